From an optimization exercise on the open Yosys and OpenROAD flow, aimed at small area and a short achievable clock period; shortcuts taken in it are not production practice. RTL that was checked went through simulation tests only; none was proved equivalent to the original. Runs are listed by start time; runs that overlapped did not see each other's results, and the first one shown may already differ from the original design. Some runs may be left out. An edit can pass the tests and still lose a function that they never use. No functional check of the RTL was part of runs 3 to 6 and 24.

## config.mk

```make
export PLATFORM = sky130hd
export DESIGN_NAME = mul_issue_ctrl
export DESIGN_NICKNAME = mul_issue_ctrl
export VERILOG_FILES = /design/flow/design.v
export SDC_FILE = /design/flow/constraint.sdc
export NUM_CORES = 4
export LEC_CHECK = 0
export CAP_MARGIN = 20
export CORE_MARGIN = 2
export CORE_UTILIZATION = 40
export SLEW_MARGIN = 20
```

## constraint.sdc

```tcl
create_clock -name core_clock -period 10.0 [get_ports {clk}]
set_input_delay 2.0000 -clock core_clock [delete_from_list [all_inputs] [get_ports {clk}]]
set_output_delay 2.0000 -clock core_clock [all_outputs]
set_load 0.01 [all_outputs]
```

## design.v

```verilog
package m_extension;
   typedef enum logic [2:0] {
      F3_MUL    = 3'b000,
      F3_MULH   = 3'b001,
      F3_MULHSU = 3'b010,
      F3_MULHU  = 3'b011
   } m_funct3;
   typedef enum logic [1:0] {
      IDLE = 2'b00,
      BUSY = 2'b01,
      RESP = 2'b10
   } mul_ctrl_state_t;
   localparam int MUL_LAT_DEFAULT = 5;
endpackage
import m_extension::*;
module multiplier
#(
   parameter int MUL_LAT = m_extension::MUL_LAT_DEFAULT
) (
   input  logic        clk,
   input  logic        rst,
   input  logic        is_mul,
   input  logic [31:0] rs1_data,
   input  logic [31:0] rs2_data,
   input  m_extension::m_funct3     funct3,
   output logic        mul_done,
   output logic [31:0] mul_out
);
   function automatic logic [31:0] mul_select(input logic [31:0] a,
                                              input logic [31:0] b,
                                              input m_extension::m_funct3 f);
      logic signed [32:0] sa;
      logic signed [32:0] sb;
      logic signed [63:0] p;
      logic [31:0]        r;
      sa = signed'({((f == F3_MULH) || (f == F3_MULHSU)) ? a[31] : 1'b0, a});
      sb = signed'({(f == F3_MULH) ? b[31] : 1'b0, b});
      p  = sa * sb;
      case (f)
         F3_MUL:  r = p[31:0];
         default: r = p[63:32];
      endcase
      mul_select = r;
   endfunction
   localparam logic [7:0] LAST_CNT = 8'(MUL_LAT - 1);
   logic [7:0]  cnt_r;
   logic [31:0] mul_out_r;
   always_ff @(posedge clk) begin
      if (rst) begin
         cnt_r     <= 8'd0;
         mul_out_r <= 32'd0;
      end else if (!is_mul) begin
         cnt_r     <= 8'd0;
         mul_out_r <= mul_out_r;
      end else begin
         cnt_r     <= (cnt_r == LAST_CNT) ? cnt_r : cnt_r + 8'd1;
         mul_out_r <= mul_select(rs1_data, rs2_data, funct3);
      end
   end
   assign mul_done = is_mul && (cnt_r == LAST_CNT);
   assign mul_out  = mul_out_r;
endmodule
import m_extension::*;
module mul_issue_ctrl
#(
   parameter int MUL_LAT = m_extension::MUL_LAT_DEFAULT
) (
   input  logic        clk,
   input  logic        rst,
   input  logic        req_valid,
   output logic        req_ready,
   input  logic [31:0] req_rs1,
   input  logic [31:0] req_rs2,
   input  m_extension::m_funct3     req_funct3,
   input  logic        flush,
   output logic        resp_valid,
   output logic [31:0] resp_data,
   input  logic        resp_ready,
   output logic [15:0] hit_count
);
   function automatic logic op_match(input logic [31:0] rs1_a,
                                     input logic [31:0] rs2_a,
                                     input m_extension::m_funct3 f_a,
                                     input logic [31:0] rs1_b,
                                     input logic [31:0] rs2_b,
                                     input m_extension::m_funct3 f_b);
      op_match = (rs1_a == rs1_b) && (rs2_a == rs2_b) && (f_a == f_b);
   endfunction
   localparam logic [7:0] LAST_CNT = 8'(MUL_LAT - 1);
   m_extension::mul_ctrl_state_t state_r;
   m_extension::mul_ctrl_state_t next_state_s;
   logic [31:0] op_rs1_r;
   logic [31:0] op_rs2_r;
   m_extension::m_funct3     op_funct3_r;
   logic [31:0] result_r;
   logic [7:0]  busy_cnt_r;
   logic [31:0] last_rs1_r;
   logic [31:0] last_rs2_r;
   m_extension::m_funct3     last_funct3_r;
   logic [31:0] last_result_r;
   logic        last_valid_r;
   logic [15:0] hit_count_r;
   logic        proto_err;
   logic        req_ready_s;
   logic        accept_s;
   logic        hit_s;
   logic        complete_s;
   logic        is_mul;
   logic        mul_done;
   logic [31:0] mul_out;
   multiplier #(.MUL_LAT(MUL_LAT)) u_multiplier (
      .clk      (clk),
      .rst      (rst),
      .is_mul   (is_mul),
      .rs1_data (op_rs1_r),
      .rs2_data (op_rs2_r),
      .funct3   (op_funct3_r),
      .mul_done (mul_done),
      .mul_out  (mul_out)
   );
   always_ff @(posedge clk) begin
      if (rst) begin
         state_r <= IDLE;
      end else begin
         state_r <= next_state_s;
      end
   end
   always_comb begin
      req_ready_s  = ~flush & ((state_r == IDLE) | ((state_r == RESP) & resp_ready));
      accept_s     = req_valid & req_ready_s;
      hit_s        = accept_s & last_valid_r &
                     op_match(req_rs1, req_rs2, req_funct3,
                              last_rs1_r, last_rs2_r, last_funct3_r);
      complete_s   = ~flush & (state_r == BUSY) & mul_done;
      next_state_s = state_r;
      if (flush) begin
         next_state_s = IDLE;
      end else begin
         case (state_r)
            IDLE: begin
               if (accept_s) begin
                  next_state_s = hit_s ? RESP : BUSY;
               end else begin
                  next_state_s = IDLE;
               end
            end
            BUSY: begin
               if (mul_done) begin
                  next_state_s = RESP;
               end else begin
                  next_state_s = BUSY;
               end
            end
            RESP: begin
               if (accept_s) begin
                  next_state_s = hit_s ? RESP : BUSY;
               end else if (resp_ready) begin
                  next_state_s = IDLE;
               end else begin
                  next_state_s = RESP;
               end
            end
            default: next_state_s = IDLE;
         endcase
      end
   end
   always_ff @(posedge clk) begin
      if (rst) begin
         op_rs1_r      <= 32'd0;
         op_rs2_r      <= 32'd0;
         op_funct3_r   <= F3_MUL;
         result_r      <= 32'd0;
         busy_cnt_r    <= 8'd0;
         last_rs1_r    <= 32'd0;
         last_rs2_r    <= 32'd0;
         last_funct3_r <= F3_MUL;
         last_result_r <= 32'd0;
         last_valid_r  <= 1'b0;
         hit_count_r   <= 16'd0;
         proto_err     <= 1'b0;
      end else begin
         if (accept_s) begin
            op_rs1_r    <= req_rs1;
            op_rs2_r    <= req_rs2;
            op_funct3_r <= req_funct3;
            busy_cnt_r  <= 8'd0;
         end else if ((state_r == BUSY) && (busy_cnt_r != 8'hFF)) begin
            busy_cnt_r  <= busy_cnt_r + 8'd1;
         end
         if (hit_s) begin
            result_r <= last_result_r;
            if (hit_count_r != 16'hFFFF) begin
               hit_count_r <= hit_count_r + 16'd1;
            end
         end else if (complete_s) begin
            result_r      <= mul_out;
            last_rs1_r    <= op_rs1_r;
            last_rs2_r    <= op_rs2_r;
            last_funct3_r <= op_funct3_r;
            last_result_r <= mul_out;
            last_valid_r  <= 1'b1;
         end
         if (~flush && (state_r == BUSY) && (busy_cnt_r == LAST_CNT) && !mul_done) begin
            proto_err <= 1'b1;
         end
      end
   end
   assign is_mul     = (state_r == BUSY);
   assign req_ready  = req_ready_s;
   assign resp_valid = (state_r == RESP);
   assign resp_data  = result_r;
   assign hit_count  = hit_count_r;
endmodule
```

## run.sh

```bash
#!/bin/bash
# synth_recipe.tcl (not shown) runs the flow's synth.tcl, then flattens the netlist and writes it again
# the make line also repeats each setting of config.mk as NAME=value (left out here)
make -C /OpenROAD-flow-scripts/flow DESIGN_CONFIG=/design/flow/config.mk WORK_HOME=/design/flow/orfs CLKGATE_MAP_FILE= SYNTH_SCRIPT=/design/flow/synth_recipe.tcl finish
```

==> flow_metrics.py, run 1 <==
metrics = {
    "critical_path": {
        "crit_required_ps": 10470,
        "path_delay_family": "adder cells",
        "endpoint_kind": "flip-flop",
        "worstSetupPathType": "flip-flop to flip-flop",
        "critical_path.startpoint_type": "flip-flop",
        "crit_top_cell": "fa_1",
        "arrival_ps": 9460,
        "cp_num_buf_inv": 6,
        "cp_max_fo": 12,
        "slowest_stage": "dfxtp_1",
        "slowest_delay_ps": 1000,
    },
    "drt": {
        "wl_per_cell_um": 20.5,
        "ant_nets": 0,
        "wirelength_um": 146000,
        "drt_iter0_drc": 2525,
        "drc": 0,
        "vias": 36700,
        "via_per_inst": 5.14,
        "drtPass1Iterations": 6,
    },
    "timing": {
        "setup_viol": 0,
        "fin_ws_ps": 1010,
        "fin_crit_sh_pct": 89.9,
        "fin_setup_tns_ps": 0,
        "period_needed_ps": 8990,
        "skew_ps": 15.8,
        "drv_slew": 0,
        "fin_worst_hold_slack_ps": 455,
        "max_slew_margin_pct": 18.8,
        "rsz0062_at_grt": "false",
        "max_freq_mhz": 111,
        "hold_viol": 0,
        "tightest_slew_ps": 1220,
    },
    "synth": {
        "seq_area_frac_synth_pct": 10.6,
        "synth_cell_types": 72,
        "synth_top_cell_by_area": "fa_1",
        "synth_warnings": 2,
        "ys_async_sr_fraction_pct": 0,
        "syn_area_per_cell_um2": 8.64,
        "syn_inst": 5602,
        "synth_top_area_share_pct": 46.5,
        "ys.flop_type": "dfxtp_1",
        "synth-seq-cells": 257,
        "synthesis.area_um2": 48400,
        "synth_nets": 7014,
        "synth_edf_count": 0,
        "synth_area_leaders": "fa_1, dfxtp_1, nand2_1",
    },
    "finish": {
        "area_growth_pct": 7.79,
        "fin_nets": 6920,
        "fin_area_um2": 52200,
        "drive_above_1_share_pct": 3.33,
    },
    "floorplan": {
        "coreArea_um2": 120000,
        "die_h_um": 352,
        "fp-row-count": 127,
        "dieArea_um2": 124000,
        "io_pins": 122,
        "die_w_um": 352,
        "initial_core_util_pct": 40.4,
    },
    "clocking": {
        "root_buffer": "clkbuf_16",
        "htree_levels": 1,
        "tritoncts": "built",
        "cts_resized": 0,
        "clock_sinks": 257,
        "cts_inserted_buffers": 26,
        "insertion_delay_ps": 590,
        "clk_pin_slew_ps": 70,
        "holdBufCountCts": 0,
        "cts_max_path_buffers": 3,
        "postCtsSetupBuffers": 0,
    },
    "outcome": {
        "outcome": "no timing/DRC/antenna violations",
    },
    "global_routing": {
        "grt_pass1_wl_um": 230000,
        "grt_pass1_vias": 39200,
        "grt_max_degree": 109,
        "antenna_found_initial": 7,
        "grt.overflow.total": 0,
        "grt_util_all_layers_pct": 24.6,
    },
    "placed_design": {
        "placed_area_um2": 51300,
        "place.gp.congestion": 0.957,
        "pre_cts_ws_ps": 1130,
        "portBuffers": 121,
        "hpwlAfterDp_um": 118000,
    },
    "job": {
        "maxCapViolCount": 0,
    },
    "min_path": {
        "hold_class": "flip-flop to flip-flop",
    },
}
tightest hold or removal path, cell delays in order, from the launching register on:
cell,delay [ps]
dfxtp_1,310
nand2_1,50
a21oi_1,50
registers in the layout (all words and copies together), names as in the netlist:
signal                  cells
hit_count_r                16
last_funct3_r               3
last_result_r              32
last_rs1_r                 32
last_rs2_r                 32
last_valid_r                1
op_funct3_r                 3
op_rs1_r                   32
op_rs2_r                   32
result_r                   32
state_r                     2
u_multiplier.cnt_r          8
u_multiplier.mul_out_r     32
cells by family (layout without fill, tap and decap cells):
group	count (synthesis)	in the layout	share of synthesized area [%]
AOI/OAI and AO/OA	476	476	5.95
buffers and inverters	1553	1478	12.1
DFF	257	257	10.6
and+or+nand+nor	1843	1843	16.9
other	0	5	0
xor gates and xnor gates	126	126	2.28
adders and majority gates	1340	1340	52.1
muxes	7	7	0.147
per-stage QoR:
stage	util, %	instances
floorplan	-	5602
global placement	42.7	7092
detailed placement	42.7	7092
CTS	43.5	7139
global route	43.5	7140
finish	43.5	7144
cells in the mapped netlist (all sizes together), types with 8 or more instances:
library cell	n
and2	321
nand2	1218
nand4	23
xnor2	65
nor2b	17
o22ai	13
nor3	32
a21o	33
a2111oi	8
ha	215
dfxtp	257
nand3	35
xor2	61
inv	1194
o21a	13
or3	15
o21ai	48
nor2	115
nand2b	17
nor4	11
a211oi	18
and3	16
a31oi	52
clkbuf	352
fa	1125
a21oi	235
final cells by class:
| class | instances | area [um^2] |
|---|---|---|
| Timing Repair Buffer | 237 | 2160 |
| Fill cell | 11900 | 67800 |
| Multi-Input combinational cell | 3792 | 37500 |
| Antenna cell | 5 | 12.5 |
| Clock inverter | 14 | 183 |
| Inverter | 1194 | 4480 |
| Clock buffer | 33 | 717 |
| Sequential cell | 257 | 5150 |
| Tap cell | 1612 | 2020 |
path summary, 6_finish.rpt:
kind	startpoint	to	slack, ps	cells after the start
min	last_result_r[24]	last_result_r[24]	460	2
min reg2reg	last_result_r[24]	last_result_r[24]	460	2
max	op_rs1_r[23]	u_multiplier.mul_out_r[29]	1010	25
max reg2reg	op_rs1_r[23]	u_multiplier.mul_out_r[29]	1010	25
routing by layer:
layer,global-route usage (%),wire length (um),vias to the layer above
met4,10.5,7420,6
met5,0,44,-
met3,4.90,11300,312
met2,40.4,68900,1245
met1,31.6,58700,18900
li1,-,-,16200
cell usage in the layout, fill, tap and decap left out, types with 45 or more instances in the layout:
| master | instances |
|---|---|
| dfxtp_1 | 254 |
| xor2_1 | 61 |
| buf_4 | 110 |
| o21ai_0 | 45 |
| inv_1 | 1194 |
| nand2_1 | 1217 |
| xnor2_1 | 65 |
| nor2_1 | 114 |
| clkdlybuf4s50_1 | 120 |
| a21oi_1 | 235 |
| ha_1 | 215 |
| fa_1 | 1125 |
| a31oi_1 | 51 |
| and2_1 | 319 |
Power of run 1 is not shown: the default activity estimate is doubtful for this run.
==> run 2, diff against run 1 <==
==> design.v (replaced) <==
package m_extension;
   typedef enum logic [2:0] {
      F3_MUL    = 3'b000,
      F3_MULH   = 3'b001,
      F3_MULHSU = 3'b010,
      F3_MULHU  = 3'b011
   } m_funct3;
   typedef enum logic [1:0] {
      IDLE = 2'b00,
      BUSY = 2'b01,
      RESP = 2'b10
   } mul_ctrl_state_t;
   localparam int MUL_LAT_DEFAULT = 5;
endpackage
import m_extension::*;
module mul_issue_ctrl
#(
   parameter int MUL_LAT = m_extension::MUL_LAT_DEFAULT
) (
   input  logic        clk,
   input  logic        rst,
   input  logic        req_valid,
   output logic        req_ready,
   input  logic [31:0] req_rs1,
   input  logic [31:0] req_rs2,
   input  m_extension::m_funct3     req_funct3,
   input  logic        flush,
   output logic        resp_valid,
   output logic [31:0] resp_data,
   input  logic        resp_ready,
   output logic [15:0] hit_count
);
   logic        idle_r;
   logic        resp_r;
   logic [4:0]  step_r;
   logic        busy;
   logic [31:0] op_a_r;
   logic        op_as_r;       
   logic [31:0] op_b_r;
   logic        op_bs_r;       
   logic [2:0]  op_f_r;
   logic signed [32:0] acc_r;
   logic [27:0] lo_r;
   logic [31:0] last_rs1_r;
   logic [31:0] last_rs2_r;
   logic [2:0]  last_f_r;
   logic [31:0] last_result_r;
   logic        last_valid_r;
   logic [15:0] hit_count_r;
   logic        req_ready_s;
   logic        accept_s;
   logic        match_s;
   logic        hit_s;
   logic        miss_s;
   logic        complete_s;
   assign busy = |step_r;
   always_comb begin
      req_ready_s = ~flush & (idle_r | (resp_r & resp_ready));
      accept_s    = req_valid & req_ready_s;
      match_s     = last_valid_r & (req_rs1 == last_rs1_r) & (req_rs2 == last_rs2_r) &
                    (req_funct3 == last_f_r);
      hit_s       = accept_s & match_s;
      miss_s      = accept_s & ~match_s;
      complete_s  = ~flush & step_r[4];
   end
   always_ff @(posedge clk) begin
      if (rst || flush) begin
         idle_r <= 1'b1;
         resp_r <= 1'b0;
         step_r <= 5'd0;
      end else begin
         idle_r <= ~accept_s & (idle_r | (resp_r & resp_ready));
         resp_r <= hit_s | step_r[4] | (resp_r & ~resp_ready);
         step_r <= {step_r[3:0], miss_s};
      end
   end
   logic               last_step;
   logic [6:0]         chunk;
   logic signed [7:0]  chunk_s;
   logic signed [32:0] a_s;
   logic signed [39:0] t_s;
   logic [31:0]        result_s;
   assign last_step = step_r[4];
   assign chunk     = last_step ? {{3{op_bs_r}}, op_b_r[3:0]} : op_b_r[6:0];
   assign chunk_s   = {last_step & op_bs_r, chunk};
   assign a_s       = {op_as_r, op_a_r};
   assign t_s       = acc_r + a_s * chunk_s;
   assign result_s  = (op_f_r == F3_MUL) ? {t_s[3:0], lo_r} : t_s[35:4];
   always_ff @(posedge clk) begin
      if (!busy) begin
         op_a_r  <= req_rs1;
         op_as_r <= ((req_funct3 == F3_MULH) || (req_funct3 == F3_MULHSU)) & req_rs1[31];
         op_b_r  <= req_rs2;
         op_bs_r <= (req_funct3 == F3_MULH) & req_rs2[31];
         op_f_r  <= req_funct3;
         acc_r   <= 33'd0;
      end else begin
         op_b_r  <= {op_b_r[6:0], op_b_r[31:7]};
         acc_r   <= t_s[39:7];
         lo_r    <= {t_s[6:0], lo_r[27:7]};
      end
   end
   always_ff @(posedge clk) begin
      if (complete_s) begin
         last_rs1_r    <= op_a_r;
         last_rs2_r    <= {op_b_r[3:0], op_b_r[31:4]};
         last_f_r      <= op_f_r;
         last_result_r <= result_s;
      end
   end
   always_ff @(posedge clk) begin
      if (rst) begin
         last_valid_r <= 1'b0;
         hit_count_r  <= 16'd0;
      end else begin
         if (complete_s) begin
            last_valid_r <= 1'b1;
         end
         if (hit_s && (hit_count_r != 16'hFFFF)) begin
            hit_count_r <= hit_count_r + 16'd1;
         end
      end
   end
   assign req_ready  = req_ready_s;
   assign resp_valid = resp_r;
   assign resp_data  = last_result_r;
   assign hit_count  = hit_count_r;
endmodule
==> flow_metrics.py, run 2 <==
metrics = {
    "finish": {
        "multi_input_area_um2": 10600,
        "drive_above_1_share_pct": 5.99,
        "fin_nets": 2138,
        "fill_cells": 4197,
        "largest_reg_flops": 33,
        "top_register": "acc_r",
        "area_growth_pct": 15.7,
        "seqCellArea_um2": 6710,
        "layout_common_cells": "fa_1, inv_1, edfxtp_1",
        "final_common_cell": "fa_1",
    },
    "critical_path": {
        "endpoint_kind": "flip-flop",
        "critical_path.startpoint_type": "flip-flop",
        "crit_chain": "nand2_1 -> buf_4 -> o21ai_2 -> buf_4 -> nand2_1 -> fa_1 -> fa_1 -> inv_1 -> fa_1 -> fa_1 -> inv_1 -> fa_1 -> inv_1 -> ha_1 -> o21a_1 -> o31a_1 -> o311a_1 -> o31ai_1 -> o41ai_2 -> a211oi_1 -> xor2_1 -> o21ai_0",
        "crit_required_ps": 10290,
        "timing.rr.start": "step_r[4]",
        "crit_top_cell": "fa_1",
        "r2r_end": "last_result_r[30]",
        "worstSetupPathType": "flip-flop to flip-flop",
        "slowest_stage": "o31ai_1",
        "slowest_delay_ps": 710,
        "arrival_ps": 7320,
        "cp_max_fo": 39,
        "r2r_cells": 22,
        "ff2ff_setup_slack_ps": 2970,
    },
    "synth": {
        "synthesis.area_um2": 18200,
        "ys.flop_type": "edfxtp_1",
        "synth_area_leaders": "edfxtp_1, fa_1, dfxtp_1",
        "syn_area_per_cell_um2": 11.2,
        "seq_area_frac_synth_pct": 36.9,
        "yosysMostFrequentCell": "fa_1",
        "synth_top_area_share_pct": 27.1,
        "synth_edf_count": 164,
        "synth_warnings": 1,
        "syn_inst": 1631,
        "synth_cell_types": 57,
        "synth-seq-cells": 253,
        "ys_async_sr_fraction_pct": 0,
        "synth_top_cell_by_area": "edfxtp_1",
        "synth_nets": 2022,
        "synth_commonest_cells": "fa_1, inv_1, edfxtp_1",
    },
    "timing": {
        "fin_crit_sh_pct": 70.3,
        "skew_ps": 12.8,
        "hold_viol": 0,
        "period_needed_ps": 7030,
        "max_slew_margin_pct": 39.6,
        "max_freq_mhz": 142,
        "fin_setup_tns_ps": 0,
        "rsz0062_at_grt": "false",
        "drv_slew": 0,
        "setup_viol": 0,
        "tightest_slew_ps": 907,
    },
    "floorplan": {
        "initial_core_util_pct": 40.3,
        "die_w_um": 217,
        "dieArea_um2": 47200,
        "io_pins": 122,
        "coreArea_um2": 45200,
        "fp-row-count": 78,
        "die_h_um": 217,
    },
    "drt": {
        "wirelength_met1_um": 19100,
        "drtPass1Iterations": 5,
        "met3_length_um": 1670,
        "wirelength_um": 45000,
        "top_layer": "met4",
        "ant_nets": 0,
        "drt_iter0_drc": 620,
        "dr_wl_met2_um": 23100,
        "drc": 0,
        "wl_per_cell_um": 19.0,
        "vias": 11900,
        "via_per_inst": 5.04,
    },
    "min_path": {
        "min_to": "last_rs2_r[5]",
        "hold_depth": 0,
        "hp-start": "op_b_r[9]",
        "hold_class": "flip-flop to flip-flop",
    },
    "global_routing": {
        "grt_pass1_wl_um": 71600,
        "grt_util_all_layers_pct": 19.6,
        "grt_pass1_vias": 12800,
        "grt_max_degree": 62,
        "grt.overflow.total": 0,
        "antenna_found_initial": 1,
    },
    "clocking": {
        "clock_sinks": 253,
        "root_buffer": "clkbuf_16",
        "htree_levels": 1,
        "postCtsSetupBuffers": 0,
        "clk_pin_slew_ps": 60,
        "cts_resized": 0,
        "holdBufCountCts": 0,
        "tritoncts": "built",
        "cts_inserted_buffers": 29,
        "insertion_delay_ps": 570,
        "cts_max_path_buffers": 3,
    },
    "placed_design": {
        "hpwlAfterDp_um": 35100,
        "place.gp.congestion": 0.843,
        "portBuffers": 121,
    },
    "outcome": {
        "outcome": "no timing/DRC/antenna violations",
    },
    "job": {
        "maxCapViolCount": 0,
    },
}
[run 2: cell count changes in the layout (fill, tap and decap cells not counted), sizes merged, moves of 164 or more]
| cell | before | now |
|---|---|---|
| dfxtp | 257 | 89 |
| and2 | 321 | 90 |
| inv | 1196 | 210 |
| edfxtp | 0 | 164 |
| fa | 1125 | 235 |
| a21oi | 235 | 33 |
| nand2 | 1218 | 157 |
[run 2: metrics by stage]
stage	worst slack, ps	hold slack, ps	utilization [%]	cell area [um^2]	cells
after floorplan	2990	404	-	18200	1631
after global placement	2850	409	44.5	20100	2316
after detailed placement	2710	414	44.5	20100	2316
after CTS	2670	429	46.6	21100	2370
after global routing	2540	436	46.6	21100	2370
final	2970	424	46.6	21100	2371
[run 2: critical path, delay by kind of cell (launching register included)]
| family | cells | cell delay, ps |
|---|---|---|
| simple gates | 2 | 220 |
| flops | 1 | 510 |
| buf+inv | 5 | 800 |
| xor+xnor | 1 | 210 |
| fa+ha+maj | 6 | 2820 |
| compound gates | 8 | 2130 |
[run 2: final cells by class]
class                      instances  share of cell area, %
multi-input combinational       1124                   50.1
sequential                       253                   31.8
timing repair buffer             134                   6.21
clock buffer                      38                   3.90
inverter                         205                   3.67
tap                              600                   3.56
clock inverter                    16                  0.665
antenna                            1                 0.0119
[run 2: logic make-up (layout without fill, tap and decap cells)]
family                   Yosys count  after routing  share of synthesized area [%]
buffers and inverters            254            393                           5.25
flip-flops                       253            253                           36.9
AND/OR/NAND/NOR                  523            523                           14.4
AO/OA/AOI/OAI                    166            166                           5.84
multiplexers                      30             30                           1.86
other                              0              1                              0
XOR/XNOR                          86             86                           4.14
adder cells (fa/ha/maj)          319            319                           31.6
[run 2: how the worst max path moves through the flow]
stage / start / to / cells past startpoint
5_1_grt: step_r[4] / last_result_r[30] / 22
6_report: step_r[4] / last_result_r[30] / 22
4_1_cts: step_r[4] / last_result_r[30] / 18
3_3_place_gp: step_r[4] / last_result_r[30] / 20
3_5_place_dp: step_r[4] / last_result_r[30] / 18
2_1_floorplan: flush / last_f_r[0] / 1
[run 2: layer usage]
layer  track usage (%)  up-vias
li1                  -     5569
met1              25.8     6086
met2              34.3      215
met3              2.33       68
met4              5.43        0
met5                 0        -
Power of run 2 is not shown: the default activity estimate is doubtful for this run.
==> run 3, diff against run 2 <==
--- a/design.v
+++ b/design.v
@@ -39,8 +39,9 @@
    logic [31:0] op_b_r;
    logic        op_bs_r;       
    logic [2:0]  op_f_r;
-   logic signed [32:0] acc_r;
-   logic [27:0] lo_r;
+   logic [33:0] acc_r;
+   logic        ov_r;          
+   logic [31:0] lo_r;
    logic [31:0] last_rs1_r;
    logic [31:0] last_rs2_r;
    logic [2:0]  last_f_r;
@@ -74,18 +75,40 @@
          step_r <= {step_r[3:0], miss_s};
       end
    end
+   localparam logic [41:0] SIGN_FIX = 42'h35400000000;   
    logic               last_step;
-   logic [6:0]         chunk;
-   logic signed [7:0]  chunk_s;
-   logic signed [32:0] a_s;
-   logic signed [39:0] t_s;
+   logic [7:0]         chunk;
+   logic [8:0]         bits;
+   logic [32:0]        a_x;
+   logic [3:0]         b_neg;
+   logic [3:0]         b_one;
+   logic [3:0]         b_two;
+   logic [33:0]        row [4];
+   logic [41:0]        t_s;
+   logic [41:0]        t_sum;
    logic [31:0]        result_s;
    assign last_step = step_r[4];
-   assign chunk     = last_step ? {{3{op_bs_r}}, op_b_r[3:0]} : op_b_r[6:0];
-   assign chunk_s   = {last_step & op_bs_r, chunk};
-   assign a_s       = {op_as_r, op_a_r};
-   assign t_s       = acc_r + a_s * chunk_s;
-   assign result_s  = (op_f_r == F3_MUL) ? {t_s[3:0], lo_r} : t_s[35:4];
+   assign chunk     = last_step ? {8{op_bs_r}} : op_b_r[7:0];
+   assign bits      = {chunk, ov_r};
+   assign a_x       = {op_as_r, op_a_r};
+   always_comb begin
+      for (int i = 0; i < 4; i++) begin
+         b_neg[i] = bits[2*i+2];
+         b_one[i] = bits[2*i+1] ^ bits[2*i];
+         b_two[i] = (bits[2*i+2] & ~bits[2*i+1] & ~bits[2*i]) |
+                    (~bits[2*i+2] & bits[2*i+1] & bits[2*i]);
+         for (int j = 0; j < 33; j++) begin
+            row[i][j] = ((b_one[i] & a_x[j]) | (b_two[i] & ((j == 0) ? 1'b0 : a_x[j-1]))) ^ b_neg[i];
+         end
+         row[i][33] = ~(((b_one[i] | b_two[i]) & a_x[32]) ^ b_neg[i]);
+      end
+      t_sum = {8'd0, ~acc_r[33], acc_r[32:0]} +
+              {8'd0, row[0]} + {6'd0, row[1], 2'd0} + {4'd0, row[2], 4'd0} + {2'd0, row[3], 6'd0} +
+              {35'd0, b_neg[3], 1'b0, b_neg[2], 1'b0, b_neg[1], 1'b0, b_neg[0]} +
+              SIGN_FIX;
+   end
+   assign t_s      = t_sum;
+   assign result_s = (op_f_r == F3_MUL) ? lo_r : t_s[31:0];
    always_ff @(posedge clk) begin
       if (!busy) begin
          op_a_r  <= req_rs1;
@@ -93,17 +116,19 @@
          op_b_r  <= req_rs2;
          op_bs_r <= (req_funct3 == F3_MULH) & req_rs2[31];
          op_f_r  <= req_funct3;
-         acc_r   <= 33'd0;
+         acc_r   <= 34'd0;
+         ov_r    <= 1'b0;
       end else begin
-         op_b_r  <= {op_b_r[6:0], op_b_r[31:7]};
-         acc_r   <= t_s[39:7];
-         lo_r    <= {t_s[6:0], lo_r[27:7]};
+         op_b_r  <= {op_b_r[7:0], op_b_r[31:8]};
+         acc_r   <= t_s[41:8];
+         ov_r    <= op_b_r[7];
+         lo_r    <= {t_s[7:0], lo_r[31:8]};
       end
    end
    always_ff @(posedge clk) begin
       if (complete_s) begin
          last_rs1_r    <= op_a_r;
-         last_rs2_r    <= {op_b_r[3:0], op_b_r[31:4]};
+         last_rs2_r    <= op_b_r;
          last_f_r      <= op_f_r;
          last_result_r <= result_s;
       end
--- a/config.mk
+++ b/config.mk
@@ -5,7 +5,9 @@
 export SDC_FILE = /design/flow/constraint.sdc
 export NUM_CORES = 4
 export LEC_CHECK = 0
+export ABC_CLOCK_PERIOD_IN_PS = 5000
 export CAP_MARGIN = 20
 export CORE_MARGIN = 2
 export CORE_UTILIZATION = 40
+export SETUP_SLACK_MARGIN = 5.0
 export SLEW_MARGIN = 20
==> flow_metrics.py, run 3 <==
metrics = {
    "synth": {
        "synth_xor_area_share_pct": 8.67,
        "synth-seq-cells": 259,
        "synth_compound_area_share_pct": 16.0,
        "syn_inst": 1812,
        "yosysMostFrequentCell": "inv_1",
        "synth_comb_area_leader": "adder cells",
        "synth_commonest_cells": "inv_1, nand2_1, edfxtp_1",
        "muxShareOfSynthArea_pct": 0.581,
        "synth_nets": 2068,
        "synth_top_cell_by_area": "edfxtp_1",
        "synth_area_leaders": "edfxtp_1, fa_1, dfxtp_1",
        "synth-simple-area-share_pct": 10.3,
        "synth_top_area_share_pct": 28.5,
        "syn_area_per_cell_um2": 9.75,
        "synthesis.area_um2": 17700,
        "ys_async_sr_fraction_pct": 0,
        "synth_warnings": 2,
        "seq_area_frac_synth_pct": 38.9,
        "ys.flop_type": "edfxtp_1",
        "synth_edf_count": 168,
        "synth_adder_area_share_pct": 18.6,
        "synth_cell_types": 68,
    },
    "critical_path": {
        "critical_path.startpoint_type": "flip-flop",
        "worstSetupPathType": "flip-flop to flip-flop",
        "crit_required_ps": 10530,
        "endpoint_kind": "flip-flop",
        "arrival_ps": 6160,
        "cp_max_fo": 14,
    },
    "drt": {
        "wirelength_um": 51800,
        "drc": 0,
        "drtPass1Iterations": 6,
        "vias": 14200,
        "drt_iter0_drc": 1278,
        "wl_per_cell_um": 20.1,
        "ant_nets": 0,
        "via_per_inst": 5.53,
    },
    "job": {
        "maxCapViolCount": 0,
    },
    "placed_design": {
        "hpwlAfterDp_um": 35400,
        "placed_area_um2": 19600,
        "place.gp.congestion": 0.851,
        "portBuffers": 121,
        "dp.cells": 2430,
    },
    "floorplan": {
        "dieArea_um2": 45900,
        "initial_core_util_pct": 40.2,
        "io_pins": 122,
        "coreArea_um2": 43900,
        "fp-row-count": 77,
        "die_h_um": 214,
        "die_w_um": 214,
    },
    "finish": {
        "diodes": 0,
        "area_growth_pct": 27.4,
        "finalNonFillerCells": 2577,
        "largest_reg_flops": 34,
        "fin_area_um2": 22500,
        "drive_above_1_share_pct": 17.7,
        "top_register": "acc_r",
        "final_common_cell": "inv_1",
        "fin_util_pct": 51.2,
        "fin_nets": 2220,
        "layout_common_cells": "inv_1, nand2_1, edfxtp_1",
    },
    "timing": {
        "period_needed_ps": 5630,
        "tightest_slew_ps": 883,
        "setup_viol": 0,
        "max_freq_mhz": 178,
        "max_slew_margin_pct": 41.2,
        "fin_setup_tns_ps": 0,
        "fin_crit_sh_pct": 56.3,
        "rsz0062_at_grt": "true",
        "skew_ps": 13.7,
        "hold_viol": 0,
        "drv_slew": 0,
    },
    "outcome": {
        "outcome": "no timing/DRC/antenna violations",
    },
    "global_routing": {
        "grt_util_all_layers_pct": 21.5,
        "grt_pass1_vias": 13900,
        "grt_pass1_wl_um": 78600,
        "grt.overflow.total": 0,
        "grt_max_degree": 82,
        "antenna_found_initial": 0,
    },
    "clocking": {
        "clock_sinks": 259,
        "cts_inserted_buffers": 29,
        "tritoncts": "built",
        "clk_pin_slew_ps": 60,
        "insertion_delay_ps": 590,
        "holdBufCountCts": 0,
        "root_buffer": "clkbuf_16",
        "htree_levels": 1,
        "cts_max_path_buffers": 3,
    },
    "min_path": {
        "hold_class": "flip-flop to flip-flop",
    },
}
[run 3: cell count changes after synthesis, moves of 60 or more]
cell      previous run  this run
nor2b_1             83        11
fa_1               235        97
a22oi_1              0       131
xor2_1              23        99
and2_1              90        11
clkbuf_1            44       104
[run 3: critical path, cell delays in order (launching register included)]
cell and delay [ps]:
dfxtp_4 370, clkinvlp_4 170, buf_6 170, a21oi_4 170, buf_12 140, buf_4 130, nand2_8 100, o21ai_2 140
a21oi_2 90, fa_1 590, inv_2 50, fa_1 500, inv_1 50, fa_1 480, ha_4 290, o211ai_1 100
o211ai_1 450, a221oi_4 110, buf_6 150, o41ai_4 280, buf_4 190, a41o_1 200, a31oi_1 110, or4_1 420
nand2_1 80
[run 3: final timing paths]
| check | from | end | slack (ps) | cells after the start |
|---|---|---|---|---|
| worst min register to register | op_b_r[19] | last_rs2_r[19] | 430 | 0 |
| worst max-delay path | step_r[4] | acc_r[26] | 4370 | 24 |
| worst min-delay path | op_b_r[19] | last_rs2_r[19] | 430 | 0 |
| worst max register to register | step_r[4] | acc_r[26] | 4370 | 24 |
[run 3: cell type report]
| cell class | instances | area [um^2] |
|---|---|---|
| sequential | 259 | 6880 |
| multi-input combinational | 1235 | 10800 |
| clock inverter | 10 | 82.6 |
| fill | 3989 | 21400 |
| timing repair buffer | 227 | 2300 |
| tap | 592 | 741 |
| clock buffer | 42 | 867 |
| inverter | 212 | 801 |
[run 3: repair_timing]
item / in CTS / in global routing
setup buffers: 54 / 29
gates resized for setup: 131 / 119
cloned: 10 / 2
pin swaps: 70 / 70
endpoints found under the setup margin: 65 / 55
[run 3: metal layers]
metal  wire length, um  vias to the layer above  track usage (%)
met1             22300                     7005             28.8
met2             24400                      525             36.3
met3              2930                      143             2.57
met4              2160                        0             6.60
li1                  -                     6573                -
met5                 0                        -                0
[run 3: logic make-up (layout without fill, tap and decap cells)]
kind of cell,after synthesis,count (layout)
xor+xnor,175,175
compound gates,430,430
simple gates,403,410
mux,10,10
fa+ha+maj,210,210
buf+inv,325,491
flops,259,259
[run 3: stage by stage]
step | setup WS [ps] | hold WS [ps]
2_1_floorplan | 4790 | 406
3_3_place_gp | 3490 | 410
3_5_place_dp | 3350 | 413
4_1_cts | 4500 | 428
5_1_grt | 4190 | 432
6_report | 4370 | 426
Power of run 3 is left out: the tool's default activity adds up to more than one toggle a clock period on the data nets, which glitch-free logic cannot reach.
==> run 4, diff against run 3 <==
--- a/config.mk
+++ b/config.mk
@@ -5,9 +5,10 @@
 export SDC_FILE = /design/flow/constraint.sdc
 export NUM_CORES = 4
 export LEC_CHECK = 0
-export ABC_CLOCK_PERIOD_IN_PS = 5000
+export ABC_CLOCK_PERIOD_IN_PS = 4000
 export CAP_MARGIN = 20
 export CORE_MARGIN = 2
 export CORE_UTILIZATION = 40
 export SETUP_SLACK_MARGIN = 5.0
 export SLEW_MARGIN = 20
+export TNS_END_PERCENT = 100
==> flow_metrics.py, run 4 <==
metrics = {
    "clocking": {
        "clk_pin_slew_ps": 60,
        "tritoncts": "built",
        "cts_inserted_buffers": 29,
        "holdBufCountCts": 0,
        "cts_max_path_buffers": 3,
        "htree_levels": 1,
        "root_buffer": "clkbuf_16",
        "clock_sinks": 259,
        "insertion_delay_ps": 590,
    },
    "global_routing": {
        "grt_max_degree": 82,
        "met2_usage_pct": 36.3,
        "met3_usage_pct": 2.57,
        "grt_util_all_layers_pct": 21.5,
        "grt_pass1_wl_um": 78600,
        "busiest_layer": "met2",
        "gr-usage-met1_pct": 28.8,
        "antenna_found_initial": 0,
        "grt.overflow.total": 0,
        "grt_pass1_vias": 13900,
    },
    "timing": {
        "fin_crit_sh_pct": 56.3,
        "tightest_slew_ps": 883,
        "rsz0062_at_grt": "true",
        "drv_slew": 0,
        "hold_viol": 0,
        "max_freq_mhz": 178,
        "max_slew_margin_pct": 41.2,
        "fin_setup_tns_ps": 0,
        "skew_ps": 13.7,
        "setup_viol": 0,
        "period_needed_ps": 5630,
    },
    "finish": {
        "finalNonFillerCells": 2577,
        "largest_reg_flops": 34,
        "final_common_cell": "inv_1",
        "fin_util_pct": 51.2,
        "diodes": 0,
        "area_growth_pct": 27.4,
        "top_register": "acc_r",
        "layout_common_cells": "inv_1, nand2_1, edfxtp_1",
        "fin_nets": 2220,
        "drive_above_1_share_pct": 17.7,
    },
    "synth": {
        "synthesis.area_um2": 17700,
        "synth_warnings": 2,
        "seq_area_frac_synth_pct": 38.9,
        "synth_top_area_share_pct": 28.5,
        "syn_area_per_cell_um2": 9.75,
        "synth_edf_count": 168,
        "ys.flop_type": "edfxtp_1",
        "synth-seq-cells": 259,
        "yosysMostFrequentCell": "inv_1",
        "synth_area_leaders": "edfxtp_1, fa_1, dfxtp_1",
        "ys_async_sr_fraction_pct": 0,
        "synth_nets": 2068,
        "synth_cell_types": 68,
        "syn_inst": 1812,
        "synth_top_cell_by_area": "edfxtp_1",
        "synth_commonest_cells": "inv_1, nand2_1, edfxtp_1",
    },
    "drt": {
        "drtPass1Iterations": 6,
        "vias": 14200,
        "wirelength_um": 51800,
        "drc": 0,
        "wl_per_cell_um": 20.1,
        "ant_nets": 0,
        "drt_iter0_drc": 1278,
        "via_per_inst": 5.53,
    },
    "critical_path": {
        "cp_max_fo": 14,
        "critical_path.startpoint_type": "flip-flop",
        "crit_required_ps": 10530,
        "arrival_ps": 6160,
        "endpoint_kind": "flip-flop",
        "worstSetupPathType": "flip-flop to flip-flop",
    },
    "placed_design": {
        "portBuffers": 121,
        "hpwlAfterDp_um": 35400,
        "dp.cells": 2430,
        "place.gp.congestion": 0.851,
    },
    "job": {
        "maxCapViolCount": 0,
    },
    "floorplan": {
        "dieArea_um2": 45900,
        "coreArea_um2": 43900,
        "die_h_um": 214,
        "initial_core_util_pct": 40.2,
        "io_pins": 122,
        "die_w_um": 214,
        "fp-row-count": 77,
    },
    "outcome": {
        "outcome": "no timing/DRC/antenna violations",
    },
    "min_path": {
        "hold_class": "flip-flop to flip-flop",
    },
}
[run 4: critical path, cell delays in order (launching register included)]
cell and delay (ps):
dfxtp_4 370, clkinvlp_4 170, buf_6 170, a21oi_4 170
buf_12 140, buf_4 130, nand2_8 100, o21ai_2 140
a21oi_2 90, fa_1 590, inv_2 50, fa_1 500
inv_1 50, fa_1 480, ha_4 290, o211ai_1 100
o211ai_1 450, a221oi_4 110, buf_6 150, o41ai_4 280
buf_4 190, a41o_1 200, a31oi_1 110, or4_1 420
nand2_1 80
[run 4: logic make-up after synthesis]
logic type | share of synthesized area (%)
AO/OA/AOI/OAI | 16.0
AND/OR/NAND/NOR | 10.3
buffers and inverters | 6.91
flip-flops | 38.9
adder cells (fa/ha/maj) | 18.6
XOR/XNOR | 8.67
multiplexers | 0.581
[run 4: path summary, 6_finish.rpt]
check,from,end,slack (ps),depth (start not counted)
worst max register to register,step_r[4],acc_r[26],4370,24
worst min-delay path,op_b_r[19],last_rs2_r[19],430,0
worst min register to register,op_b_r[19],last_rs2_r[19],430,0
worst max-delay path,step_r[4],acc_r[26],4370,24
[run 4: layout make-up]
type | instances | area, um^2
clock buffers | 42 | 867
clock inverters | 10 | 82.6
fillers | 3989 | 21400
inverters | 212 | 801
multi-input cells | 1235 | 10800
flip-flops and latches | 259 | 6880
well taps | 592 | 741
repair buffers | 227 | 2300
[run 4: routing by layer]
metal / up-vias / wire (um)
li1: 6573 / -
met1: 7005 / 22300
met2: 525 / 24400
met3: 143 / 2930
met4: 0 / 2160
met5: - / 0
[run 4: per-stage QoR]
step                      area (um^2)  setup slack (ps)  hold slack (ps)
after detailed placement        19600              3350              413
after CTS                       21700              4500              428
after global routing            22500              4190              432
final                           22500              4370              426
after global placement          19600              3490              410
after floorplan                 18000              4790              406
[run 4: timing repair]
item,CTS,global route
cloned,10,2
pin swaps,70,70
gates resized for setup,131,119
setup buffers,54,29
endpoints found under the hold margin,0,0
setup endpoints to repair,65,55
Power of run 4 is left out for the same reason.
==> run 5, diff against run 4 <==
--- a/design.v
+++ b/design.v
@@ -122,8 +122,10 @@
          op_b_r  <= {op_b_r[7:0], op_b_r[31:8]};
          acc_r   <= t_s[41:8];
          ov_r    <= op_b_r[7];
-         lo_r    <= {t_s[7:0], lo_r[31:8]};
       end
+   end
+   always_ff @(posedge clk) begin
+      lo_r <= {t_s[7:0], lo_r[31:8]};
    end
    always_ff @(posedge clk) begin
       if (complete_s) begin
--- a/config.mk
+++ b/config.mk
@@ -5,10 +5,8 @@
 export SDC_FILE = /design/flow/constraint.sdc
 export NUM_CORES = 4
 export LEC_CHECK = 0
-export ABC_CLOCK_PERIOD_IN_PS = 4000
 export CAP_MARGIN = 20
 export CORE_MARGIN = 2
 export CORE_UTILIZATION = 40
 export SETUP_SLACK_MARGIN = 5.0
 export SLEW_MARGIN = 20
-export TNS_END_PERCENT = 100
==> flow_metrics.py, run 5 <==
metrics = {
    "placed_design": {
        "pre_cts_ws_ps": 2980,
        "place.gp.congestion": 0.872,
        "portBuffers": 121,
        "hpwlAfterDp_um": 34600,
    },
    "clocking": {
        "holdBufCountCts": 0,
        "cts_max_path_buffers": 3,
        "clock_sinks": 259,
        "root_buffer": "clkbuf_16",
        "htree_levels": 1,
        "insertion_delay_ps": 600,
        "tritoncts": "built",
        "clk_pin_slew_ps": 60,
        "cts_inserted_buffers": 29,
    },
    "timing": {
        "fin_ws_ps": 4510,
        "max_slew_margin_pct": 31.8,
        "fin_setup_tns_ps": 0,
        "fin_crit_sh_pct": 54.9,
        "hold_viol": 0,
        "tightest_slew_ps": 1020,
        "setup_viol": 0,
        "skew_ps": 23.2,
        "max_freq_mhz": 182,
        "drv_slew": 0,
        "period_needed_ps": 5490,
        "rsz0062_at_grt": "true",
    },
    "critical_path": {
        "r2r_cells": 24,
        "ff2ff_setup_slack_ps": 4510,
        "endpoint_kind": "flip-flop",
        "crit_chain": "and2_4 -> a21o_4 -> buf_12 -> nor2_4 -> buf_12 -> nand2_4 -> o21ai_2 -> a21oi_2 -> fa_1 -> inv_2 -> fa_1 -> inv_1 -> fa_1 -> ha_4 -> nor2b_4 -> o211ai_1 -> buf_4 -> a21oi_4 -> o21a_1 -> o311a_4 -> o211ai_4 -> a21oi_2 -> or4_1 -> nand2_1",
        "slowest_delay_ps": 570,
        "cp_num_buf_inv": 5,
        "timing.rr.start": "op_bs_r",
        "cp_max_fo": 8,
        "crit_end": "acc_r[31]",
        "slowest_stage": "fa_1",
        "crit_path_start": "op_bs_r",
        "arrival_ps": 6020,
        "r2r_end": "acc_r[31]",
        "crit_top_cell": "fa_1",
        "critical_path.startpoint_type": "flip-flop",
        "crit_required_ps": 10530,
        "worstSetupPathType": "flip-flop to flip-flop",
        "worstSetupPathDepth": 24,
        "path_delay_family": "adder cells",
    },
    "floorplan": {
        "dieArea_um2": 45000,
        "die_h_um": 212,
        "die_w_um": 212,
        "io_pins": 122,
        "fp-row-count": 76,
        "coreArea_um2": 42900,
        "initial_core_util_pct": 40.4,
    },
    "finish": {
        "layout_common_cells": "inv_1, edfxtp_1, clkdlybuf4s50_1",
        "fin_nets": 2159,
        "largest_reg_flops": 34,
        "final_common_cell": "inv_1",
        "drive_above_1_share_pct": 23.0,
        "fill_cells": 3785,
        "area_growth_pct": 29.7,
        "top_register": "acc_r",
    },
    "global_routing": {
        "grt_util_all_layers_pct": 21.9,
        "grt.overflow.total": 0,
        "grt_pass1_wl_um": 76500,
        "grt_max_degree": 82,
        "grt_pass1_vias": 13400,
        "antenna_found_initial": 2,
    },
    "synth": {
        "synth_area_leaders": "edfxtp_1, dfxtp_1, fa_1",
        "ys_async_sr_fraction_pct": 0,
        "yosysMostFrequentCell": "inv_1",
        "synth_warnings": 2,
        "synth-seq-cells": 259,
        "synth_commonest_cells": "inv_1, edfxtp_1, xnor2_1",
        "ys.flop_type": "edfxtp_1",
        "synth_top_area_share_pct": 23.6,
        "synthesis.area_um2": 17300,
        "syn_area_per_cell_um2": 9.94,
        "synth_top_cell_by_area": "edfxtp_1",
        "seq_area_frac_synth_pct": 37.8,
        "synth_nets": 2000,
        "synth_edf_count": 136,
        "syn_inst": 1744,
        "synth_cell_types": 68,
    },
    "drt": {
        "drt_iter0_drc": 1120,
        "vias": 13600,
        "wl_per_cell_um": 19.9,
        "via_per_inst": 5.41,
        "drtPass1Iterations": 6,
        "drc": 0,
        "wirelength_um": 49900,
        "ant_nets": 0,
    },
    "outcome": {
        "outcome": "no timing/DRC/antenna violations",
    },
    "min_path": {
        "hold_class": "flip-flop to flip-flop",
        "hp-start": "lo_r[22]",
    },
    "job": {
        "maxCapViolCount": 0,
    },
}
[run 5: cell types whose count changed after synthesis, moves of 13 or more]
cell / delta
edfxtp_1: -32
nand2_1: -72
dfxtp_1: +32
inv_1: -13
xnor2_1: +55
xor2_1: -25
o21ai_1: -17
mux2_2: +30
nor2_1: +15
[run 5: worst reg2reg max path, stage by stage (launching register included)]
cell	delay [ps]
edfxtp_1	420
and2_4	190
a21o_4	220
buf_12	160
nor2_4	160
buf_12	150
nand2_4	50
o21ai_2	90
a21oi_2	100
fa_1	570
inv_2	40
fa_1	490
inv_1	50
fa_1	530
ha_4	220
nor2b_4	120
o211ai_1	170
buf_4	160
a21oi_4	80
o21a_1	230
o311a_4	360
o211ai_4	310
a21oi_2	100
or4_1	420
nand2_1	70
[run 5: how the worst min path moves through the flow]
stage | slack (ps) | end | cells after the start
final | 350 | lo_r[14] | 0
after global routing | 360 | lo_r[2] | 0
after CTS | 350 | lo_r[10] | 0
after detailed placement | 340 | lo_r[14] | 0
after global placement | 340 | lo_r[10] | 0
after floorplan | 330 | lo_r[0] | 0
[run 5: layer usage]
layer / up-vias / wire length [um] / share of wire (%) / GRT usage, %
met1: 6650 / 21300 / 43 / 29.0
met3: 101 / 2990 / 6.0 / 3.38
met4: 2 / 1860 / 3.7 / 8.74
met2: 517 / 23700 / 48 / 36.2
li1: 6328 / - / - / -
met5: - / 12 / 0.024 / 0
[run 5: timing repair]
item	CTS	global route
setup endpoints to repair	67	54
pin swaps	56	77
resized for setup	155	164
setup buffers	57	37
gates cloned	7	4
[run 5: final cells by class]
cell class	instances	area, um^2	area share [%]
diodes	1	2.50	0.0111
clock buffers	36	772	3.44
clock inverters	18	150	0.668
inverters	197	743	3.31
multi-input cells	1181	11100	49.6
flip-flops and latches	259	6560	29.2
well taps	585	732	3.26
repair buffers	235	2370	10.5
[run 5: cells by family after synthesis]
kind of cell / Yosys count / synth area share (%)
and+or+nand+nor: 322 / 8.51
adders and majority gates: 210 / 19.0
AOI/OAI and AO/OA: 401 / 15.2
xor gates and xnor gates: 205 / 10.4
muxes: 37 / 2.35
buffers and inverters: 310 / 6.85
DFF: 259 / 37.8
[run 5: metrics by stage]
step,instance area [um^2],util [%],cells,hold slack (ps)
2_1_floorplan,17700,-,1744,331
3_3_place_gp,19300,44.9,2352,336
3_5_place_dp,19300,44.9,2352,339
4_1_cts,21400,50.0,2470,352
5_1_grt,22500,52.4,2511,359
6_report,22500,52.4,2512,350
Power of run 5 is left out for the same reason.
==> run 6, diff against run 5 <==
--- a/design.v
+++ b/design.v
@@ -40,7 +40,6 @@
    logic        op_bs_r;       
    logic [2:0]  op_f_r;
    logic [33:0] acc_r;
-   logic        ov_r;          
    logic [31:0] lo_r;
    logic [31:0] last_rs1_r;
    logic [31:0] last_rs2_r;
@@ -76,27 +75,37 @@
       end
    end
    localparam logic [41:0] SIGN_FIX = 42'h35400000000;   
-   logic               last_step;
-   logic [7:0]         chunk;
-   logic [8:0]         bits;
+   function automatic logic [11:0] booth_enc(input logic [8:0] b);
+      logic [3:0] neg;
+      logic [3:0] one;
+      logic [3:0] two;
+      for (int i = 0; i < 4; i++) begin
+         neg[i] = b[2*i+2];
+         one[i] = b[2*i+1] ^ b[2*i];
+         two[i] = (b[2*i+2] & ~b[2*i+1] & ~b[2*i]) | (~b[2*i+2] & b[2*i+1] & b[2*i]);
+      end
+      booth_enc = {two, one, neg};
+   endfunction
    logic [32:0]        a_x;
    logic [3:0]         b_neg;
    logic [3:0]         b_one;
    logic [3:0]         b_two;
+   logic [11:0]        booth_r;
+   logic [11:0]        booth_next;
+   logic [7:0]         chunk_next;
    logic [33:0]        row [4];
    logic [41:0]        t_s;
    logic [41:0]        t_sum;
    logic [31:0]        result_s;
-   assign last_step = step_r[4];
-   assign chunk     = last_step ? {8{op_bs_r}} : op_b_r[7:0];
-   assign bits      = {chunk, ov_r};
-   assign a_x       = {op_as_r, op_a_r};
+   assign a_x        = {op_as_r, op_a_r};
+   assign chunk_next = step_r[3] ? {8{op_bs_r}} : op_b_r[15:8];
+   assign booth_next = busy ? booth_enc({chunk_next, op_b_r[7]}) : booth_enc({req_rs2[7:0], 1'b0});
+   assign {b_two, b_one, b_neg} = booth_r;
+   always_ff @(posedge clk) begin
+      booth_r <= booth_next;
+   end
    always_comb begin
       for (int i = 0; i < 4; i++) begin
-         b_neg[i] = bits[2*i+2];
-         b_one[i] = bits[2*i+1] ^ bits[2*i];
-         b_two[i] = (bits[2*i+2] & ~bits[2*i+1] & ~bits[2*i]) |
-                    (~bits[2*i+2] & bits[2*i+1] & bits[2*i]);
          for (int j = 0; j < 33; j++) begin
             row[i][j] = ((b_one[i] & a_x[j]) | (b_two[i] & ((j == 0) ? 1'b0 : a_x[j-1]))) ^ b_neg[i];
          end
@@ -117,11 +126,9 @@
          op_bs_r <= (req_funct3 == F3_MULH) & req_rs2[31];
          op_f_r  <= req_funct3;
          acc_r   <= 34'd0;
-         ov_r    <= 1'b0;
       end else begin
          op_b_r  <= {op_b_r[7:0], op_b_r[31:8]};
          acc_r   <= t_s[41:8];
-         ov_r    <= op_b_r[7];
       end
    end
    always_ff @(posedge clk) begin
==> flow_metrics.py, run 6 <==
metrics = {
    "outcome": {
        "outcome": "no timing/DRC/antenna violations",
    },
    "synth": {
        "yosysMostFrequentCell": "xnor2_1",
        "syn_area_per_cell_um2": 9.93,
        "synth_top_area_share_pct": 23.6,
        "synth_warnings": 2,
        "synth_commonest_cells": "xnor2_1, inv_1, nand2_1",
        "synth-simple-area-share_pct": 10.9,
        "synth_cell_types": 63,
        "muxShareOfSynthArea_pct": 0.968,
        "seq_area_frac_synth_pct": 39.0,
        "syn_inst": 1746,
        "ys.flop_type": "edfxtp_1",
        "synth_compound_area_share_pct": 12.9,
        "synth_xor_area_share_pct": 11.6,
        "synth_area_leaders": "edfxtp_1, dfxtp_1, fa_1",
        "synth_comb_area_leader": "adder cells",
        "synth_edf_count": 136,
        "synthesis.area_um2": 17300,
        "synth-seq-cells": 270,
        "synth_adder_area_share_pct": 17.5,
        "synth_top_cell_by_area": "edfxtp_1",
        "synth_nets": 2002,
        "ys_async_sr_fraction_pct": 0,
    },
    "drt": {
        "vias": 12800,
        "via_per_inst": 5.21,
        "ant_nets": 0,
        "wl_per_cell_um": 19.4,
        "wirelength_um": 47500,
        "drt_iter0_drc": 1131,
        "drc": 0,
        "drtPass1Iterations": 6,
    },
    "critical_path": {
        "critical_path.startpoint_type": "input port",
        "timing.rr.start": "op_a_r[8]",
        "ff2ff_setup_slack_ps": 5150,
        "r2r_cells": 17,
        "worstSetupPathType": "input port to flip-flop",
        "crit_path_start": "req_rs2[27]",
        "endpoint_kind": "flip-flop",
        "cp_max_fo": 11,
        "r2r_end": "last_result_r[29]",
        "crit_end": "hit_count_r[11]",
        "crit_required_ps": 10450,
        "arrival_ps": 5390,
    },
    "timing": {
        "fin_crit_sh_pct": 49.4,
        "tightest_slew_ps": 879,
        "period_needed_ps": 4940,
        "max_freq_mhz": 203,
        "fin_setup_tns_ps": 0,
        "rsz0062_at_grt": "true",
        "drv_slew": 0,
        "skew_ps": 14.6,
        "hold_viol": 0,
        "setup_viol": 0,
        "fin_ws_ps": 5060,
        "max_slew_margin_pct": 41.2,
    },
    "floorplan": {
        "io_pins": 122,
        "die_h_um": 212,
        "dieArea_um2": 45000,
        "coreArea_um2": 42900,
        "initial_core_util_pct": 40.4,
        "die_w_um": 212,
        "fp-row-count": 76,
    },
    "finish": {
        "largest_reg_flops": 34,
        "area_growth_pct": 19.8,
        "seqCellArea_um2": 6790,
        "final_common_cell": "xnor2_1",
        "fill_cells": 3981,
        "layout_common_cells": "xnor2_1, inv_1, nand2_1",
        "multi_input_area_um2": 9710,
        "diodes": 0,
        "fin_nets": 2098,
        "fin_area_um2": 20800,
        "top_register": "acc_r",
        "drive_above_1_share_pct": 10.5,
    },
    "placed_design": {
        "place.gp.congestion": 0.881,
        "placed_area_um2": 18900,
        "portBuffers": 121,
        "hpwlAfterDp_um": 34500,
        "pre_cts_ws_ps": 4090,
    },
    "clocking": {
        "insertion_delay_ps": 570,
        "tritoncts": "built",
        "root_buffer": "clkbuf_16",
        "clk_pin_slew_ps": 70,
        "htree_levels": 1,
        "cts_max_path_buffers": 3,
        "cts_inserted_buffers": 30,
        "clock_sinks": 270,
    },
    "job": {
        "maxCapViolCount": 0,
    },
    "global_routing": {
        "grt_util_all_layers_pct": 20.9,
        "grt_max_degree": 72,
        "grt_pass1_vias": 12700,
        "antenna_found_initial": 0,
        "grt_pass1_wl_um": 72700,
        "grt.overflow.total": 0,
    },
    "min_path": {
        "hp-start": "lo_r[17]",
        "hold_class": "flip-flop to flip-flop",
    },
}
run 6: changes by cell type after synthesis, sizes merged, moves of 13 or more:
cell	delta
xor2	-45
buf	-13
maj3	-26
nand2	+53
xnor2	+69
nor2	-20
mux2	-24
o22ai	-26
clkbuf	+20
o21ai	-19
a21oi	-39
run 6: repair_timing:
| action | in CTS | in global routing |
|---|---|---|
| endpoints found under the setup margin | 54 | 32 |
| setup buffers | 26 | 27 |
| hold buffers | 0 | 0 |
| pin swaps | 2 | 21 |
| resized for setup | 22 | 70 |
run 6: metal layers:
metal / part of all wire (%) / GRT usage [%] / vias up
li1: - / - / 6078
met1: 47 / 30.3 / 6176
met2: 43 / 31.8 / 435
met3: 5.5 / 2.91 / 73
met4: 3.7 / 7.80 / 0
met5: 0 / 0 / -
run 6: worst max-delay path: stages:
cell	delay [ps]
clkdlybuf4s50_1	440
xnor2_1	480
nand4_1	180
nor4_1	490
nand4_1	410
nor3_4	470
nand4_2	330
nor4_2	240
mux2_1	340
run 6: cell families after synthesis:
logic type,Yosys count
adders and majority gates,184
and+or+nand+nor,401
xor gates and xnor gates,229
buffers and inverters,317
DFF,270
AOI/OAI and AO/OA,329
muxes,16
run 6: final cells by class:
| type | instances | area share [%] |
|---|---|---|
| flip-flops and latches | 270 | 32.7 |
| inverters | 197 | 3.57 |
| repair buffers | 184 | 8.43 |
| clock buffers | 41 | 4.27 |
| well taps | 585 | 3.53 |
| multi-input cells | 1159 | 46.8 |
| clock inverters | 15 | 0.687 |
run 6: metrics by stage:
stage,hold slack (ps),utilization [%],instances
after CTS,350,47.1,2424
final,350,48.4,2451
after floorplan,327,-,1746
after detailed placement,339,44.0,2342
after global placement,337,44.0,2342
after global routing,351,48.4,2451
run 6: how the worst min path moves through the flow:
stage	to	slack [ps]	cells after the start
2_1_floorplan	lo_r[4]	330	0
3_3_place_gp	lo_r[9]	340	0
3_5_place_dp	lo_r[14]	340	0
4_1_cts	lo_r[22]	350	0
5_1_grt	lo_r[22]	350	0
6_report	lo_r[9]	350	0
Power of run 6 is not shown: the default activity estimate is doubtful for this run.
==> run 7, diff against run 6 <==
--- a/design.v
+++ b/design.v
@@ -12,6 +12,578 @@
    } mul_ctrl_state_t;
    localparam int MUL_LAT_DEFAULT = 5;
 endpackage
+module mul_step (
+   input  logic [32:0] a_x,
+   input  logic [3:0]  b_neg,
+   input  logic [3:0]  b_one,
+   input  logic [3:0]  b_two,
+   input  logic [33:0] acc,
+   input  logic [3:0]  cy,
+   output logic [41:0] t,
+   output logic [4:0]  co
+);
+   logic [33:0] row0;
+   logic [33:0] row1;
+   logic [33:0] row2;
+   logic [33:0] row3;
+   logic [41:0] x;
+   logic [41:0] y;
+   logic s1;
+   logic c2;
+   logic s3;
+   logic c4;
+   logic s5;
+   logic c6;
+   logic s7;
+   logic c8;
+   logic s9;
+   logic c10;
+   logic s11;
+   logic c12;
+   logic s13;
+   logic c14;
+   logic s15;
+   logic c16;
+   logic s17;
+   logic c18;
+   logic s19;
+   logic c20;
+   logic s21;
+   logic c22;
+   logic s23;
+   logic c24;
+   logic s25;
+   logic c26;
+   logic s27;
+   logic c28;
+   logic s29;
+   logic c30;
+   logic s31;
+   logic c32;
+   logic s33;
+   logic c34;
+   logic s35;
+   logic c36;
+   logic s37;
+   logic c38;
+   logic s39;
+   logic c40;
+   logic s41;
+   logic c42;
+   logic s43;
+   logic c44;
+   logic s45;
+   logic c46;
+   logic s47;
+   logic c48;
+   logic s49;
+   logic c50;
+   logic s51;
+   logic c52;
+   logic s53;
+   logic c54;
+   logic s55;
+   logic c56;
+   logic s57;
+   logic c58;
+   logic s59;
+   logic c60;
+   logic s61;
+   logic c62;
+   logic s63;
+   logic c64;
+   logic s65;
+   logic c66;
+   logic s67;
+   logic c68;
+   logic s69;
+   logic c70;
+   logic s71;
+   logic c72;
+   logic s73;
+   logic c74;
+   logic s75;
+   logic c76;
+   logic s77;
+   logic c78;
+   logic s79;
+   logic c80;
+   logic s81;
+   logic c82;
+   logic s83;
+   logic c84;
+   logic s85;
+   logic c86;
+   logic s87;
+   logic c88;
+   logic s89;
+   logic c90;
+   logic s91;
+   logic c92;
+   logic s93;
+   logic c94;
+   logic s95;
+   logic c96;
+   logic s97;
+   logic c98;
+   logic s99;
+   logic c100;
+   logic s101;
+   logic c102;
+   logic s103;
+   logic c104;
+   logic s105;
+   logic c106;
+   logic s107;
+   logic c108;
+   logic s109;
+   logic c110;
+   logic s111;
+   logic c112;
+   logic s113;
+   logic c114;
+   logic s115;
+   logic c116;
+   logic s117;
+   logic c118;
+   logic s119;
+   logic c120;
+   logic s121;
+   logic c122;
+   logic s123;
+   logic c124;
+   logic s125;
+   logic c126;
+   logic s127;
+   logic c128;
+   logic s129;
+   logic c130;
+   logic s131;
+   logic c132;
+   logic s133;
+   logic c134;
+   logic s135;
+   logic c136;
+   logic s137;
+   logic c138;
+   logic s139;
+   logic c140;
+   logic s141;
+   logic c142;
+   logic s143;
+   logic c144;
+   logic s145;
+   logic c146;
+   logic s147;
+   logic c148;
+   logic s149;
+   logic c150;
+   logic s151;
+   logic c152;
+   logic s153;
+   logic c154;
+   logic s155;
+   logic c156;
+   logic s157;
+   logic c158;
+   logic s159;
+   logic c160;
+   logic s161;
+   logic c162;
+   logic s163;
+   logic c164;
+   logic s165;
+   logic c166;
+   logic s167;
+   logic c168;
+   logic s169;
+   logic c170;
+   logic s171;
+   logic c172;
+   logic s173;
+   logic c174;
+   logic s175;
+   logic c176;
+   logic s177;
+   logic c178;
+   logic s179;
+   logic c180;
+   logic s181;
+   logic c182;
+   logic s183;
+   logic c184;
+   logic s185;
+   logic c186;
+   logic s187;
+   logic c188;
+   logic s189;
+   logic c190;
+   logic s191;
+   logic c192;
+   logic s193;
+   logic c194;
+   logic s195;
+   logic c196;
+   logic s197;
+   logic c198;
+   logic s199;
+   logic c200;
+   logic s201;
+   logic c202;
+   logic s203;
+   logic c204;
+   logic s205;
+   logic c206;
+   logic s207;
+   logic c208;
+   logic s209;
+   logic c210;
+   logic s211;
+   logic c212;
+   logic s213;
+   logic c214;
+   logic s215;
+   logic c216;
+   logic s217;
+   logic c218;
+   logic s219;
+   logic c220;
+   logic s221;
+   logic c222;
+   logic s223;
+   logic c224;
+   logic s225;
+   logic c226;
+   logic s227;
+   logic c228;
+   logic s229;
+   logic c230;
+   logic s231;
+   logic c232;
+   logic s233;
+   logic c234;
+   logic s235;
+   logic c236;
+   logic s237;
+   logic c238;
+   logic s239;
+   logic c240;
+   logic s241;
+   logic c242;
+   logic s243;
+   logic c244;
+   logic s245;
+   logic c246;
+   logic s247;
+   logic c248;
+   logic s249;
+   logic c250;
+   logic s251;
+   logic c252;
+   logic s253;
+   logic c254;
+   logic s255;
+   logic c256;
+   logic s257;
+   logic c258;
+   logic s259;
+   logic c260;
+   logic s261;
+   logic c262;
+   logic s263;
+   logic c264;
+   logic s265;
+   logic c266;
+   logic s267;
+   logic c268;
+   assign row0[0] = (b_one[0] & a_x[0]) ^ b_neg[0];
+   assign row0[32:1] = ({32{b_one[0]}} & a_x[32:1] | {32{b_two[0]}} & a_x[31:0]) ^ {32{b_neg[0]}};
+   assign row0[33] = ~(((b_one[0] | b_two[0]) & a_x[32]) ^ b_neg[0]);
+   assign row1[0] = (b_one[1] & a_x[0]) ^ b_neg[1];
+   assign row1[32:1] = ({32{b_one[1]}} & a_x[32:1] | {32{b_two[1]}} & a_x[31:0]) ^ {32{b_neg[1]}};
+   assign row1[33] = ~(((b_one[1] | b_two[1]) & a_x[32]) ^ b_neg[1]);
+   assign row2[0] = (b_one[2] & a_x[0]) ^ b_neg[2];
+   assign row2[32:1] = ({32{b_one[2]}} & a_x[32:1] | {32{b_two[2]}} & a_x[31:0]) ^ {32{b_neg[2]}};
+   assign row2[33] = ~(((b_one[2] | b_two[2]) & a_x[32]) ^ b_neg[2]);
+   assign row3[0] = (b_one[3] & a_x[0]) ^ b_neg[3];
+   assign row3[32:1] = ({32{b_one[3]}} & a_x[32:1] | {32{b_two[3]}} & a_x[31:0]) ^ {32{b_neg[3]}};
+   assign row3[33] = ~(((b_one[3] | b_two[3]) & a_x[32]) ^ b_neg[3]);
+   assign s1 = acc[4] ^ row0[4];
+   assign c2 = acc[4] & row0[4];
+   assign s3 = acc[5] ^ row0[5];
+   assign c4 = acc[5] & row0[5];
+   assign s5 = acc[6] ^ row0[6] ^ row1[4];
+   assign c6 = (acc[6] & row0[6]) | (acc[6] & row1[4]) | (row0[6] & row1[4]);
+   assign s7 = row2[2] ^ row3[0];
+   assign c8 = row2[2] & row3[0];
+   assign s9 = acc[7] ^ row0[7] ^ row1[5];
+   assign c10 = (acc[7] & row0[7]) | (acc[7] & row1[5]) | (row0[7] & row1[5]);
+   assign s11 = row2[3] ^ row3[1];
+   assign c12 = row2[3] & row3[1];
+   assign s13 = acc[8] ^ cy[1] ^ row0[8];
+   assign c14 = (acc[8] & cy[1]) | (acc[8] & row0[8]) | (cy[1] & row0[8]);
+   assign s15 = row1[6] ^ row2[4] ^ row3[2];
+   assign c16 = (row1[6] & row2[4]) | (row1[6] & row3[2]) | (row2[4] & row3[2]);
+   assign s17 = acc[9] ^ row0[9] ^ row1[7];
+   assign c18 = (acc[9] & row0[9]) | (acc[9] & row1[7]) | (row0[9] & row1[7]);
+   assign s19 = row2[5] ^ row3[3];
+   assign c20 = row2[5] & row3[3];
+   assign s21 = acc[10] ^ row0[10] ^ row1[8];
+   assign c22 = (acc[10] & row0[10]) | (acc[10] & row1[8]) | (row0[10] & row1[8]);
+   assign s23 = row2[6] ^ row3[4];
+   assign c24 = row2[6] & row3[4];
+   assign s25 = acc[11] ^ row0[11] ^ row1[9];
+   assign c26 = (acc[11] & row0[11]) | (acc[11] & row1[9]) | (row0[11] & row1[9]);
+   assign s27 = row2[7] ^ row3[5];
+   assign c28 = row2[7] & row3[5];
+   assign s29 = acc[12] ^ row0[12] ^ row1[10];
+   assign c30 = (acc[12] & row0[12]) | (acc[12] & row1[10]) | (row0[12] & row1[10]);
+   assign s31 = row2[8] ^ row3[6];
+   assign c32 = row2[8] & row3[6];
+   assign s33 = acc[13] ^ row0[13] ^ row1[11];
+   assign c34 = (acc[13] & row0[13]) | (acc[13] & row1[11]) | (row0[13] & row1[11]);
+   assign s35 = row2[9] ^ row3[7];
+   assign c36 = row2[9] & row3[7];
+   assign s37 = acc[14] ^ row0[14] ^ row1[12];
+   assign c38 = (acc[14] & row0[14]) | (acc[14] & row1[12]) | (row0[14] & row1[12]);
+   assign s39 = row2[10] ^ row3[8];
+   assign c40 = row2[10] & row3[8];
+   assign s41 = acc[15] ^ row0[15] ^ row1[13];
+   assign c42 = (acc[15] & row0[15]) | (acc[15] & row1[13]) | (row0[15] & row1[13]);
+   assign s43 = row2[11] ^ row3[9];
+   assign c44 = row2[11] & row3[9];
+   assign s45 = acc[16] ^ cy[2] ^ row0[16];
+   assign c46 = (acc[16] & cy[2]) | (acc[16] & row0[16]) | (cy[2] & row0[16]);
+   assign s47 = row1[14] ^ row2[12] ^ row3[10];
+   assign c48 = (row1[14] & row2[12]) | (row1[14] & row3[10]) | (row2[12] & row3[10]);
+   assign s49 = acc[17] ^ row0[17] ^ row1[15];
+   assign c50 = (acc[17] & row0[17]) | (acc[17] & row1[15]) | (row0[17] & row1[15]);
+   assign s51 = row2[13] ^ row3[11];
+   assign c52 = row2[13] & row3[11];
+   assign s53 = acc[18] ^ row0[18] ^ row1[16];
+   assign c54 = (acc[18] & row0[18]) | (acc[18] & row1[16]) | (row0[18] & row1[16]);
+   assign s55 = row2[14] ^ row3[12];
+   assign c56 = row2[14] & row3[12];
+   assign s57 = acc[19] ^ row0[19] ^ row1[17];
+   assign c58 = (acc[19] & row0[19]) | (acc[19] & row1[17]) | (row0[19] & row1[17]);
+   assign s59 = row2[15] ^ row3[13];
+   assign c60 = row2[15] & row3[13];
+   assign s61 = acc[20] ^ row0[20] ^ row1[18];
+   assign c62 = (acc[20] & row0[20]) | (acc[20] & row1[18]) | (row0[20] & row1[18]);
+   assign s63 = row2[16] ^ row3[14];
+   assign c64 = row2[16] & row3[14];
+   assign s65 = acc[21] ^ row0[21] ^ row1[19];
+   assign c66 = (acc[21] & row0[21]) | (acc[21] & row1[19]) | (row0[21] & row1[19]);
+   assign s67 = row2[17] ^ row3[15];
+   assign c68 = row2[17] & row3[15];
+   assign s69 = acc[22] ^ row0[22] ^ row1[20];
+   assign c70 = (acc[22] & row0[22]) | (acc[22] & row1[20]) | (row0[22] & row1[20]);
+   assign s71 = row2[18] ^ row3[16];
+   assign c72 = row2[18] & row3[16];
+   assign s73 = acc[23] ^ row0[23] ^ row1[21];
+   assign c74 = (acc[23] & row0[23]) | (acc[23] & row1[21]) | (row0[23] & row1[21]);
+   assign s75 = row2[19] ^ row3[17];
+   assign c76 = row2[19] & row3[17];
+   assign s77 = acc[24] ^ cy[3] ^ row0[24];
+   assign c78 = (acc[24] & cy[3]) | (acc[24] & row0[24]) | (cy[3] & row0[24]);
+   assign s79 = row1[22] ^ row2[20] ^ row3[18];
+   assign c80 = (row1[22] & row2[20]) | (row1[22] & row3[18]) | (row2[20] & row3[18]);
+   assign s81 = acc[25] ^ row0[25] ^ row1[23];
+   assign c82 = (acc[25] & row0[25]) | (acc[25] & row1[23]) | (row0[25] & row1[23]);
+   assign s83 = row2[21] ^ row3[19];
+   assign c84 = row2[21] & row3[19];
+   assign s85 = acc[26] ^ row0[26] ^ row1[24];
+   assign c86 = (acc[26] & row0[26]) | (acc[26] & row1[24]) | (row0[26] & row1[24]);
+   assign s87 = row2[22] ^ row3[20];
+   assign c88 = row2[22] & row3[20];
+   assign s89 = acc[27] ^ row0[27] ^ row1[25];
+   assign c90 = (acc[27] & row0[27]) | (acc[27] & row1[25]) | (row0[27] & row1[25]);
+   assign s91 = row2[23] ^ row3[21];
+   assign c92 = row2[23] & row3[21];
+   assign s93 = acc[28] ^ row0[28] ^ row1[26];
+   assign c94 = (acc[28] & row0[28]) | (acc[28] & row1[26]) | (row0[28] & row1[26]);
+   assign s95 = row2[24] ^ row3[22];
+   assign c96 = row2[24] & row3[22];
+   assign s97 = acc[29] ^ row0[29] ^ row1[27];
+   assign c98 = (acc[29] & row0[29]) | (acc[29] & row1[27]) | (row0[29] & row1[27]);
+   assign s99 = row2[25] ^ row3[23];
+   assign c100 = row2[25] & row3[23];
+   assign s101 = acc[30] ^ row0[30] ^ row1[28];
+   assign c102 = (acc[30] & row0[30]) | (acc[30] & row1[28]) | (row0[30] & row1[28]);
+   assign s103 = row2[26] ^ row3[24];
+   assign c104 = row2[26] & row3[24];
+   assign s105 = acc[31] ^ row0[31] ^ row1[29];
+   assign c106 = (acc[31] & row0[31]) | (acc[31] & row1[29]) | (row0[31] & row1[29]);
+   assign s107 = row2[27] ^ row3[25];
+   assign c108 = row2[27] & row3[25];
+   assign s109 = acc[32] ^ row0[32] ^ row1[30];
+   assign c110 = (acc[32] & row0[32]) | (acc[32] & row1[30]) | (row0[32] & row1[30]);
+   assign s111 = row2[28] ^ row3[26];
+   assign c112 = row2[28] & row3[26];
+   assign s113 = ~acc[33] ^ row0[33] ^ row1[31];
+   assign c114 = (~acc[33] & row0[33]) | (~acc[33] & row1[31]) | (row0[33] & row1[31]);
+   assign s115 = row2[29] ^ row3[27];
+   assign c116 = row2[29] & row3[27];
+   assign s117 = row1[32] ^ row2[30] ^ row3[28];
+   assign c118 = (row1[32] & row2[30]) | (row1[32] & row3[28]) | (row2[30] & row3[28]);
+   assign s119 = acc[0] ^ cy[0];
+   assign c120 = acc[0] & cy[0];
+   assign s121 = acc[2] ^ row0[2];
+   assign c122 = acc[2] & row0[2];
+   assign s123 = acc[3] ^ row0[3];
+   assign c124 = acc[3] & row0[3];
+   assign s125 = s1 ^ row1[2] ^ row2[0];
+   assign c126 = (s1 & row1[2]) | (s1 & row2[0]) | (row1[2] & row2[0]);
+   assign s127 = s3 ^ row1[3] ^ row2[1];
+   assign c128 = (s3 & row1[3]) | (s3 & row2[1]) | (row1[3] & row2[1]);
+   assign s129 = s5 ^ s7 ^ b_neg[3];
+   assign c130 = (s5 & s7) | (s5 & b_neg[3]) | (s7 & b_neg[3]);
+   assign s131 = s9 ^ s11 ^ c6;
+   assign c132 = (s9 & s11) | (s9 & c6) | (s11 & c6);
+   assign s133 = s13 ^ s15 ^ c10;
+   assign c134 = (s13 & s15) | (s13 & c10) | (s15 & c10);
+   assign s135 = s17 ^ s19 ^ c14;
+   assign c136 = (s17 & s19) | (s17 & c14) | (s19 & c14);
+   assign s137 = s21 ^ s23 ^ c18;
+   assign c138 = (s21 & s23) | (s21 & c18) | (s23 & c18);
+   assign s139 = s25 ^ s27 ^ c22;
+   assign c140 = (s25 & s27) | (s25 & c22) | (s27 & c22);
+   assign s141 = s29 ^ s31 ^ c26;
+   assign c142 = (s29 & s31) | (s29 & c26) | (s31 & c26);
+   assign s143 = s33 ^ s35 ^ c30;
+   assign c144 = (s33 & s35) | (s33 & c30) | (s35 & c30);
+   assign s145 = s37 ^ s39 ^ c34;
+   assign c146 = (s37 & s39) | (s37 & c34) | (s39 & c34);
+   assign s147 = s41 ^ s43 ^ c38;
+   assign c148 = (s41 & s43) | (s41 & c38) | (s43 & c38);
+   assign s149 = s45 ^ s47 ^ c42;
+   assign c150 = (s45 & s47) | (s45 & c42) | (s47 & c42);
+   assign s151 = s49 ^ s51 ^ c46;
+   assign c152 = (s49 & s51) | (s49 & c46) | (s51 & c46);
+   assign s153 = s53 ^ s55 ^ c50;
+   assign c154 = (s53 & s55) | (s53 & c50) | (s55 & c50);
+   assign s155 = s57 ^ s59 ^ c54;
+   assign c156 = (s57 & s59) | (s57 & c54) | (s59 & c54);
+   assign s157 = s61 ^ s63 ^ c58;
+   assign c158 = (s61 & s63) | (s61 & c58) | (s63 & c58);
+   assign s159 = s65 ^ s67 ^ c62;
+   assign c160 = (s65 & s67) | (s65 & c62) | (s67 & c62);
+   assign s161 = s69 ^ s71 ^ c66;
+   assign c162 = (s69 & s71) | (s69 & c66) | (s71 & c66);
+   assign s163 = s73 ^ s75 ^ c70;
+   assign c164 = (s73 & s75) | (s73 & c70) | (s75 & c70);
+   assign s165 = s77 ^ s79 ^ c74;
+   assign c166 = (s77 & s79) | (s77 & c74) | (s79 & c74);
+   assign s167 = s81 ^ s83 ^ c78;
+   assign c168 = (s81 & s83) | (s81 & c78) | (s83 & c78);
+   assign s169 = s85 ^ s87 ^ c82;
+   assign c170 = (s85 & s87) | (s85 & c82) | (s87 & c82);
+   assign s171 = s89 ^ s91 ^ c86;
+   assign c172 = (s89 & s91) | (s89 & c86) | (s91 & c86);
+   assign s173 = s93 ^ s95 ^ c90;
+   assign c174 = (s93 & s95) | (s93 & c90) | (s95 & c90);
+   assign s175 = s97 ^ s99 ^ c94;
+   assign c176 = (s97 & s99) | (s97 & c94) | (s99 & c94);
+   assign s177 = s101 ^ s103 ^ c98;
+   assign c178 = (s101 & s103) | (s101 & c98) | (s103 & c98);
+   assign s179 = s105 ^ s107 ^ c102;
+   assign c180 = (s105 & s107) | (s105 & c102) | (s107 & c102);
+   assign s181 = s109 ^ s111 ^ c106;
+   assign c182 = (s109 & s111) | (s109 & c106) | (s111 & c106);
+   assign s183 = s113 ^ s115 ^ c110;
+   assign c184 = (s113 & s115) | (s113 & c110) | (s115 & c110);
+   assign s185 = s117 ^ 1'b1 ^ c114;
+   assign c186 = (s117 & 1'b1) | (s117 & c114) | (1'b1 & c114);
+   assign s187 = row1[33] ^ row2[31] ^ row3[29];
+   assign c188 = (row1[33] & row2[31]) | (row1[33] & row3[29]) | (row2[31] & row3[29]);
+   assign s189 = row2[32] ^ row3[30];
+   assign c190 = row2[32] & row3[30];
+   assign s191 = s119 ^ row0[0];
+   assign c192 = s119 & row0[0];
+   assign s193 = acc[1] ^ row0[1] ^ c120;
+   assign c194 = (acc[1] & row0[1]) | (acc[1] & c120) | (row0[1] & c120);
+   assign s195 = s121 ^ row1[0] ^ b_neg[1];
+   assign c196 = (s121 & row1[0]) | (s121 & b_neg[1]) | (row1[0] & b_neg[1]);
+   assign s197 = s123 ^ row1[1] ^ c122;
+   assign c198 = (s123 & row1[1]) | (s123 & c122) | (row1[1] & c122);
+   assign s199 = s125 ^ b_neg[2] ^ c124;
+   assign c200 = (s125 & b_neg[2]) | (s125 & c124) | (b_neg[2] & c124);
+   assign s201 = s127 ^ c2 ^ c126;
+   assign c202 = (s127 & c2) | (s127 & c126) | (c2 & c126);
+   assign s203 = s129 ^ c4 ^ c128;
+   assign c204 = (s129 & c4) | (s129 & c128) | (c4 & c128);
+   assign s205 = s131 ^ c8 ^ c130;
+   assign c206 = (s131 & c8) | (s131 & c130) | (c8 & c130);
+   assign s207 = s133 ^ c12 ^ c132;
+   assign c208 = (s133 & c12) | (s133 & c132) | (c12 & c132);
+   assign s209 = s135 ^ c16 ^ c134;
+   assign c210 = (s135 & c16) | (s135 & c134) | (c16 & c134);
+   assign s211 = s137 ^ c20 ^ c136;
+   assign c212 = (s137 & c20) | (s137 & c136) | (c20 & c136);
+   assign s213 = s139 ^ c24 ^ c138;
+   assign c214 = (s139 & c24) | (s139 & c138) | (c24 & c138);
+   assign s215 = s141 ^ c28 ^ c140;
+   assign c216 = (s141 & c28) | (s141 & c140) | (c28 & c140);
+   assign s217 = s143 ^ c32 ^ c142;
+   assign c218 = (s143 & c32) | (s143 & c142) | (c32 & c142);
+   assign s219 = s145 ^ c36 ^ c144;
+   assign c220 = (s145 & c36) | (s145 & c144) | (c36 & c144);
+   assign s221 = s147 ^ c40 ^ c146;
+   assign c222 = (s147 & c40) | (s147 & c146) | (c40 & c146);
+   assign s223 = s149 ^ c44 ^ c148;
+   assign c224 = (s149 & c44) | (s149 & c148) | (c44 & c148);
+   assign s225 = s151 ^ c48 ^ c150;
+   assign c226 = (s151 & c48) | (s151 & c150) | (c48 & c150);
+   assign s227 = s153 ^ c52 ^ c152;
+   assign c228 = (s153 & c52) | (s153 & c152) | (c52 & c152);
+   assign s229 = s155 ^ c56 ^ c154;
+   assign c230 = (s155 & c56) | (s155 & c154) | (c56 & c154);
+   assign s231 = s157 ^ c60 ^ c156;
+   assign c232 = (s157 & c60) | (s157 & c156) | (c60 & c156);
+   assign s233 = s159 ^ c64 ^ c158;
+   assign c234 = (s159 & c64) | (s159 & c158) | (c64 & c158);
+   assign s235 = s161 ^ c68 ^ c160;
+   assign c236 = (s161 & c68) | (s161 & c160) | (c68 & c160);
+   assign s237 = s163 ^ c72 ^ c162;
+   assign c238 = (s163 & c72) | (s163 & c162) | (c72 & c162);
+   assign s239 = s165 ^ c76 ^ c164;
+   assign c240 = (s165 & c76) | (s165 & c164) | (c76 & c164);
+   assign s241 = s167 ^ c80 ^ c166;
+   assign c242 = (s167 & c80) | (s167 & c166) | (c80 & c166);
+   assign s243 = s169 ^ c84 ^ c168;
+   assign c244 = (s169 & c84) | (s169 & c168) | (c84 & c168);
+   assign s245 = s171 ^ c88 ^ c170;
+   assign c246 = (s171 & c88) | (s171 & c170) | (c88 & c170);
+   assign s247 = s173 ^ c92 ^ c172;
+   assign c248 = (s173 & c92) | (s173 & c172) | (c92 & c172);
+   assign s249 = s175 ^ c96 ^ c174;
+   assign c250 = (s175 & c96) | (s175 & c174) | (c96 & c174);
+   assign s251 = s177 ^ c100 ^ c176;
+   assign c252 = (s177 & c100) | (s177 & c176) | (c100 & c176);
+   assign s253 = s179 ^ c104 ^ c178;
+   assign c254 = (s179 & c104) | (s179 & c178) | (c104 & c178);
+   assign s255 = s181 ^ c108 ^ c180;
+   assign c256 = (s181 & c108) | (s181 & c180) | (c108 & c180);
+   assign s257 = s183 ^ c112 ^ c182;
+   assign c258 = (s183 & c112) | (s183 & c182) | (c112 & c182);
+   assign s259 = s185 ^ c116 ^ c184;
+   assign c260 = (s185 & c116) | (s185 & c184) | (c116 & c184);
+   assign s261 = s187 ^ c118 ^ c186;
+   assign c262 = (s187 & c118) | (s187 & c186) | (c118 & c186);
+   assign s263 = s189 ^ 1'b1 ^ c188;
+   assign c264 = (s189 & 1'b1) | (s189 & c188) | (1'b1 & c188);
+   assign s265 = row2[33] ^ row3[31] ^ c190;
+   assign c266 = (row2[33] & row3[31]) | (row2[33] & c190) | (row3[31] & c190);
+   assign s267 = row3[32] ^ 1'b1;
+   assign c268 = row3[32] & 1'b1;
+   assign x = {1'b1, 1'b1, row3[33], s267, s265, s263, s261, s259, s257, s255, s253, s251, s249, s247, s245, s243, s241, s239, s237, s235, s233, s231, s229, s227, s225, s223, s221, s219, s217, s215, s213, s211, s209, s207, s205, s203, s201, s199, s197, s195, s193, s191};
+   assign y = {1'b0, 1'b0, c268, c266, c264, c262, c260, c258, c256, c254, c252, c250, c248, c246, c244, c242, c240, c238, c236, c234, c232, c230, c228, c226, c224, c222, c220, c218, c216, c214, c212, c210, c208, c206, c204, c202, c200, c198, c196, c194, c192, b_neg[0]};
+   assign {co[0], t[7:0]} = {1'b0, x[7:0]} + {1'b0, y[7:0]};
+   assign {co[1], t[15:8]} = {1'b0, x[15:8]} + {1'b0, y[15:8]};
+   assign {co[2], t[23:16]} = {1'b0, x[23:16]} + {1'b0, y[23:16]};
+   assign {co[3], t[31:24]} = {1'b0, x[31:24]} + {1'b0, y[31:24]};
+   assign {co[4], t[41:32]} = {1'b0, x[41:32]} + {1'b0, y[41:32]};
+endmodule
 import m_extension::*;
 module mul_issue_ctrl
 #(
@@ -40,11 +612,13 @@
    logic        op_bs_r;       
    logic [2:0]  op_f_r;
    logic [33:0] acc_r;
+   logic [3:0]  cy_r;          
    logic [31:0] lo_r;
    logic [31:0] last_rs1_r;
    logic [31:0] last_rs2_r;
    logic [2:0]  last_f_r;
    logic [31:0] last_result_r;
+   logic [2:0]  last_cy_r;     
    logic        last_valid_r;
    logic [15:0] hit_count_r;
    logic        req_ready_s;
@@ -74,7 +648,6 @@
          step_r <= {step_r[3:0], miss_s};
       end
    end
-   localparam logic [41:0] SIGN_FIX = 42'h35400000000;   
    function automatic logic [11:0] booth_enc(input logic [8:0] b);
       logic [3:0] neg;
       logic [3:0] one;
@@ -93,10 +666,10 @@
    logic [11:0]        booth_r;
    logic [11:0]        booth_next;
    logic [7:0]         chunk_next;
-   logic [33:0]        row [4];
    logic [41:0]        t_s;
-   logic [41:0]        t_sum;
+   logic [4:0]         co_s;
    logic [31:0]        result_s;
+   logic [2:0]         result_cy_s;
    assign a_x        = {op_as_r, op_a_r};
    assign chunk_next = step_r[3] ? {8{op_bs_r}} : op_b_r[15:8];
    assign booth_next = busy ? booth_enc({chunk_next, op_b_r[7]}) : booth_enc({req_rs2[7:0], 1'b0});
@@ -104,20 +677,18 @@
    always_ff @(posedge clk) begin
       booth_r <= booth_next;
    end
-   always_comb begin
-      for (int i = 0; i < 4; i++) begin
-         for (int j = 0; j < 33; j++) begin
-            row[i][j] = ((b_one[i] & a_x[j]) | (b_two[i] & ((j == 0) ? 1'b0 : a_x[j-1]))) ^ b_neg[i];
-         end
-         row[i][33] = ~(((b_one[i] | b_two[i]) & a_x[32]) ^ b_neg[i]);
-      end
-      t_sum = {8'd0, ~acc_r[33], acc_r[32:0]} +
-              {8'd0, row[0]} + {6'd0, row[1], 2'd0} + {4'd0, row[2], 4'd0} + {2'd0, row[3], 6'd0} +
-              {35'd0, b_neg[3], 1'b0, b_neg[2], 1'b0, b_neg[1], 1'b0, b_neg[0]} +
-              SIGN_FIX;
-   end
-   assign t_s      = t_sum;
-   assign result_s = (op_f_r == F3_MUL) ? lo_r : t_s[31:0];
+   mul_step u_step (
+      .a_x   (a_x),
+      .b_neg (b_neg),
+      .b_one (b_one),
+      .b_two (b_two),
+      .acc   (acc_r),
+      .cy    (cy_r),
+      .t     (t_s),
+      .co    (co_s)
+   );
+   assign result_s    = (op_f_r == F3_MUL) ? lo_r : t_s[31:0];
+   assign result_cy_s = (op_f_r == F3_MUL) ? 3'd0 : co_s[2:0];
    always_ff @(posedge clk) begin
       if (!busy) begin
          op_a_r  <= req_rs1;
@@ -126,9 +697,11 @@
          op_bs_r <= (req_funct3 == F3_MULH) & req_rs2[31];
          op_f_r  <= req_funct3;
          acc_r   <= 34'd0;
+         cy_r    <= 4'd0;
       end else begin
          op_b_r  <= {op_b_r[7:0], op_b_r[31:8]};
          acc_r   <= t_s[41:8];
+         cy_r    <= co_s[3:0];
       end
    end
    always_ff @(posedge clk) begin
@@ -140,6 +713,7 @@
          last_rs2_r    <= op_b_r;
          last_f_r      <= op_f_r;
          last_result_r <= result_s;
+         last_cy_r     <= result_cy_s;
       end
    end
    always_ff @(posedge clk) begin
@@ -157,6 +731,6 @@
    end
    assign req_ready  = req_ready_s;
    assign resp_valid = resp_r;
-   assign resp_data  = last_result_r;
+   assign resp_data  = last_result_r + {last_cy_r[2], 7'd0, last_cy_r[1], 7'd0, last_cy_r[0], 8'd0};
    assign hit_count  = hit_count_r;
 endmodule
==> flow_metrics.py, run 7 <==
metrics = {
    "outcome": {
        "outcome": "no timing/DRC/antenna violations",
    },
    "critical_path": {
        "path_delay_family": "buffers and inverters",
        "crit_chain": "clkdlybuf4s50_1 -> a21oi_1 -> nor2_1 -> dlygate4sd2_1",
        "arrival_ps": 2960,
        "endpoint_kind": "output pin",
        "cp_max_fo": 3,
        "crit_required_ps": 8000,
        "critical_path.startpoint_type": "input port",
        "slowest_delay_ps": 420,
        "cp_num_buf_inv": 2,
        "worstSetupPathType": "input port to output pin",
        "slowest_stage": "clkdlybuf4s50_1",
    },
    "global_routing": {
        "grt.overflow.total": 0,
        "grt_pass1_wl_um": 66400,
        "grt_util_all_layers_pct": 19.5,
        "grt_pass1_vias": 11900,
        "antenna_found_initial": 0,
        "grt_max_degree": 71,
    },
    "drt": {
        "wirelength_um": 42200,
        "drtPass1Iterations": 5,
        "wl_per_cell_um": 19.4,
        "drt_iter0_drc": 828,
        "ant_nets": 0,
        "drc": 0,
        "via_per_inst": 5.32,
        "vias": 11500,
    },
    "clocking": {
        "tritoncts": "built",
        "clk_pin_slew_ps": 60,
        "cts_max_path_buffers": 3,
        "clock_sinks": 277,
        "cts_inserted_buffers": 34,
        "insertion_delay_ps": 550,
        "root_buffer": "clkbuf_16",
        "htree_levels": 2,
    },
    "finish": {
        "largest_reg_flops": 34,
        "layout_common_cells": "xnor2_1, edfxtp_1, dfxtp_1",
        "drive_above_1_share_pct": 8.78,
        "fin_util_pct": 47.2,
        "area_growth_pct": 16.6,
        "fin_nets": 1856,
        "final_common_cell": "xnor2_1",
        "top_register": "acc_r",
    },
    "timing": {
        "max_slew_margin_pct": 31.7,
        "drv_slew": 0,
        "tightest_slew_ps": 1020,
        "hold_viol": 0,
        "fin_crit_sh_pct": 49.6,
        "period_needed_ps": 4960,
        "setup_viol": 0,
        "rsz0062_at_grt": "false",
        "skew_ps": 17.4,
        "fin_setup_tns_ps": 0,
        "max_freq_mhz": 201,
    },
    "synth": {
        "seq_area_frac_synth_pct": 40.9,
        "ys.flop_type": "edfxtp_1",
        "yosysMostFrequentCell": "xnor2_1",
        "syn_inst": 1539,
        "synth_area_leaders": "edfxtp_1, dfxtp_1, fa_1",
        "synth-seq-cells": 277,
        "synth_top_area_share_pct": 24.6,
        "synth_edf_count": 139,
        "synthesis.area_um2": 17000,
        "synth_commonest_cells": "xnor2_1, edfxtp_1, dfxtp_1",
        "synth_warnings": 1,
        "synth_top_cell_by_area": "edfxtp_1",
        "ys_async_sr_fraction_pct": 0,
        "synth_cell_types": 56,
        "syn_area_per_cell_um2": 11.0,
        "synth_nets": 1793,
    },
    "placed_design": {
        "hpwlAfterDp_um": 30600,
        "place.gp.congestion": 0.817,
        "portBuffers": 121,
    },
    "floorplan": {
        "die_h_um": 210,
        "dieArea_um2": 44100,
        "fp-row-count": 75,
        "io_pins": 122,
        "coreArea_um2": 41900,
        "initial_core_util_pct": 40.5,
        "die_w_um": 210,
    },
    "min_path": {
        "hold_class": "flip-flop to flip-flop",
    },
    "job": {
        "maxCapViolCount": 0,
    },
}
==> run 7: kinds of logic after synthesis <==
| family | synth area share (%) |
|---|---|
| adders and majority gates | 18.0 |
| muxes | 3.47 |
| AOI/OAI and AO/OA | 9.86 |
| DFF | 40.9 |
| and+or+nand+nor | 9.67 |
| xor gates and xnor gates | 12.8 |
| buffers and inverters | 5.39 |
==> run 7: routing by layer <==
| layer | up-vias | global-route usage [%] | part of all wire [%] |
|---|---|---|---|
| li1 | 5437 | - | - |
| met1 | 5693 | 26.5 | 46 |
| met2 | 349 | 31.6 | 46 |
| met3 | 62 | 3.52 | 5.8 |
| met4 | 0 | 6.24 | 2.5 |
| met5 | - | 0 | 0 |
==> run 7: timing repair <==
action,CTS,global route
pin swaps,1,2
hold buffers,0,0
setup buffers,0,1
gates resized for setup,6,18
setup endpoints to repair,8,13
==> run 7: area by class of cell <==
class                           instances  area (um^2)
Multi-Input combinational cell       1035         9200
Antenna cell                            1         2.50
Sequential cell                       277         6940
Clock inverter                         19          231
Tap cell                              539          674
Timing Repair Buffer                  139         1380
Fill cell                            3849        22100
Clock buffer                           43          946
Inverter                              115          432
==> run 7: per-stage QoR <==
stage	instance area [um^2]	std cells	setup slack (ps)	hold WS, ps
after floorplan	17000	1539	5450	326
after global placement	18500	2104	4530	335
after detailed placement	18500	2104	4490	339
after CTS	19700	2166	4950	351
after global routing	19800	2167	4990	354
final	19800	2168	5040	348
==> run 7: worst reg2reg max path: cells and delay by family, from the launching register on <==
family / cells / cell delay (ps)
AND/OR/NAND/NOR: 1 / 70
flip-flops: 1 / 300
buffers and inverters: 4 / 580
XOR/XNOR: 2 / 520
AO/OA/AOI/OAI: 6 / 1260
adder cells (fa/ha/maj): 4 / 1680
==> run 7: final timing paths <==
kind	to	cells past startpoint	from	slack, ps
max	req_ready	4	resp_ready	5040
max reg2reg	last_result_r[15]	17	booth_r[6]	5310
min	lo_r[4]	0	lo_r[12]	350
min reg2reg	lo_r[4]	0	lo_r[12]	350
Power of run 7 is not shown: the default activity estimate is doubtful for this run.
==> run 8, diff against run 7 <==
--- a/config.mk
+++ b/config.mk
@@ -8,5 +8,6 @@
 export CAP_MARGIN = 20
 export CORE_MARGIN = 2
 export CORE_UTILIZATION = 40
+export CTS_BUF_LIST = sky130_fd_sc_hd__clkbuf_4 sky130_fd_sc_hd__clkbuf_8
 export SETUP_SLACK_MARGIN = 5.0
 export SLEW_MARGIN = 20
==> flow_metrics.py, run 8 <==
metrics = {
    "global_routing": {
        "grt_pass1_wl_um": 66900,
        "grt_max_degree": 71,
        "gr-usage-met1_pct": 26.3,
        "met3_usage_pct": 4.31,
        "antenna_found_initial": 0,
        "grt.overflow.total": 0,
        "grt_pass1_vias": 12000,
        "busiest_layer": "met2",
        "met2_usage_pct": 31.6,
        "grt_util_all_layers_pct": 19.6,
    },
    "critical_path": {
        "slowest_stage": "clkdlybuf4s50_1",
        "cp_max_fo": 3,
        "arrival_ps": 2960,
        "r2r_cells": 16,
        "crit_chain": "clkdlybuf4s50_1 -> a21oi_1 -> nor2_1 -> dlygate4sd2_1",
        "cp_num_buf_inv": 2,
        "endpoint_kind": "output pin",
        "crit_required_ps": 8000,
        "timing.rr.start": "booth_r[4]",
        "ff2ff_setup_slack_ps": 5290,
        "slowest_delay_ps": 420,
        "critical_path.startpoint_type": "input port",
        "r2r_end": "last_result_r[31]",
        "path_delay_family": "buffers and inverters",
        "worstSetupPathType": "input port to output pin",
        "crit_path_start": "resp_ready",
    },
    "min_path": {
        "hold_class": "flip-flop to flip-flop",
        "min_to": "lo_r[4]",
        "hp-start": "lo_r[12]",
        "hold_depth": 0,
    },
    "clocking": {
        "htree_levels": 2,
        "holdBufCountCts": 0,
        "insertion_delay_ps": 630,
        "cts_inserted_buffers": 49,
        "cts_max_path_buffers": 3,
        "root_buffer": "clkbuf_8",
        "clock_sinks": 277,
        "tritoncts": "built",
        "clk_pin_slew_ps": 60,
    },
    "timing": {
        "tightest_slew_ps": 1010,
        "rsz0062_at_grt": "false",
        "max_freq_mhz": 202,
        "fin_crit_sh_pct": 49.6,
        "hold_viol": 0,
        "period_needed_ps": 4960,
        "drv_slew": 0,
        "fin_setup_tns_ps": 0,
        "max_slew_margin_pct": 32.5,
        "skew_ps": 24.5,
        "setup_viol": 0,
    },
    "synth": {
        "synth_warnings": 1,
        "syn_area_per_cell_um2": 11.0,
        "synth_cell_types": 56,
        "synth_area_leaders": "edfxtp_1, dfxtp_1, fa_1",
        "synth_nets": 1793,
        "syn_inst": 1539,
        "synthesis.area_um2": 17000,
        "ys.flop_type": "edfxtp_1",
        "ys_async_sr_fraction_pct": 0,
        "synth_top_cell_by_area": "edfxtp_1",
        "synth_commonest_cells": "xnor2_1, edfxtp_1, dfxtp_1",
        "yosysMostFrequentCell": "xnor2_1",
        "seq_area_frac_synth_pct": 40.9,
        "synth_top_area_share_pct": 24.6,
        "synth_edf_count": 139,
        "synth-seq-cells": 277,
    },
    "finish": {
        "diodes": 0,
        "finalNonFillerCells": 2199,
        "drive_above_1_share_pct": 10.7,
        "fill_cells": 3883,
        "layout_common_cells": "xnor2_1, edfxtp_1, dfxtp_1",
        "fin_nets": 1873,
        "final_common_cell": "xnor2_1",
        "area_growth_pct": 16.6,
        "largest_reg_flops": 34,
        "top_register": "acc_r",
    },
    "drt": {
        "wirelength_um": 42400,
        "drc": 0,
        "ant_nets": 0,
        "drtPass1Iterations": 5,
        "wl_per_cell_um": 19.3,
        "vias": 11600,
        "drt_iter0_drc": 772,
        "via_per_inst": 5.28,
    },
    "placed_design": {
        "place.gp.congestion": 0.817,
        "portBuffers": 121,
        "hpwlAfterDp_um": 30600,
        "dp.cells": 2104,
    },
    "floorplan": {
        "initial_core_util_pct": 40.5,
        "die_h_um": 210,
        "io_pins": 122,
        "fp-row-count": 75,
        "die_w_um": 210,
        "coreArea_um2": 41900,
        "dieArea_um2": 44100,
    },
    "outcome": {
        "outcome": "no timing/DRC/antenna violations",
    },
    "job": {
        "maxCapViolCount": 0,
    },
}
run 8: cell counts after synthesis:
No cell type changed its count.
run 8: cell type report:
type	instances	area (um^2)	share of cell area, %
multi-input combinational	1035	9200	46.5
timing repair buffer	141	1410	7.11
clock inverter	21	277	1.40
sequential	277	6940	35.1
clock buffer	71	865	4.37
tap	539	674	3.41
inverter	115	432	2.18
run 8: logic make-up (layout without fill, tap and decap cells):
family	count (synthesis)	after routing	share of synthesized area, %
simple gates	310	310	9.67
flops	277	277	40.9
xor+xnor	248	248	12.8
compound gates	242	242	9.86
buf+inv	227	348	5.39
fa+ha+maj	182	182	18.0
mux	53	53	3.47
run 8: how the worst max path moves through the flow:
stage          slack, ps  cells after the start                end
2_1_floorplan       5450                     16  last_result_r[23]
3_3_place_gp        4530                      8    hit_count_r[13]
3_5_place_dp        4490                      8    hit_count_r[13]
4_1_cts             4910                      9      resp_data[28]
5_1_grt             5000                     19  last_result_r[14]
6_report            5040                      4          req_ready
run 8: per-layer routing:
metal / vias to the layer above / wire [um]
met1: 5722 / 19200
met3: 65 / 2540
met2: 343 / 19600
li1: 5476 / -
met5: - / 0
met4: 0 / 1110
run 8: worst register-to-register path, delay by kind of cell (launching register included):
kind | cells | cell delay, ps
AOI/OAI and AO/OA | 6 | 1260
adders and majority gates | 4 | 1880
xor gates and xnor gates | 2 | 430
and+or+nand+nor | 1 | 80
DFF | 1 | 300
buffers and inverters | 3 | 490
run 8: stage by stage:
step                      area, um^2  hold WS [ps]  worst slack [ps]  utilization, %
after global placement         18500           335              4530            44.2
after floorplan                17000           326              5450               -
after detailed placement       18500           339              4490            44.2
final                          19800           350              5040            47.2
after global routing           19800           354              5000            47.2
after CTS                      19700           352              4910            47.0
run 8: timing repair:
action	4_1_cts	5_1_grt
pin swaps	1	1
setup buffers	2	1
cloned	0	0
gates resized for setup	9	21
setup endpoints to repair	10	17
Power of run 8 is not shown: the default activity estimate is doubtful for this run.
==> run 9, diff against run 8 <==
==> flow/run.sh (new file) <==
#!/bin/bash
# Own flow: the standard layout (standard.sh: the standard synthesis, then
# ORFS floorplan, placement, CTS and routing) with plain buf_1 port buffers in
# place of clkdlybuf4s50_1 and a tighter setup repair target. Every tool's own
# log is under orfs/logs/; make's output goes to standard.log.
set -euo pipefail
bash standard.sh \
  "BUFFER_PORTS_ARGS=-buffer_cell sky130_fd_sc_hd__buf_1" \
  "SETUP_SLACK_MARGIN=5.4" \
  finish > standard.log 2>&1
==> standard.sh (new file) <==
#!/bin/bash
# synth_recipe.tcl (not shown) runs the flow's synth.tcl, then flattens the netlist and writes it again
# the make line also repeats each setting of config.mk as NAME=value (left out here)
make -C /OpenROAD-flow-scripts/flow DESIGN_CONFIG=/design/flow/config.mk WORK_HOME=/design/flow/orfs CLKGATE_MAP_FILE= SYNTH_SCRIPT=/design/flow/synth_recipe.tcl "${@:-finish}"
--- a/config.mk
+++ b/config.mk
@@ -9,5 +9,4 @@
 export CORE_MARGIN = 2
 export CORE_UTILIZATION = 40
 export CTS_BUF_LIST = sky130_fd_sc_hd__clkbuf_4 sky130_fd_sc_hd__clkbuf_8
-export SETUP_SLACK_MARGIN = 5.0
 export SLEW_MARGIN = 20
removed: run.sh
==> flow_metrics.py, run 9 <==
metrics = {
    "outcome": {
        "outcome": "no timing/DRC/antenna violations",
    },
    "global_routing": {
        "grt.overflow.total": 0,
        "grt_pass1_vias": 11800,
        "grt_util_all_layers_pct": 19.6,
        "grt_max_degree": 64,
        "antenna_found_initial": 0,
        "grt_pass1_wl_um": 67200,
    },
    "min_path": {
        "hp-start": "lo_r[12]",
        "min_to": "lo_r[4]",
        "hold_class": "flip-flop to flip-flop",
        "hold_depth": 0,
    },
    "drt": {
        "via_per_inst": 5.27,
        "drt_iter0_drc": 892,
        "wl_per_cell_um": 19.6,
        "wirelength_um": 44100,
        "ant_nets": 0,
        "vias": 11900,
        "drtPass1Iterations": 5,
        "drc": 0,
    },
    "synth": {
        "synth_commonest_cells": "xnor2_1, edfxtp_1, dfxtp_1",
        "yosysMostFrequentCell": "xnor2_1",
        "synth_cell_types": 56,
        "syn_inst": 1539,
        "synth_warnings": 1,
        "synth_top_area_share_pct": 24.6,
        "syn_area_per_cell_um2": 11.0,
        "seq_area_frac_synth_pct": 40.9,
        "synth_edf_count": 139,
        "synth_area_leaders": "edfxtp_1, dfxtp_1, fa_1",
        "synth_top_cell_by_area": "edfxtp_1",
        "ys.flop_type": "edfxtp_1",
        "synthesis.area_um2": 17000,
        "ys_async_sr_fraction_pct": 0,
        "synth-seq-cells": 277,
        "synth_nets": 1793,
    },
    "clocking": {
        "root_buffer": "clkbuf_8",
        "htree_levels": 2,
        "clock_sinks": 277,
        "clk_pin_slew_ps": 60,
        "cts_inserted_buffers": 47,
        "insertion_delay_ps": 610,
        "cts_max_path_buffers": 3,
        "tritoncts": "built",
    },
    "placed_design": {
        "portBuffers": 121,
        "placed_area_um2": 17800,
        "hpwlAfterDp_um": 30700,
        "pre_cts_ws_ps": 4820,
        "place.gp.congestion": 0.918,
    },
    "finish": {
        "fill_cells": 3875,
        "top_register": "acc_r",
        "multi_input_area_um2": 9350,
        "final_common_cell": "xnor2_1",
        "largest_reg_flops": 34,
        "fin_area_um2": 19600,
        "drive_above_1_share_pct": 15.1,
        "fin_nets": 1927,
        "diodes": 0,
        "layout_common_cells": "xnor2_1, edfxtp_1, dfxtp_1",
        "fin_util_pct": 46.8,
        "area_growth_pct": 15.6,
        "seqCellArea_um2": 6950,
    },
    "critical_path": {
        "timing.rr.start": "op_a_r[5]",
        "ff2ff_setup_slack_ps": 5540,
        "arrival_ps": 2500,
        "endpoint_kind": "output pin",
        "slowest_stage": "edfxtp_1",
        "r2r_end": "last_result_r[15]",
        "cp_max_fo": 3,
        "crit_chain": "ha_4 -> and3_4 -> a21oi_2 -> or2_4 -> o21ai_4 -> nand4_1 -> xnor2_1 -> buf_2",
        "cp_num_buf_inv": 1,
        "crit_required_ps": 8000,
        "path_delay_family": "simple AND/OR/NAND/NOR gates",
        "worstSetupPathType": "flip-flop to output pin",
        "r2r_cells": 17,
        "critical_path.startpoint_type": "flip-flop",
        "slowest_delay_ps": 480,
    },
    "timing": {
        "drv_slew": 0,
        "setup_viol": 0,
        "skew_ps": 22.5,
        "fin_ws_ps": 5500,
        "rsz0062_at_grt": "true",
        "max_freq_mhz": 222,
        "period_needed_ps": 4500,
        "fin_setup_tns_ps": 0,
        "hold_viol": 0,
        "tightest_slew_ps": 956,
        "fin_crit_sh_pct": 45.0,
        "max_slew_margin_pct": 36.1,
    },
    "floorplan": {
        "dieArea_um2": 44100,
        "die_w_um": 210,
        "io_pins": 122,
        "fp-row-count": 75,
        "coreArea_um2": 41900,
        "die_h_um": 210,
        "initial_core_util_pct": 40.5,
    },
    "job": {
        "maxCapViolCount": 0,
    },
}
## run 9: worst max-delay path by stage
stage                        startpoint                 to  slack (ps)  cells after the start
after floorplan              booth_r[0]  last_result_r[23]        5450                     16
after global placement    req_funct3[1]    hit_count_r[13]        4900                      8
after detailed placement  req_funct3[1]    hit_count_r[13]        4820                      8
after CTS                  last_cy_r[1]      resp_data[28]        5350                      8
after global routing          op_a_r[2]  last_result_r[14]        5330                     18
final                      last_cy_r[1]      resp_data[28]        5500                      8
## run 9: repair_timing
| item | CTS | global route |
|---|---|---|
| setup buffers | 4 | 50 |
| endpoints found under the hold margin | 0 | 0 |
| pin swaps | 3 | 11 |
| setup endpoints to repair | 20 | 30 |
| hold buffers | 0 | 0 |
| gates cloned | 0 | 4 |
| resized for setup | 27 | 60 |
## run 9: cell families (layout without fill, tap and decap cells)
| logic type | count (synthesis) | count (layout) | share of synthesized area (%) |
|---|---|---|---|
| multiplexers | 53 | 53 | 3.47 |
| flip-flops | 277 | 277 | 40.9 |
| buffers and inverters | 227 | 399 | 5.39 |
| XOR/XNOR | 248 | 248 | 12.8 |
| AO/OA/AOI/OAI | 242 | 242 | 9.86 |
| AND/OR/NAND/NOR | 310 | 310 | 9.67 |
| adder cells (fa/ha/maj) | 182 | 182 | 18.0 |
## run 9: per-layer routing
metal,global-route usage (%),wire [um],vias up
met5,0.667,43,-
met2,31.0,20300,430
met1,27.3,20000,5793
li1,-,-,5576
met4,6.53,1080,2
met3,3.62,2740,64
## run 9: final cells by class
| type | count | share of cell area, % |
|---|---|---|
| multi-input combinational | 1035 | 47.6 |
| sequential | 277 | 35.4 |
| inverter | 115 | 2.21 |
| clock buffer | 70 | 4.46 |
| clock inverter | 17 | 0.510 |
| tap | 539 | 3.44 |
| timing repair buffer | 197 | 6.33 |
## run 9: per-stage QoR
step | instances | hold WS (ps)
2_1_floorplan | 1539 | 326
3_3_place_gp | 2105 | 335
3_5_place_dp | 2105 | 341
4_1_cts | 2196 | 350
5_1_grt | 2250 | 355
6_report | 2250 | 348
Power of run 9 is not shown: the default activity estimate is doubtful for this run.
==> run 10, diff against run 9 <==
==> run.sh (new file) <==
#!/bin/bash
# synth_recipe.tcl (not shown) runs the flow's synth.tcl, then flattens the netlist and writes it again
# the make line also repeats each setting of config.mk as NAME=value (left out here)
make -C /OpenROAD-flow-scripts/flow DESIGN_CONFIG=/design/flow/config.mk WORK_HOME=/design/flow/orfs CLKGATE_MAP_FILE= SYNTH_SCRIPT=/design/flow/synth_recipe.tcl finish
--- a/config.mk
+++ b/config.mk
@@ -8,5 +8,7 @@
 export CAP_MARGIN = 20
 export CORE_MARGIN = 2
 export CORE_UTILIZATION = 40
-export CTS_BUF_LIST = sky130_fd_sc_hd__clkbuf_4 sky130_fd_sc_hd__clkbuf_8
+export CTS_CLUSTER_DIAMETER = 150
+export CTS_CLUSTER_SIZE = 30
+export SETUP_SLACK_MARGIN = 5.0
 export SLEW_MARGIN = 20
removed: flow/run.sh
removed: standard.sh
==> flow_metrics.py, run 10 <==
metrics = {
    "outcome": {
        "outcome": "no timing/DRC/antenna violations",
    },
    "job": {
        "maxCapViolCount": 0,
    },
    "drt": {
        "drtPass1Iterations": 5,
        "drt_iter0_drc": 853,
        "via_per_inst": 5.34,
        "wirelength_um": 41500,
        "wl_per_cell_um": 19.5,
        "drc": 0,
        "vias": 11400,
        "ant_nets": 0,
    },
    "finish": {
        "top_register": "acc_r",
        "finalNonFillerCells": 2130,
        "area_growth_pct": 12.1,
        "fill_cells": 3932,
        "layout_common_cells": "xnor2_1, edfxtp_1, dfxtp_1",
        "final_common_cell": "xnor2_1",
        "seqCellArea_um2": 6940,
        "drive_above_1_share_pct": 6.60,
        "fin_area_um2": 19000,
        "multi_input_area_um2": 9200,
        "largest_reg_flops": 34,
        "fin_nets": 1837,
    },
    "critical_path": {
        "endpoint_kind": "output pin",
        "slowest_stage": "clkdlybuf4s50_1",
        "arrival_ps": 2960,
        "cp_max_fo": 3,
        "worstSetupPathType": "input port to output pin",
        "path_delay_family": "buffers and inverters",
        "crit_chain": "clkdlybuf4s50_1 -> a21oi_1 -> nor2_1 -> dlygate4sd2_1",
        "critical_path.startpoint_type": "input port",
        "slowest_delay_ps": 420,
        "crit_required_ps": 8000,
        "cp_num_buf_inv": 2,
    },
    "clocking": {
        "root_buffer": "clkbuf_16",
        "insertion_delay_ps": 530,
        "tritoncts": "built",
        "clock_sinks": 277,
        "holdBufCountCts": 0,
        "htree_levels": 1,
        "clk_pin_slew_ps": 120,
        "cts_inserted_buffers": 13,
        "cts_max_path_buffers": 3,
    },
    "synth": {
        "synth_area_leaders": "edfxtp_1, dfxtp_1, fa_1",
        "seq_area_frac_synth_pct": 40.9,
        "synthesis.area_um2": 17000,
        "synth-seq-cells": 277,
        "yosysMostFrequentCell": "xnor2_1",
        "synth_edf_count": 139,
        "synth_top_area_share_pct": 24.6,
        "ys.flop_type": "edfxtp_1",
        "syn_area_per_cell_um2": 11.0,
        "synth_warnings": 1,
        "synth_nets": 1793,
        "syn_inst": 1539,
        "synth_cell_types": 56,
        "synth_commonest_cells": "xnor2_1, edfxtp_1, dfxtp_1",
        "synth_top_cell_by_area": "edfxtp_1",
        "ys_async_sr_fraction_pct": 0,
    },
    "floorplan": {
        "dieArea_um2": 44100,
        "fp-row-count": 75,
        "coreArea_um2": 41900,
        "io_pins": 122,
        "die_h_um": 210,
        "die_w_um": 210,
        "initial_core_util_pct": 40.5,
    },
    "global_routing": {
        "met3_usage_pct": 2.70,
        "antenna_found_initial": 1,
        "grt_pass1_wl_um": 65200,
        "grt_max_degree": 71,
        "busiest_layer": "met2",
        "grt_util_all_layers_pct": 18.9,
        "grt.overflow.total": 0,
        "gr-usage-met1_pct": 26.3,
        "met2_usage_pct": 31.4,
        "grt_pass1_vias": 11600,
    },
    "timing": {
        "period_needed_ps": 4960,
        "drv_slew": 0,
        "tightest_slew_ps": 999,
        "max_slew_margin_pct": 33.2,
        "skew_ps": 34.8,
        "fin_setup_tns_ps": 0,
        "hold_viol": 0,
        "rsz0062_at_grt": "false",
        "max_freq_mhz": 201,
        "fin_crit_sh_pct": 49.6,
        "fin_worst_hold_slack_ps": 355,
        "setup_viol": 0,
    },
    "placed_design": {
        "dp.cells": 2104,
        "hpwlAfterDp_um": 30600,
        "place.gp.congestion": 0.817,
        "portBuffers": 121,
        "placed_area_um2": 18500,
    },
    "min_path": {
        "hold_class": "flip-flop to flip-flop",
    },
}
==> run 10: cell counts after synthesis <==
Identical to the previous run, type by type.
==> run 10: per-layer routing <==
metal | vias to the layer above | part of all wire [%]
met5 | - | 0
met4 | 0 | 2.2
met3 | 50 | 5.0
met2 | 302 | 47
met1 | 5637 | 46
li1 | 5379 | -
==> run 10: kinds of logic after synthesis <==
family | share of synthesized area, %
compound gates | 9.86
xor+xnor | 12.8
fa+ha+maj | 18.0
buf+inv | 5.39
flops | 40.9
mux | 3.47
simple gates | 9.67
==> run 10: per-stage QoR <==
step / setup WS (ps) / util, %
after floorplan: 5450 / -
after global placement: 4530 / 44.2
after detailed placement: 4490 / 44.2
after CTS: 4970 / 45.1
after global routing: 5000 / 45.4
final: 5040 / 45.4
==> run 10: final timing paths <==
path	endpoint	slack, ps	startpoint	cells past startpoint
min reg2reg	lo_r[15]	350	lo_r[23]	0
min	lo_r[15]	350	lo_r[23]	0
max reg2reg	last_result_r[31]	5260	booth_r[4]	16
max	req_ready	5040	resp_ready	4
==> run 10: repair_timing <==
action	in CTS	in global routing
endpoints found under the setup margin	9	17
hold endpoints to repair	0	0
gates resized for setup	6	18
setup buffers	0	3
pin swaps	0	2
==> run 10: layout make-up <==
type                    count  area share (%)
repair buffers            141            7.34
clock buffers              19            1.83
flip-flops and latches    277            36.5
well taps                 539            3.54
diodes                      1          0.0131
multi-input cells        1035            48.3
clock inverters             3           0.217
inverters                 115            2.27
Power of run 10 is not shown: the default activity estimate is doubtful for this run.
==> run 11, diff against run 10 <==
==> flow/run.sh (new file) <==
#!/bin/bash
# Own flow: the standard layout (standard.sh: the standard synthesis, then
# ORFS floorplan, placement, CTS and routing) with plain buf_1 port buffers in
# place of clkdlybuf4s50_1, larger clock-sink clusters without dummy loads,
# and a tighter setup repair target. Every tool's own log is under orfs/logs/;
# make's output goes to standard.log.
set -euo pipefail
bash standard.sh \
  "BUFFER_PORTS_ARGS=-buffer_cell sky130_fd_sc_hd__buf_1" \
  "CTS_ARGS=-sink_clustering_enable -repair_clock_nets -sink_clustering_size 20 -sink_clustering_max_diameter 100 -dont_use_dummy_load" \
  "SETUP_SLACK_MARGIN=5.7" \
  finish > standard.log 2>&1
==> standard.sh (new file) <==
#!/bin/bash
# synth_recipe.tcl (not shown) runs the flow's synth.tcl, then flattens the netlist and writes it again
# the make line also repeats each setting of config.mk as NAME=value (left out here)
make -C /OpenROAD-flow-scripts/flow DESIGN_CONFIG=/design/flow/config.mk WORK_HOME=/design/flow/orfs CLKGATE_MAP_FILE= SYNTH_SCRIPT=/design/flow/synth_recipe.tcl "${@:-finish}"
--- a/config.mk
+++ b/config.mk
@@ -8,7 +8,4 @@
 export CAP_MARGIN = 20
 export CORE_MARGIN = 2
 export CORE_UTILIZATION = 40
-export CTS_CLUSTER_DIAMETER = 150
-export CTS_CLUSTER_SIZE = 30
-export SETUP_SLACK_MARGIN = 5.0
 export SLEW_MARGIN = 20
removed: run.sh
==> flow_metrics.py, run 11 <==
metrics = {
    "floorplan": {
        "die_h_um": 210,
        "io_pins": 122,
        "dieArea_um2": 44100,
        "fp-row-count": 75,
        "coreArea_um2": 41900,
        "initial_core_util_pct": 40.5,
        "die_w_um": 210,
    },
    "clocking": {
        "tritoncts": "built",
        "htree_levels": 1,
        "root_buffer": "clkbuf_16",
        "clk_pin_slew_ps": 90,
        "insertion_delay_ps": 550,
        "holdBufCountCts": 0,
        "cts_max_path_buffers": 3,
        "clock_sinks": 277,
        "cts_inserted_buffers": 18,
    },
    "finish": {
        "fill_cells": 3816,
        "top_register": "acc_r",
        "drive_above_1_share_pct": 19.8,
        "finalNonFillerCells": 2236,
        "largest_reg_flops": 34,
        "layout_common_cells": "xnor2_1, edfxtp_1, dfxtp_1",
        "fin_nets": 1952,
        "area_growth_pct": 18.3,
        "final_common_cell": "xnor2_1",
    },
    "global_routing": {
        "antenna_found_initial": 0,
        "met3_usage_pct": 4.34,
        "gr-usage-met1_pct": 27.4,
        "busiest_layer": "met2",
        "grt_pass1_vias": 12500,
        "grt_util_all_layers_pct": 20.9,
        "grt_pass1_wl_um": 71200,
        "grt.overflow.total": 0,
        "met2_usage_pct": 34.0,
        "grt_max_degree": 99,
    },
    "timing": {
        "setup_viol": 0,
        "max_slew_margin_pct": 36.5,
        "fin_ws_ps": 5570,
        "skew_ps": 92.3,
        "fin_setup_tns_ps": 0,
        "tightest_slew_ps": 950,
        "rsz0062_at_grt": "true",
        "fin_crit_sh_pct": 44.3,
        "hold_viol": 0,
        "fin_worst_hold_slack_ps": 352,
        "drv_slew": 0,
        "period_needed_ps": 4430,
        "max_freq_mhz": 226,
    },
    "synth": {
        "synth_commonest_cells": "xnor2_1, edfxtp_1, dfxtp_1",
        "synth_top_area_share_pct": 24.6,
        "synth_edf_count": 139,
        "ys.flop_type": "edfxtp_1",
        "syn_area_per_cell_um2": 11.0,
        "syn_inst": 1539,
        "synth_top_cell_by_area": "edfxtp_1",
        "seq_area_frac_synth_pct": 40.9,
        "synth_nets": 1793,
        "synth-seq-cells": 277,
        "synthesis.area_um2": 17000,
        "ys_async_sr_fraction_pct": 0,
        "synth_area_leaders": "edfxtp_1, dfxtp_1, fa_1",
        "synth_cell_types": 56,
        "synth_warnings": 1,
        "yosysMostFrequentCell": "xnor2_1",
    },
    "critical_path": {
        "cp_num_buf_inv": 2,
        "crit_required_ps": 8000,
        "r2r_cells": 16,
        "endpoint_kind": "output pin",
        "cp_max_fo": 4,
        "crit_end": "resp_data[31]",
        "ff2ff_setup_slack_ps": 5570,
        "timing.rr.start": "booth_r[4]",
        "r2r_end": "last_result_r[23]",
        "path_delay_family": "flip-flops",
        "arrival_ps": 2430,
        "crit_path_start": "last_cy_r[1]",
        "crit_chain": "ha_4 -> and3_4 -> a31oi_4 -> o31ai_2 -> buf_4 -> nand4_1 -> xnor2_1 -> buf_2",
        "worstSetupPathDepth": 8,
        "critical_path.startpoint_type": "flip-flop",
        "worstSetupPathType": "flip-flop to output pin",
        "slowest_stage": "edfxtp_1",
        "slowest_delay_ps": 490,
    },
    "drt": {
        "via_per_inst": 5.43,
        "wl_per_cell_um": 20.9,
        "ant_nets": 0,
        "wirelength_um": 46700,
        "drtPass1Iterations": 5,
        "vias": 12100,
        "drc": 0,
        "drt_iter0_drc": 863,
    },
    "placed_design": {
        "place.gp.congestion": 0.915,
        "dp.cells": 2104,
        "pre_cts_ws_ps": 4840,
        "hpwlAfterDp_um": 30600,
        "portBuffers": 121,
    },
    "outcome": {
        "outcome": "no timing/DRC/antenna violations",
    },
    "min_path": {
        "hold_class": "flip-flop to flip-flop",
    },
    "job": {
        "maxCapViolCount": 0,
    },
}
## run 11: worst min-delay path by stage
stage	start	end	cells past startpoint
after floorplan	lo_r[8]	lo_r[0]	0
after detailed placement	lo_r[10]	lo_r[2]	0
final	lo_r[15]	lo_r[7]	0
after CTS	lo_r[10]	lo_r[2]	0
after global placement	lo_r[21]	lo_r[13]	0
after global routing	lo_r[15]	lo_r[7]	0
## run 11: final cells by class
| cell class | instances | area [um^2] | area share (%) |
|---|---|---|---|
| diodes | 1 | 2.50 | 0.0125 |
| clock buffers | 18 | 450 | 2.24 |
| repair buffers | 251 | 1850 | 9.22 |
| well taps | 539 | 674 | 3.36 |
| multi-input cells | 1035 | 9720 | 48.4 |
| inverters | 115 | 434 | 2.16 |
| flip-flops and latches | 277 | 6960 | 34.6 |
## run 11: through the flow
stage               utilization [%]  cell area, um^2
global route                   47.9            20100
finish                         47.9            20100
floorplan                         -            17000
global placement               42.4            17800
CTS                            46.5            19500
detailed placement             42.4            17800
## run 11: timing repair
item | CTS | global route
gates resized for setup | 117 | 85
setup endpoints to repair | 61 | 49
gates cloned | 7 | 1
endpoints found under the hold margin | 0 | 0
pin swaps | 44 | 61
setup buffers | 79 | 26
## run 11: routing by layer
layer / part of all wire (%) / vias up / wire, um
met2: 46 / 478 / 21600
li1: - / 5605 / -
met5: 0 / - / 0
met3: 7.5 / 74 / 3500
met1: 42 / 5986 / 19700
met4: 4.1 / 0 / 1900
## run 11: cell families after synthesis
| logic type | synth area share [%] |
|---|---|
| DFF | 40.9 |
| AOI/OAI and AO/OA | 9.86 |
| xor gates and xnor gates | 12.8 |
| buffers and inverters | 5.39 |
| adders and majority gates | 18.0 |
| muxes | 3.47 |
| and+or+nand+nor | 9.67 |
Power of run 11 is not shown: the default activity estimate is doubtful for this run.
==> run 12, diff against run 11 <==
--- a/flow/run.sh
+++ b/flow/run.sh
@@ -8,5 +8,5 @@
 bash standard.sh \
   "BUFFER_PORTS_ARGS=-buffer_cell sky130_fd_sc_hd__buf_1" \
   "CTS_ARGS=-sink_clustering_enable -repair_clock_nets -sink_clustering_size 20 -sink_clustering_max_diameter 100 -dont_use_dummy_load" \
-  "SETUP_SLACK_MARGIN=5.7" \
+  "SETUP_SLACK_MARGIN=5.4" \
   finish > standard.log 2>&1
==> flow_metrics.py, run 12 <==
metrics = {
    "floorplan": {
        "dieArea_um2": 44100,
        "die_w_um": 210,
        "fp-row-count": 75,
        "coreArea_um2": 41900,
        "die_h_um": 210,
        "initial_core_util_pct": 40.5,
        "io_pins": 122,
    },
    "finish": {
        "fin_util_pct": 45.7,
        "final_common_cell": "xnor2_1",
        "layout_common_cells": "xnor2_1, edfxtp_1, dfxtp_1",
        "largest_reg_flops": 34,
        "fin_nets": 1897,
        "diodes": 0,
        "top_register": "acc_r",
        "area_growth_pct": 12.8,
        "drive_above_1_share_pct": 12.0,
    },
    "critical_path": {
        "worstSetupPathType": "input port to output pin",
        "crit_top_cell": "buf_1",
        "critical_path.startpoint_type": "input port",
        "slowest_stage": "buf_1",
        "endpoint_kind": "output pin",
        "crit_chain": "buf_1 -> nor2_1 -> buf_1",
        "cp_num_buf_inv": 2,
        "path_delay_family": "buffers and inverters",
        "timing.rr.start": "op_a_r[5]",
        "ff2ff_setup_slack_ps": 5540,
        "r2r_cells": 17,
        "crit_required_ps": 8000,
        "r2r_end": "last_result_r[15]",
        "slowest_delay_ps": 270,
        "cp_max_fo": 6,
        "arrival_ps": 2500,
    },
    "clocking": {
        "clk_pin_slew_ps": 70,
        "insertion_delay_ps": 540,
        "cts_inserted_buffers": 18,
        "holdBufCountCts": 0,
        "htree_levels": 1,
        "root_buffer": "clkbuf_16",
        "clock_sinks": 277,
        "tritoncts": "built",
        "cts_max_path_buffers": 3,
    },
    "drt": {
        "ant_nets": 0,
        "wirelength_um": 44100,
        "drt_iter0_drc": 936,
        "wl_per_cell_um": 20.2,
        "drc": 0,
        "drtPass1Iterations": 5,
        "via_per_inst": 5.35,
        "vias": 11700,
    },
    "timing": {
        "drv_slew": 0,
        "skew_ps": 87.7,
        "tightest_slew_ps": 944,
        "fin_crit_sh_pct": 45.0,
        "fin_ws_ps": 5500,
        "setup_viol": 0,
        "fin_setup_tns_ps": 0,
        "rsz0062_at_grt": "true",
        "max_slew_margin_pct": 36.9,
        "max_freq_mhz": 222,
        "period_needed_ps": 4500,
        "hold_viol": 0,
    },
    "synth": {
        "syn_area_per_cell_um2": 11.0,
        "ys_async_sr_fraction_pct": 0,
        "synth_top_area_share_pct": 24.6,
        "synth_top_cell_by_area": "edfxtp_1",
        "synth_warnings": 1,
        "synth_area_leaders": "edfxtp_1, dfxtp_1, fa_1",
        "synthesis.area_um2": 17000,
        "seq_area_frac_synth_pct": 40.9,
        "ys.flop_type": "edfxtp_1",
        "synth_commonest_cells": "xnor2_1, edfxtp_1, dfxtp_1",
        "synth-seq-cells": 277,
        "syn_inst": 1539,
        "synth_edf_count": 139,
        "yosysMostFrequentCell": "xnor2_1",
        "synth_cell_types": 56,
        "synth_nets": 1793,
    },
    "min_path": {
        "hold_class": "flip-flop to flip-flop",
        "hold_depth": 0,
        "hp-start": "lo_r[20]",
        "min_to": "lo_r[12]",
    },
    "global_routing": {
        "grt.overflow.total": 0,
        "antenna_found_initial": 1,
        "grt_pass1_wl_um": 67000,
        "grt_max_degree": 64,
        "grt_util_all_layers_pct": 19.4,
        "grt_pass1_vias": 11600,
    },
    "placed_design": {
        "pre_cts_ws_ps": 4820,
        "portBuffers": 121,
        "hpwlAfterDp_um": 30700,
        "place.gp.congestion": 0.918,
    },
    "job": {
        "maxCapViolCount": 0,
    },
    "outcome": {
        "outcome": "no timing/DRC/antenna violations",
    },
}
[run 12: cell counts after synthesis]
Identical to the previous run, type by type.
[run 12: how the worst max path moves through the flow]
stage,from,slack (ps),to,cells after the start
2_1_floorplan,booth_r[0],5450,last_result_r[23],16
3_3_place_gp,req_funct3[1],4900,hit_count_r[13],8
3_5_place_dp,req_funct3[1],4820,hit_count_r[13],8
4_1_cts,booth_r[8],5400,last_result_r[23],16
5_1_grt,op_a_r[13],5320,last_result_r[23],16
6_report,flush,5500,req_ready,3
[run 12: metrics by stage]
step / hold slack, ps / instances / cell area [um^2]
4_1_cts: 355 / 2141 / 18500
5_1_grt: 362 / 2180 / 19200
3_3_place_gp: 335 / 2105 / 17800
3_5_place_dp: 341 / 2105 / 17800
6_report: 356 / 2180 / 19200
2_1_floorplan: 326 / 1539 / 17000
[run 12: layout make-up]
cell class                      count  area (um^2)
Fill cell                        3894        22800
Multi-Input combinational cell   1035         9380
Sequential cell                   277         6950
Tap cell                          539          674
Clock buffer                       18          450
Timing Repair Buffer              196         1260
Inverter                          115          434
[run 12: cell families (layout without fill, tap and decap cells)]
group                    after synthesis  in the layout  synth area share [%]
AO/OA/AOI/OAI                        242            242                  9.86
XOR/XNOR                             248            248                  12.8
adder cells (fa/ha/maj)              182            182                  18.0
buffers and inverters                227            329                  5.39
flip-flops                           277            277                  40.9
multiplexers                          53             53                  3.47
AND/OR/NAND/NOR                      310            310                  9.67
[run 12: what timing repair did]
item                       4_1_cts  5_1_grt
gates resized for setup         27       70
cloned                           0        5
setup endpoints to repair       25       29
setup buffers                   18       34
pin swaps                        1       21
[run 12: per-layer routing]
metal / vias up / share of wire [%] / track usage [%]
li1: 5485 / - / -
met1: 5707 / 45 / 27.3
met2: 416 / 46 / 31.5
met3: 60 / 5.8 / 2.67
met4: 2 / 2.9 / 5.28
met5: - / 0.020 / 0
Power of run 12 is not shown: the default activity estimate is doubtful for this run.
==> run 13, diff against run 12 <==
--- a/flow/run.sh
+++ b/flow/run.sh
@@ -8,5 +8,5 @@
 bash standard.sh \
   "BUFFER_PORTS_ARGS=-buffer_cell sky130_fd_sc_hd__buf_1" \
   "CTS_ARGS=-sink_clustering_enable -repair_clock_nets -sink_clustering_size 20 -sink_clustering_max_diameter 100 -dont_use_dummy_load" \
-  "SETUP_SLACK_MARGIN=5.4" \
+  "SETUP_SLACK_MARGIN=5.45" \
   finish > standard.log 2>&1
--- a/config.mk
+++ b/config.mk
@@ -7,5 +7,5 @@
 export LEC_CHECK = 0
 export CAP_MARGIN = 20
 export CORE_MARGIN = 2
-export CORE_UTILIZATION = 40
+export CORE_UTILIZATION = 60
 export SLEW_MARGIN = 20
==> flow_metrics.py, run 13 <==
metrics = {
    "clocking": {
        "htree_levels": 1,
        "root_buffer": "clkbuf_16",
        "clock_sinks": 277,
        "clk_pin_slew_ps": 80,
        "insertion_delay_ps": 530,
        "cts_max_path_buffers": 3,
        "cts_inserted_buffers": 17,
        "tritoncts": "built",
    },
    "drt": {
        "vias": 11700,
        "wirelength_um": 41800,
        "drt_iter0_drc": 1074,
        "ant_nets": 0,
        "drtPass1Iterations": 5,
        "drc": 0,
        "via_per_inst": 5.77,
        "wl_per_cell_um": 20.6,
    },
    "floorplan": {
        "initial_core_util_pct": 60.9,
        "die_h_um": 172,
        "dieArea_um2": 29700,
        "io_pins": 122,
        "die_w_um": 172,
        "fp-row-count": 61,
        "coreArea_um2": 27900,
    },
    "finish": {
        "fin_area_um2": 19000,
        "largest_reg_flops": 34,
        "drive_above_1_share_pct": 12.7,
        "top_register": "acc_r",
        "fin_nets": 1909,
        "finalNonFillerCells": 2031,
        "final_common_cell": "xnor2_1",
        "area_growth_pct": 11.7,
        "diodes": 0,
        "layout_common_cells": "xnor2_1, edfxtp_1, dfxtp_1",
    },
    "global_routing": {
        "antenna_found_initial": 0,
        "grt_util_all_layers_pct": 27.6,
        "grt_max_degree": 100,
        "grt.overflow.total": 0,
        "grt_pass1_vias": 11300,
        "grt_pass1_wl_um": 62400,
    },
    "synth": {
        "synth_top_cell_by_area": "edfxtp_1",
        "ys.flop_type": "edfxtp_1",
        "synth_cell_types": 56,
        "synth_nets": 1793,
        "syn_area_per_cell_um2": 11.0,
        "synth_area_leaders": "edfxtp_1, dfxtp_1, fa_1",
        "synth_edf_count": 139,
        "yosysMostFrequentCell": "xnor2_1",
        "synth-seq-cells": 277,
        "syn_inst": 1539,
        "ys_async_sr_fraction_pct": 0,
        "synth_warnings": 1,
        "synthesis.area_um2": 17000,
        "synth_commonest_cells": "xnor2_1, edfxtp_1, dfxtp_1",
        "synth_top_area_share_pct": 24.6,
        "seq_area_frac_synth_pct": 40.9,
    },
    "job": {
        "maxCapViolCount": 0,
    },
    "timing": {
        "drv_slew": 0,
        "fin_setup_tns_ps": 0,
        "skew_ps": 37.5,
        "fin_crit_sh_pct": 44.8,
        "period_needed_ps": 4480,
        "hold_viol": 0,
        "setup_viol": 0,
        "tightest_slew_ps": 931,
        "max_freq_mhz": 223,
        "rsz0062_at_grt": "true",
        "max_slew_margin_pct": 37.8,
    },
    "placed_design": {
        "place.gp.congestion": 0.912,
        "placed_area_um2": 17600,
        "dp.cells": 1942,
        "hpwlAfterDp_um": 29200,
        "portBuffers": 121,
    },
    "critical_path": {
        "endpoint_kind": "output pin",
        "crit_required_ps": 8000,
        "crit_top_cell": "buf_1",
        "worstSetupPathType": "input port to output pin",
        "arrival_ps": 2480,
        "critical_path.startpoint_type": "input port",
        "cp_num_buf_inv": 2,
        "crit_chain": "buf_1 -> nor2_1 -> buf_1",
        "slowest_delay_ps": 250,
        "path_delay_family": "buffers and inverters",
        "cp_max_fo": 6,
        "slowest_stage": "buf_1",
    },
    "outcome": {
        "outcome": "no timing/DRC/antenna violations",
    },
    "min_path": {
        "hold_class": "flip-flop to flip-flop",
    },
}
## run 13: cell types whose count changed in the layout (fill, tap and decap cells not counted), sizes merged
| cell | delta |
|---|---|
| buf | +14 |
| clkbuf | -2 |
## run 13: worst paths after layout
kind,start,endpoint,slack (ps),cells past startpoint
setup / recovery,flush,req_ready,5520,3
hold reg to reg,lo_r[25],lo_r[17],350,0
setup reg to reg,op_a_r[23],last_result_r[31],5570,16
hold / removal,lo_r[25],lo_r[17],350,0
## run 13: cell families after synthesis
group | Yosys count | synth area share [%]
compound gates | 242 | 9.86
fa+ha+maj | 182 | 18.0
simple gates | 310 | 9.67
buf+inv | 227 | 5.39
flops | 277 | 40.9
xor+xnor | 248 | 12.8
mux | 53 | 3.47
## run 13: layout make-up
cell class | count | area, um^2
tap | 378 | 473
inverter | 115 | 434
clock buffer | 17 | 425
sequential | 277 | 6950
timing repair buffer | 209 | 1310
multi-input combinational | 1035 | 9380
fill | 2181 | 8890
## run 13: through the flow
stage                     hold WS [ps]  worst slack, ps  util [%]
after floorplan                    326             5450         -
after global placement             336             4640      63.1
after detailed placement           336             4920      63.1
after CTS                          354             5440      64.9
after global routing               358             5360      68.1
final                              354             5520      68.1
## run 13: timing repair
item                       in CTS  in global routing
cloned                          0                  3
hold buffers                    0                  0
resized for setup              17                 70
pin swaps                       1                 12
setup endpoints to repair      33                 44
setup buffers                   5                 64
## run 13: routing by layer
metal  routed length [um]  vias up  GRT usage (%)  share of wire (%)
met2                19200      413           42.9                 46
met1                18900     5739           39.6                 45
met4                 1420        0           9.65                3.4
li1                     -     5499              -                  -
met3                 2370       67           4.17                5.7
met5                    0        -              0                  0
Power of run 13 is not shown: the default activity estimate is doubtful for this run.
==> run 14, diff against run 13 <==
--- a/flow/run.sh
+++ b/flow/run.sh
@@ -7,6 +7,6 @@
 set -euo pipefail
 bash standard.sh \
   "BUFFER_PORTS_ARGS=-buffer_cell sky130_fd_sc_hd__buf_1" \
-  "CTS_ARGS=-sink_clustering_enable -repair_clock_nets -sink_clustering_size 20 -sink_clustering_max_diameter 100 -dont_use_dummy_load" \
+  "CTS_ARGS=-sink_clustering_enable -repair_clock_nets -sink_clustering_size 26 -sink_clustering_max_diameter 100 -dont_use_dummy_load" \
   "SETUP_SLACK_MARGIN=5.45" \
   finish > standard.log 2>&1
--- a/config.mk
+++ b/config.mk
@@ -7,5 +7,5 @@
 export LEC_CHECK = 0
 export CAP_MARGIN = 20
 export CORE_MARGIN = 2
-export CORE_UTILIZATION = 60
+export CORE_UTILIZATION = 40
 export SLEW_MARGIN = 20
==> flow_metrics.py, run 14 <==
metrics = {
    "synth": {
        "synth_warnings": 1,
        "syn_inst": 1539,
        "ys_async_sr_fraction_pct": 0,
        "yosysMostFrequentCell": "xnor2_1",
        "synth_edf_count": 139,
        "synth_cell_types": 56,
        "synth-seq-cells": 277,
        "synth_nets": 1793,
        "synthesis.area_um2": 17000,
        "synth_area_leaders": "edfxtp_1, dfxtp_1, fa_1",
        "synth_top_cell_by_area": "edfxtp_1",
        "synth_commonest_cells": "xnor2_1, edfxtp_1, dfxtp_1",
        "syn_area_per_cell_um2": 11.0,
        "synth_top_area_share_pct": 24.6,
        "seq_area_frac_synth_pct": 40.9,
        "ys.flop_type": "edfxtp_1",
    },
    "timing": {
        "hold_viol": 0,
        "fin_worst_hold_slack_ps": 353,
        "drv_slew": 0,
        "setup_viol": 0,
        "tightest_slew_ps": 960,
        "skew_ps": 54.0,
        "fin_crit_sh_pct": 45.0,
        "max_slew_margin_pct": 35.9,
        "rsz0062_at_grt": "true",
        "period_needed_ps": 4500,
        "max_freq_mhz": 222,
        "fin_setup_tns_ps": 0,
    },
    "floorplan": {
        "initial_core_util_pct": 40.5,
        "die_h_um": 210,
        "dieArea_um2": 44100,
        "io_pins": 122,
        "coreArea_um2": 41900,
        "die_w_um": 210,
        "fp-row-count": 75,
    },
    "critical_path": {
        "path_delay_family": "buffers and inverters",
        "critical_path.startpoint_type": "input port",
        "slowest_stage": "buf_1",
        "crit_chain": "buf_1 -> nor2_1 -> buf_1",
        "cp_num_buf_inv": 2,
        "cp_max_fo": 6,
        "arrival_ps": 2500,
        "timing.rr.start": "op_a_r[13]",
        "r2r_end": "last_result_r[23]",
        "crit_required_ps": 8000,
        "slowest_delay_ps": 270,
        "endpoint_kind": "output pin",
        "crit_top_cell": "buf_1",
        "r2r_cells": 16,
        "ff2ff_setup_slack_ps": 5580,
        "worstSetupPathType": "input port to output pin",
    },
    "finish": {
        "largest_reg_flops": 34,
        "top_register": "acc_r",
        "diodes": 0,
        "fin_nets": 1902,
        "drive_above_1_share_pct": 12.8,
        "fill_cells": 3902,
        "final_common_cell": "xnor2_1",
        "area_growth_pct": 12.9,
        "layout_common_cells": "xnor2_1, edfxtp_1, dfxtp_1",
        "finalNonFillerCells": 2185,
    },
    "clocking": {
        "clk_pin_slew_ps": 90,
        "clock_sinks": 277,
        "tritoncts": "built",
        "insertion_delay_ps": 530,
        "root_buffer": "clkbuf_16",
        "cts_inserted_buffers": 15,
        "cts_max_path_buffers": 3,
        "htree_levels": 1,
        "holdBufCountCts": 0,
    },
    "global_routing": {
        "grt_max_degree": 64,
        "grt.overflow.total": 0,
        "grt_util_all_layers_pct": 19.2,
        "antenna_found_initial": 0,
        "grt_pass1_vias": 11500,
        "grt_pass1_wl_um": 66400,
    },
    "min_path": {
        "hp-start": "lo_r[20]",
        "hold_class": "flip-flop to flip-flop",
        "min_to": "lo_r[12]",
        "hold_depth": 0,
    },
    "drt": {
        "drtPass1Iterations": 7,
        "wl_per_cell_um": 20.0,
        "wirelength_um": 43600,
        "vias": 11600,
        "via_per_inst": 5.32,
        "drc": 0,
        "drt_iter0_drc": 871,
        "ant_nets": 0,
    },
    "placed_design": {
        "place.gp.congestion": 0.918,
        "portBuffers": 121,
        "dp.cells": 2105,
        "hpwlAfterDp_um": 30700,
    },
    "outcome": {
        "outcome": "no timing/DRC/antenna violations",
    },
    "job": {
        "maxCapViolCount": 0,
    },
}
run 14: cell counts after synthesis:
Identical to the previous run, type by type.
run 14: final cells by class:
| type | count | area (um^2) | area share, % |
|---|---|---|---|
| Tap cell | 539 | 674 | 3.52 |
| Multi-Input combinational cell | 1035 | 9440 | 49.2 |
| Sequential cell | 277 | 6950 | 36.3 |
| Timing Repair Buffer | 204 | 1300 | 6.78 |
| Clock buffer | 15 | 375 | 1.96 |
| Inverter | 115 | 434 | 2.26 |
run 14: worst max path at each step:
stage                  startpoint                 to  slack, ps  cells after the start
floorplan              booth_r[0]  last_result_r[23]       5450                     16
global placement    req_funct3[1]    hit_count_r[13]       4900                      8
detailed placement  req_funct3[1]    hit_count_r[13]       4820                      8
CTS                   booth_r[11]  last_result_r[15]       5420                     17
global route           op_a_r[13]  last_result_r[23]       5330                     16
finish                      flush          req_ready       5500                      3
run 14: routing by layer:
layer	global-route usage (%)	vias up	wire length, um
met5	0	-	0
met4	4.62	0	1170
met3	2.94	53	2990
met2	31.3	420	20200
met1	27.1	5664	19300
li1	-	5494	-
run 14: worst register-to-register path, cell delays in order, from the launching register on:
cell	delay [ps]
edfxtp_1	570
buf_4	220
a22oi_1	250
xnor2_1	110
ha_1	310
inv_1	60
fa_1	500
inv_1	60
fa_1	500
ha_1	300
a21o_1	190
a21oi_2	170
nor2b_1	60
o21a_1	190
o41ai_2	240
xor2_1	210
o21ai_0	140
run 14: cells by family after synthesis:
family	Yosys count	synth area share, %
AOI/OAI and AO/OA	242	9.86
xor gates and xnor gates	248	12.8
adders and majority gates	182	18.0
buffers and inverters	227	5.39
DFF	277	40.9
muxes	53	3.47
and+or+nand+nor	310	9.67
run 14: what timing repair did:
item / 4_1_cts / 5_1_grt
gates cloned: 0 / 4
setup endpoints to repair: 26 / 29
pin swaps: 3 / 28
setup buffers: 18 / 43
gates resized for setup: 28 / 78
endpoints found under the hold margin: 0 / 0
run 14: metrics by stage:
stage	cell area, um^2	setup WS [ps]	utilization, %
after floorplan	17000	5450	-
after global placement	17800	4900	42.4
after detailed placement	17800	4820	42.4
after CTS	18400	5420	43.9
after global routing	19200	5330	45.7
final	19200	5500	45.7
Power of run 14 is not shown: the default activity estimate is doubtful for this run.
==> run 15, diff against run 14 <==
--- a/design.v
+++ b/design.v
@@ -17,17 +17,17 @@
    input  logic [3:0]  b_neg,
    input  logic [3:0]  b_one,
    input  logic [3:0]  b_two,
-   input  logic [33:0] acc,
+   input  logic [32:0] acc,
    input  logic [3:0]  cy,
-   output logic [41:0] t,
+   output logic [40:0] t,
    output logic [4:0]  co
 );
    logic [33:0] row0;
    logic [33:0] row1;
    logic [33:0] row2;
    logic [33:0] row3;
-   logic [41:0] x;
-   logic [41:0] y;
+   logic [40:0] x;
+   logic [40:0] y;
    logic s1;
    logic c2;
    logic s3;
@@ -294,8 +294,6 @@
    logic c264;
    logic s265;
    logic c266;
-   logic s267;
-   logic c268;
    assign row0[0] = (b_one[0] & a_x[0]) ^ b_neg[0];
    assign row0[32:1] = ({32{b_one[0]}} & a_x[32:1] | {32{b_two[0]}} & a_x[31:0]) ^ {32{b_neg[0]}};
    assign row0[33] = ~(((b_one[0] | b_two[0]) & a_x[32]) ^ b_neg[0]);
@@ -416,173 +414,171 @@
    assign c106 = (acc[31] & row0[31]) | (acc[31] & row1[29]) | (row0[31] & row1[29]);
    assign s107 = row2[27] ^ row3[25];
    assign c108 = row2[27] & row3[25];
-   assign s109 = acc[32] ^ row0[32] ^ row1[30];
-   assign c110 = (acc[32] & row0[32]) | (acc[32] & row1[30]) | (row0[32] & row1[30]);
-   assign s111 = row2[28] ^ row3[26];
-   assign c112 = row2[28] & row3[26];
-   assign s113 = ~acc[33] ^ row0[33] ^ row1[31];
-   assign c114 = (~acc[33] & row0[33]) | (~acc[33] & row1[31]) | (row0[33] & row1[31]);
-   assign s115 = row2[29] ^ row3[27];
-   assign c116 = row2[29] & row3[27];
-   assign s117 = row1[32] ^ row2[30] ^ row3[28];
-   assign c118 = (row1[32] & row2[30]) | (row1[32] & row3[28]) | (row2[30] & row3[28]);
-   assign s119 = acc[0] ^ cy[0];
-   assign c120 = acc[0] & cy[0];
-   assign s121 = acc[2] ^ row0[2];
-   assign c122 = acc[2] & row0[2];
-   assign s123 = acc[3] ^ row0[3];
-   assign c124 = acc[3] & row0[3];
-   assign s125 = s1 ^ row1[2] ^ row2[0];
-   assign c126 = (s1 & row1[2]) | (s1 & row2[0]) | (row1[2] & row2[0]);
-   assign s127 = s3 ^ row1[3] ^ row2[1];
-   assign c128 = (s3 & row1[3]) | (s3 & row2[1]) | (row1[3] & row2[1]);
-   assign s129 = s5 ^ s7 ^ b_neg[3];
-   assign c130 = (s5 & s7) | (s5 & b_neg[3]) | (s7 & b_neg[3]);
-   assign s131 = s9 ^ s11 ^ c6;
-   assign c132 = (s9 & s11) | (s9 & c6) | (s11 & c6);
-   assign s133 = s13 ^ s15 ^ c10;
-   assign c134 = (s13 & s15) | (s13 & c10) | (s15 & c10);
-   assign s135 = s17 ^ s19 ^ c14;
-   assign c136 = (s17 & s19) | (s17 & c14) | (s19 & c14);
-   assign s137 = s21 ^ s23 ^ c18;
-   assign c138 = (s21 & s23) | (s21 & c18) | (s23 & c18);
-   assign s139 = s25 ^ s27 ^ c22;
-   assign c140 = (s25 & s27) | (s25 & c22) | (s27 & c22);
-   assign s141 = s29 ^ s31 ^ c26;
-   assign c142 = (s29 & s31) | (s29 & c26) | (s31 & c26);
-   assign s143 = s33 ^ s35 ^ c30;
-   assign c144 = (s33 & s35) | (s33 & c30) | (s35 & c30);
-   assign s145 = s37 ^ s39 ^ c34;
-   assign c146 = (s37 & s39) | (s37 & c34) | (s39 & c34);
-   assign s147 = s41 ^ s43 ^ c38;
-   assign c148 = (s41 & s43) | (s41 & c38) | (s43 & c38);
-   assign s149 = s45 ^ s47 ^ c42;
-   assign c150 = (s45 & s47) | (s45 & c42) | (s47 & c42);
-   assign s151 = s49 ^ s51 ^ c46;
-   assign c152 = (s49 & s51) | (s49 & c46) | (s51 & c46);
-   assign s153 = s53 ^ s55 ^ c50;
-   assign c154 = (s53 & s55) | (s53 & c50) | (s55 & c50);
-   assign s155 = s57 ^ s59 ^ c54;
-   assign c156 = (s57 & s59) | (s57 & c54) | (s59 & c54);
-   assign s157 = s61 ^ s63 ^ c58;
-   assign c158 = (s61 & s63) | (s61 & c58) | (s63 & c58);
-   assign s159 = s65 ^ s67 ^ c62;
-   assign c160 = (s65 & s67) | (s65 & c62) | (s67 & c62);
-   assign s161 = s69 ^ s71 ^ c66;
-   assign c162 = (s69 & s71) | (s69 & c66) | (s71 & c66);
-   assign s163 = s73 ^ s75 ^ c70;
-   assign c164 = (s73 & s75) | (s73 & c70) | (s75 & c70);
-   assign s165 = s77 ^ s79 ^ c74;
-   assign c166 = (s77 & s79) | (s77 & c74) | (s79 & c74);
-   assign s167 = s81 ^ s83 ^ c78;
-   assign c168 = (s81 & s83) | (s81 & c78) | (s83 & c78);
-   assign s169 = s85 ^ s87 ^ c82;
-   assign c170 = (s85 & s87) | (s85 & c82) | (s87 & c82);
-   assign s171 = s89 ^ s91 ^ c86;
-   assign c172 = (s89 & s91) | (s89 & c86) | (s91 & c86);
-   assign s173 = s93 ^ s95 ^ c90;
-   assign c174 = (s93 & s95) | (s93 & c90) | (s95 & c90);
-   assign s175 = s97 ^ s99 ^ c94;
-   assign c176 = (s97 & s99) | (s97 & c94) | (s99 & c94);
-   assign s177 = s101 ^ s103 ^ c98;
-   assign c178 = (s101 & s103) | (s101 & c98) | (s103 & c98);
-   assign s179 = s105 ^ s107 ^ c102;
-   assign c180 = (s105 & s107) | (s105 & c102) | (s107 & c102);
-   assign s181 = s109 ^ s111 ^ c106;
-   assign c182 = (s109 & s111) | (s109 & c106) | (s111 & c106);
-   assign s183 = s113 ^ s115 ^ c110;
-   assign c184 = (s113 & s115) | (s113 & c110) | (s115 & c110);
-   assign s185 = s117 ^ 1'b1 ^ c114;
-   assign c186 = (s117 & 1'b1) | (s117 & c114) | (1'b1 & c114);
-   assign s187 = row1[33] ^ row2[31] ^ row3[29];
-   assign c188 = (row1[33] & row2[31]) | (row1[33] & row3[29]) | (row2[31] & row3[29]);
-   assign s189 = row2[32] ^ row3[30];
-   assign c190 = row2[32] & row3[30];
-   assign s191 = s119 ^ row0[0];
-   assign c192 = s119 & row0[0];
-   assign s193 = acc[1] ^ row0[1] ^ c120;
-   assign c194 = (acc[1] & row0[1]) | (acc[1] & c120) | (row0[1] & c120);
-   assign s195 = s121 ^ row1[0] ^ b_neg[1];
-   assign c196 = (s121 & row1[0]) | (s121 & b_neg[1]) | (row1[0] & b_neg[1]);
-   assign s197 = s123 ^ row1[1] ^ c122;
-   assign c198 = (s123 & row1[1]) | (s123 & c122) | (row1[1] & c122);
-   assign s199 = s125 ^ b_neg[2] ^ c124;
-   assign c200 = (s125 & b_neg[2]) | (s125 & c124) | (b_neg[2] & c124);
-   assign s201 = s127 ^ c2 ^ c126;
-   assign c202 = (s127 & c2) | (s127 & c126) | (c2 & c126);
-   assign s203 = s129 ^ c4 ^ c128;
-   assign c204 = (s129 & c4) | (s129 & c128) | (c4 & c128);
-   assign s205 = s131 ^ c8 ^ c130;
-   assign c206 = (s131 & c8) | (s131 & c130) | (c8 & c130);
-   assign s207 = s133 ^ c12 ^ c132;
-   assign c208 = (s133 & c12) | (s133 & c132) | (c12 & c132);
-   assign s209 = s135 ^ c16 ^ c134;
-   assign c210 = (s135 & c16) | (s135 & c134) | (c16 & c134);
-   assign s211 = s137 ^ c20 ^ c136;
-   assign c212 = (s137 & c20) | (s137 & c136) | (c20 & c136);
-   assign s213 = s139 ^ c24 ^ c138;
-   assign c214 = (s139 & c24) | (s139 & c138) | (c24 & c138);
-   assign s215 = s141 ^ c28 ^ c140;
-   assign c216 = (s141 & c28) | (s141 & c140) | (c28 & c140);
-   assign s217 = s143 ^ c32 ^ c142;
-   assign c218 = (s143 & c32) | (s143 & c142) | (c32 & c142);
-   assign s219 = s145 ^ c36 ^ c144;
-   assign c220 = (s145 & c36) | (s145 & c144) | (c36 & c144);
-   assign s221 = s147 ^ c40 ^ c146;
-   assign c222 = (s147 & c40) | (s147 & c146) | (c40 & c146);
-   assign s223 = s149 ^ c44 ^ c148;
-   assign c224 = (s149 & c44) | (s149 & c148) | (c44 & c148);
-   assign s225 = s151 ^ c48 ^ c150;
-   assign c226 = (s151 & c48) | (s151 & c150) | (c48 & c150);
-   assign s227 = s153 ^ c52 ^ c152;
-   assign c228 = (s153 & c52) | (s153 & c152) | (c52 & c152);
-   assign s229 = s155 ^ c56 ^ c154;
-   assign c230 = (s155 & c56) | (s155 & c154) | (c56 & c154);
-   assign s231 = s157 ^ c60 ^ c156;
-   assign c232 = (s157 & c60) | (s157 & c156) | (c60 & c156);
-   assign s233 = s159 ^ c64 ^ c158;
-   assign c234 = (s159 & c64) | (s159 & c158) | (c64 & c158);
-   assign s235 = s161 ^ c68 ^ c160;
-   assign c236 = (s161 & c68) | (s161 & c160) | (c68 & c160);
-   assign s237 = s163 ^ c72 ^ c162;
-   assign c238 = (s163 & c72) | (s163 & c162) | (c72 & c162);
-   assign s239 = s165 ^ c76 ^ c164;
-   assign c240 = (s165 & c76) | (s165 & c164) | (c76 & c164);
-   assign s241 = s167 ^ c80 ^ c166;
-   assign c242 = (s167 & c80) | (s167 & c166) | (c80 & c166);
-   assign s243 = s169 ^ c84 ^ c168;
-   assign c244 = (s169 & c84) | (s169 & c168) | (c84 & c168);
-   assign s245 = s171 ^ c88 ^ c170;
-   assign c246 = (s171 & c88) | (s171 & c170) | (c88 & c170);
-   assign s247 = s173 ^ c92 ^ c172;
-   assign c248 = (s173 & c92) | (s173 & c172) | (c92 & c172);
-   assign s249 = s175 ^ c96 ^ c174;
-   assign c250 = (s175 & c96) | (s175 & c174) | (c96 & c174);
-   assign s251 = s177 ^ c100 ^ c176;
-   assign c252 = (s177 & c100) | (s177 & c176) | (c100 & c176);
-   assign s253 = s179 ^ c104 ^ c178;
-   assign c254 = (s179 & c104) | (s179 & c178) | (c104 & c178);
-   assign s255 = s181 ^ c108 ^ c180;
-   assign c256 = (s181 & c108) | (s181 & c180) | (c108 & c180);
-   assign s257 = s183 ^ c112 ^ c182;
-   assign c258 = (s183 & c112) | (s183 & c182) | (c112 & c182);
+   assign s109 = ~acc[32] ^ row0[32] ^ row1[30];
+   assign c110 = (~acc[32] & row0[32]) | (~acc[32] & row1[30]) | (row0[32] & row1[30]);
+   assign s111 = row2[28] ^ row3[26] ^ 1'b1;
+   assign c112 = (row2[28] & row3[26]) | (row2[28] & 1'b1) | (row3[26] & 1'b1);
+   assign s113 = row0[33] ^ row1[31] ^ row2[29];
+   assign c114 = (row0[33] & row1[31]) | (row0[33] & row2[29]) | (row1[31] & row2[29]);
+   assign s115 = row1[32] ^ row2[30];
+   assign c116 = row1[32] & row2[30];
+   assign s117 = acc[0] ^ cy[0];
+   assign c118 = acc[0] & cy[0];
+   assign s119 = acc[2] ^ row0[2];
+   assign c120 = acc[2] & row0[2];
+   assign s121 = acc[3] ^ row0[3];
+   assign c122 = acc[3] & row0[3];
+   assign s123 = s1 ^ row1[2] ^ row2[0];
+   assign c124 = (s1 & row1[2]) | (s1 & row2[0]) | (row1[2] & row2[0]);
+   assign s125 = s3 ^ row1[3] ^ row2[1];
+   assign c126 = (s3 & row1[3]) | (s3 & row2[1]) | (row1[3] & row2[1]);
+   assign s127 = s5 ^ s7 ^ b_neg[3];
+   assign c128 = (s5 & s7) | (s5 & b_neg[3]) | (s7 & b_neg[3]);
+   assign s129 = s9 ^ s11 ^ c6;
+   assign c130 = (s9 & s11) | (s9 & c6) | (s11 & c6);
+   assign s131 = s13 ^ s15 ^ c10;
+   assign c132 = (s13 & s15) | (s13 & c10) | (s15 & c10);
+   assign s133 = s17 ^ s19 ^ c14;
+   assign c134 = (s17 & s19) | (s17 & c14) | (s19 & c14);
+   assign s135 = s21 ^ s23 ^ c18;
+   assign c136 = (s21 & s23) | (s21 & c18) | (s23 & c18);
+   assign s137 = s25 ^ s27 ^ c22;
+   assign c138 = (s25 & s27) | (s25 & c22) | (s27 & c22);
+   assign s139 = s29 ^ s31 ^ c26;
+   assign c140 = (s29 & s31) | (s29 & c26) | (s31 & c26);
+   assign s141 = s33 ^ s35 ^ c30;
+   assign c142 = (s33 & s35) | (s33 & c30) | (s35 & c30);
+   assign s143 = s37 ^ s39 ^ c34;
+   assign c144 = (s37 & s39) | (s37 & c34) | (s39 & c34);
+   assign s145 = s41 ^ s43 ^ c38;
+   assign c146 = (s41 & s43) | (s41 & c38) | (s43 & c38);
+   assign s147 = s45 ^ s47 ^ c42;
+   assign c148 = (s45 & s47) | (s45 & c42) | (s47 & c42);
+   assign s149 = s49 ^ s51 ^ c46;
+   assign c150 = (s49 & s51) | (s49 & c46) | (s51 & c46);
+   assign s151 = s53 ^ s55 ^ c50;
+   assign c152 = (s53 & s55) | (s53 & c50) | (s55 & c50);
+   assign s153 = s57 ^ s59 ^ c54;
+   assign c154 = (s57 & s59) | (s57 & c54) | (s59 & c54);
+   assign s155 = s61 ^ s63 ^ c58;
+   assign c156 = (s61 & s63) | (s61 & c58) | (s63 & c58);
+   assign s157 = s65 ^ s67 ^ c62;
+   assign c158 = (s65 & s67) | (s65 & c62) | (s67 & c62);
+   assign s159 = s69 ^ s71 ^ c66;
+   assign c160 = (s69 & s71) | (s69 & c66) | (s71 & c66);
+   assign s161 = s73 ^ s75 ^ c70;
+   assign c162 = (s73 & s75) | (s73 & c70) | (s75 & c70);
+   assign s163 = s77 ^ s79 ^ c74;
+   assign c164 = (s77 & s79) | (s77 & c74) | (s79 & c74);
+   assign s165 = s81 ^ s83 ^ c78;
+   assign c166 = (s81 & s83) | (s81 & c78) | (s83 & c78);
+   assign s167 = s85 ^ s87 ^ c82;
+   assign c168 = (s85 & s87) | (s85 & c82) | (s87 & c82);
+   assign s169 = s89 ^ s91 ^ c86;
+   assign c170 = (s89 & s91) | (s89 & c86) | (s91 & c86);
+   assign s171 = s93 ^ s95 ^ c90;
+   assign c172 = (s93 & s95) | (s93 & c90) | (s95 & c90);
+   assign s173 = s97 ^ s99 ^ c94;
+   assign c174 = (s97 & s99) | (s97 & c94) | (s99 & c94);
+   assign s175 = s101 ^ s103 ^ c98;
+   assign c176 = (s101 & s103) | (s101 & c98) | (s103 & c98);
+   assign s177 = s105 ^ s107 ^ c102;
+   assign c178 = (s105 & s107) | (s105 & c102) | (s107 & c102);
+   assign s179 = s109 ^ s111 ^ c106;
+   assign c180 = (s109 & s111) | (s109 & c106) | (s111 & c106);
+   assign s181 = s113 ^ row3[27] ^ c110;
+   assign c182 = (s113 & row3[27]) | (s113 & c110) | (row3[27] & c110);
+   assign s183 = s115 ^ row3[28] ^ 1'b1;
+   assign c184 = (s115 & row3[28]) | (s115 & 1'b1) | (row3[28] & 1'b1);
+   assign s185 = row1[33] ^ row2[31] ^ row3[29];
+   assign c186 = (row1[33] & row2[31]) | (row1[33] & row3[29]) | (row2[31] & row3[29]);
+   assign s187 = row2[32] ^ row3[30];
+   assign c188 = row2[32] & row3[30];
+   assign s189 = s117 ^ row0[0];
+   assign c190 = s117 & row0[0];
+   assign s191 = acc[1] ^ row0[1] ^ c118;
+   assign c192 = (acc[1] & row0[1]) | (acc[1] & c118) | (row0[1] & c118);
+   assign s193 = s119 ^ row1[0] ^ b_neg[1];
+   assign c194 = (s119 & row1[0]) | (s119 & b_neg[1]) | (row1[0] & b_neg[1]);
+   assign s195 = s121 ^ row1[1] ^ c120;
+   assign c196 = (s121 & row1[1]) | (s121 & c120) | (row1[1] & c120);
+   assign s197 = s123 ^ b_neg[2] ^ c122;
+   assign c198 = (s123 & b_neg[2]) | (s123 & c122) | (b_neg[2] & c122);
+   assign s199 = s125 ^ c2 ^ c124;
+   assign c200 = (s125 & c2) | (s125 & c124) | (c2 & c124);
+   assign s201 = s127 ^ c4 ^ c126;
+   assign c202 = (s127 & c4) | (s127 & c126) | (c4 & c126);
+   assign s203 = s129 ^ c8 ^ c128;
+   assign c204 = (s129 & c8) | (s129 & c128) | (c8 & c128);
+   assign s205 = s131 ^ c12 ^ c130;
+   assign c206 = (s131 & c12) | (s131 & c130) | (c12 & c130);
+   assign s207 = s133 ^ c16 ^ c132;
+   assign c208 = (s133 & c16) | (s133 & c132) | (c16 & c132);
+   assign s209 = s135 ^ c20 ^ c134;
+   assign c210 = (s135 & c20) | (s135 & c134) | (c20 & c134);
+   assign s211 = s137 ^ c24 ^ c136;
+   assign c212 = (s137 & c24) | (s137 & c136) | (c24 & c136);
+   assign s213 = s139 ^ c28 ^ c138;
+   assign c214 = (s139 & c28) | (s139 & c138) | (c28 & c138);
+   assign s215 = s141 ^ c32 ^ c140;
+   assign c216 = (s141 & c32) | (s141 & c140) | (c32 & c140);
+   assign s217 = s143 ^ c36 ^ c142;
+   assign c218 = (s143 & c36) | (s143 & c142) | (c36 & c142);
+   assign s219 = s145 ^ c40 ^ c144;
+   assign c220 = (s145 & c40) | (s145 & c144) | (c40 & c144);
+   assign s221 = s147 ^ c44 ^ c146;
+   assign c222 = (s147 & c44) | (s147 & c146) | (c44 & c146);
+   assign s223 = s149 ^ c48 ^ c148;
+   assign c224 = (s149 & c48) | (s149 & c148) | (c48 & c148);
+   assign s225 = s151 ^ c52 ^ c150;
+   assign c226 = (s151 & c52) | (s151 & c150) | (c52 & c150);
+   assign s227 = s153 ^ c56 ^ c152;
+   assign c228 = (s153 & c56) | (s153 & c152) | (c56 & c152);
+   assign s229 = s155 ^ c60 ^ c154;
+   assign c230 = (s155 & c60) | (s155 & c154) | (c60 & c154);
+   assign s231 = s157 ^ c64 ^ c156;
+   assign c232 = (s157 & c64) | (s157 & c156) | (c64 & c156);
+   assign s233 = s159 ^ c68 ^ c158;
+   assign c234 = (s159 & c68) | (s159 & c158) | (c68 & c158);
+   assign s235 = s161 ^ c72 ^ c160;
+   assign c236 = (s161 & c72) | (s161 & c160) | (c72 & c160);
+   assign s237 = s163 ^ c76 ^ c162;
+   assign c238 = (s163 & c76) | (s163 & c162) | (c76 & c162);
+   assign s239 = s165 ^ c80 ^ c164;
+   assign c240 = (s165 & c80) | (s165 & c164) | (c80 & c164);
+   assign s241 = s167 ^ c84 ^ c166;
+   assign c242 = (s167 & c84) | (s167 & c166) | (c84 & c166);
+   assign s243 = s169 ^ c88 ^ c168;
+   assign c244 = (s169 & c88) | (s169 & c168) | (c88 & c168);
+   assign s245 = s171 ^ c92 ^ c170;
+   assign c246 = (s171 & c92) | (s171 & c170) | (c92 & c170);
+   assign s247 = s173 ^ c96 ^ c172;
+   assign c248 = (s173 & c96) | (s173 & c172) | (c96 & c172);
+   assign s249 = s175 ^ c100 ^ c174;
+   assign c250 = (s175 & c100) | (s175 & c174) | (c100 & c174);
+   assign s251 = s177 ^ c104 ^ c176;
+   assign c252 = (s177 & c104) | (s177 & c176) | (c104 & c176);
+   assign s253 = s179 ^ c108 ^ c178;
+   assign c254 = (s179 & c108) | (s179 & c178) | (c108 & c178);
+   assign s255 = s181 ^ c112 ^ c180;
+   assign c256 = (s181 & c112) | (s181 & c180) | (c112 & c180);
+   assign s257 = s183 ^ c114 ^ c182;
+   assign c258 = (s183 & c114) | (s183 & c182) | (c114 & c182);
    assign s259 = s185 ^ c116 ^ c184;
    assign c260 = (s185 & c116) | (s185 & c184) | (c116 & c184);
-   assign s261 = s187 ^ c118 ^ c186;
-   assign c262 = (s187 & c118) | (s187 & c186) | (c118 & c186);
-   assign s263 = s189 ^ 1'b1 ^ c188;
-   assign c264 = (s189 & 1'b1) | (s189 & c188) | (1'b1 & c188);
-   assign s265 = row2[33] ^ row3[31] ^ c190;
-   assign c266 = (row2[33] & row3[31]) | (row2[33] & c190) | (row3[31] & c190);
-   assign s267 = row3[32] ^ 1'b1;
-   assign c268 = row3[32] & 1'b1;
-   assign x = {1'b1, 1'b1, row3[33], s267, s265, s263, s261, s259, s257, s255, s253, s251, s249, s247, s245, s243, s241, s239, s237, s235, s233, s231, s229, s227, s225, s223, s221, s219, s217, s215, s213, s211, s209, s207, s205, s203, s201, s199, s197, s195, s193, s191};
-   assign y = {1'b0, 1'b0, c268, c266, c264, c262, c260, c258, c256, c254, c252, c250, c248, c246, c244, c242, c240, c238, c236, c234, c232, c230, c228, c226, c224, c222, c220, c218, c216, c214, c212, c210, c208, c206, c204, c202, c200, c198, c196, c194, c192, b_neg[0]};
+   assign s261 = s187 ^ 1'b1 ^ c186;
+   assign c262 = (s187 & 1'b1) | (s187 & c186) | (1'b1 & c186);
+   assign s263 = row2[33] ^ row3[31] ^ c188;
+   assign c264 = (row2[33] & row3[31]) | (row2[33] & c188) | (row3[31] & c188);
+   assign s265 = row3[32] ^ 1'b1;
+   assign c266 = row3[32] & 1'b1;
+   assign x = {1'b1, row3[33], s265, s263, s261, s259, s257, s255, s253, s251, s249, s247, s245, s243, s241, s239, s237, s235, s233, s231, s229, s227, s225, s223, s221, s219, s217, s215, s213, s211, s209, s207, s205, s203, s201, s199, s197, s195, s193, s191, s189};
+   assign y = {1'b0, c266, c264, c262, c260, c258, c256, c254, c252, c250, c248, c246, c244, c242, c240, c238, c236, c234, c232, c230, c228, c226, c224, c222, c220, c218, c216, c214, c212, c210, c208, c206, c204, c202, c200, c198, c196, c194, c192, c190, b_neg[0]};
    assign {co[0], t[7:0]} = {1'b0, x[7:0]} + {1'b0, y[7:0]};
    assign {co[1], t[15:8]} = {1'b0, x[15:8]} + {1'b0, y[15:8]};
    assign {co[2], t[23:16]} = {1'b0, x[23:16]} + {1'b0, y[23:16]};
    assign {co[3], t[31:24]} = {1'b0, x[31:24]} + {1'b0, y[31:24]};
-   assign {co[4], t[41:32]} = {1'b0, x[41:32]} + {1'b0, y[41:32]};
+   assign {co[4], t[40:32]} = {1'b0, x[40:32]} + {1'b0, y[40:32]};
 endmodule
 import m_extension::*;
 module mul_issue_ctrl
@@ -611,9 +607,8 @@
    logic [31:0] op_b_r;
    logic        op_bs_r;       
    logic [2:0]  op_f_r;
-   logic [33:0] acc_r;
+   logic [32:0] acc_r;
    logic [3:0]  cy_r;          
-   logic [31:0] lo_r;
    logic [31:0] last_rs1_r;
    logic [31:0] last_rs2_r;
    logic [2:0]  last_f_r;
@@ -666,13 +661,24 @@
    logic [11:0]        booth_r;
    logic [11:0]        booth_next;
    logic [7:0]         chunk_next;
-   logic [41:0]        t_s;
+   logic [8:0]         window_next;
+   logic               mul_op;
+   logic [40:0]        t_s;
    logic [4:0]         co_s;
-   logic [31:0]        result_s;
-   logic [2:0]         result_cy_s;
    assign a_x        = {op_as_r, op_a_r};
-   assign chunk_next = step_r[3] ? {8{op_bs_r}} : op_b_r[15:8];
-   assign booth_next = busy ? booth_enc({chunk_next, op_b_r[7]}) : booth_enc({req_rs2[7:0], 1'b0});
+   assign mul_op      = (op_f_r == F3_MUL);
+   assign chunk_next  = step_r[3] ? {8{op_bs_r}} : op_b_r[15:8];
+   always_comb begin
+      if (!mul_op) begin
+         window_next = {chunk_next, op_b_r[7]};
+      end else if (step_r[0] | step_r[2]) begin
+         window_next = op_b_r[31:23];
+      end else begin
+         window_next = {op_b_r[15:8], op_b_r[7] & ~step_r[3]};
+      end
+   end
+   assign booth_next = busy ? booth_enc(window_next) :
+                       (req_funct3 == F3_MUL) ? 12'd0 : booth_enc({req_rs2[7:0], 1'b0});
    assign {b_two, b_one, b_neg} = booth_r;
    always_ff @(posedge clk) begin
       booth_r <= booth_next;
@@ -687,8 +693,6 @@
       .t     (t_s),
       .co    (co_s)
    );
-   assign result_s    = (op_f_r == F3_MUL) ? lo_r : t_s[31:0];
-   assign result_cy_s = (op_f_r == F3_MUL) ? 3'd0 : co_s[2:0];
    always_ff @(posedge clk) begin
       if (!busy) begin
          op_a_r  <= req_rs1;
@@ -696,24 +700,26 @@
          op_b_r  <= req_rs2;
          op_bs_r <= (req_funct3 == F3_MULH) & req_rs2[31];
          op_f_r  <= req_funct3;
-         acc_r   <= 34'd0;
+         acc_r   <= 33'd0;
          cy_r    <= 4'd0;
       end else begin
          op_b_r  <= {op_b_r[7:0], op_b_r[31:8]};
-         acc_r   <= t_s[41:8];
-         cy_r    <= co_s[3:0];
+         if (mul_op) begin
+            acc_r <= {t_s[24:0], 8'd0};
+            cy_r  <= {co_s[1:0], 2'd0};
+         end else begin
+            acc_r <= t_s[40:8];
+            cy_r  <= co_s[3:0];
+         end
       end
    end
    always_ff @(posedge clk) begin
-      lo_r <= {t_s[7:0], lo_r[31:8]};
-   end
-   always_ff @(posedge clk) begin
       if (complete_s) begin
          last_rs1_r    <= op_a_r;
          last_rs2_r    <= op_b_r;
          last_f_r      <= op_f_r;
-         last_result_r <= result_s;
-         last_cy_r     <= result_cy_s;
+         last_result_r <= t_s[31:0];
+         last_cy_r     <= co_s[2:0];
       end
    end
    always_ff @(posedge clk) begin
--- a/flow/run.sh
+++ b/flow/run.sh
@@ -7,6 +7,6 @@
 set -euo pipefail
 bash standard.sh \
   "BUFFER_PORTS_ARGS=-buffer_cell sky130_fd_sc_hd__buf_1" \
-  "CTS_ARGS=-sink_clustering_enable -repair_clock_nets -sink_clustering_size 26 -sink_clustering_max_diameter 100 -dont_use_dummy_load" \
+  "CTS_ARGS=-sink_clustering_enable -repair_clock_nets -sink_clustering_size 20 -sink_clustering_max_diameter 100 -dont_use_dummy_load" \
   "SETUP_SLACK_MARGIN=5.45" \
   finish > standard.log 2>&1
--- a/config.mk
+++ b/config.mk
@@ -7,5 +7,5 @@
 export LEC_CHECK = 0
 export CAP_MARGIN = 20
 export CORE_MARGIN = 2
-export CORE_UTILIZATION = 40
+export CORE_UTILIZATION = 60
 export SLEW_MARGIN = 20
==> flow_metrics.py, run 15 <==
metrics = {
    "critical_path": {
        "crit_required_ps": 8000,
        "slowest_stage": "buf_1",
        "cp_num_buf_inv": 2,
        "r2r_cells": 17,
        "critical_path.startpoint_type": "input port",
        "crit_chain": "buf_1 -> a21oi_1 -> nor2_1 -> buf_1",
        "cp_max_fo": 2,
        "worstSetupPathType": "input port to output pin",
        "path_delay_family": "buffers and inverters",
        "endpoint_kind": "output pin",
        "slowest_delay_ps": 160,
        "worstSetupPathDepth": 4,
        "crit_top_cell": "buf_1",
        "arrival_ps": 2440,
    },
    "min_path": {
        "hold_class": "flip-flop to flip-flop",
        "hold_depth": 0,
    },
    "drt": {
        "met3_length_um": 2510,
        "wirelength_met1_um": 18800,
        "wl_per_cell_um": 20.5,
        "ant_nets": 0,
        "drt_iter0_drc": 1200,
        "wirelength_um": 41800,
        "dr_wl_met2_um": 19700,
        "drtPass1Iterations": 6,
        "top_layer": "met4",
        "drc": 0,
        "vias": 11900,
        "via_per_inst": 5.82,
    },
    "clocking": {
        "tritoncts": "built",
        "holdBufCountCts": 0,
        "htree_levels": 1,
        "insertion_delay_ps": 510,
        "clock_sinks": 244,
        "cts_inserted_buffers": 16,
        "clk_pin_slew_ps": 70,
        "root_buffer": "clkbuf_16",
        "cts_max_path_buffers": 3,
    },
    "synth": {
        "syn_area_per_cell_um2": 10.2,
        "ys.flop_type": "edfxtp_1",
        "seq_area_frac_synth_pct": 38.5,
        "synth_edf_count": 139,
        "synth_area_leaders": "edfxtp_1, dfxtp_1, fa_1",
        "synth_warnings": 1,
        "synthesis.area_um2": 16300,
        "syn_inst": 1592,
        "synth-seq-cells": 244,
        "synth_top_area_share_pct": 25.6,
        "synth_commonest_cells": "xnor2_1, nand2_1, inv_1",
        "synth_nets": 1845,
        "yosysMostFrequentCell": "xnor2_1",
        "ys_async_sr_fraction_pct": 0,
        "synth_cell_types": 63,
        "synth_top_cell_by_area": "edfxtp_1",
    },
    "timing": {
        "drv_slew": 0,
        "max_slew_margin_pct": 32.1,
        "setup_viol": 0,
        "fin_setup_tns_ps": 0,
        "hold_viol": 0,
        "period_needed_ps": 4440,
        "fin_crit_sh_pct": 44.4,
        "tightest_slew_ps": 1020,
        "max_freq_mhz": 225,
        "rsz0062_at_grt": "true",
        "skew_ps": 35.6,
    },
    "placed_design": {
        "hpwlAfterDp_um": 30500,
        "portBuffers": 121,
        "place.gp.congestion": 0.869,
    },
    "finish": {
        "fill_cells": 2184,
        "layout_common_cells": "xnor2_1, nand2_1, inv_1",
        "fin_nets": 1949,
        "seqCellArea_um2": 6280,
        "largest_reg_flops": 33,
        "top_register": "acc_r",
        "multi_input_area_um2": 9170,
        "drive_above_1_share_pct": 9.27,
        "final_common_cell": "xnor2_1",
        "area_growth_pct": 10.5,
        "diodes": 0,
        "fin_util_pct": 67.2,
    },
    "floorplan": {
        "dieArea_um2": 28500,
        "initial_core_util_pct": 60.8,
        "coreArea_um2": 26800,
        "die_w_um": 169,
        "io_pins": 122,
        "fp-row-count": 60,
        "die_h_um": 169,
    },
    "global_routing": {
        "grt_pass1_vias": 11300,
        "antenna_found_initial": 0,
        "grt.overflow.total": 0,
        "grt_util_all_layers_pct": 29.3,
        "grt_pass1_wl_um": 64400,
        "grt_max_degree": 73,
    },
    "outcome": {
        "outcome": "no timing/DRC/antenna violations",
    },
    "job": {
        "maxCapViolCount": 0,
    },
}
## run 15: changes by cell type in the layout (fill, tap and decap cells not counted), moves of 10 or more
| cell | delta |
|---|---|
| dfxtp_1 | -30 |
| nand4_1 | -10 |
| inv_1 | +38 |
| mux2_2 | -41 |
| nor2_1 | -21 |
| nand2_1 | +112 |
| o21ai_0 | -10 |
| xnor2_1 | +10 |
| xor2_1 | -23 |
| a21oi_1 | +38 |
## run 15: final cells by class
type | count | share of cell area, %
Inverter | 154 | 3.22
Clock buffer | 16 | 2.22
Multi-Input combinational cell | 1080 | 50.9
Tap cell | 341 | 2.37
Sequential cell | 244 | 34.9
Timing Repair Buffer | 200 | 6.42
## run 15: repair_timing
action,CTS,global route
setup buffers,4,59
gates resized for setup,12,60
endpoints found under the setup margin,58,24
pin swaps,1,13
## run 15: kinds of logic after synthesis
| group | count (synthesis) | share of synthesized area, % |
|---|---|---|
| and+or+nand+nor | 373 | 11.2 |
| AOI/OAI and AO/OA | 286 | 12.2 |
| buffers and inverters | 268 | 6.57 |
| DFF | 244 | 38.5 |
| xor gates and xnor gates | 233 | 12.5 |
| adders and majority gates | 181 | 18.5 |
| muxes | 7 | 0.476 |
## run 15: metal layers
| layer | up-vias | GRT usage [%] |
|---|---|---|
| met3 | 53 | 2.99 |
| met2 | 442 | 47.7 |
| met5 | - | 0 |
| met4 | 0 | 6.37 |
| met1 | 5762 | 42.7 |
| li1 | 5595 | - |
## run 15: worst paths after layout
path / slack (ps) / start / endpoint
worst max-delay path: 5560 / resp_ready / req_ready
worst min-delay path: 430 / op_b_r[6] / last_rs2_r[6]
worst max register to register: 5580 / op_a_r[22] / cy_r[3]
worst min register to register: 430 / op_b_r[6] / last_rs2_r[6]
## run 15: stage by stage
step                      std cells  instance area, um^2  setup WS, ps  hold WS, ps
after floorplan                1592                16300          5470          408
after global placement         1956                16800          4820          411
after detailed placement       1956                16800          4680          415
after CTS                      1976                17300          5420          434
after global routing           2035                18000          5360          450
final                          2035                18000          5560          434
Power of run 15 is not shown: the default activity estimate is doubtful for this run.
==> run 16, diff against run 15 <==
--- a/flow/run.sh
+++ b/flow/run.sh
@@ -8,5 +8,5 @@
 bash standard.sh \
   "BUFFER_PORTS_ARGS=-buffer_cell sky130_fd_sc_hd__buf_1" \
   "CTS_ARGS=-sink_clustering_enable -repair_clock_nets -sink_clustering_size 20 -sink_clustering_max_diameter 100 -dont_use_dummy_load" \
-  "SETUP_SLACK_MARGIN=5.45" \
+  "SETUP_SLACK_MARGIN=5.4" \
   finish > standard.log 2>&1
--- a/config.mk
+++ b/config.mk
@@ -7,5 +7,5 @@
 export LEC_CHECK = 0
 export CAP_MARGIN = 20
 export CORE_MARGIN = 2
-export CORE_UTILIZATION = 60
+export CORE_UTILIZATION = 40
 export SLEW_MARGIN = 20
==> flow_metrics.py, run 16 <==
metrics = {
    "outcome": {
        "outcome": "no timing/DRC/antenna violations",
    },
    "floorplan": {
        "io_pins": 122,
        "dieArea_um2": 42400,
        "initial_core_util_pct": 40.7,
        "die_w_um": 206,
        "coreArea_um2": 40000,
        "die_h_um": 206,
        "fp-row-count": 73,
    },
    "drt": {
        "wl_per_cell_um": 20.8,
        "wirelength_um": 45700,
        "drc": 0,
        "via_per_inst": 5.43,
        "vias": 11900,
        "drt_iter0_drc": 1138,
        "drtPass1Iterations": 7,
        "ant_nets": 0,
    },
    "synth": {
        "ys_async_sr_fraction_pct": 0,
        "synth_warnings": 1,
        "synth_edf_count": 139,
        "synth_area_leaders": "edfxtp_1, dfxtp_1, fa_1",
        "synth_top_cell_by_area": "edfxtp_1",
        "yosysMostFrequentCell": "xnor2_1",
        "syn_area_per_cell_um2": 10.2,
        "syn_inst": 1592,
        "synthesis.area_um2": 16300,
        "ys.flop_type": "edfxtp_1",
        "synth_top_area_share_pct": 25.6,
        "synth_cell_types": 63,
        "synth-seq-cells": 244,
        "synth_nets": 1845,
        "seq_area_frac_synth_pct": 38.5,
        "synth_commonest_cells": "xnor2_1, nand2_1, inv_1",
    },
    "timing": {
        "max_freq_mhz": 223,
        "max_slew_margin_pct": 34.1,
        "tightest_slew_ps": 988,
        "fin_setup_tns_ps": 0,
        "rsz0062_at_grt": "true",
        "fin_crit_sh_pct": 44.8,
        "skew_ps": 66.2,
        "fin_worst_hold_slack_ps": 436,
        "period_needed_ps": 4480,
        "setup_viol": 0,
        "hold_viol": 0,
        "drv_slew": 0,
    },
    "min_path": {
        "hold_depth": 0,
        "hold_class": "flip-flop to flip-flop",
    },
    "clocking": {
        "clock_sinks": 244,
        "htree_levels": 1,
        "tritoncts": "built",
        "cts_inserted_buffers": 16,
        "root_buffer": "clkbuf_16",
        "holdBufCountCts": 0,
        "cts_max_path_buffers": 3,
        "clk_pin_slew_ps": 80,
        "insertion_delay_ps": 520,
    },
    "job": {
        "maxCapViolCount": 0,
    },
    "placed_design": {
        "hpwlAfterDp_um": 32600,
        "place.gp.congestion": 0.919,
        "portBuffers": 121,
    },
    "critical_path": {
        "critical_path.startpoint_type": "input port",
        "path_delay_family": "buffers and inverters",
        "crit_required_ps": 8000,
        "slowest_delay_ps": 160,
        "worstSetupPathType": "input port to output pin",
        "arrival_ps": 2480,
        "r2r_cells": 18,
        "endpoint_kind": "output pin",
        "crit_top_cell": "buf_1",
        "slowest_stage": "buf_1",
        "cp_max_fo": 2,
        "cp_num_buf_inv": 2,
        "worstSetupPathDepth": 4,
        "crit_chain": "buf_1 -> a21oi_1 -> nor2_1 -> buf_1",
    },
    "global_routing": {
        "antenna_found_initial": 5,
        "grt.overflow.total": 0,
        "grt_pass1_vias": 11700,
        "grt_max_degree": 57,
        "grt_pass1_wl_um": 68700,
        "grt_util_all_layers_pct": 21.4,
    },
    "finish": {
        "drive_above_1_share_pct": 7.31,
        "largest_reg_flops": 33,
        "fin_nets": 1924,
        "area_growth_pct": 10.7,
        "fill_cells": 3850,
        "top_register": "acc_r",
        "final_common_cell": "xnor2_1",
        "layout_common_cells": "xnor2_1, nand2_1, inv_1",
    },
}
-- run 16: cell counts after synthesis --
No cell type changed its count.
-- run 16: metrics by stage --
| step | utilization [%] | setup WS (ps) | cell area [um^2] | std cells |
|---|---|---|---|---|
| 2_1_floorplan | - | 5470 | 16300 | 1592 |
| 3_3_place_gp | 42.7 | 4670 | 17100 | 2141 |
| 3_5_place_dp | 42.7 | 4580 | 17100 | 2141 |
| 4_1_cts | 44.0 | 5390 | 17600 | 2164 |
| 5_1_grt | 45.1 | 5350 | 18000 | 2194 |
| 6_report | 45.1 | 5520 | 18000 | 2195 |
-- run 16: cells by family after synthesis --
logic type | share of synthesized area [%]
AND/OR/NAND/NOR | 11.2
AO/OA/AOI/OAI | 12.2
adder cells (fa/ha/maj) | 18.5
flip-flops | 38.5
multiplexers | 0.476
buffers and inverters | 6.57
XOR/XNOR | 12.5
-- run 16: repair_timing --
action | CTS | global route
endpoints found under the setup margin | 60 | 23
resized for setup | 16 | 50
setup buffers | 7 | 28
pin swaps | 1 | 10
cloned | 0 | 2
-- run 16: routing by layer --
metal	vias to the layer above	share of wire, %	track usage (%)
li1	5544	-	-
met1	5815	44	30.2
met2	471	45	33.3
met3	82	7.7	3.91
met4	8	3.2	6.96
met5	-	0.12	0
-- run 16: worst reg2reg max path, cell delays in order (launching register included) --
cell and delay [ps]:
edfxtp_1 520, buf_4 190, buf_4 130, a22oi_1 190, xnor2_1 130, fa_1 510, inv_1 50, fa_1 470
inv_1 50, fa_1 510, inv_1 60, fa_1 400, nand2b_1 170, a21boi_1 200, o21ai_1 130, a21oi_2 160
xnor2_1 170, nand2_1 90, a21oi_1 180
-- run 16: path summary, 6_finish.rpt --
| kind | from | endpoint | slack [ps] |
|---|---|---|---|
| min | op_b_r[5] | last_rs2_r[5] | 440 |
| max reg2reg | op_a_r[17] | acc_r[30] | 5590 |
| min reg2reg | op_b_r[5] | last_rs2_r[5] | 440 |
| max | resp_ready | req_ready | 5520 |
-- run 16: cell type report --
class / instances / area [um^2] / share of cell area, %
Multi-Input combinational cell: 1080 / 9080 / 50.3
Antenna cell: 1 / 2.50 / 0.0139
Clock buffer: 16 / 400 / 2.22
Timing Repair Buffer: 175 / 1040 / 5.74
Inverter: 154 / 581 / 3.22
Tap cell: 525 / 657 / 3.64
Sequential cell: 244 / 6290 / 34.8
Power of run 16 is not shown: the default activity estimate is doubtful for this run.
==> run 17, diff against run 16 <==
--- a/flow/run.sh
+++ b/flow/run.sh
@@ -8,5 +8,5 @@
 bash standard.sh \
   "BUFFER_PORTS_ARGS=-buffer_cell sky130_fd_sc_hd__buf_1" \
   "CTS_ARGS=-sink_clustering_enable -repair_clock_nets -sink_clustering_size 20 -sink_clustering_max_diameter 100 -dont_use_dummy_load" \
-  "SETUP_SLACK_MARGIN=5.4" \
+  "SETUP_SLACK_MARGIN=5.25" \
   finish > standard.log 2>&1
==> flow_metrics.py, run 17 <==
metrics = {
    "outcome": {
        "outcome": "no timing/DRC/antenna violations",
    },
    "critical_path": {
        "slowest_stage": "fa_1",
        "crit_required_ps": 10360,
        "crit_chain": "a22oi_1 -> xor2_1 -> fa_1 -> inv_1 -> fa_1 -> fa_1 -> ha_1 -> inv_1 -> fa_1 -> nand2b_1 -> a21boi_1 -> o21ai_0 -> a211oi_1 -> o21a_1 -> nor3_1 -> a211oi_1",
        "critical_path.startpoint_type": "flip-flop",
        "crit_top_cell": "fa_1",
        "slowest_delay_ps": 550,
        "endpoint_kind": "flip-flop",
        "cp_max_fo": 4,
        "arrival_ps": 4930,
        "worstSetupPathType": "flip-flop to flip-flop",
    },
    "drt": {
        "drt_iter0_drc": 1249,
        "drtPass1Iterations": 5,
        "drc": 0,
        "wirelength_um": 45000,
        "wl_per_cell_um": 20.5,
        "ant_nets": 0,
        "vias": 11900,
        "via_per_inst": 5.41,
    },
    "clocking": {
        "clock_sinks": 244,
        "insertion_delay_ps": 520,
        "holdBufCountCts": 0,
        "clk_pin_slew_ps": 90,
        "root_buffer": "clkbuf_16",
        "tritoncts": "built",
        "cts_max_path_buffers": 3,
        "cts_inserted_buffers": 16,
        "htree_levels": 1,
    },
    "synth": {
        "synth_compound_area_share_pct": 12.2,
        "yosysMostFrequentCell": "xnor2_1",
        "ys.flop_type": "edfxtp_1",
        "muxShareOfSynthArea_pct": 0.476,
        "synth_adder_area_share_pct": 18.5,
        "synth_xor_area_share_pct": 12.5,
        "synth_area_leaders": "edfxtp_1, dfxtp_1, fa_1",
        "synthesis.area_um2": 16300,
        "syn_area_per_cell_um2": 10.2,
        "synth-seq-cells": 244,
        "synth_commonest_cells": "xnor2_1, nand2_1, inv_1",
        "synth_comb_area_leader": "adder cells",
        "synth_edf_count": 139,
        "synth_top_cell_by_area": "edfxtp_1",
        "ys_async_sr_fraction_pct": 0,
        "synth_top_area_share_pct": 25.6,
        "seq_area_frac_synth_pct": 38.5,
        "synth_nets": 1845,
        "synth_warnings": 1,
        "synth-simple-area-share_pct": 11.2,
        "synth_cell_types": 63,
        "syn_inst": 1592,
    },
    "floorplan": {
        "fp-row-count": 73,
        "dieArea_um2": 42400,
        "die_w_um": 206,
        "io_pins": 122,
        "initial_core_util_pct": 40.7,
        "die_h_um": 206,
        "coreArea_um2": 40000,
    },
    "timing": {
        "tightest_slew_ps": 1000,
        "drv_slew": 0,
        "hold_viol": 0,
        "fin_setup_tns_ps": 0,
        "max_slew_margin_pct": 33.0,
        "fin_crit_sh_pct": 45.7,
        "rsz0062_at_grt": "true",
        "period_needed_ps": 4570,
        "max_freq_mhz": 219,
        "setup_viol": 0,
        "skew_ps": 65.7,
    },
    "finish": {
        "largest_reg_flops": 33,
        "final_common_cell": "xnor2_1",
        "top_register": "acc_r",
        "fin_util_pct": 44.8,
        "area_growth_pct": 9.96,
        "layout_common_cells": "xnor2_1, nand2_1, inv_1",
        "fin_nets": 1925,
        "drive_above_1_share_pct": 6.23,
    },
    "placed_design": {
        "place.gp.congestion": 0.919,
        "hpwlAfterDp_um": 32600,
        "portBuffers": 121,
    },
    "min_path": {
        "hold_class": "flip-flop to flip-flop",
    },
    "global_routing": {
        "grt_max_degree": 57,
        "grt_pass1_wl_um": 68200,
        "grt_util_all_layers_pct": 21.2,
        "grt_pass1_vias": 11700,
        "antenna_found_initial": 5,
        "grt.overflow.total": 0,
    },
    "job": {
        "maxCapViolCount": 0,
    },
}
## run 17: timing repair
| item | 4_1_cts | 5_1_grt |
|---|---|---|
| setup buffers | 1 | 36 |
| cloned | 0 | 1 |
| gates resized for setup | 4 | 30 |
| setup endpoints to repair | 48 | 19 |
| pin swaps | 0 | 2 |
## run 17: metrics by stage
step | area (um^2) | hold slack, ps | setup slack [ps] | cells
5_1_grt | 17900 | 444 | 5170 | 2195
3_5_place_dp | 17100 | 417 | 4580 | 2141
3_3_place_gp | 17100 | 414 | 4670 | 2141
4_1_cts | 17500 | 436 | 5260 | 2158
6_report | 17900 | 433 | 5430 | 2196
2_1_floorplan | 16300 | 408 | 5470 | 1592
## run 17: logic make-up after synthesis
| family | after synthesis |
|---|---|
| muxes | 7 |
| xor gates and xnor gates | 233 |
| buffers and inverters | 268 |
| adders and majority gates | 181 |
| AOI/OAI and AO/OA | 286 |
| and+or+nand+nor | 373 |
| DFF | 244 |
## run 17: worst paths after layout
path	start	end	slack (ps)	depth (start not counted)
min reg2reg	op_b_r[20]	last_rs2_r[20]	430	0
min	op_b_r[20]	last_rs2_r[20]	430	0
max	op_a_r[18]	cy_r[3]	5430	16
max reg2reg	op_a_r[18]	cy_r[3]	5430	16
## run 17: routing by layer
layer	up-vias	wire [um]	track usage, %
met4	8	1360	6.94
met3	79	2960	3.74
met2	423	20100	32.9
met5	-	53	0
li1	5548	-	-
met1	5814	20500	30.0
## run 17: cell type report
class	count	area (um^2)
Inverter	154	581
Fill cell	3857	22100
Multi-Input combinational cell	1080	9000
Antenna cell	1	2.50
Timing Repair Buffer	176	998
Sequential cell	244	6290
Tap cell	525	657
Clock buffer	16	400
## run 17: critical path, delay by kind of cell (launching register included)
family                     cells  cell delay, ps
adders and majority gates      5            2030
xor gates and xnor gates       1             330
and+or+nand+nor                2             200
buffers and inverters          2             140
AOI/OAI and AO/OA              6            1210
DFF                            1             490
Power of run 17 is not shown: the default activity estimate is doubtful for this run.
==> run 18, diff against run 17 <==
--- a/design.v
+++ b/design.v
@@ -601,7 +601,7 @@
    logic        idle_r;
    logic        resp_r;
    logic [4:0]  step_r;
-   logic        busy;
+   logic        load_r;        
    logic [31:0] op_a_r;
    logic        op_as_r;       
    logic [31:0] op_b_r;
@@ -622,7 +622,6 @@
    logic        hit_s;
    logic        miss_s;
    logic        complete_s;
-   assign busy = |step_r;
    always_comb begin
       req_ready_s = ~flush & (idle_r | (resp_r & resp_ready));
       accept_s    = req_valid & req_ready_s;
@@ -637,10 +636,12 @@
          idle_r <= 1'b1;
          resp_r <= 1'b0;
          step_r <= 5'd0;
+         load_r <= 1'b1;
       end else begin
          idle_r <= ~accept_s & (idle_r | (resp_r & resp_ready));
          resp_r <= hit_s | step_r[4] | (resp_r & ~resp_ready);
          step_r <= {step_r[3:0], miss_s};
+         load_r <= ~(miss_s | (|step_r[3:0]));
       end
    end
    function automatic logic [11:0] booth_enc(input logic [8:0] b);
@@ -677,7 +678,7 @@
          window_next = {op_b_r[15:8], op_b_r[7] & ~step_r[3]};
       end
    end
-   assign booth_next = busy ? booth_enc(window_next) :
+   assign booth_next = !load_r ? booth_enc(window_next) :
                        (req_funct3 == F3_MUL) ? 12'd0 : booth_enc({req_rs2[7:0], 1'b0});
    assign {b_two, b_one, b_neg} = booth_r;
    always_ff @(posedge clk) begin
@@ -694,7 +695,7 @@
       .co    (co_s)
    );
    always_ff @(posedge clk) begin
-      if (!busy) begin
+      if (load_r) begin
          op_a_r  <= req_rs1;
          op_as_r <= ((req_funct3 == F3_MULH) || (req_funct3 == F3_MULHSU)) & req_rs1[31];
          op_b_r  <= req_rs2;
--- a/flow/run.sh
+++ b/flow/run.sh
@@ -8,5 +8,5 @@
 bash standard.sh \
   "BUFFER_PORTS_ARGS=-buffer_cell sky130_fd_sc_hd__buf_1" \
   "CTS_ARGS=-sink_clustering_enable -repair_clock_nets -sink_clustering_size 20 -sink_clustering_max_diameter 100 -dont_use_dummy_load" \
-  "SETUP_SLACK_MARGIN=5.25" \
+  "SETUP_SLACK_MARGIN=5.45" \
   finish > standard.log 2>&1
==> flow_metrics.py, run 18 <==
metrics = {
    "outcome": {
        "outcome": "no timing/DRC/antenna violations",
    },
    "timing": {
        "period_needed_ps": 4480,
        "hold_viol": 0,
        "fin_crit_sh_pct": 44.8,
        "tightest_slew_ps": 934,
        "drv_slew": 0,
        "max_slew_margin_pct": 37.7,
        "rsz0062_at_grt": "true",
        "max_freq_mhz": 223,
        "skew_ps": 41.6,
        "fin_setup_tns_ps": 0,
        "setup_viol": 0,
    },
    "drt": {
        "wirelength_um": 42500,
        "vias": 11400,
        "wl_per_cell_um": 20.1,
        "drc": 0,
        "via_per_inst": 5.37,
        "drt_iter0_drc": 780,
        "drtPass1Iterations": 5,
        "ant_nets": 0,
    },
    "finish": {
        "fin_area_um2": 18100,
        "fill_cells": 3823,
        "final_common_cell": "xnor2_1",
        "layout_common_cells": "xnor2_1, edfxtp_1, inv_1",
        "fin_nets": 1848,
        "drive_above_1_share_pct": 11.3,
        "largest_reg_flops": 33,
        "seqCellArea_um2": 6300,
        "top_register": "acc_r",
        "area_growth_pct": 12.1,
        "multi_input_area_um2": 9110,
    },
    "global_routing": {
        "grt_pass1_wl_um": 65300,
        "antenna_found_initial": 3,
        "grt.overflow.total": 0,
        "grt_pass1_vias": 11300,
        "grt_max_degree": 63,
        "grt_util_all_layers_pct": 20.2,
    },
    "clocking": {
        "clock_sinks": 245,
        "tritoncts": "built",
        "insertion_delay_ps": 510,
        "holdBufCountCts": 0,
        "htree_levels": 1,
        "clk_pin_slew_ps": 70,
        "cts_max_path_buffers": 3,
        "root_buffer": "clkbuf_16",
        "cts_inserted_buffers": 17,
    },
    "floorplan": {
        "die_w_um": 205,
        "fp-row-count": 73,
        "dieArea_um2": 42000,
        "io_pins": 122,
        "initial_core_util_pct": 40.6,
        "coreArea_um2": 39800,
        "die_h_um": 205,
    },
    "critical_path": {
        "slowest_delay_ps": 170,
        "timing.rr.start": "booth_r[10]",
        "arrival_ps": 2480,
        "cp_num_buf_inv": 2,
        "worstSetupPathType": "input port to output pin",
        "crit_path_start": "resp_ready",
        "crit_chain": "buf_1 -> a21oi_1 -> nor2_1 -> buf_1",
        "endpoint_kind": "output pin",
        "slowest_stage": "buf_1",
        "crit_top_cell": "buf_1",
        "crit_required_ps": 8000,
        "critical_path.startpoint_type": "input port",
        "cp_max_fo": 3,
        "path_delay_family": "buffers and inverters",
    },
    "placed_design": {
        "placed_area_um2": 17000,
        "place.gp.congestion": 0.846,
        "hpwlAfterDp_um": 31000,
        "portBuffers": 121,
    },
    "synth": {
        "synth_top_cell_by_area": "edfxtp_1",
        "yosysMostFrequentCell": "xnor2_1",
        "ys_async_sr_fraction_pct": 0,
        "syn_inst": 1497,
        "ys.flop_type": "edfxtp_1",
        "synth-seq-cells": 245,
        "synth_warnings": 1,
        "seq_area_frac_synth_pct": 39.0,
        "synth_top_area_share_pct": 25.8,
        "synth_edf_count": 139,
        "synth_cell_types": 60,
        "synth_commonest_cells": "xnor2_1, edfxtp_1, inv_1",
        "synth_area_leaders": "edfxtp_1, dfxtp_1, fa_1",
        "synthesis.area_um2": 16200,
        "syn_area_per_cell_um2": 10.8,
        "synth_nets": 1750,
    },
    "job": {
        "maxCapViolCount": 0,
    },
    "min_path": {
        "hp-start": "op_b_r[20]",
        "hold_class": "flip-flop to flip-flop",
    },
}
[run 18: path summary, 6_finish.rpt]
| path | endpoint | slack [ps] | cells after the start |
|---|---|---|---|
| max | req_ready | 5520 | 4 |
| max reg2reg | acc_r[12] | 5630 | 18 |
| min | last_rs2_r[20] | 430 | 0 |
| min reg2reg | last_rs2_r[20] | 430 | 0 |
[run 18: stage by stage]
| stage | cells | hold slack, ps | utilization, % | worst slack (ps) |
|---|---|---|---|---|
| 3_3_place_gp | 2053 | 407 | 42.6 | 4820 |
| 6_report | 2120 | 433 | 45.5 | 5520 |
| 2_1_floorplan | 1497 | 404 | - | 5450 |
| 3_5_place_dp | 2053 | 412 | 42.6 | 4800 |
| 4_1_cts | 2072 | 433 | 43.9 | 5460 |
| 5_1_grt | 2119 | 440 | 45.5 | 5400 |
[run 18: layout make-up]
cell class / instances / share of cell area (%)
antenna: 2 / 0.0276
clock buffer: 17 / 2.35
inverter: 141 / 2.94
multi-input combinational: 1003 / 50.3
sequential: 245 / 34.8
tap: 525 / 3.63
timing repair buffer: 187 / 5.92
[run 18: kinds of logic after synthesis]
group / count (synthesis) / share of synthesized area [%]
xor+xnor: 243 / 13.2
fa+ha+maj: 181 / 18.7
compound gates: 269 / 11.7
mux: 41 / 2.84
flops: 245 / 39.0
simple gates: 269 / 8.41
buf+inv: 249 / 6.14
[run 18: timing repair]
action | CTS | global route
cloned | 0 | 0
pin swaps | 2 | 16
setup buffers | 2 | 46
gates resized for setup | 22 | 61
setup endpoints to repair | 42 | 34
[run 18: routing by layer]
layer	global-route usage, %	share of wire, %	vias to the layer above
met1	28.0	45	5629
li1	-	-	5309
met3	3.05	6.0	62
met5	0	0	-
met4	7.45	3.6	0
met2	32.2	46	380
Power of run 18 is not shown: the default activity estimate is doubtful for this run.
==> run 19, diff against run 18 <==
--- a/flow/run.sh
+++ b/flow/run.sh
@@ -7,6 +7,6 @@
 set -euo pipefail
 bash standard.sh \
   "BUFFER_PORTS_ARGS=-buffer_cell sky130_fd_sc_hd__buf_1" \
-  "CTS_ARGS=-sink_clustering_enable -repair_clock_nets -sink_clustering_size 20 -sink_clustering_max_diameter 100 -dont_use_dummy_load" \
+  "CTS_ARGS=-sink_clustering_enable -repair_clock_nets -sink_clustering_size 14 -sink_clustering_max_diameter 80 -dont_use_dummy_load -buf_list sky130_fd_sc_hd__clkbuf_8" \
   "SETUP_SLACK_MARGIN=5.45" \
   finish > standard.log 2>&1
==> flow_metrics.py, run 19 <==
metrics = {
    "outcome": {
        "outcome": "no timing/DRC/antenna violations",
    },
    "timing": {
        "fin_setup_tns_ps": 0,
        "period_needed_ps": 4480,
        "drv_slew": 0,
        "tightest_slew_ps": 922,
        "rsz0062_at_grt": "true",
        "fin_crit_sh_pct": 44.8,
        "setup_viol": 0,
        "skew_ps": 65.5,
        "max_slew_margin_pct": 38.5,
        "max_freq_mhz": 223,
        "hold_viol": 0,
    },
    "floorplan": {
        "die_w_um": 205,
        "dieArea_um2": 42000,
        "coreArea_um2": 39800,
        "initial_core_util_pct": 40.6,
        "fp-row-count": 73,
        "die_h_um": 205,
        "io_pins": 122,
    },
    "critical_path": {
        "crit_path_start": "resp_ready",
        "critical_path.startpoint_type": "input port",
        "cp_max_fo": 3,
        "timing.rr.start": "op_a_r[10]",
        "arrival_ps": 2480,
        "crit_required_ps": 8000,
        "worstSetupPathType": "input port to output pin",
        "endpoint_kind": "output pin",
    },
    "synth": {
        "synth_edf_count": 139,
        "syn_inst": 1497,
        "synth_area_leaders": "edfxtp_1, dfxtp_1, fa_1",
        "synth_commonest_cells": "xnor2_1, edfxtp_1, inv_1",
        "synthesis.area_um2": 16200,
        "yosysMostFrequentCell": "xnor2_1",
        "synth_warnings": 1,
        "seq_area_frac_synth_pct": 39.0,
        "syn_area_per_cell_um2": 10.8,
        "ys.flop_type": "edfxtp_1",
        "synth_top_area_share_pct": 25.8,
        "synth_top_cell_by_area": "edfxtp_1",
        "ys_async_sr_fraction_pct": 0,
        "synth_nets": 1750,
        "synth-seq-cells": 245,
        "synth_cell_types": 60,
    },
    "clocking": {
        "tritoncts": "built",
        "insertion_delay_ps": 590,
        "clk_pin_slew_ps": 80,
        "root_buffer": "clkbuf_8",
        "cts_max_path_buffers": 3,
        "cts_inserted_buffers": 23,
        "clock_sinks": 245,
        "htree_levels": 1,
    },
    "finish": {
        "drive_above_1_share_pct": 12.9,
        "fin_nets": 1867,
        "area_growth_pct": 12.6,
        "layout_common_cells": "xnor2_1, edfxtp_1, inv_1",
        "multi_input_area_um2": 9190,
        "final_common_cell": "xnor2_1",
        "fin_area_um2": 18200,
        "top_register": "acc_r",
        "fill_cells": 3816,
        "seqCellArea_um2": 6300,
        "largest_reg_flops": 33,
        "finalNonFillerCells": 2140,
    },
    "global_routing": {
        "grt_max_degree": 63,
        "grt_util_all_layers_pct": 20.3,
        "grt_pass1_vias": 11300,
        "grt.overflow.total": 0,
        "grt_pass1_wl_um": 65600,
        "antenna_found_initial": 3,
    },
    "drt": {
        "wirelength_um": 42700,
        "ant_nets": 0,
        "via_per_inst": 5.35,
        "vias": 11500,
        "drc": 0,
        "wl_per_cell_um": 19.9,
        "drtPass1Iterations": 5,
        "drt_iter0_drc": 868,
    },
    "placed_design": {
        "portBuffers": 121,
        "hpwlAfterDp_um": 31000,
        "dp.cells": 2053,
        "placed_area_um2": 17000,
        "place.gp.congestion": 0.846,
    },
    "job": {
        "maxCapViolCount": 0,
    },
    "min_path": {
        "hp-start": "op_b_r[21]",
        "hold_class": "flip-flop to flip-flop",
    },
}
## run 19: cell type report
type,count,area share [%]
Tap cell,525,3.61
Timing Repair Buffer,200,6.43
Multi-Input combinational cell,1003,50.6
Sequential cell,245,34.7
Inverter,141,2.92
Antenna cell,3,0.0413
Clock buffer,23,1.74
## run 19: final timing paths
check / endpoint / slack, ps / cells past startpoint
setup / recovery: req_ready / 5520 / 4
hold / removal: last_rs2_r[21] / 430 / 0
setup reg to reg: acc_r[22] / 5610 / 17
hold reg to reg: last_rs2_r[21] / 430 / 0
## run 19: per-stage QoR
step / utilization (%) / worst slack, ps / hold WS, ps
final: 45.7 / 5520 / 431
after global routing: 45.6 / 5390 / 445
after CTS: 43.7 / 5450 / 433
after detailed placement: 42.6 / 4800 / 412
after global placement: 42.6 / 4820 / 407
after floorplan: - / 5450 / 404
## run 19: critical path, stage by stage
cell and delay, ps:
buf_1 90, a21oi_1 80, nor2_1 150, buf_1 170
## run 19: layer usage
metal  track usage [%]  vias to the layer above  wire length (um)
li1                  -                     5345                 -
met1              28.0                     5667             19000
met2              32.0                      382             19500
met3              3.53                       64              2720
met4              7.40                        0              1460
met5                 0                        -                 0
## run 19: timing repair
action | in CTS | in global routing
pin swaps | 2 | 25
setup buffers | 2 | 59
hold buffers | 0 | 0
gates resized for setup | 27 | 69
endpoints found under the hold margin | 0 | 0
setup endpoints to repair | 45 | 37
## run 19: kinds of logic after synthesis
| logic type | count (synthesis) | share of synthesized area (%) |
|---|---|---|
| adders and majority gates | 181 | 18.7 |
| AOI/OAI and AO/OA | 269 | 11.7 |
| DFF | 245 | 39.0 |
| buffers and inverters | 249 | 6.14 |
| and+or+nand+nor | 269 | 8.41 |
| xor gates and xnor gates | 243 | 13.2 |
| muxes | 41 | 2.84 |
Power of run 19 is not shown: the default activity estimate is doubtful for this run.
==> run 20, diff against run 19 <==
--- a/design.v
+++ b/design.v
@@ -601,7 +601,7 @@
    logic        idle_r;
    logic        resp_r;
    logic [4:0]  step_r;
-   logic        load_r;        
+   logic        busy;
    logic [31:0] op_a_r;
    logic        op_as_r;       
    logic [31:0] op_b_r;
@@ -622,6 +622,7 @@
    logic        hit_s;
    logic        miss_s;
    logic        complete_s;
+   assign busy = |step_r;
    always_comb begin
       req_ready_s = ~flush & (idle_r | (resp_r & resp_ready));
       accept_s    = req_valid & req_ready_s;
@@ -636,12 +637,10 @@
          idle_r <= 1'b1;
          resp_r <= 1'b0;
          step_r <= 5'd0;
-         load_r <= 1'b1;
       end else begin
          idle_r <= ~accept_s & (idle_r | (resp_r & resp_ready));
          resp_r <= hit_s | step_r[4] | (resp_r & ~resp_ready);
          step_r <= {step_r[3:0], miss_s};
-         load_r <= ~(miss_s | (|step_r[3:0]));
       end
    end
    function automatic logic [11:0] booth_enc(input logic [8:0] b);
@@ -678,7 +677,7 @@
          window_next = {op_b_r[15:8], op_b_r[7] & ~step_r[3]};
       end
    end
-   assign booth_next = !load_r ? booth_enc(window_next) :
+   assign booth_next = busy ? booth_enc(window_next) :
                        (req_funct3 == F3_MUL) ? 12'd0 : booth_enc({req_rs2[7:0], 1'b0});
    assign {b_two, b_one, b_neg} = booth_r;
    always_ff @(posedge clk) begin
@@ -695,7 +694,7 @@
       .co    (co_s)
    );
    always_ff @(posedge clk) begin
-      if (load_r) begin
+      if (!busy) begin
          op_a_r  <= req_rs1;
          op_as_r <= ((req_funct3 == F3_MULH) || (req_funct3 == F3_MULHSU)) & req_rs1[31];
          op_b_r  <= req_rs2;
--- a/flow/run.sh
+++ b/flow/run.sh
@@ -7,6 +7,6 @@
 set -euo pipefail
 bash standard.sh \
   "BUFFER_PORTS_ARGS=-buffer_cell sky130_fd_sc_hd__buf_1" \
-  "CTS_ARGS=-sink_clustering_enable -repair_clock_nets -sink_clustering_size 14 -sink_clustering_max_diameter 80 -dont_use_dummy_load -buf_list sky130_fd_sc_hd__clkbuf_8" \
-  "SETUP_SLACK_MARGIN=5.45" \
+  "CTS_ARGS=-sink_clustering_enable -repair_clock_nets -sink_clustering_size 20 -sink_clustering_max_diameter 100 -dont_use_dummy_load" \
+  "SETUP_SLACK_MARGIN=5.5" \
   finish > standard.log 2>&1
==> flow_metrics.py, run 20 <==
metrics = {
    "outcome": {
        "outcome": "no timing/DRC/antenna violations",
    },
    "synth": {
        "synth_edf_count": 139,
        "synth_xor_area_share_pct": 12.5,
        "synth_warnings": 1,
        "muxShareOfSynthArea_pct": 0.476,
        "synth_cell_types": 63,
        "synth_commonest_cells": "xnor2_1, nand2_1, inv_1",
        "synth_adder_area_share_pct": 18.5,
        "ys.flop_type": "edfxtp_1",
        "yosysMostFrequentCell": "xnor2_1",
        "synth_top_cell_by_area": "edfxtp_1",
        "synth-simple-area-share_pct": 11.2,
        "synth_nets": 1845,
        "synthesis.area_um2": 16300,
        "syn_inst": 1592,
        "synth_area_leaders": "edfxtp_1, dfxtp_1, fa_1",
        "synth_compound_area_share_pct": 12.2,
        "synth_comb_area_leader": "adder cells",
        "ys_async_sr_fraction_pct": 0,
        "synth_top_area_share_pct": 25.6,
        "seq_area_frac_synth_pct": 38.5,
        "syn_area_per_cell_um2": 10.2,
        "synth-seq-cells": 244,
    },
    "timing": {
        "max_freq_mhz": 226,
        "skew_ps": 44.0,
        "fin_setup_tns_ps": 0,
        "hold_viol": 0,
        "rsz0062_at_grt": "true",
        "drv_slew": 0,
        "max_slew_margin_pct": 34.8,
        "fin_crit_sh_pct": 44.3,
        "setup_viol": 0,
        "period_needed_ps": 4430,
        "tightest_slew_ps": 978,
    },
    "clocking": {
        "tritoncts": "built",
        "insertion_delay_ps": 510,
        "root_buffer": "clkbuf_16",
        "clock_sinks": 244,
        "cts_inserted_buffers": 17,
        "clk_pin_slew_ps": 80,
        "cts_max_path_buffers": 3,
        "htree_levels": 1,
        "holdBufCountCts": 0,
    },
    "floorplan": {
        "coreArea_um2": 40000,
        "io_pins": 122,
        "die_w_um": 206,
        "initial_core_util_pct": 40.7,
        "dieArea_um2": 42400,
        "fp-row-count": 73,
        "die_h_um": 206,
    },
    "finish": {
        "layout_common_cells": "xnor2_1, nand2_1, inv_1",
        "area_growth_pct": 12.1,
        "largest_reg_flops": 33,
        "fill_cells": 3781,
        "top_register": "acc_r",
        "final_common_cell": "xnor2_1",
        "diodes": 0,
        "finalNonFillerCells": 2201,
        "fin_nets": 1931,
        "drive_above_1_share_pct": 9.13,
    },
    "global_routing": {
        "antenna_found_initial": 5,
        "grt_max_degree": 58,
        "grt_util_all_layers_pct": 21.6,
        "grt.overflow.total": 0,
        "grt_pass1_wl_um": 69700,
        "grt_pass1_vias": 11700,
    },
    "critical_path": {
        "crit_required_ps": 8000,
        "r2r_cells": 19,
        "cp_num_buf_inv": 2,
        "timing.rr.start": "booth_r[7]",
        "ff2ff_setup_slack_ps": 5640,
        "crit_chain": "buf_6 -> a21oi_2 -> nor2_1 -> buf_2",
        "path_delay_family": "buffers and inverters",
        "endpoint_kind": "output pin",
        "r2r_end": "acc_r[30]",
        "critical_path.startpoint_type": "input port",
        "crit_end": "req_ready",
        "slowest_stage": "buf_2",
        "crit_path_start": "resp_ready",
        "cp_max_fo": 2,
        "slowest_delay_ps": 140,
        "worstSetupPathType": "input port to output pin",
        "worstSetupPathDepth": 4,
        "arrival_ps": 2430,
    },
    "drt": {
        "vias": 12000,
        "wl_per_cell_um": 20.9,
        "drt_iter0_drc": 1086,
        "ant_nets": 0,
        "wirelength_um": 45900,
        "drtPass1Iterations": 6,
        "drc": 0,
        "via_per_inst": 5.45,
    },
    "placed_design": {
        "dp.cells": 2140,
        "place.gp.congestion": 0.889,
        "hpwlAfterDp_um": 32600,
        "portBuffers": 121,
    },
    "min_path": {
        "hold_class": "flip-flop to flip-flop",
    },
    "job": {
        "maxCapViolCount": 0,
    },
}
[run 20: cell types whose count changed in the layout (fill, tap and decap cells not counted), sizes merged, moves of 6 or more]
cell    change
a21oi      +11
and2        -8
buf        -19
clkbuf      -6
inv        +12
mux2       -33
nand2      +98
nand2b      +9
nor2        -9
o21ai      +10
o22ai       -7
xnor2       +8
xor2       -18
[run 20: kinds of logic (layout without fill, tap and decap cells)]
group	Yosys count	after routing
simple gates	373	373
compound gates	286	286
buf+inv	268	352
xor+xnor	233	233
mux	7	7
flops	244	244
fa+ha+maj	181	181
[run 20: worst min-delay path by stage]
stage	start	end	slack [ps]	cells past startpoint
after floorplan	op_b_r[0]	last_rs2_r[0]	410	0
after detailed placement	op_b_r[22]	last_rs2_r[22]	420	0
after global placement	op_b_r[16]	last_rs2_r[16]	410	0
after global routing	op_b_r[18]	last_rs2_r[18]	440	0
final	step_r[2]	step_r[3]	420	1
after CTS	step_r[2]	step_r[3]	420	1
[run 20: routing by layer]
metal	GRT usage, %	up-vias	part of all wire (%)
met3	3.77	86	7.4
met4	6.22	10	3.2
met1	30.1	5899	44
li1	-	5562	-
met5	0	-	0.13
met2	34.6	448	45
[run 20: worst register-to-register path, cell delays in order (launching register included)]
cell	delay, ps
dfxtp_4	370
buf_12	160
a22oi_1	210
xor2_1	120
fa_1	560
inv_1	60
fa_1	500
inv_1	50
fa_1	430
inv_1	70
ha_1	170
inv_1	70
fa_1	440
nand2b_1	170
a21boi_2	160
o21ai_1	120
a21oi_2	210
xnor2_2	160
nand2_1	100
a21oi_2	130
[run 20: layout make-up]
cell class / count / area [um^2] / area share (%)
timing repair buffer: 181 / 1070 / 5.85
tap: 525 / 657 / 3.59
clock buffer: 17 / 425 / 2.33
sequential: 244 / 6290 / 34.4
multi-input combinational: 1080 / 9250 / 50.6
inverter: 154 / 581 / 3.18
[run 20: stage by stage]
step | cell area (um^2) | setup slack [ps] | utilization, % | hold slack (ps)
3_5_place_dp | 17100 | 4610 | 42.6 | 415
4_1_cts | 17800 | 5490 | 44.4 | 423
2_1_floorplan | 16300 | 5590 | - | 408
6_report | 18300 | 5570 | 45.7 | 422
5_1_grt | 18300 | 5420 | 45.7 | 435
3_3_place_gp | 17100 | 4720 | 42.6 | 412
[run 20: timing repair]
| action | in CTS | in global routing |
|---|---|---|
| cloned | 0 | 1 |
| gates resized for setup | 27 | 75 |
| setup endpoints to repair | 63 | 26 |
| setup buffers | 23 | 20 |
| pin swaps | 1 | 21 |
Power of run 20 is not shown: the default activity estimate is doubtful for this run.
==> run 21, diff against run 20 <==
--- a/design.v
+++ b/design.v
@@ -601,7 +601,7 @@
    logic        idle_r;
    logic        resp_r;
    logic [4:0]  step_r;
-   logic        busy;
+   logic        load_r;        
    logic [31:0] op_a_r;
    logic        op_as_r;       
    logic [31:0] op_b_r;
@@ -622,7 +622,6 @@
    logic        hit_s;
    logic        miss_s;
    logic        complete_s;
-   assign busy = |step_r;
    always_comb begin
       req_ready_s = ~flush & (idle_r | (resp_r & resp_ready));
       accept_s    = req_valid & req_ready_s;
@@ -637,10 +636,12 @@
          idle_r <= 1'b1;
          resp_r <= 1'b0;
          step_r <= 5'd0;
+         load_r <= 1'b1;
       end else begin
          idle_r <= ~accept_s & (idle_r | (resp_r & resp_ready));
          resp_r <= hit_s | step_r[4] | (resp_r & ~resp_ready);
          step_r <= {step_r[3:0], miss_s};
+         load_r <= ~(miss_s | (|step_r[3:0]));
       end
    end
    function automatic logic [11:0] booth_enc(input logic [8:0] b);
@@ -677,7 +678,7 @@
          window_next = {op_b_r[15:8], op_b_r[7] & ~step_r[3]};
       end
    end
-   assign booth_next = busy ? booth_enc(window_next) :
+   assign booth_next = !load_r ? booth_enc(window_next) :
                        (req_funct3 == F3_MUL) ? 12'd0 : booth_enc({req_rs2[7:0], 1'b0});
    assign {b_two, b_one, b_neg} = booth_r;
    always_ff @(posedge clk) begin
@@ -694,7 +695,7 @@
       .co    (co_s)
    );
    always_ff @(posedge clk) begin
-      if (!busy) begin
+      if (load_r) begin
          op_a_r  <= req_rs1;
          op_as_r <= ((req_funct3 == F3_MULH) || (req_funct3 == F3_MULHSU)) & req_rs1[31];
          op_b_r  <= req_rs2;
--- a/flow/run.sh
+++ b/flow/run.sh
@@ -8,5 +8,5 @@
 bash standard.sh \
   "BUFFER_PORTS_ARGS=-buffer_cell sky130_fd_sc_hd__buf_1" \
   "CTS_ARGS=-sink_clustering_enable -repair_clock_nets -sink_clustering_size 20 -sink_clustering_max_diameter 100 -dont_use_dummy_load" \
-  "SETUP_SLACK_MARGIN=5.5" \
+  "SETUP_SLACK_MARGIN=5.45" \
   finish > standard.log 2>&1
--- a/config.mk
+++ b/config.mk
@@ -5,7 +5,7 @@
 export SDC_FILE = /design/flow/constraint.sdc
 export NUM_CORES = 4
 export LEC_CHECK = 0
-export CAP_MARGIN = 20
+export CAP_MARGIN = 5
 export CORE_MARGIN = 2
 export CORE_UTILIZATION = 40
-export SLEW_MARGIN = 20
+export SLEW_MARGIN = 5
==> flow_metrics.py, run 21 <==
metrics = {
    "critical_path": {
        "crit_required_ps": 8000,
        "ff2ff_setup_slack_ps": 5630,
        "slowest_stage": "buf_1",
        "worstSetupPathType": "input port to output pin",
        "crit_chain": "buf_1 -> a21oi_1 -> nor2_1 -> buf_1",
        "slowest_delay_ps": 170,
        "endpoint_kind": "output pin",
        "r2r_cells": 18,
        "crit_top_cell": "buf_1",
        "critical_path.startpoint_type": "input port",
        "arrival_ps": 2480,
        "cp_max_fo": 3,
    },
    "timing": {
        "tightest_slew_ps": 934,
        "hold_viol": 0,
        "skew_ps": 41.6,
        "period_needed_ps": 4480,
        "setup_viol": 0,
        "fin_setup_tns_ps": 0,
        "rsz0062_at_grt": "true",
        "max_slew_margin_pct": 37.7,
        "drv_slew": 0,
        "fin_worst_hold_slack_ps": 433,
        "fin_crit_sh_pct": 44.8,
        "fin_ws_ps": 5520,
        "max_freq_mhz": 223,
    },
    "synth": {
        "synth_nets": 1750,
        "synthesis.area_um2": 16200,
        "syn_area_per_cell_um2": 10.8,
        "seq_area_frac_synth_pct": 39.0,
        "synth_commonest_cells": "xnor2_1, edfxtp_1, inv_1",
        "yosysMostFrequentCell": "xnor2_1",
        "synth_top_area_share_pct": 25.8,
        "ys.flop_type": "edfxtp_1",
        "synth_area_leaders": "edfxtp_1, dfxtp_1, fa_1",
        "ys_async_sr_fraction_pct": 0,
        "synth_warnings": 1,
        "synth_cell_types": 60,
        "syn_inst": 1497,
        "synth_top_cell_by_area": "edfxtp_1",
        "synth-seq-cells": 245,
        "synth_edf_count": 139,
    },
    "finish": {
        "seqCellArea_um2": 6300,
        "largest_reg_flops": 33,
        "drive_above_1_share_pct": 11.3,
        "fill_cells": 3823,
        "fin_util_pct": 45.5,
        "fin_nets": 1848,
        "final_common_cell": "xnor2_1",
        "area_growth_pct": 12.1,
        "multi_input_area_um2": 9110,
        "top_register": "acc_r",
        "layout_common_cells": "xnor2_1, edfxtp_1, inv_1",
    },
    "min_path": {
        "hold_depth": 0,
        "hold_class": "flip-flop to flip-flop",
    },
    "clocking": {
        "cts_inserted_buffers": 17,
        "root_buffer": "clkbuf_16",
        "cts_max_path_buffers": 3,
        "clock_sinks": 245,
        "insertion_delay_ps": 510,
        "clk_pin_slew_ps": 70,
        "htree_levels": 1,
        "holdBufCountCts": 0,
        "tritoncts": "built",
    },
    "global_routing": {
        "gr-usage-met1_pct": 28.0,
        "grt.overflow.total": 0,
        "antenna_found_initial": 3,
        "met2_usage_pct": 32.2,
        "grt_pass1_vias": 11300,
        "met3_usage_pct": 3.05,
        "busiest_layer": "met2",
        "grt_max_degree": 63,
        "grt_util_all_layers_pct": 20.2,
        "grt_pass1_wl_um": 65300,
    },
    "floorplan": {
        "dieArea_um2": 42000,
        "die_h_um": 205,
        "fp-row-count": 73,
        "die_w_um": 205,
        "coreArea_um2": 39800,
        "initial_core_util_pct": 40.6,
        "io_pins": 122,
    },
    "drt": {
        "wl_per_cell_um": 20.1,
        "wirelength_um": 42500,
        "drt_iter0_drc": 780,
        "drc": 0,
        "drtPass1Iterations": 5,
        "vias": 11400,
        "via_per_inst": 5.37,
        "ant_nets": 0,
    },
    "placed_design": {
        "portBuffers": 121,
        "hpwlAfterDp_um": 31000,
        "pre_cts_ws_ps": 4800,
        "place.gp.congestion": 0.846,
    },
    "outcome": {
        "outcome": "no timing/DRC/antenna violations",
    },
    "job": {
        "maxCapViolCount": 0,
    },
}
run 21: stage by stage:
stage                     instance area (um^2)  cells
final                                    18100   2120
after global routing                     18100   2119
after CTS                                17500   2072
after detailed placement                 17000   2053
after global placement                   17000   2053
after floorplan                          16200   1497
run 21: what timing repair did:
item                       in CTS  in global routing
gates resized for setup        22                 61
setup endpoints to repair      42                 34
pin swaps                       2                 16
setup buffers                   2                 46
run 21: cell families (layout without fill, tap and decap cells):
| logic type | count (synthesis) | count (layout) | share of synthesized area [%] |
|---|---|---|---|
| muxes | 41 | 41 | 2.84 |
| other | 0 | 2 | 0 |
| xor gates and xnor gates | 243 | 243 | 13.2 |
| and+or+nand+nor | 269 | 269 | 8.41 |
| DFF | 245 | 245 | 39.0 |
| buffers and inverters | 249 | 345 | 6.14 |
| adders and majority gates | 181 | 181 | 18.7 |
| AOI/OAI and AO/OA | 269 | 269 | 11.7 |
run 21: metal layers:
metal	vias up	share of wire, %
met4	0	3.6
met1	5629	45
li1	5309	-
met2	380	46
met3	62	6.0
met5	-	0
run 21: final cells by class:
cell class	count	area share, %
diodes	2	0.0276
clock buffers	17	2.35
inverters	141	2.94
multi-input cells	1003	50.3
flip-flops and latches	245	34.8
well taps	525	3.63
repair buffers	187	5.92
run 21: critical path: cells and delay by family:
kind | cells | cell delay, ps
AO/OA/AOI/OAI | 1 | 80
AND/OR/NAND/NOR | 1 | 150
buffers and inverters | 2 | 260
run 21: worst paths after layout:
kind,from,end
hold reg to reg,op_b_r[20],last_rs2_r[20]
hold / removal,op_b_r[20],last_rs2_r[20]
setup reg to reg,booth_r[10],acc_r[12]
setup / recovery,resp_ready,req_ready
Power of run 21 is not shown: the default activity estimate is doubtful for this run.
==> run 22, diff against run 21 <==
--- a/design.v
+++ b/design.v
@@ -601,7 +601,7 @@
    logic        idle_r;
    logic        resp_r;
    logic [4:0]  step_r;
-   logic        load_r;        
+   logic        busy;
    logic [31:0] op_a_r;
    logic        op_as_r;       
    logic [31:0] op_b_r;
@@ -622,6 +622,7 @@
    logic        hit_s;
    logic        miss_s;
    logic        complete_s;
+   assign busy = |step_r;
    always_comb begin
       req_ready_s = ~flush & (idle_r | (resp_r & resp_ready));
       accept_s    = req_valid & req_ready_s;
@@ -636,12 +637,10 @@
          idle_r <= 1'b1;
          resp_r <= 1'b0;
          step_r <= 5'd0;
-         load_r <= 1'b1;
       end else begin
          idle_r <= ~accept_s & (idle_r | (resp_r & resp_ready));
          resp_r <= hit_s | step_r[4] | (resp_r & ~resp_ready);
          step_r <= {step_r[3:0], miss_s};
-         load_r <= ~(miss_s | (|step_r[3:0]));
       end
    end
    function automatic logic [11:0] booth_enc(input logic [8:0] b);
@@ -678,7 +677,7 @@
          window_next = {op_b_r[15:8], op_b_r[7] & ~step_r[3]};
       end
    end
-   assign booth_next = !load_r ? booth_enc(window_next) :
+   assign booth_next = busy ? booth_enc(window_next) :
                        (req_funct3 == F3_MUL) ? 12'd0 : booth_enc({req_rs2[7:0], 1'b0});
    assign {b_two, b_one, b_neg} = booth_r;
    always_ff @(posedge clk) begin
@@ -695,7 +694,7 @@
       .co    (co_s)
    );
    always_ff @(posedge clk) begin
-      if (load_r) begin
+      if (!busy) begin
          op_a_r  <= req_rs1;
          op_as_r <= ((req_funct3 == F3_MULH) || (req_funct3 == F3_MULHSU)) & req_rs1[31];
          op_b_r  <= req_rs2;
--- a/config.mk
+++ b/config.mk
@@ -5,7 +5,8 @@
 export SDC_FILE = /design/flow/constraint.sdc
 export NUM_CORES = 4
 export LEC_CHECK = 0
-export CAP_MARGIN = 5
+export CAP_MARGIN = 20
 export CORE_MARGIN = 2
 export CORE_UTILIZATION = 40
-export SLEW_MARGIN = 5
+export SLEW_MARGIN = 20
+export TNS_END_PERCENT = 10
==> flow_metrics.py, run 22 <==
metrics = {
    "min_path": {
        "hold_class": "flip-flop to flip-flop",
        "hold_depth": 0,
        "hp-start": "op_b_r[20]",
    },
    "synth": {
        "synth_commonest_cells": "xnor2_1, nand2_1, inv_1",
        "syn_area_per_cell_um2": 10.2,
        "synth_warnings": 1,
        "synth_cell_types": 63,
        "ys_async_sr_fraction_pct": 0,
        "ys.flop_type": "edfxtp_1",
        "syn_inst": 1592,
        "synth_nets": 1845,
        "yosysMostFrequentCell": "xnor2_1",
        "seq_area_frac_synth_pct": 38.5,
        "synth_edf_count": 139,
        "synth-seq-cells": 244,
        "synthesis.area_um2": 16300,
        "synth_top_cell_by_area": "edfxtp_1",
        "synth_area_leaders": "edfxtp_1, dfxtp_1, fa_1",
        "synth_top_area_share_pct": 25.6,
    },
    "timing": {
        "rsz0062_at_grt": "true",
        "setup_viol": 0,
        "period_needed_ps": 4480,
        "max_slew_margin_pct": 33.9,
        "fin_worst_hold_slack_ps": 434,
        "fin_ws_ps": 5520,
        "drv_slew": 0,
        "hold_viol": 0,
        "max_freq_mhz": 223,
        "fin_crit_sh_pct": 44.8,
        "tightest_slew_ps": 992,
        "fin_setup_tns_ps": 0,
        "skew_ps": 67.7,
    },
    "floorplan": {
        "dieArea_um2": 42400,
        "fp-row-count": 73,
        "io_pins": 122,
        "die_w_um": 206,
        "die_h_um": 206,
        "initial_core_util_pct": 40.7,
        "coreArea_um2": 40000,
    },
    "critical_path": {
        "cp_num_buf_inv": 2,
        "path_delay_family": "buffers and inverters",
        "slowest_stage": "buf_1",
        "crit_path_start": "resp_ready",
        "crit_required_ps": 8000,
        "worstSetupPathDepth": 4,
        "r2r_cells": 18,
        "timing.rr.start": "op_a_r[7]",
        "cp_max_fo": 2,
        "arrival_ps": 2480,
        "crit_chain": "buf_1 -> a21oi_1 -> nor2_1 -> buf_1",
        "endpoint_kind": "output pin",
        "critical_path.startpoint_type": "input port",
        "slowest_delay_ps": 160,
        "crit_top_cell": "buf_1",
        "worstSetupPathType": "input port to output pin",
    },
    "drt": {
        "drtPass1Iterations": 6,
        "ant_nets": 0,
        "drt_iter0_drc": 1272,
        "drc": 0,
        "vias": 12000,
        "wl_per_cell_um": 21.0,
        "via_per_inst": 5.45,
        "wirelength_um": 46200,
    },
    "clocking": {
        "holdBufCountCts": 0,
        "cts_max_path_buffers": 3,
        "insertion_delay_ps": 520,
        "cts_inserted_buffers": 16,
        "clk_pin_slew_ps": 80,
        "tritoncts": "built",
        "root_buffer": "clkbuf_16",
        "clock_sinks": 244,
        "htree_levels": 1,
    },
    "finish": {
        "layout_common_cells": "xnor2_1, nand2_1, inv_1",
        "fin_nets": 1931,
        "final_common_cell": "xnor2_1",
        "top_register": "acc_r",
        "area_growth_pct": 10.9,
        "drive_above_1_share_pct": 7.52,
        "largest_reg_flops": 33,
        "fill_cells": 3854,
    },
    "outcome": {
        "outcome": "no timing/DRC/antenna violations",
    },
    "global_routing": {
        "grt_util_all_layers_pct": 21.7,
        "grt.overflow.total": 0,
        "grt_max_degree": 57,
        "antenna_found_initial": 5,
        "grt_pass1_vias": 11800,
        "grt_pass1_wl_um": 69500,
    },
    "placed_design": {
        "portBuffers": 121,
        "place.gp.congestion": 0.919,
        "pre_cts_ws_ps": 4580,
        "hpwlAfterDp_um": 32600,
    },
    "job": {
        "maxCapViolCount": 0,
    },
}
## run 22: repair_timing
item	4_1_cts	5_1_grt
setup endpoints to repair	61	26
setup buffers	12	30
gates resized for setup	18	42
pin swaps	0	9
cloned	0	2
## run 22: worst paths after layout
| check | end | slack (ps) |
|---|---|---|
| worst max-delay path | req_ready | 5520 |
| worst min-delay path | last_rs2_r[20] | 430 |
| worst max register to register | last_result_r[14] | 5560 |
| worst min register to register | last_rs2_r[20] | 430 |
## run 22: metal layers
| layer | wire, um | GRT usage [%] |
|---|---|---|
| met1 | 20700 | 30.8 |
| met2 | 20700 | 33.8 |
| met3 | 3470 | 3.83 |
| met4 | 1310 | 6.38 |
| met5 | 53 | 0 |
## run 22: area by class of cell
class | instances | area [um^2] | share of cell area [%]
clock buffer | 16 | 400 | 2.21
inverter | 154 | 581 | 3.21
tap | 525 | 657 | 3.63
antenna | 1 | 2.50 | 0.0138
timing repair buffer | 182 | 1080 | 6.00
multi-input combinational | 1080 | 9070 | 50.2
sequential | 244 | 6290 | 34.8
## run 22: kinds of logic after synthesis
kind of cell / count (synthesis) / share of synthesized area, %
flops: 244 / 38.5
fa+ha+maj: 181 / 18.5
buf+inv: 268 / 6.57
simple gates: 373 / 11.2
xor+xnor: 233 / 12.5
mux: 7 / 0.476
compound gates: 286 / 12.2
## run 22: worst register-to-register path, cell delays in order (launching register included)
cell      delay (ps)
edfxtp_1         630
a22oi_1          200
xor2_1           190
fa_1             500
inv_1             50
fa_1             470
inv_1             40
fa_1             480
inv_1             40
ha_1             180
inv_1             80
fa_2             220
nor2b_1           40
o21ai_0          160
nand2b_1         130
a21o_1           190
a21oi_1          170
xor2_1           300
inv_1             70
## run 22: per-stage QoR
stage	std cells	cell area (um^2)	util [%]
floorplan	1592	16300	-
global placement	2141	17100	42.7
detailed placement	2141	17100	42.7
CTS	2169	17700	44.1
global route	2201	18100	45.2
finish	2202	18100	45.2
Power of run 22 is not shown: the default activity estimate is doubtful for this run.
==> run 23, diff against run 22 <==
--- a/design.v
+++ b/design.v
@@ -601,7 +601,7 @@
    logic        idle_r;
    logic        resp_r;
    logic [4:0]  step_r;
-   logic        busy;
+   logic        load_r;        
    logic [31:0] op_a_r;
    logic        op_as_r;       
    logic [31:0] op_b_r;
@@ -622,7 +622,6 @@
    logic        hit_s;
    logic        miss_s;
    logic        complete_s;
-   assign busy = |step_r;
    always_comb begin
       req_ready_s = ~flush & (idle_r | (resp_r & resp_ready));
       accept_s    = req_valid & req_ready_s;
@@ -637,10 +636,12 @@
          idle_r <= 1'b1;
          resp_r <= 1'b0;
          step_r <= 5'd0;
+         load_r <= 1'b1;
       end else begin
          idle_r <= ~accept_s & (idle_r | (resp_r & resp_ready));
          resp_r <= hit_s | step_r[4] | (resp_r & ~resp_ready);
          step_r <= {step_r[3:0], miss_s};
+         load_r <= ~(miss_s | (|step_r[3:0]));
       end
    end
    function automatic logic [11:0] booth_enc(input logic [8:0] b);
@@ -677,7 +678,7 @@
          window_next = {op_b_r[15:8], op_b_r[7] & ~step_r[3]};
       end
    end
-   assign booth_next = busy ? booth_enc(window_next) :
+   assign booth_next = !load_r ? booth_enc(window_next) :
                        (req_funct3 == F3_MUL) ? 12'd0 : booth_enc({req_rs2[7:0], 1'b0});
    assign {b_two, b_one, b_neg} = booth_r;
    always_ff @(posedge clk) begin
@@ -694,7 +695,7 @@
       .co    (co_s)
    );
    always_ff @(posedge clk) begin
-      if (!busy) begin
+      if (load_r) begin
          op_a_r  <= req_rs1;
          op_as_r <= ((req_funct3 == F3_MULH) || (req_funct3 == F3_MULHSU)) & req_rs1[31];
          op_b_r  <= req_rs2;
==> flow_metrics.py, run 23 <==
metrics = {
    "synth": {
        "seq_area_frac_synth_pct": 39.0,
        "synth_cell_types": 60,
        "ys.flop_type": "edfxtp_1",
        "syn_area_per_cell_um2": 10.8,
        "ys_async_sr_fraction_pct": 0,
        "synth_nets": 1750,
        "yosysMostFrequentCell": "xnor2_1",
        "synth_warnings": 1,
        "synth_commonest_cells": "xnor2_1, edfxtp_1, inv_1",
        "synth_area_leaders": "edfxtp_1, dfxtp_1, fa_1",
        "synthesis.area_um2": 16200,
        "synth_top_cell_by_area": "edfxtp_1",
        "synth_edf_count": 139,
        "synth_top_area_share_pct": 25.8,
        "syn_inst": 1497,
        "synth-seq-cells": 245,
    },
    "finish": {
        "area_growth_pct": 10.5,
        "largest_reg_flops": 33,
        "drive_above_1_share_pct": 9.04,
        "final_common_cell": "xnor2_1",
        "layout_common_cells": "xnor2_1, edfxtp_1, inv_1",
        "fill_cells": 3873,
        "top_register": "acc_r",
        "fin_nets": 1826,
        "finalNonFillerCells": 2098,
    },
    "drt": {
        "via_per_inst": 5.41,
        "wl_per_cell_um": 20.5,
        "wirelength_um": 43000,
        "drc": 0,
        "drtPass1Iterations": 5,
        "vias": 11400,
        "ant_nets": 0,
        "drt_iter0_drc": 824,
    },
    "placed_design": {
        "portBuffers": 121,
        "place.gp.congestion": 0.858,
        "dp.cells": 2053,
        "hpwlAfterDp_um": 31100,
    },
    "timing": {
        "hold_viol": 0,
        "rsz0062_at_grt": "true",
        "fin_crit_sh_pct": 45.1,
        "drv_slew": 0,
        "period_needed_ps": 4510,
        "skew_ps": 71.7,
        "setup_viol": 0,
        "max_slew_margin_pct": 31.5,
        "max_freq_mhz": 222,
        "tightest_slew_ps": 1020,
        "fin_setup_tns_ps": 0,
    },
    "global_routing": {
        "grt_max_degree": 61,
        "grt_pass1_wl_um": 65400,
        "grt.overflow.total": 0,
        "grt_pass1_vias": 11200,
        "grt_util_all_layers_pct": 20.3,
        "antenna_found_initial": 2,
    },
    "critical_path": {
        "crit_top_cell": "buf_1",
        "slowest_stage": "nor2_1",
        "slowest_delay_ps": 190,
        "r2r_cells": 18,
        "crit_required_ps": 8000,
        "critical_path.startpoint_type": "input port",
        "arrival_ps": 2510,
        "cp_max_fo": 4,
        "worstSetupPathType": "input port to output pin",
        "ff2ff_setup_slack_ps": 5560,
        "crit_chain": "buf_1 -> nor2_1 -> buf_1",
        "endpoint_kind": "output pin",
    },
    "floorplan": {
        "fp-row-count": 73,
        "initial_core_util_pct": 40.6,
        "coreArea_um2": 39800,
        "dieArea_um2": 42000,
        "io_pins": 122,
        "die_h_um": 205,
        "die_w_um": 205,
    },
    "clocking": {
        "clk_pin_slew_ps": 60,
        "cts_inserted_buffers": 17,
        "cts_max_path_buffers": 3,
        "htree_levels": 1,
        "insertion_delay_ps": 530,
        "tritoncts": "built",
        "root_buffer": "clkbuf_16",
        "clock_sinks": 245,
    },
    "outcome": {
        "outcome": "no timing/DRC/antenna violations",
    },
    "min_path": {
        "hold_depth": 0,
        "hold_class": "flip-flop to flip-flop",
    },
    "job": {
        "maxCapViolCount": 0,
    },
}
[run 23: cell count changes after synthesis, sizes merged, moves of 9 or more]
cell,delta
nor2,+9
xor2,+18
nand2b,-9
o21ai,-10
inv,-14
nand2,-98
a21oi,-11
mux2,+33
[run 23: metal layers]
metal	routed length [um]	vias to the layer above	track usage [%]
met5	0	-	0
met4	1850	0	8.09
met3	2790	86	3.07
met2	19100	418	31.5
met1	19200	5583	28.5
li1	-	5269	-
[run 23: per-stage QoR]
stage | instance area (um^2) | hold WS (ps) | setup slack (ps) | utilization, %
3_5_place_dp | 17000 | 417 | 4760 | 42.6
4_1_cts | 17500 | 430 | 5340 | 43.9
6_report | 17800 | 430 | 5490 | 44.8
2_1_floorplan | 16200 | 404 | 5440 | -
3_3_place_gp | 17000 | 408 | 4780 | 42.6
5_1_grt | 17800 | 438 | 5320 | 44.8
[run 23: cell families after synthesis]
| logic type | count (synthesis) | synth area share [%] |
|---|---|---|
| compound gates | 269 | 11.7 |
| xor+xnor | 243 | 13.2 |
| fa+ha+maj | 181 | 18.7 |
| buf+inv | 249 | 6.14 |
| flops | 245 | 39.0 |
| mux | 41 | 2.84 |
| simple gates | 269 | 8.41 |
[run 23: repair_timing]
item                                    4_1_cts  5_1_grt
setup buffers                                 1       24
gates cloned                                  0        1
pin swaps                                     0       11
hold buffers                                  0        0
endpoints found under the setup margin       45       44
resized for setup                            18       41
[run 23: worst max-delay path: cells and delay by family]
| kind | cells | cell delay [ps] |
|---|---|---|
| buffers and inverters | 2 | 320 |
| AND/OR/NAND/NOR | 1 | 190 |
[run 23: area by class of cell]
type,count,area [um^2],area share (%)
diodes,2,5.00,0.0281
clock buffers,17,425,2.38
repair buffers,165,896,5.02
multi-input cells,1003,9020,50.5
well taps,525,657,3.68
flip-flops and latches,245,6310,35.3
inverters,141,534,2.99
[run 23: worst paths after layout]
| check | from | to |
|---|---|---|
| min | op_b_r[20] | last_rs2_r[20] |
| min reg2reg | op_b_r[20] | last_rs2_r[20] |
| max reg2reg | booth_r[10] | acc_r[31] |
| max | flush | req_ready |
Power of run 23 is not shown: the default activity estimate is doubtful for this run.
==> run 24, diff against run 23 <==
--- a/design.v
+++ b/design.v
@@ -17,17 +17,17 @@
    input  logic [3:0]  b_neg,
    input  logic [3:0]  b_one,
    input  logic [3:0]  b_two,
-   input  logic [32:0] acc,
+   input  logic [31:0] acc,
    input  logic [3:0]  cy,
-   output logic [40:0] t,
+   output logic [39:0] t,
    output logic [4:0]  co
 );
    logic [33:0] row0;
    logic [33:0] row1;
    logic [33:0] row2;
    logic [33:0] row3;
-   logic [40:0] x;
-   logic [40:0] y;
+   logic [39:0] x;
+   logic [39:0] y;
    logic s1;
    logic c2;
    logic s3;
@@ -410,14 +410,14 @@
    assign c102 = (acc[30] & row0[30]) | (acc[30] & row1[28]) | (row0[30] & row1[28]);
    assign s103 = row2[26] ^ row3[24];
    assign c104 = row2[26] & row3[24];
-   assign s105 = acc[31] ^ row0[31] ^ row1[29];
-   assign c106 = (acc[31] & row0[31]) | (acc[31] & row1[29]) | (row0[31] & row1[29]);
-   assign s107 = row2[27] ^ row3[25];
-   assign c108 = row2[27] & row3[25];
-   assign s109 = ~acc[32] ^ row0[32] ^ row1[30];
-   assign c110 = (~acc[32] & row0[32]) | (~acc[32] & row1[30]) | (row0[32] & row1[30]);
-   assign s111 = row2[28] ^ row3[26] ^ 1'b1;
-   assign c112 = (row2[28] & row3[26]) | (row2[28] & 1'b1) | (row3[26] & 1'b1);
+   assign s105 = ~acc[31] ^ row0[31] ^ row1[29];
+   assign c106 = (~acc[31] & row0[31]) | (~acc[31] & row1[29]) | (row0[31] & row1[29]);
+   assign s107 = row2[27] ^ row3[25] ^ 1'b1;
+   assign c108 = (row2[27] & row3[25]) | (row2[27] & 1'b1) | (row3[25] & 1'b1);
+   assign s109 = row0[32] ^ row1[30] ^ row2[28];
+   assign c110 = (row0[32] & row1[30]) | (row0[32] & row2[28]) | (row1[30] & row2[28]);
+   assign s111 = row3[26] ^ 1'b1;
+   assign c112 = row3[26] & 1'b1;
    assign s113 = row0[33] ^ row1[31] ^ row2[29];
    assign c114 = (row0[33] & row1[31]) | (row0[33] & row2[29]) | (row1[31] & row2[29]);
    assign s115 = row1[32] ^ row2[30];
@@ -572,13 +572,13 @@
    assign c264 = (row2[33] & row3[31]) | (row2[33] & c188) | (row3[31] & c188);
    assign s265 = row3[32] ^ 1'b1;
    assign c266 = row3[32] & 1'b1;
-   assign x = {1'b1, row3[33], s265, s263, s261, s259, s257, s255, s253, s251, s249, s247, s245, s243, s241, s239, s237, s235, s233, s231, s229, s227, s225, s223, s221, s219, s217, s215, s213, s211, s209, s207, s205, s203, s201, s199, s197, s195, s193, s191, s189};
-   assign y = {1'b0, c266, c264, c262, c260, c258, c256, c254, c252, c250, c248, c246, c244, c242, c240, c238, c236, c234, c232, c230, c228, c226, c224, c222, c220, c218, c216, c214, c212, c210, c208, c206, c204, c202, c200, c198, c196, c194, c192, c190, b_neg[0]};
+   assign x = {row3[33], s265, s263, s261, s259, s257, s255, s253, s251, s249, s247, s245, s243, s241, s239, s237, s235, s233, s231, s229, s227, s225, s223, s221, s219, s217, s215, s213, s211, s209, s207, s205, s203, s201, s199, s197, s195, s193, s191, s189};
+   assign y = {c266, c264, c262, c260, c258, c256, c254, c252, c250, c248, c246, c244, c242, c240, c238, c236, c234, c232, c230, c228, c226, c224, c222, c220, c218, c216, c214, c212, c210, c208, c206, c204, c202, c200, c198, c196, c194, c192, c190, b_neg[0]};
    assign {co[0], t[7:0]} = {1'b0, x[7:0]} + {1'b0, y[7:0]};
    assign {co[1], t[15:8]} = {1'b0, x[15:8]} + {1'b0, y[15:8]};
    assign {co[2], t[23:16]} = {1'b0, x[23:16]} + {1'b0, y[23:16]};
    assign {co[3], t[31:24]} = {1'b0, x[31:24]} + {1'b0, y[31:24]};
-   assign {co[4], t[40:32]} = {1'b0, x[40:32]} + {1'b0, y[40:32]};
+   assign {co[4], t[39:32]} = {1'b0, x[39:32]} + {1'b0, y[39:32]};
 endmodule
 import m_extension::*;
 module mul_issue_ctrl
@@ -607,7 +607,7 @@
    logic [31:0] op_b_r;
    logic        op_bs_r;       
    logic [2:0]  op_f_r;
-   logic [32:0] acc_r;
+   logic [31:0] acc_r;
    logic [3:0]  cy_r;          
    logic [31:0] last_rs1_r;
    logic [31:0] last_rs2_r;
@@ -664,7 +664,7 @@
    logic [7:0]         chunk_next;
    logic [8:0]         window_next;
    logic               mul_op;
-   logic [40:0]        t_s;
+   logic [39:0]        t_s;
    logic [4:0]         co_s;
    assign a_x        = {op_as_r, op_a_r};
    assign mul_op      = (op_f_r == F3_MUL);
@@ -701,15 +701,15 @@
          op_b_r  <= req_rs2;
          op_bs_r <= (req_funct3 == F3_MULH) & req_rs2[31];
          op_f_r  <= req_funct3;
-         acc_r   <= 33'd0;
+         acc_r   <= 32'd0;
          cy_r    <= 4'd0;
       end else begin
          op_b_r  <= {op_b_r[7:0], op_b_r[31:8]};
          if (mul_op) begin
-            acc_r <= {t_s[24:0], 8'd0};
+            acc_r <= {t_s[23:0], 8'd0};
             cy_r  <= {co_s[1:0], 2'd0};
          end else begin
-            acc_r <= t_s[40:8];
+            acc_r <= t_s[39:8];
             cy_r  <= co_s[3:0];
          end
       end
==> flow_metrics.py, run 24 <==
metrics = {
    "critical_path": {
        "crit_required_ps": 8000,
        "cp_max_fo": 2,
        "critical_path.startpoint_type": "input port",
        "worstSetupPathType": "input port to output pin",
        "arrival_ps": 2510,
        "endpoint_kind": "output pin",
    },
    "global_routing": {
        "grt_pass1_wl_um": 67700,
        "grt.overflow.total": 0,
        "antenna_found_initial": 0,
        "grt_max_degree": 77,
        "grt_util_all_layers_pct": 21.0,
        "grt_pass1_vias": 11300,
    },
    "clocking": {
        "clock_sinks": 244,
        "cts_max_path_buffers": 3,
        "insertion_delay_ps": 510,
        "clk_pin_slew_ps": 60,
        "holdBufCountCts": 0,
        "tritoncts": "built",
        "htree_levels": 1,
        "cts_inserted_buffers": 16,
        "root_buffer": "clkbuf_16",
    },
    "placed_design": {
        "hpwlAfterDp_um": 32300,
        "portBuffers": 121,
        "place.gp.congestion": 0.867,
    },
    "timing": {
        "hold_viol": 0,
        "period_needed_ps": 4510,
        "fin_setup_tns_ps": 0,
        "skew_ps": 66.5,
        "max_slew_margin_pct": 35.3,
        "drv_slew": 0,
        "tightest_slew_ps": 971,
        "max_freq_mhz": 222,
        "rsz0062_at_grt": "true",
        "fin_crit_sh_pct": 45.1,
        "setup_viol": 0,
    },
    "floorplan": {
        "fp-row-count": 73,
        "initial_core_util_pct": 40.8,
        "coreArea_um2": 40000,
        "die_h_um": 206,
        "io_pins": 122,
        "die_w_um": 206,
        "dieArea_um2": 42400,
    },
    "drt": {
        "wirelength_um": 45200,
        "wl_per_cell_um": 21.0,
        "vias": 11600,
        "drc": 0,
        "drtPass1Iterations": 5,
        "ant_nets": 0,
        "via_per_inst": 5.42,
        "drt_iter0_drc": 1001,
    },
    "synth": {
        "syn_area_per_cell_um2": 10.8,
        "synth_nets": 1764,
        "synthesis.area_um2": 16300,
        "synth_cell_types": 68,
        "yosysMostFrequentCell": "xnor2_1",
        "synth_warnings": 1,
        "ys_async_sr_fraction_pct": 0,
        "synth_top_cell_by_area": "edfxtp_1",
        "synth_area_leaders": "edfxtp_1, dfxtp_1, fa_1",
        "synth_top_area_share_pct": 25.6,
        "seq_area_frac_synth_pct": 38.5,
        "syn_inst": 1513,
        "synth_edf_count": 139,
        "ys.flop_type": "edfxtp_1",
        "synth_commonest_cells": "xnor2_1, inv_1, edfxtp_1",
        "synth-seq-cells": 244,
    },
    "finish": {
        "layout_common_cells": "xnor2_1, inv_1, edfxtp_1",
        "area_growth_pct": 12.9,
        "fin_nets": 1875,
        "drive_above_1_share_pct": 12.5,
        "final_common_cell": "xnor2_1",
    },
    "job": {
        "maxCapViolCount": 0,
    },
    "outcome": {
        "outcome": "no timing/DRC/antenna violations",
    },
    "min_path": {
        "hold_class": "flip-flop to flip-flop",
    },
}
-- run 24: logic make-up after synthesis --
family	synth area share (%)
AND/OR/NAND/NOR	9.17
AO/OA/AOI/OAI	11.6
buffers and inverters	6.42
flip-flops	38.5
XOR/XNOR	12.9
adder cells (fa/ha/maj)	18.4
multiplexers	3.03
-- run 24: final timing paths --
check	slack, ps	start	endpoint	cells after the start
hold reg to reg	430	op_b_r[19]	last_rs2_r[19]	0
hold / removal	430	op_b_r[19]	last_rs2_r[19]	0
setup reg to reg	5540	op_a_r[7]	acc_r[23]	15
setup / recovery	5490	resp_ready	req_ready	4
-- run 24: cell type report --
type | instances | area (um^2)
inverter | 145 | 544
tap | 525 | 657
sequential | 244 | 6290
timing repair buffer | 207 | 1320
multi-input combinational | 1010 | 9210
fill | 3817 | 21600
clock buffer | 16 | 400
antenna | 1 | 2.50
-- run 24: per-layer routing --
layer	share of wire [%]	wire length, um	global-route usage [%]	up-vias
li1	-	-	-	5410
met1	44	19900	29.9	5719
met2	45	20300	32.2	440
met3	7.5	3370	3.75	69
met4	3.4	1550	7.42	0
met5	0	0	0	-
-- run 24: repair_timing --
item	4_1_cts	5_1_grt
setup buffers	20	46
cloned	1	2
endpoints found under the setup margin	20	28
pin swaps	1	23
resized for setup	30	52
-- run 24: stage by stage --
| stage | area [um^2] | std cells | setup slack [ps] | hold WS (ps) | utilization [%] |
|---|---|---|---|---|---|
| 6_report | 18400 | 2148 | 5490 | 433 | 46.0 |
| 5_1_grt | 18400 | 2147 | 5360 | 440 | 46.0 |
| 4_1_cts | 17800 | 2099 | 5360 | 433 | 44.5 |
| 3_5_place_dp | 17100 | 2062 | 4980 | 417 | 42.7 |
| 3_3_place_gp | 17100 | 2062 | 5140 | 411 | 42.7 |
| 2_1_floorplan | 16300 | 1513 | 5260 | 404 | - |
-- run 24: worst max-delay path, stage by stage --
cell     delay [ps]
buf_1            90
a21oi_1          80
nor2_1          130
buf_1           210
Power of run 24 is not shown: the default activity estimate is doubtful for this run.
==> run 25, diff against run 24 <==
==> design.v: back to that of run 18 <==
--- a/config.mk
+++ b/config.mk
@@ -9,4 +9,4 @@
 export CORE_MARGIN = 2
 export CORE_UTILIZATION = 40
 export SLEW_MARGIN = 20
-export TNS_END_PERCENT = 10
+export TNS_END_PERCENT = 0
==> flow_metrics.py, run 25 <==
metrics = {
    "finish": {
        "largest_reg_flops": 33,
        "top_register": "acc_r",
        "layout_common_cells": "xnor2_1, edfxtp_1, inv_1",
        "drive_above_1_share_pct": 8.47,
        "fin_nets": 1825,
        "area_growth_pct": 10.1,
        "final_common_cell": "xnor2_1",
    },
    "clocking": {
        "cts_max_path_buffers": 3,
        "htree_levels": 1,
        "tritoncts": "built",
        "clock_sinks": 245,
        "clk_pin_slew_ps": 80,
        "cts_inserted_buffers": 17,
        "insertion_delay_ps": 530,
        "root_buffer": "clkbuf_16",
    },
    "timing": {
        "skew_ps": 75.6,
        "fin_setup_tns_ps": 0,
        "tightest_slew_ps": 971,
        "fin_crit_sh_pct": 45.2,
        "max_freq_mhz": 221,
        "max_slew_margin_pct": 34.7,
        "setup_viol": 0,
        "hold_viol": 0,
        "drv_slew": 0,
        "rsz0062_at_grt": "true",
        "period_needed_ps": 4520,
    },
    "global_routing": {
        "grt_pass1_wl_um": 65200,
        "grt_util_all_layers_pct": 20.2,
        "grt_max_degree": 61,
        "grt.overflow.total": 0,
        "antenna_found_initial": 2,
        "grt_pass1_vias": 11200,
    },
    "critical_path": {
        "cp_num_buf_inv": 1,
        "ff2ff_setup_slack_ps": 5560,
        "worstSetupPathType": "flip-flop to output pin",
        "r2r_cells": 18,
        "crit_chain": "ha_1 -> nand3_1 -> nor2_1 -> a41oi_1 -> nor2_2 -> a31o_2 -> nand2_1 -> xnor2_2 -> buf_1",
        "arrival_ps": 2520,
        "path_delay_family": "simple AND/OR/NAND/NOR gates",
        "slowest_delay_ps": 390,
        "r2r_end": "acc_r[31]",
        "critical_path.startpoint_type": "flip-flop",
        "timing.rr.start": "booth_r[10]",
        "cp_max_fo": 3,
        "endpoint_kind": "output pin",
        "slowest_stage": "edfxtp_1",
        "crit_required_ps": 8000,
    },
    "synth": {
        "seq_area_frac_synth_pct": 39.0,
        "ys_async_sr_fraction_pct": 0,
        "syn_inst": 1497,
        "synth_commonest_cells": "xnor2_1, edfxtp_1, inv_1",
        "ys.flop_type": "edfxtp_1",
        "synth_cell_types": 60,
        "synthesis.area_um2": 16200,
        "synth_warnings": 1,
        "synth_area_leaders": "edfxtp_1, dfxtp_1, fa_1",
        "synth_top_area_share_pct": 25.8,
        "synth-seq-cells": 245,
        "syn_area_per_cell_um2": 10.8,
        "synth_top_cell_by_area": "edfxtp_1",
        "yosysMostFrequentCell": "xnor2_1",
        "synth_nets": 1750,
        "synth_edf_count": 139,
    },
    "floorplan": {
        "fp-row-count": 73,
        "die_h_um": 205,
        "dieArea_um2": 42000,
        "coreArea_um2": 39800,
        "die_w_um": 205,
        "initial_core_util_pct": 40.6,
        "io_pins": 122,
    },
    "min_path": {
        "min_to": "last_rs2_r[20]",
        "hold_class": "flip-flop to flip-flop",
        "hp-start": "op_b_r[20]",
        "hold_depth": 0,
    },
    "drt": {
        "via_per_inst": 5.38,
        "wirelength_um": 42700,
        "met3_length_um": 2740,
        "drtPass1Iterations": 5,
        "vias": 11300,
        "wirelength_met1_um": 19100,
        "drc": 0,
        "ant_nets": 0,
        "drt_iter0_drc": 931,
        "wl_per_cell_um": 20.4,
        "top_layer": "met4",
        "dr_wl_met2_um": 19100,
    },
    "placed_design": {
        "place.gp.congestion": 0.858,
        "hpwlAfterDp_um": 31100,
        "portBuffers": 121,
    },
    "outcome": {
        "outcome": "no timing/DRC/antenna violations",
    },
    "job": {
        "maxCapViolCount": 0,
    },
}
-- run 25: cell types whose count changed in the layout (fill, tap and decap cells not counted), moves of 6 or more --
cell	before	now
nand3_1	13	19
a22oi_1	115	125
xor2_1	50	61
inv_1	144	137
a21oi_2	8	2
xnor2_1	186	176
buf_4	67	30
a22oi_2	15	3
a21oi_1	31	39
nand4_1	18	11
nor2b_1	22	32
-- run 25: logic make-up after synthesis --
group,Yosys count,synth area share (%)
buffers and inverters,249,6.14
flip-flops,245,39.0
adder cells (fa/ha/maj),181,18.7
multiplexers,41,2.84
XOR/XNOR,243,13.2
AND/OR/NAND/NOR,269,8.41
AO/OA/AOI/OAI,269,11.7
-- run 25: how the worst max path moves through the flow --
stage | from | end | slack [ps] | cells after the start
after detailed placement | req_rs2[6] | hit_count_r[14] | 4760 | 9
after CTS | booth_r[2] | cy_r[3] | 5290 | 20
after global routing | last_result_r[16] | resp_data[30] | 5280 | 9
after global placement | req_rs2[6] | hit_count_r[14] | 4780 | 9
after floorplan | req_rs1[25] | hit_count_r[11] | 5440 | 8
final | last_result_r[16] | resp_data[30] | 5480 | 9
-- run 25: routing by layer --
| metal | GRT usage, % | up-vias |
|---|---|---|
| met5 | 0 | - |
| met4 | 7.79 | 0 |
| met3 | 3.20 | 83 |
| met2 | 31.5 | 399 |
| met1 | 28.2 | 5531 |
| li1 | - | 5267 |
-- run 25: worst reg2reg max path: stages, from the launching register on --
cell     delay (ps)
dfxtp_1         340
buf_6           290
a22oi_1         170
xnor2_1         180
fa_1            510
inv_1            50
fa_1            500
inv_1            50
fa_1            410
inv_1            90
ha_1            230
a21o_1          160
a21oi_1         210
nor2b_1          70
o21a_1          190
o41ai_1         340
xnor2_1         300
nand2_1         140
a21oi_1         150
-- run 25: area by class of cell --
cell class	count	area (um^2)
tap	525	657
clock buffer	17	425
multi-input combinational	1003	8970
timing repair buffer	164	887
antenna	2	5.00
inverter	141	532
fill	3882	22000
sequential	245	6310
-- run 25: through the flow --
stage,setup slack [ps],utilization [%],instance area [um^2],std cells,hold WS [ps]
after global placement,4780,42.6,17000,2053,408
after detailed placement,4760,42.6,17000,2053,417
after global routing,5280,44.6,17800,2095,438
final,5480,44.7,17800,2097,430
after floorplan,5440,-,16200,1497,404
after CTS,5290,43.7,17400,2070,430
-- run 25: timing repair --
action	4_1_cts	5_1_grt
hold endpoints to repair	0	0
gates resized for setup	5	43
setup endpoints to repair	45	45
setup buffers	0	24
pin swaps	0	6
hold buffers	0	0
cloned	0	1
Power of run 25 is not shown: the default activity estimate is doubtful for this run.
==> run 26, diff against run 25 <==
--- a/flow/run.sh
+++ b/flow/run.sh
@@ -8,5 +8,5 @@
 bash standard.sh \
   "BUFFER_PORTS_ARGS=-buffer_cell sky130_fd_sc_hd__buf_1" \
   "CTS_ARGS=-sink_clustering_enable -repair_clock_nets -sink_clustering_size 20 -sink_clustering_max_diameter 100 -dont_use_dummy_load" \
-  "SETUP_SLACK_MARGIN=5.45" \
+  "SETUP_SLACK_MARGIN=5.75" \
   finish > standard.log 2>&1
--- a/config.mk
+++ b/config.mk
@@ -9,4 +9,4 @@
 export CORE_MARGIN = 2
 export CORE_UTILIZATION = 40
 export SLEW_MARGIN = 20
-export TNS_END_PERCENT = 0
+export TNS_END_PERCENT = 10
==> flow_metrics.py, run 26 <==
metrics = {
    "finish": {
        "top_register": "acc_r",
        "area_growth_pct": 17.4,
        "fin_area_um2": 19000,
        "final_common_cell": "xnor2_1",
        "drive_above_1_share_pct": 17.2,
        "layout_common_cells": "xnor2_1, edfxtp_1, inv_1",
        "largest_reg_flops": 33,
        "diodes": 0,
        "fin_nets": 1896,
    },
    "drt": {
        "wl_per_cell_um": 21.5,
        "drc": 0,
        "drt_iter0_drc": 1066,
        "via_per_inst": 5.50,
        "vias": 11900,
        "ant_nets": 0,
        "drtPass1Iterations": 6,
        "wirelength_um": 46700,
    },
    "timing": {
        "fin_crit_sh_pct": 44.4,
        "fin_setup_tns_ps": 0,
        "drv_slew": 0,
        "skew_ps": 71.3,
        "tightest_slew_ps": 972,
        "max_freq_mhz": 225,
        "period_needed_ps": 4440,
        "max_slew_margin_pct": 34.7,
        "hold_viol": 0,
        "rsz0062_at_grt": "true",
        "setup_viol": 0,
    },
    "clocking": {
        "cts_inserted_buffers": 17,
        "cts_max_path_buffers": 3,
        "clock_sinks": 245,
        "clk_pin_slew_ps": 80,
        "insertion_delay_ps": 530,
        "tritoncts": "built",
        "root_buffer": "clkbuf_16",
        "htree_levels": 1,
    },
    "floorplan": {
        "die_w_um": 205,
        "die_h_um": 205,
        "fp-row-count": 73,
        "io_pins": 122,
        "coreArea_um2": 39800,
        "initial_core_util_pct": 40.6,
        "dieArea_um2": 42000,
    },
    "job": {
        "maxCapViolCount": 0,
    },
    "synth": {
        "synth-seq-cells": 245,
        "synth_cell_types": 60,
        "synth_edf_count": 139,
        "synth_top_cell_by_area": "edfxtp_1",
        "synth_nets": 1750,
        "yosysMostFrequentCell": "xnor2_1",
        "ys_async_sr_fraction_pct": 0,
        "synth_top_area_share_pct": 25.8,
        "syn_inst": 1497,
        "syn_area_per_cell_um2": 10.8,
        "synth_warnings": 1,
        "synthesis.area_um2": 16200,
        "seq_area_frac_synth_pct": 39.0,
        "synth_area_leaders": "edfxtp_1, dfxtp_1, fa_1",
        "synth_commonest_cells": "xnor2_1, edfxtp_1, inv_1",
        "ys.flop_type": "edfxtp_1",
    },
    "placed_design": {
        "placed_area_um2": 17000,
        "hpwlAfterDp_um": 31100,
        "portBuffers": 121,
        "place.gp.congestion": 0.858,
    },
    "global_routing": {
        "antenna_found_initial": 2,
        "grt_pass1_wl_um": 69900,
        "grt_util_all_layers_pct": 21.9,
        "grt.overflow.total": 0,
        "grt_pass1_vias": 11800,
        "grt_max_degree": 61,
    },
    "critical_path": {
        "cp_max_fo": 2,
        "worstSetupPathType": "input port to output pin",
        "endpoint_kind": "output pin",
        "crit_required_ps": 8000,
        "critical_path.startpoint_type": "input port",
        "arrival_ps": 2440,
    },
    "min_path": {
        "hold_class": "flip-flop to flip-flop",
    },
    "outcome": {
        "outcome": "no timing/DRC/antenna violations",
    },
}
==> run 26: changes by cell type in the layout (fill, tap and decap cells not counted), sizes merged <==
cell	previous run	this run
clkinv	1	2
buf	160	221
diode	2	0
clkbuf	21	25
inv	140	139
bufbuf	0	6
==> run 26: path summary, 6_finish.rpt <==
path / slack [ps] / from / depth (start not counted) / endpoint
setup / recovery: 5560 / resp_ready / 4 / req_ready
hold / removal: 430 / op_b_r[5] / 0 / last_rs2_r[5]
setup reg to reg: 5700 / op_a_r[30] / 18 / acc_r[32]
hold reg to reg: 430 / op_b_r[5] / 0 / last_rs2_r[5]
==> run 26: cell type report <==
class                   instances  area, um^2
multi-input cells            1003        9370
clock buffers                  17         425
inverters                     141         534
fillers                      3737       20900
repair buffers                235        1670
well taps                     525         657
flip-flops and latches        245        6320
==> run 26: through the flow <==
step                utilization (%)  setup slack, ps  hold WS, ps  instances
floorplan                         -             5440          404       1497
global placement               42.6             4780          408       2053
detailed placement             42.6             4760          417       2053
CTS                            46.2             5560          430       2128
global route                   47.6             5520          438       2166
finish                         47.6             5560          428       2166
==> run 26: cells by family after synthesis <==
group                    synth area share [%]
AND/OR/NAND/NOR                          8.41
adder cells (fa/ha/maj)                  18.7
flip-flops                               39.0
AO/OA/AOI/OAI                            11.7
multiplexers                             2.84
XOR/XNOR                                 13.2
buffers and inverters                    6.14
==> run 26: critical path: stages <==
cell     delay [ps]
buf_6           100
a21oi_4         150
nor2_2           60
buf_2           130
==> run 26: timing repair <==
item | 4_1_cts | 5_1_grt
endpoints found under the setup margin | 77 | 59
cloned | 6 | 1
hold buffers | 0 | 0
hold endpoints to repair | 0 | 0
gates resized for setup | 104 | 60
setup buffers | 52 | 37
pin swaps | 21 | 36
==> run 26: metal layers <==
metal / up-vias / share of wire [%] / GRT usage [%] / wire length (um)
li1: 5418 / - / - / -
met1: 5810 / 42 / 30.0 / 19800
met2: 580 / 45 / 34.0 / 20800
met3: 109 / 8.9 / 4.60 / 4130
met4: 4 / 4.0 / 8.61 / 1870
met5: - / 0.058 / 0 / 27
Power of run 26 is not shown: the default activity estimate is doubtful for this run.
==> run 27, diff against run 26 <==
--- a/flow/run.sh
+++ b/flow/run.sh
@@ -7,6 +7,6 @@
 set -euo pipefail
 bash standard.sh \
   "BUFFER_PORTS_ARGS=-buffer_cell sky130_fd_sc_hd__buf_1" \
-  "CTS_ARGS=-sink_clustering_enable -repair_clock_nets -sink_clustering_size 20 -sink_clustering_max_diameter 100 -dont_use_dummy_load" \
-  "SETUP_SLACK_MARGIN=5.75" \
+  "CTS_ARGS=-sink_clustering_enable -repair_clock_nets -sink_clustering_size 28 -sink_clustering_max_diameter 120 -dont_use_dummy_load" \
+  "SETUP_SLACK_MARGIN=5.45" \
   finish > standard.log 2>&1
==> flow_metrics.py, run 27 <==
metrics = {
    "outcome": {
        "outcome": "no timing/DRC/antenna violations",
    },
    "synth": {
        "syn_area_per_cell_um2": 10.8,
        "syn_inst": 1497,
        "synth_edf_count": 139,
        "synth_top_area_share_pct": 25.8,
        "synth_xor_area_share_pct": 13.2,
        "ys_async_sr_fraction_pct": 0,
        "muxShareOfSynthArea_pct": 2.84,
        "ys.flop_type": "edfxtp_1",
        "synth_cell_types": 60,
        "synth_area_leaders": "edfxtp_1, dfxtp_1, fa_1",
        "synth_comb_area_leader": "adder cells",
        "synth_adder_area_share_pct": 18.7,
        "synth-simple-area-share_pct": 8.41,
        "synth_nets": 1750,
        "synth_warnings": 1,
        "synth_compound_area_share_pct": 11.7,
        "synth_commonest_cells": "xnor2_1, edfxtp_1, inv_1",
        "synth-seq-cells": 245,
        "synth_top_cell_by_area": "edfxtp_1",
        "yosysMostFrequentCell": "xnor2_1",
        "seq_area_frac_synth_pct": 39.0,
        "synthesis.area_um2": 16200,
    },
    "critical_path": {
        "critical_path.startpoint_type": "flip-flop",
        "endpoint_kind": "flip-flop",
        "r2r_end": "acc_r[31]",
        "worstSetupPathType": "flip-flop to flip-flop",
        "crit_end": "acc_r[31]",
        "arrival_ps": 4930,
        "timing.rr.start": "op_a_r[14]",
        "cp_max_fo": 8,
        "ff2ff_setup_slack_ps": 5490,
        "crit_path_start": "op_a_r[14]",
        "r2r_cells": 16,
        "crit_required_ps": 10420,
    },
    "finish": {
        "fin_nets": 1842,
        "top_register": "acc_r",
        "fill_cells": 3882,
        "area_growth_pct": 10.6,
        "largest_reg_flops": 33,
        "layout_common_cells": "xnor2_1, edfxtp_1, inv_1",
        "final_common_cell": "xnor2_1",
        "drive_above_1_share_pct": 9.45,
    },
    "floorplan": {
        "initial_core_util_pct": 40.6,
        "die_h_um": 205,
        "fp-row-count": 73,
        "coreArea_um2": 39800,
        "io_pins": 122,
        "dieArea_um2": 42000,
        "die_w_um": 205,
    },
    "min_path": {
        "hold_class": "flip-flop to flip-flop",
    },
    "placed_design": {
        "portBuffers": 121,
        "place.gp.congestion": 0.858,
        "hpwlAfterDp_um": 31100,
    },
    "drt": {
        "wl_per_cell_um": 20.3,
        "ant_nets": 0,
        "vias": 11400,
        "drt_iter0_drc": 998,
        "via_per_inst": 5.40,
        "wirelength_um": 42900,
        "drc": 0,
        "drtPass1Iterations": 5,
    },
    "clocking": {
        "clk_pin_slew_ps": 110,
        "htree_levels": 1,
        "clock_sinks": 245,
        "cts_inserted_buffers": 13,
        "cts_max_path_buffers": 3,
        "root_buffer": "clkbuf_16",
        "holdBufCountCts": 0,
        "insertion_delay_ps": 510,
        "tritoncts": "built",
    },
    "timing": {
        "rsz0062_at_grt": "true",
        "max_freq_mhz": 222,
        "fin_setup_tns_ps": 0,
        "fin_crit_sh_pct": 45.1,
        "period_needed_ps": 4510,
        "tightest_slew_ps": 977,
        "max_slew_margin_pct": 34.3,
        "drv_slew": 0,
        "skew_ps": 77.9,
        "hold_viol": 0,
        "setup_viol": 0,
    },
    "job": {
        "maxCapViolCount": 0,
    },
    "global_routing": {
        "grt_util_all_layers_pct": 20.2,
        "grt_max_degree": 61,
        "met2_usage_pct": 31.8,
        "met3_usage_pct": 2.82,
        "grt_pass1_wl_um": 65100,
        "grt_pass1_vias": 11200,
        "busiest_layer": "met2",
        "grt.overflow.total": 0,
        "antenna_found_initial": 2,
        "gr-usage-met1_pct": 28.6,
    },
}
-- run 27: logic make-up (layout without fill, tap and decap cells) --
group,after synthesis,after routing
AO/OA/AOI/OAI,269,269
XOR/XNOR,243,243
adder cells (fa/ha/maj),181,181
buffers and inverters,249,339
flip-flops,245,245
multiplexers,41,41
other,0,2
AND/OR/NAND/NOR,269,269
-- run 27: how the worst min path moves through the flow --
stage	start	endpoint	slack [ps]	depth (start not counted)
after detailed placement	op_b_r[20]	last_rs2_r[20]	420	0
after floorplan	op_b_r[0]	last_rs2_r[0]	400	0
after global placement	op_b_r[20]	last_rs2_r[20]	410	0
after CTS	op_b_r[20]	last_rs2_r[20]	440	0
final	op_b_r[20]	last_rs2_r[20]	440	0
after global routing	op_b_r[20]	last_rs2_r[20]	450	0
-- run 27: layout make-up --
class	count	area, um^2	area share [%]
multi-input combinational	1003	8970	50.2
sequential	245	6310	35.3
timing repair buffer	185	1060	5.95
tap	525	657	3.68
inverter	141	532	2.98
clock buffer	13	325	1.82
antenna	2	5.00	0.0280
-- run 27: critical path, cell delays in order (launching register included) --
cell,delay (ps)
edfxtp_1,550
a22oi_1,310
xnor2_1,130
fa_1,520
inv_1,50
fa_1,470
inv_1,50
fa_1,470
ha_1,300
a21o_1,160
a21oi_1,210
nor2b_1,70
o21a_1,190
o41ai_1,340
xnor2_1,310
nand2_1,140
a21oi_1,150
-- run 27: stage by stage --
stage	instances	hold slack [ps]	util [%]	area, um^2	worst slack (ps)
after floorplan	1497	404	-	16200	5440
after global placement	2053	408	42.6	17000	4780
after detailed placement	2053	417	42.6	17000	4760
after CTS	2066	441	43.6	17300	5380
after global routing	2112	449	44.8	17900	5300
final	2114	440	44.9	17900	5490
-- run 27: what timing repair did --
| item | CTS | global route |
|---|---|---|
| pin swaps | 0 | 7 |
| endpoints found under the hold margin | 0 | 0 |
| setup buffers | 0 | 45 |
| cloned | 0 | 1 |
| setup endpoints to repair | 44 | 44 |
| gates resized for setup | 16 | 38 |
-- run 27: routing by layer --
| layer | vias to the layer above | share of wire [%] |
|---|---|---|
| met4 | 0 | 3.6 |
| met2 | 438 | 45 |
| li1 | 5304 | - |
| met5 | - | 0 |
| met1 | 5603 | 45 |
| met3 | 72 | 6.6 |
Power of run 27 is not shown: the default activity estimate is doubtful for this run.

==> port drivers added, routing unchanged <==
Ports are ideal in the flow. The routed layouts listed here were re-timed in OpenROAD. Step 1 (the two cells are an assumption about what drives the block):
set clk [get_ports {clk}]
set_driving_cell -lib_cell sky130_fd_sc_hd__clkbuf_16 $clk
set_driving_cell -lib_cell sky130_fd_sc_hd__buf_2 [delete_from_list [all_inputs] $clk]
Step 2 adds t to the input delays and takes it off the output delays; t is the mean of the earliest and latest rising clock arrival at the registers after step 1. Input paths then give back, and output paths get back, about the clock's delay inside the block. Three values: ideal ports, drivers, drivers and shift; two values: the first two.
run	t (ns)	setup WS [ns]	cell pins on the clock port's net
run 1	0.619	1.009 / 1.009 / 1.009	1
run 2	0.619	2.973 / 2.973 / 2.973	1
run 3	0.639	4.370 / 4.370 / 4.370	1
run 4	0.639	4.370 / 4.370 / 4.370	1
run 5	0.637	4.505 / 4.505 / 4.505	1
run 6	0.625	5.063 / 5.092 / 4.466	1
run 7	0.591	5.037 / 5.016 / 4.746	1
run 8	0.667	5.039 / 5.018 / 4.772	1
run 9	0.649	5.497 / 5.449 / 5.025	1
run 10	0.560	5.036 / 5.015 / 4.827	1
run 11	0.553	5.567 / 5.518 / 5.387	1
run 12	0.551	5.504 / 5.481 / 5.098	1
run 13	0.560	5.522 / 5.500 / 5.126	1
run 14	0.555	5.502 / 5.478 / 5.171	1
run 15	0.545	5.555 / 5.532 / 5.238	1
run 16	0.536	5.524 / 5.497 / 5.077	1
run 17	0.535	5.434 / 5.434 / 5.085	1
run 18	0.542	5.517 / 5.493 / 5.078	1
run 19	0.609	5.518 / 5.491 / 5.051	1
run 20	0.544	5.568 / 5.535 / 5.167	1
run 21	0.542	5.517 / 5.493 / 5.078	1
run 22	0.540	5.524 / 5.495 / 5.094	1
run 23	0.546	5.492 / 5.472 / 5.034	1
run 24	0.533	5.491 / 5.467 / 5.459	1
run 25	0.545	5.483 / 5.434 / 5.009	1
run 26	0.544	5.562 / 5.530 / 5.110	1
run 27	0.526	5.490 / 5.465 / 5.063	1
After both steps every run listed still meets setup and hold. For run 6, which loses most, drivers alone change the setup slack by +0.029 ns; drivers and shift together by -0.597 ns.
